Source: an optimization exercise on an open RTL-to-GDS flow (aim: small area, a short achievable clock period and few clock cycles per item). Production flows keep margins and buffers that such runs may drop.
RTL that was checked went through simulation tests only; none was proved equivalent to the original.
Runs are listed by start time; runs that overlapped did not see each other's results, and the first one shown may already differ from the original design.
Not every run is shown, and edits may drop behaviour that the tests do not exercise.
Function not checked in runs 2, 3, 10, 11, 17, 20, 23, 24 and 26: the RTL went through the layout flow alone.
Power is estimated from default activity; no workload was simulated.

<file path="flow/design.v">
package alu_pkg;
  localparam int unsigned DATA_W = 32;
  localparam int unsigned OP_W   = 4;
  localparam int unsigned SH_W   = 5;
  localparam logic [OP_W-1:0] OP_LRS  = 4'b0000;
  localparam logic [OP_W-1:0] OP_LLS  = 4'b0001;
  localparam logic [OP_W-1:0] OP_ARS  = 4'b0010;
  localparam logic [OP_W-1:0] OP_ALS  = 4'b0011;
  localparam logic [OP_W-1:0] OP_ADD  = 4'b0100;
  localparam logic [OP_W-1:0] OP_SUB  = 4'b0101;
  localparam logic [OP_W-1:0] OP_MUL  = 4'b0110;
  localparam logic [OP_W-1:0] OP_AND  = 4'b1000;
  localparam logic [OP_W-1:0] OP_OR   = 4'b1001;
  localparam logic [OP_W-1:0] OP_NOR  = 4'b1010;
  localparam logic [OP_W-1:0] OP_NAND = 4'b1011;
  localparam logic [OP_W-1:0] OP_XOR  = 4'b1100;
  localparam logic [15:0] OVF_OP_MASK   = 16'h007F;
  localparam logic [15:0] LEGAL_OP_MASK = 16'h1F7F;
  typedef enum logic [1:0] {
    ST_IDLE = 2'd0,
    ST_EXEC = 2'd1,
    ST_RESP = 2'd2
  } state_t;
  typedef struct packed {
    logic [DATA_W-1:0] op1;
    logic [DATA_W-1:0] op2;
    logic [OP_W-1:0]   alu_op;
  } alu_req_t;
endpackage
import alu_pkg::*;
module alu_arbiter_alu
(
  input  logic [DATA_W-1:0] op1,
  input  logic [DATA_W-1:0] op2,
  input  logic [OP_W-1:0]   alu_op,
  output logic [DATA_W-1:0] result_c,
  output logic              zero_c,
  output logic              ovf_c
);
  logic [SH_W-1:0]     sh;
  logic [DATA_W-1:0]   sum;
  logic [DATA_W-1:0]   diff;
  logic [2*DATA_W-1:0] prod;
  logic [2*DATA_W-1:0] wide;
  always_comb begin
    sh       = op2[SH_W-1:0];
    sum      = op1 + op2;
    diff     = op1 - op2;
    prod     = $signed({{DATA_W{op1[DATA_W-1]}}, op1}) * $signed({{DATA_W{op2[DATA_W-1]}}, op2});
    wide     = {{DATA_W{1'b0}}, op1} << sh;
    result_c = '0;
    ovf_c    = 1'b0;
    case (alu_op)
      OP_AND:  result_c = op1 & op2;
      OP_OR:   result_c = op1 | op2;
      OP_NOR:  result_c = ~(op1 | op2);
      OP_NAND: result_c = ~(op1 & op2);
      OP_XOR:  result_c = op1 ^ op2;
      OP_ADD: begin
        result_c = sum;
        ovf_c    = (op1[DATA_W-1] == op2[DATA_W-1]) && (sum[DATA_W-1] != op1[DATA_W-1]);
      end
      OP_SUB: begin
        result_c = diff;
        ovf_c    = (op1[DATA_W-1] != op2[DATA_W-1]) && (diff[DATA_W-1] != op1[DATA_W-1]);
      end
      OP_MUL: begin
        result_c = prod[DATA_W-1:0];
        ovf_c    = !((&prod[2*DATA_W-1:DATA_W-1]) || !(|prod[2*DATA_W-1:DATA_W-1]));
      end
      OP_LRS:  result_c = op1 >> sh;
      OP_ARS:  result_c = DATA_W'($signed(op1) >>> sh);
      OP_LLS: begin
        result_c = wide[DATA_W-1:0];
        ovf_c    = |wide[2*DATA_W-1:DATA_W];
      end
      OP_ALS: begin
        result_c = wide[DATA_W-1:0];
        ovf_c    = (DATA_W'($signed(wide[DATA_W-1:0]) >>> sh) != op1);
      end
      default: result_c = '0;
    endcase
    zero_c = (result_c == '0);
  end
endmodule
import alu_pkg::*;
module alu_arbiter
#(
  parameter int unsigned RR_INIT = 0
) (
  input  logic              clk,
  input  logic              resetn,
  input  logic              req0_valid,
  output logic              req0_ready,
  input  logic [DATA_W-1:0] req0_op1,
  input  logic [DATA_W-1:0] req0_op2,
  input  logic [OP_W-1:0]   req0_alu_op,
  input  logic              req1_valid,
  output logic              req1_ready,
  input  logic [DATA_W-1:0] req1_op1,
  input  logic [DATA_W-1:0] req1_op2,
  input  logic [OP_W-1:0]   req1_alu_op,
  output logic              rsp0_valid,
  input  logic              rsp0_ready,
  output logic              rsp1_valid,
  input  logic              rsp1_ready,
  output logic [DATA_W-1:0] rsp_result,
  output logic              rsp_zero,
  output logic              rsp_ovf,
  output logic              rsp_err,
  output logic              busy
);
  alu_pkg::state_t   state;
  alu_pkg::alu_req_t req_q;
  logic              gid;
  logic              last;
  logic              grant_c;
  logic              idle_c;
  logic              hs_c;
  logic              legal_c;
  alu_pkg::alu_req_t req_sel_c;
  logic [DATA_W-1:0] alu_result_c;
  logic              alu_zero_c;
  logic              alu_ovf_c;
  always_comb begin
    grant_c    = (req0_valid && req1_valid) ? ~last : req1_valid;
    idle_c     = resetn && (state == ST_IDLE);
    req0_ready = idle_c && req0_valid && !grant_c;
    req1_ready = idle_c && req1_valid && grant_c;
    hs_c       = req0_ready || req1_ready;
    req_sel_c  = grant_c ? {req1_op1, req1_op2, req1_alu_op}
                         : {req0_op1, req0_op2, req0_alu_op};
    legal_c    = alu_pkg::LEGAL_OP_MASK[req_q.alu_op];
  end
  alu_arbiter_alu u_alu (
    .op1      (req_q.op1),
    .op2      (req_q.op2),
    .alu_op   (req_q.alu_op),
    .result_c (alu_result_c),
    .zero_c   (alu_zero_c),
    .ovf_c    (alu_ovf_c)
  );
  always_ff @(posedge clk or negedge resetn) begin
    if (!resetn) begin
      state      <= ST_IDLE;
      req_q      <= '0;
      gid        <= 1'b0;
      last       <= (RR_INIT == 0) ? 1'b1 : 1'b0;
      rsp0_valid <= 1'b0;
      rsp1_valid <= 1'b0;
      rsp_result <= '0;
      rsp_zero   <= 1'b0;
      rsp_ovf    <= 1'b0;
      rsp_err    <= 1'b0;
    end else begin
      case (state)
        ST_IDLE: begin
          if (hs_c) begin
            req_q <= req_sel_c;
            gid   <= grant_c;
            state <= ST_EXEC;
          end
        end
        ST_EXEC: begin
          rsp_result <= legal_c ? alu_result_c : '0;
          rsp_zero   <= legal_c ? alu_zero_c : 1'b1;
          rsp_ovf    <= alu_ovf_c && alu_pkg::OVF_OP_MASK[req_q.alu_op];
          rsp_err    <= !legal_c;
          rsp0_valid <= !gid;
          rsp1_valid <= gid;
          state      <= ST_RESP;
        end
        ST_RESP: begin
          if ((rsp0_valid && rsp0_ready) || (rsp1_valid && rsp1_ready)) begin
            rsp0_valid <= 1'b0;
            rsp1_valid <= 1'b0;
            last       <= gid;
            state      <= ST_IDLE;
          end
        end
        default: state <= ST_IDLE;
      endcase
    end
  end
  assign busy = (state != ST_IDLE);
endmodule
</file>
<file path="flow/run.sh">
#!/bin/bash
# synth_recipe.tcl (not shown) runs the flow's synth.tcl, then flattens the netlist and writes it again
# the make line also repeats each setting of config.mk as NAME=value (left out here)
make -C /OpenROAD-flow-scripts/flow DESIGN_CONFIG=/design/flow/config.mk WORK_HOME=/design/flow/orfs CLKGATE_MAP_FILE= SYNTH_SCRIPT=/design/flow/synth_recipe.tcl finish
</file>
<file path="flow/config.mk">
export PLATFORM = sky130hd
export DESIGN_NAME = alu_arbiter
export DESIGN_NICKNAME = alu_arbiter
export VERILOG_FILES = /design/flow/design.v
export SDC_FILE = /design/flow/constraint.sdc
export NUM_CORES = 4
export LEC_CHECK = 0
export CAP_MARGIN = 20
export CORE_MARGIN = 2
export CORE_UTILIZATION = 55
export SETUP_SLACK_MARGIN = 0.2
export SLEW_MARGIN = 20
</file>
<file path="flow/constraint.sdc">
create_clock -name core_clock -period 11.5 [get_ports {clk}]
set_input_delay 2.3000 -clock core_clock [delete_from_list [all_inputs] [get_ports {clk}]]
set_output_delay 2.3000 -clock core_clock [all_outputs]
set_load 0.01 [all_outputs]
</file>
==> metrics.md, run 1 <==
| Metric | Value |
|---|---|
| Port Buffers | `181` |
| Die width | `314 µm` |
| Via count | `49800` |
| Number of global-route vias before repair | `50100` |
| Max reg flops | `68` |
| Synthesis-to-layout area growth | `6.26%` |
| Die Area | `98400 µm²` |
| Routability-driven placement congestion ratio | `1.09` |
| GRT met3 Usage | `16.7%` |
| WP data arrival | `11080 ps` |
| Crit path buf inv count | `3` |
| Worst path slowest cell | `a2111oi_1` |
| Cell Area, Synth | `52800 µm²` |
| Dominant synthesized flop cell | `dfrtp_1` |
| FP Rows | `113` |
| Least-Margin Pin Slew | `1210 ps` |
| Mean Syn Cell Area | `8.61 µm²` |
| Post-Route Skew | `44.5 ps` |
| Worst-path maximum fanout | `39` |
| Initial Util | `55.5%` |
| DR vias/cell | `6.81` |
| Dpl hpwl | `184000 µm` |
| Max-slew violation count | `0` |
| Iteration count of the initial detailed-routing pass | `13` |
| Critical Path Most Common Cell | `fa_1` |
| FF+latch count, synth | `109` |
| Final hold violation count | `0` |
| Total grt overflow | `0` |
| EDFF count, synth | `0` |
| Crit path required time | `11850 ps` |
| CP peak stage delay | `750 ps` |
| Routed len/inst | `32.3 µm` |
| Commonest non-fill, non-tap cell in the layout | `fa_1` |
| YS warnings | `2` |
| Crit. End Element | `flip-flop` |
| Total track usage | `48.5%` |
| Unrepaired setup endpoints after global routing | `no` |
| Fin Setup TNS | `0 ps` |
| Cell family with most CP delay | `adder cells` |
| Largest net degree at the start of global routing | `132` |
| Max cap viols | `0` |
| CTS buffer count | `9` |
| DRC errors left | `0` |
| CTS clk-pin slew, worst paths | `120 ps` |
| Fmax | `0.0932 GHz` |
| Final ANT Viol Nets | `0` |
| Worst skew pair latency | `450 ps` |
| Final Setup Violations | `0` |
| Hold Crit Class | `reg -> reg` |
| Hold_buf cts | `0` |
| Syn Nets | `7634` |
| Seq/Total Area, Yosys | `5.17%` |
| Met2 usage in global routing | `70.4%` |
| Final Core Density | `59.0%` |
| Setup CP Type | `reg -> reg` |
| Post-synth cell types | `99` |
| Tmin final | `10730 ps` |
| Initial drt markers | `7086` |
| Top flop regs | `req_q x68, rsp_result x32, state x2` |
| I/O pins | `182` |
| Final worst path period share | `93.3%` |
| # resized after CTS | `0` |
| Relative slew margins | `19.0%` |
| GR Layer Usage met1 | `58.8%` |
| Core area | `95000 µm²` |
| Setup crit start kind | `flip-flop` |
| Antenna violations before repair | `9` |
| Busiest grt layer | `met2` |
| Clock Sinks | `109` |
| First-pass GRT wire length | `344000 µm` |
| Most frequent cells in the layout | `fa_1, nand2_1, inv_1` |
| Layout Nets | `7544` |
| Post-Syn Instances | `6127` |
| CTS max path bufs | `2` |
| Setup Buffers After CTS | `0` |
| CTS tree | `done` |
| Post-synthesis async set-or-reset flop share | `100%` |
| Post-Route WL | `236000 µm` |
| Top reg by flops | `req_q` |
| Status | `no timing/DRC/antenna violations` |
| Clock Tree Root | `clkbuf_16` |
| Fraction of layout cells with a size suffix above 1 | `6.02%` |
| Height of the die | `314 µm` |
| H-tree depth | `3` |
## final cells by class
type	count	area [µm²]
Antenna cell	5	12.5
Clock buffer	9	225
Clock inverter	7	88.8
Fill cell	8649	39000
Inverter	836	3150
Multi-Input combinational cell	4726	45100
Sequential cell	109	2760
Tap cell	1265	1580
Timing Repair Buffer	353	3150
Timing Repair inverter	2	15.0
## worst reg2reg max path: cells and delay by family, from the launching register on
kind / cells / cell delay [ps]
AOI/OAI and AO/OA: 6 / 1760
buffers and inverters: 3 / 960
xor gates and xnor gates: 1 / 280
adders and majority gates: 9 / 4610
DFF: 1 / 370
and+or+nand+nor: 7 / 2690
## routing by layer
| metal | share of wire [%] | wire, µm | vias to the layer above |
|---|---|---|---|
| met2 | 42 | 99500 | 3954 |
| met3 | 14 | 32000 | 1192 |
| li1 | - | - | 19900 |
| met5 | 0.017 | 40 | - |
| met1 | 34 | 79500 | 24700 |
| met4 | 11 | 25400 | 6 |
## metrics by stage
stage / cell area [µm²] / hold WS, ps / setup WS [ps] / instances
2_1_floorplan: 52800 / 466 / 718 / 6127
5_1_grt: 56000 / 502 / 408 / 7307
6_report: 56100 / 483 / 770 / 7312
3_3_place_gp: 55700 / 461 / 750 / 7288
4_1_cts: 56000 / 485 / 631 / 7304
3_5_place_dp: 55700 / 463 / 638 / 7288
## final timing paths
kind	from	endpoint	slack (ps)	cells past startpoint
setup / recovery	req_q[51]	rsp_ovf	770	26
hold / removal	rsp_err	rsp_err	480	2
setup reg to reg	req_q[51]	rsp_ovf	770	26
hold reg to reg	rsp_err	rsp_err	480	2
max in group asynchronous	resetn	req_q[60]	7940	3
min in group asynchronous	resetn	rsp_result[1]	1780	1
## cells by family after synthesis
group / share of synthesized area [%]
AO/OA/AOI/OAI: 13.9
XOR/XNOR: 1.53
adder cells (fa/ha/maj): 47.8
buffers and inverters: 9.49
flip-flops: 5.17
multiplexers: 6.89
AND/OR/NAND/NOR: 15.2
## cells in the mapped netlist, drive strengths merged, types with 40 or more instances
| library cell | instances | share of area, % |
|---|---|---|
| buf | 160 | 1.4 |
| nand2 | 837 | 6.0 |
| fa | 1084 | 41 |
| a21oi | 293 | 2.8 |
| inv | 816 | 5.8 |
| nand3 | 82 | 0.78 |
| mux2i | 167 | 3.2 |
| nor3 | 69 | 0.65 |
| mux4 | 68 | 3.0 |
| xnor2 | 71 | 1.2 |
| o21ai | 206 | 2.0 |
| a221oi | 43 | 0.71 |
| o211ai | 70 | 1.0 |
| clkbuf | 296 | 2.1 |
| a31oi | 40 | 0.47 |
| ha | 281 | 6.7 |
| dfrtp | 108 | 5.1 |
| a21o | 40 | 0.57 |
| nor2 | 683 | 4.9 |
Testbench counts, summed over its fixed seeds: cycles 9,600, items 3,200.
Power of run 1 is left out: the tool's default activity adds up to more than one toggle a clock period on the data nets, which glitch-free logic cannot reach.
==> run 2: changes to the inputs <==
==> flow/design.v (replaced) <==
package alu_pkg;
  localparam int unsigned DATA_W = 32;
  localparam int unsigned OP_W   = 4;
  localparam int unsigned SH_W   = 5;
  localparam logic [OP_W-1:0] OP_LRS  = 4'b0000;
  localparam logic [OP_W-1:0] OP_LLS  = 4'b0001;
  localparam logic [OP_W-1:0] OP_ARS  = 4'b0010;
  localparam logic [OP_W-1:0] OP_ALS  = 4'b0011;
  localparam logic [OP_W-1:0] OP_ADD  = 4'b0100;
  localparam logic [OP_W-1:0] OP_SUB  = 4'b0101;
  localparam logic [OP_W-1:0] OP_MUL  = 4'b0110;
  localparam logic [OP_W-1:0] OP_AND  = 4'b1000;
  localparam logic [OP_W-1:0] OP_OR   = 4'b1001;
  localparam logic [OP_W-1:0] OP_NOR  = 4'b1010;
  localparam logic [OP_W-1:0] OP_NAND = 4'b1011;
  localparam logic [OP_W-1:0] OP_XOR  = 4'b1100;
  localparam int unsigned MUL_K     = 4;
  localparam int unsigned MUL_STEPS = DATA_W / MUL_K;
endpackage
import alu_pkg::*;
module alu_arbiter_alu
(
  input  logic [DATA_W-1:0] op1,
  input  logic [DATA_W-1:0] op2,
  input  logic [OP_W-1:0]   alu_op,
  output logic [DATA_W-1:0] result_c,   
  output logic              zero_c,
  output logic              ovf_c,
  output logic              err_c
);
  logic              s_add, s_shr, s_shl, s_logic, s_mul, sub, ars, als;
  logic [3:0]        lut;
  logic [DATA_W-1:0] b_x;
  logic [DATA_W-1:0] sum;
  logic              add_ovf, add_zero;
  logic              fill;
  logic [DATA_W-1:0] x;
  logic [DATA_W-1:0] mask;
  logic              drop_or;    
  logic              drop_and;   
  logic              sh_ovf;
  logic [DATA_W-1:0] logic_r;
  logic [DATA_W-1:0] shl_r;
  always_comb begin
    s_add   = (alu_op == OP_ADD) || (alu_op == OP_SUB);
    sub     = alu_op[0];
    s_shr   = (alu_op == OP_LRS) || (alu_op == OP_ARS);
    s_shl   = (alu_op == OP_LLS) || (alu_op == OP_ALS);
    ars     = (alu_op == OP_ARS);
    als     = alu_op[1];
    s_mul   = (alu_op == OP_MUL);
    s_logic = alu_op[3];
    err_c   = (alu_op == 4'b0111) || (alu_op == 4'b1101) || (alu_op == 4'b1110) ||
              (alu_op == 4'b1111);
    case (alu_op)
      OP_AND:  lut = 4'b1000;
      OP_OR:   lut = 4'b1110;
      OP_NOR:  lut = 4'b0001;
      OP_NAND: lut = 4'b0111;
      OP_XOR:  lut = 4'b0110;
      default: lut = 4'b0000;
    endcase
    b_x      = op2 ^ {DATA_W{sub}};
    sum      = op1 + b_x + DATA_W'(sub);
    add_ovf  = (op1[DATA_W-1] == b_x[DATA_W-1]) && (sum[DATA_W-1] != op1[DATA_W-1]);
    add_zero = &((op1 ^ b_x) ~^ {op1[DATA_W-2:0] | b_x[DATA_W-2:0], sub});
    fill = ars & op1[DATA_W-1];
    for (int i = 0; i < DATA_W; i++) x[i] = s_shl ? op1[DATA_W-1-i] : op1[i];
    drop_or  = 1'b0;
    drop_and = 1'b1;
    for (int k = SH_W - 1; k >= 0; k--) begin
      mask = DATA_W'((64'd1 << (1 << k)) - 64'd1);
      if (op2[k]) begin
        drop_or  = drop_or | (|(x & mask));
        drop_and = drop_and & (&(x | ~mask));
        x        = (x >> (1 << k)) | ({DATA_W{fill}} & ~({DATA_W{1'b1}} >> (1 << k)));
      end
    end
    for (int i = 0; i < DATA_W; i++) shl_r[i] = x[DATA_W-1-i];
    sh_ovf = als ? !((drop_and & x[0]) | (!drop_or & !x[0])) : drop_or;
    for (int i = 0; i < DATA_W; i++) logic_r[i] = lut[{op1[i], op2[i]}];
    result_c = logic_r
             | ({DATA_W{s_add}} & sum)
             | ({DATA_W{s_shr}} & x)
             | ({DATA_W{s_shl}} & shl_r)
             | ({DATA_W{s_mul}} & op2);
    ovf_c    = (s_add & add_ovf) | (s_shl & sh_ovf);
    zero_c   = s_add ? add_zero : (s_shr | s_shl) ? ~|x : s_logic ? ~|logic_r : 1'b1;
  end
endmodule
module alu_arbiter_mul
(
  input  logic [DATA_W-1:0]       op1,
  input  logic [DATA_W-1:0]       mpl,
  input  logic                    prev,
  input  logic [DATA_W-1:0]       hi,
  output logic [DATA_W+MUL_K-1:0] acc_c
);
  localparam int N = DATA_W + MUL_K;
  localparam int R = MUL_K / 2;
  always_comb begin
    logic [MUL_K:0]  bx;
    logic            neg, one, two;
    logic [DATA_W:0] pp;
    logic [N-1:0]    ps, pc, kv, tv, cc;
    logic [N-1:0]    gg, gp, p0;
    bx = {mpl[MUL_K-1:0], prev};
    kv = '0;
    kv = kv - ({{(N-1){1'b0}}, 1'b1} << (DATA_W - 1));
    for (int j = 0; j < R; j++) kv = kv - ({{(N-1){1'b0}}, 1'b1} << (DATA_W + 2 * j));
    ps = {{MUL_K{1'b0}}, ~hi[DATA_W-1], hi[DATA_W-2:0]};
    pc = '0;
    for (int j = 0; j < R; j++) begin
      neg = bx[2*j+2];
      one = bx[2*j+1] ^ bx[2*j];
      two = (bx[2*j+2] & !bx[2*j+1] & !bx[2*j]) | (!bx[2*j+2] & bx[2*j+1] & bx[2*j]);
      pp  = ({(DATA_W+1){one}} & {op1[DATA_W-1], op1}) | ({(DATA_W+1){two}} & {op1, 1'b0});
      pp  = pp ^ {(DATA_W+1){neg}};
      pp[DATA_W] = ~pp[DATA_W];
      kv[2*j] = neg;
      tv  = {{(MUL_K-1){1'b0}}, pp};
      tv  = tv << (2 * j);
      if (j == 0) begin
        pc = tv;
      end else begin
        cc = ((ps & pc) | (ps & tv) | (pc & tv)) << 1;
        ps = ps ^ pc ^ tv;
        pc = cc;
      end
    end
    cc = ((ps & pc) | (ps & kv) | (pc & kv)) << 1;
    ps = ps ^ pc ^ kv;
    p0 = ps ^ cc;
    gg = ps & cc;
    gp = p0;
    for (int l = 0; (1 << l) < N; l++)
      for (int i = (2 << l) - 1; i < N; i += (2 << l)) begin
        gg[i] = gg[i] | (gp[i] & gg[i - (1 << l)]);
        gp[i] = gp[i] & gp[i - (1 << l)];
      end
    for (int l = 5; l >= 0; l--)
      for (int i = 3 * (1 << l) - 1; i < N; i += (2 << l)) begin
        if ((1 << l) < N) begin
          gg[i] = gg[i] | (gp[i] & gg[i - (1 << l)]);
          gp[i] = gp[i] & gp[i - (1 << l)];
        end
      end
    acc_c = p0 ^ {gg[N-2:0], 1'b0};
  end
endmodule
import alu_pkg::*;
module alu_arbiter
#(
  parameter int unsigned RR_INIT = 0
) (
  input  logic              clk,
  input  logic              resetn,
  input  logic              req0_valid,
  output logic              req0_ready,
  input  logic [DATA_W-1:0] req0_op1,
  input  logic [DATA_W-1:0] req0_op2,
  input  logic [OP_W-1:0]   req0_alu_op,
  input  logic              req1_valid,
  output logic              req1_ready,
  input  logic [DATA_W-1:0] req1_op1,
  input  logic [DATA_W-1:0] req1_op2,
  input  logic [OP_W-1:0]   req1_alu_op,
  output logic              rsp0_valid,
  input  logic              rsp0_ready,
  output logic              rsp1_valid,
  input  logic              rsp1_ready,
  output logic [DATA_W-1:0] rsp_result,
  output logic              rsp_zero,
  output logic              rsp_ovf,
  output logic              rsp_err,
  output logic              busy
);
  localparam int unsigned CNT_W = (MUL_STEPS > 1) ? $clog2(MUL_STEPS) : 1;
  logic              busy_q;
  logic              mul_q;     
  logic [CNT_W-1:0]  cnt_q;
  logic              gid;
  logic              last;
  logic [DATA_W-1:0] res_q;     
  logic              zero_q;
  logic              ovf_q;
  logic              err_q;
  logic              s_mul_q;   
  logic [DATA_W-1:0] a_q;       
  logic [DATA_W-1:0] hi_q;      
  logic              prev_q;    
  logic              grant_c;
  logic              hs_c;
  logic              take_c;
  logic [DATA_W-1:0] a_in, b_in;
  logic [OP_W-1:0]   op_in;
  logic [DATA_W-1:0] alu_result_c;
  logic              alu_zero_c, alu_ovf_c, alu_err_c;
  logic [DATA_W+MUL_K-1:0] acc_c;
  always_comb begin
    grant_c    = (req0_valid && req1_valid) ? ~last : req1_valid;
    req0_ready = resetn && !busy_q && req0_valid && !grant_c;
    req1_ready = resetn && !busy_q && req1_valid && grant_c;
    hs_c       = req0_ready || req1_ready;
    a_in       = grant_c ? req1_op1 : req0_op1;
    b_in       = grant_c ? req1_op2 : req0_op2;
    op_in      = grant_c ? req1_alu_op : req0_alu_op;
    take_c     = (rsp0_valid && rsp0_ready) || (rsp1_valid && rsp1_ready);
    busy       = busy_q;
  end
  alu_arbiter_alu u_alu (
    .op1      (a_in),
    .op2      (b_in),
    .alu_op   (op_in),
    .result_c (alu_result_c),
    .zero_c   (alu_zero_c),
    .ovf_c    (alu_ovf_c),
    .err_c    (alu_err_c)
  );
  alu_arbiter_mul u_mul (
    .op1   (a_q),
    .mpl   (res_q),
    .prev  (prev_q),
    .hi    (hi_q),
    .acc_c (acc_c)
  );
  always_comb begin
    rsp_result = res_q;
    rsp_zero   = s_mul_q ? ~|res_q : zero_q;
    rsp_ovf    = s_mul_q ? (hi_q != {DATA_W{res_q[DATA_W-1]}}) : ovf_q;
    rsp_err    = err_q;
  end
  always_ff @(posedge clk or negedge resetn) begin
    if (!resetn) begin
      busy_q     <= 1'b0;
      mul_q      <= 1'b0;
      cnt_q      <= '0;
      gid        <= 1'b0;
      last       <= (RR_INIT == 0) ? 1'b1 : 1'b0;
      rsp0_valid <= 1'b0;
      rsp1_valid <= 1'b0;
    end else begin
      if (hs_c) begin
        busy_q     <= 1'b1;
        gid        <= grant_c;
        last       <= grant_c;
        mul_q      <= (op_in == OP_MUL);
        cnt_q      <= '0;
        rsp0_valid <= (op_in != OP_MUL) && !grant_c;
        rsp1_valid <= (op_in != OP_MUL) && grant_c;
      end else if (mul_q) begin
        cnt_q <= cnt_q + 1'b1;
        if (cnt_q == CNT_W'(MUL_STEPS - 1)) begin
          mul_q      <= 1'b0;
          rsp0_valid <= !gid;
          rsp1_valid <= gid;
        end
      end else if (take_c) begin
        busy_q     <= 1'b0;
        rsp0_valid <= 1'b0;
        rsp1_valid <= 1'b0;
      end
    end
  end
  always_ff @(posedge clk) begin
    if (!busy_q) begin
      res_q   <= alu_result_c;
      zero_q  <= alu_zero_c;
      ovf_q   <= alu_ovf_c;
      err_q   <= alu_err_c;
      s_mul_q <= (op_in == OP_MUL);
      a_q     <= a_in;
      hi_q    <= '0;
      prev_q  <= 1'b0;
    end else if (mul_q) begin
      hi_q   <= acc_c[DATA_W+MUL_K-1:MUL_K];
      res_q  <= {acc_c[MUL_K-1:0], res_q[DATA_W-1:MUL_K]};
      prev_q <= res_q[MUL_K-1];
    end
  end
endmodule
--- a/flow/config.mk
+++ b/flow/config.mk
@@ -5,8 +5,9 @@
 export SDC_FILE = /design/flow/constraint.sdc
 export NUM_CORES = 4
 export LEC_CHECK = 0
+export ABC_CLOCK_PERIOD_IN_PS = 3000
 export CAP_MARGIN = 20
 export CORE_MARGIN = 2
-export CORE_UTILIZATION = 55
-export SETUP_SLACK_MARGIN = 0.2
+export CORE_UTILIZATION = 45
+export SETUP_SLACK_MARGIN = 5
 export SLEW_MARGIN = 20
==> metrics.md, run 2 <==
| Metric | Value |
|---|---|
| Status | `no timing/DRC/antenna violations` |
| DRC errors left | `0` |
| Tmin final | `6460 ps` |
| Iteration count of the initial detailed-routing pass | `6` |
| Peak supply drop | `0.221 mV` |
| Via count | `21000` |
| Met3 wire length | `6520 µm` |
| Placed Area | `21200 µm²` |
| R2R Setup Slk | `5300 ps` |
| CTS buffer count | `9` |
| Worst skew pair latency | `410 ps` |
| Final Cell Area | `21900 µm²` |
| Largest family of logic cells by synthesized area | `compound AO/OA/AOI/OAI gates` |
| Top flop regs | `a_q x32, hi_q x32, res_q x32` |
| Crit path required time | `11660 ps` |
| Xor/xnor share of the synthesized area | `4.98%` |
| Total grt overflow | `0` |
| Max-slew violation count | `0` |
| First-pass GRT wire length | `127000 µm` |
| Post-Route WL | `86900 µm` |
| Fraction of layout cells with a size suffix above 1 | `6.57%` |
| EDFF count, synth | `68` |
| Final hold violation count | `0` |
| Fin Setup TNS | `0 ps` |
| Largest cells by area after synthesis | `edfxtp_1, mux2i_1, ha_1` |
| FP Rows | `75` |
| Hold depth | `1` |
| Mean Syn Cell Area | `7.61 µm²` |
| Syn Nets | `2867` |
| Final Setup Violations | `0` |
| Final ANT Viol Nets | `0` |
| Place WS | `3160 ps` |
| Post-synth cell types | `91` |
| M1 WL | `33800 µm` |
| Routability-driven placement congestion ratio | `1.05` |
| Post-Syn Instances | `2544` |
| Dominant synthesized flop cell | `edfxtp_1` |
| Total track usage | `38.2%` |
| Clock Sinks | `110` |
| Compound-Gate Fraction of Synth Area | `27.6%` |
| Dpl hpwl | `66900 µm` |
| Synth top cells by count | `nor2_1, nand2_1, mux2i_1, a21oi_1, o21ai_0` |
| Initial Util | `45.8%` |
| Cell Area, Synth | `19300 µm²` |
| H-tree depth | `3` |
| Antenna violations before repair | `1` |
| FF+latch count, synth | `110` |
| Hold_buf cts | `0` |
| Seq/Total Area, Yosys | `15.1%` |
| Initial drt markers | `2464` |
| Simple-gate area share of the yosys netlist | `17.4%` |
| Core area | `42200 µm²` |
| Post-synthesis async set-or-reset flop share | `8.18%` |
| Clock Tree Root | `clkbuf_16` |
| Fmax | `0.155 GHz` |
| R2r worst-path depth | `20` |
| Crit. End Element | `flip-flop` |
| Worst-path maximum fanout | `21` |
| LEAKAGE | `8.95 nW` |
| Die width | `211 µm` |
| Relative slew margins | `18.7%` |
| Least-Margin Pin Slew | `1220 ps` |
| Routed len/inst | `27.9 µm` |
| Setup crit start kind | `input pin` |
| WP data arrival | `6610 ps` |
| YS warnings | `3` |
| Synth top area share | `10.6%` |
| Power Dens Cells | `332 nW/µm²` |
| Largest net degree at the start of global routing | `98` |
| Hold Crit Class | `reg -> reg` |
| Pwr Total | `7.26 mW` |
| CTS clk-pin slew, worst paths | `90 ps` |
| Max cap viols | `0` |
| CTS tree | `done` |
| Highest metal used | `met5` |
| Die Area | `44700 µm²` |
| CTS max path bufs | `2` |
| Mux contribution to synthesized area | `11.7%` |
| Layout Nets | `2889` |
| Final worst path period share | `56.2%` |
| Adder-cell area share of the yosys netlist | `15.3%` |
| Worst Setup Slack, final | `5040 ps` |
| Height of the die | `211 µm` |
| Routed wl met2 | `39800 µm` |
| Synthesis-to-layout area growth | `13.1%` |
| Post-Route Skew | `18.0 ps` |
| DR vias/cell | `6.75` |
| Setup CP Type | `in -> reg` |
| Number of global-route vias before repair | `19700` |
| Top-count cell post-synth | `nor2_1` |
| Port Buffers | `181` |
| I/O pins | `182` |
| Most frequent cells in the layout | `nor2_1, nand2_1, clkdlybuf4s50_1` |
| Commonest non-fill, non-tap cell in the layout | `nor2_1` |
| Antenna Cells | `0` |
| Unrepaired setup endpoints after global routing | `no` |
| Post-synth top area cell | `edfxtp_1` |
==> run 2: cell types whose count changed after synthesis, moves of 100 or more <==
cell,previous run,this run
fa_1,1084,49
inv_1,808,123
nand2_1,837,247
nor2_1,683,264
clkbuf_1,295,135
ha_1,281,132
a21oi_1,291,176
dfrtp_1,108,8
==> run 2: final timing paths <==
check / startpoint / end
max: req1_alu_op[3] / zero_q
min: gid / gid
max reg2reg: prev_q / hi_q[29]
min reg2reg: gid / gid
max in group asynchronous: resetn / last
min in group asynchronous: resetn / busy_q
==> run 2: where the power goes <==
group	leakage (nW)	switching (mW)	internal, mW
combinational	7.73	3.46	2.46
clock	0.157	0.195	0.177
sequential	1.05	0.315	0.648
total	8.95	3.97	3.28
==> run 2: kinds of logic (layout without fill, tap and decap cells) <==
kind of cell,after synthesis,count (layout)
and+or+nand+nor,752,752
buffers and inverters,353,377
AOI/OAI and AO/OA,796,799
xor gates and xnor gates,110,110
DFF,110,110
adders and majority gates,213,213
muxes,210,210
==> run 2: area by class of cell <==
cell class | instances | area (µm²)
clock buffers | 9 | 225
flip-flops and latches | 110 | 2930
repair buffers | 237 | 2370
fillers | 4106 | 20300
inverters | 124 | 468
clock inverters | 7 | 95.1
well taps | 539 | 674
multi-input cells | 2084 | 15100
==> run 2: what timing repair did <==
item	in CTS	in global routing
gates cloned	4	1
setup endpoints to repair	49	26
pin swaps	4	3
setup buffers	7	3
resized for setup	44	27
==> run 2: layer usage <==
metal | up-vias | track usage [%]
li1 | 9441 | -
met1 | 10100 | 46.5
met2 | 1176 | 62.7
met3 | 276 | 5.31
met4 | 2 | 25.8
met5 | - | 0
==> run 2: per-stage QoR <==
step           hold slack (ps)  util (%)  std cells
2_1_floorplan              473         -       2544
3_3_place_gp               488      50.2       3079
3_5_place_dp               500      50.2       3079
4_1_cts                    520      51.5       3106
5_1_grt                    541      51.8       3110
6_report                   518      51.8       3110
==> run 2: critical path, cell delays in order <==
cell	delay, ps
clkdlybuf4s50_1	530
or3b_4	610
buf_4	290
mux2i_1	190
mux2i_1	590
o22ai_1	360
a221oi_1	510
nand3_1	210
o21ai_1	660
nor3_1	110
nand4b_1	150
o31ai_2	80
==> run 3: changes to the inputs <==
--- a/flow/design.v
+++ b/flow/design.v
@@ -32,6 +32,7 @@
   logic [3:0]        lut;
   logic [DATA_W-1:0] b_x;
   logic [DATA_W-1:0] sum;
+  logic [DATA_W-1:0] p0, gg, gp;
   logic              add_ovf, add_zero;
   logic              fill;
   logic [DATA_W-1:0] x;
@@ -60,8 +61,18 @@
       OP_XOR:  lut = 4'b0110;
       default: lut = 4'b0000;
     endcase
-    b_x      = op2 ^ {DATA_W{sub}};
-    sum      = op1 + b_x + DATA_W'(sub);
+    b_x = op2 ^ {DATA_W{sub}};
+    p0  = op1 ^ b_x;
+    gg  = op1 & b_x;
+    gp  = p0;
+    gg[0] = gg[0] | (p0[0] & sub);
+    for (int l = 0; (1 << l) < DATA_W; l++)
+      for (int i = 0; i < DATA_W; i++)
+        if (i & (1 << l)) begin
+          gg[i] = gg[i] | (gp[i] & gg[((i >> l) << l) - 1]);
+          gp[i] = gp[i] & gp[((i >> l) << l) - 1];
+        end
+    sum      = p0 ^ {gg[DATA_W-2:0], sub};
     add_ovf  = (op1[DATA_W-1] == b_x[DATA_W-1]) && (sum[DATA_W-1] != op1[DATA_W-1]);
     add_zero = &((op1 ^ b_x) ~^ {op1[DATA_W-2:0] | b_x[DATA_W-2:0], sub});
     fill = ars & op1[DATA_W-1];
--- a/flow/config.mk
+++ b/flow/config.mk
@@ -5,7 +5,7 @@
 export SDC_FILE = /design/flow/constraint.sdc
 export NUM_CORES = 4
 export LEC_CHECK = 0
-export ABC_CLOCK_PERIOD_IN_PS = 3000
+export ABC_AREA = 1
 export CAP_MARGIN = 20
 export CORE_MARGIN = 2
 export CORE_UTILIZATION = 45
==> metrics.md, run 3 <==
| Metric | Value |
|---|---|
| Status | `no timing/DRC/antenna violations` |
| Initial Util | `45.8%` |
| Hold Crit Class | `reg -> reg` |
| Synth top area share | `12.8%` |
| Post-Route WL | `67100 µm` |
| DR vias/cell | `5.98` |
| Height of the die | `192 µm` |
| Relative slew margins | `23.3%` |
| Antenna Cells | `0` |
| Antenna violations before repair | `0` |
| Unrepaired setup endpoints after global routing | `no` |
| CTS buffer count | `9` |
| Setup crit start kind | `input pin` |
| Syn Nets | `2680` |
| Final worst path period share | `54.1%` |
| I/O pins | `182` |
| Fin Setup TNS | `0 ps` |
| Cell Area, Synth | `15900 µm²` |
| Largest net degree at the start of global routing | `84` |
| Synthesis-to-layout area growth | `17.8%` |
| Final Setup Violations | `0` |
| Post-synth top area cell | `edfxtp_1` |
| Worst skew pair latency | `380 ps` |
| Routability-driven placement congestion ratio | `1.00` |
| Top-count cell post-synth | `nand2_1` |
| Core area | `34700 µm²` |
| Reg area | `2930 µm²` |
| Placed Area | `17900 µm²` |
| Setup CP Type | `in -> reg` |
| Post-synth cell types | `57` |
| Clock Tree Root | `clkbuf_16` |
| Tmin final | `6220 ps` |
| Die width | `192 µm` |
| Iteration count of the initial detailed-routing pass | `6` |
| CTS clk-pin slew, worst paths | `90 ps` |
| Max-slew violation count | `0` |
| Fillers | `3491` |
| CTS tree | `done` |
| Multi-input logic area | `11500 µm²` |
| Commonest non-fill, non-tap cell in the layout | `nand2_1` |
| Post-Syn Instances | `2354` |
| H-tree depth | `3` |
| Worst hold margin | `497 ps` |
| EDFF count, synth | `68` |
| Dominant synthesized flop cell | `edfxtp_1` |
| Post-Route Skew | `18.6 ps` |
| YS warnings | `3` |
| Fraction of layout cells with a size suffix above 1 | `5.30%` |
| Die Area | `36900 µm²` |
| Initial drt markers | `1695` |
| CTS max path bufs | `2` |
| Dpl hpwl | `51000 µm` |
| DRC errors left | `0` |
| WP data arrival | `6360 ps` |
| Largest cells by area after synthesis | `edfxtp_1, nand2_1, ha_1` |
| Seq/Total Area, Yosys | `18.4%` |
| Mean Syn Cell Area | `6.76 µm²` |
| Total grt overflow | `0` |
| Port Buffers | `181` |
| Most frequent cells in the layout | `nand2_1, nand3_1, inv_1` |
| Final Cell Area | `18700 µm²` |
| Layout Nets | `2795` |
| Top flop regs | `a_q x32, hi_q x32, res_q x32` |
| First-pass GRT wire length | `97400 µm` |
| Fmax | `0.161 GHz` |
| Final hold violation count | `0` |
| Post-synthesis async set-or-reset flop share | `8.18%` |
| Least-Margin Pin Slew | `1150 ps` |
| FF+latch count, synth | `110` |
| Hold_buf cts | `0` |
| Routed len/inst | `22.9 µm` |
| Worst-path maximum fanout | `19` |
| Synth top cells by count | `nand2_1, nand3_1, inv_1, nor2_1, o21ai_0` |
| Crit path required time | `11630 ps` |
| Number of global-route vias before repair | `16300` |
| Max cap viols | `0` |
| FP Rows | `68` |
| Crit. End Element | `flip-flop` |
| Via count | `17500` |
| Clock Sinks | `110` |
| Final ANT Viol Nets | `0` |
| Total track usage | `35.4%` |
[run 3: changes by cell type in the layout (fill, tap and decap cells not counted), moves of 37 or more]
cell,before,now
nand3_1,38,308
nand2_1,246,443
mux2i_1,168,0
inv_1,122,284
nor2_1,262,156
xor2_1,40,121
a221oi_1,60,3
a21oi_1,174,126
xnor2_1,70,24
nor3_1,52,15
[run 3: kinds of logic after synthesis]
group / after synthesis / synth area share, %
AND/OR/NAND/NOR: 1018 / 28.3
AO/OA/AOI/OAI: 476 / 17.6
buffers and inverters: 420 / 10.7
flip-flops: 110 / 18.4
XOR/XNOR: 146 / 8.04
adder cells (fa/ha/maj): 184 / 17.0
[run 3: worst max-delay path, stage by stage]
cell and delay (ps):
clkbuf_4 310, nand2_8 150, buf_4 210, o21ai_0 640, xor2_1 250, inv_1 60
ha_1 370, nand2_1 100, o21ai_0 360, a21oi_4 80, o21ai_4 220, fa_2 500
a2111oi_4 430, o221ai_1 190, o21ai_1 110, inv_1 50
[run 3: what timing repair did]
item,CTS,global route
gates resized for setup,30,30
setup buffers,1,11
endpoints found under the setup margin,39,44
pin swaps,2,4
gates cloned,2,6
[run 3: worst paths after layout]
path | startpoint | to | slack, ps | depth (start not counted)
max | req1_valid | res_q[16] | 5280 | 16
min | last | last | 500 | 2
max reg2reg | res_q[3] | hi_q[27] | 5620 | 25
min reg2reg | last | last | 500 | 2
max in group asynchronous | resetn | cnt_q[1] | 9110 | 1
min in group asynchronous | resetn | rsp1_valid | 2010 | 1
[run 3: per-stage QoR]
| stage | setup WS, ps | util (%) | std cells |
|---|---|---|---|
| 2_1_floorplan | 5090 | - | 2354 |
| 3_3_place_gp | 2840 | 51.6 | 2892 |
| 3_5_place_dp | 2730 | 51.6 | 2892 |
| 4_1_cts | 4910 | 52.9 | 2911 |
| 5_1_grt | 5090 | 54.0 | 2929 |
| 6_report | 5280 | 54.0 | 2929 |
[run 3: routing by layer]
| metal | vias up | global-route usage, % | routed length [µm] |
|---|---|---|---|
| li1 | 8226 | - | - |
| met1 | 8291 | 44.3 | 26900 |
| met2 | 824 | 59.3 | 31300 |
| met3 | 171 | 3.23 | 4550 |
| met4 | 0 | 20.8 | 4330 |
| met5 | - | 0 | 0 |
[run 3: area by class of cell]
cell class,instances,area share [%]
clock buffers,9,1.20
clock inverters,7,0.434
inverters,298,6.05
multi-input cells,1826,61.1
flip-flops and latches,110,15.6
well taps,455,3.04
repair buffers,224,12.5
Power of run 3 is not shown: the default activity estimate is doubtful for this run.
==> run 4: changes to the inputs <==
--- a/flow/design.v
+++ b/flow/design.v
@@ -16,6 +16,7 @@
   localparam logic [OP_W-1:0] OP_XOR  = 4'b1100;
   localparam int unsigned MUL_K     = 4;
   localparam int unsigned MUL_STEPS = DATA_W / MUL_K;
+  localparam int unsigned MUL_CNT_W = 3;   
 endpackage
 import alu_pkg::*;
 module alu_arbiter_alu
@@ -186,7 +187,7 @@
   output logic              rsp_err,
   output logic              busy
 );
-  localparam int unsigned CNT_W = (MUL_STEPS > 1) ? $clog2(MUL_STEPS) : 1;
+  localparam int unsigned CNT_W = MUL_CNT_W;
   logic              busy_q;
   logic              mul_q;     
   logic [CNT_W-1:0]  cnt_q;
==> metrics.md, run 4 <==
| Metric | Value |
|---|---|
| Status | `no timing/DRC/antenna violations` |
| Post-synth top area cell | `edfxtp_1` |
| Crit. End Element | `flip-flop` |
| Fillers | `3491` |
| Max cap viols | `0` |
| Hold Crit Class | `reg -> reg` |
| Tmin final | `6220 ps` |
| Initial Util | `45.8%` |
| Iteration count of the initial detailed-routing pass | `6` |
| Worst skew pair latency | `380 ps` |
| Number of global-route vias before repair | `16300` |
| Final worst path period share | `54.1%` |
| Total grt overflow | `0` |
| Via count | `17500` |
| EDFF count, synth | `68` |
| End of the worst hold path | `last` |
| Clock Tree Root | `clkbuf_16` |
| WP data arrival | `6360 ps` |
| Hold depth | `2` |
| Most frequent cells in the layout | `nand2_1, nand3_1, inv_1` |
| I/O pins | `182` |
| Worst path slowest cell | `o21ai_0` |
| Max-slew violation count | `0` |
| Top flop regs | `a_q x32, hi_q x32, res_q x32` |
| Setup crit start kind | `input pin` |
| First-pass GRT wire length | `97400 µm` |
| DRC errors left | `0` |
| R2r worst-path depth | `25` |
| Commonest non-fill, non-tap cell in the layout | `nand2_1` |
| Mean Syn Cell Area | `6.76 µm²` |
| H-tree depth | `3` |
| Top-count cell post-synth | `nand2_1` |
| Post-Syn Instances | `2354` |
| Simple-gate area share of the yosys netlist | `28.3%` |
| CP cell instances | `clkbuf_4, nand2_8, buf_4, o21ai_0, xor2_1, inv_1, ha_1, nand2_1, o21ai_0, a21oi_4, o21ai_4, fa_2, a2111oi_4, o221ai_1, o21ai_1, inv_1` |
| YS warnings | `3` |
| Total track usage | `35.4%` |
| Post-Route WL | `67100 µm` |
| Least-Margin Pin Slew | `1150 ps` |
| Compound-Gate Fraction of Synth Area | `17.6%` |
| Critical Path Start | `req1_valid` |
| CTS tree | `done` |
| Antenna Cells | `0` |
| Dominant synthesized flop cell | `edfxtp_1` |
| Height of the die | `192 µm` |
| Largest net degree at the start of global routing | `84` |
| CP peak stage delay | `640 ps` |
| Synthesis-to-layout area growth | `17.8%` |
| Die width | `192 µm` |
| Post-Route Skew | `18.6 ps` |
| Xor/xnor share of the synthesized area | `8.04%` |
| Clock Sinks | `110` |
| Fmax | `0.161 GHz` |
| Synth top area share | `12.8%` |
| Largest family of logic cells by synthesized area | `simple AND/OR/NAND/NOR gates` |
| Placed Instances | `2892` |
| Min-delay src | `last` |
| Relative slew margins | `23.3%` |
| Post-synth cell types | `57` |
| Final hold violation count | `0` |
| Routability-driven placement congestion ratio | `1.00` |
| Reg2reg end | `hi_q[27]` |
| Routed len/inst | `22.9 µm` |
| Antenna violations before repair | `0` |
| Fin cells | `2929` |
| Die Area | `36900 µm²` |
| FF+latch count, synth | `110` |
| Setup CP Type | `in -> reg` |
| Fraction of layout cells with a size suffix above 1 | `5.30%` |
| Adder-cell area share of the yosys netlist | `17.0%` |
| Seq/Total Area, Yosys | `18.4%` |
| Post-synthesis async set-or-reset flop share | `8.18%` |
| Unrepaired setup endpoints after global routing | `no` |
| CTS max path bufs | `2` |
| CTS buffer count | `9` |
| R2R Setup Slk | `5620 ps` |
| Worst-path maximum fanout | `19` |
| Hold_buf cts | `0` |
| Layout Nets | `2795` |
| Worst r2r src | `res_q[3]` |
| Final ANT Viol Nets | `0` |
| Synth top cells by count | `nand2_1, nand3_1, inv_1, nor2_1, o21ai_0` |
| Port Buffers | `181` |
| Fin Setup TNS | `0 ps` |
| Syn Nets | `2680` |
| CTS clk-pin slew, worst paths | `90 ps` |
| FP Rows | `68` |
| Final Setup Violations | `0` |
| Largest cells by area after synthesis | `edfxtp_1, nand2_1, ha_1` |
| DR vias/cell | `5.98` |
| Core area | `34700 µm²` |
| Initial drt markers | `1695` |
| Dpl hpwl | `51000 µm` |
| Crit path required time | `11630 ps` |
| Mux contribution to synthesized area | `0%` |
| Cell Area, Synth | `15900 µm²` |
## run 4: worst max path at each step
stage,to
after floorplan,res_q[16]
after global placement,res_q[16]
after detailed placement,res_q[16]
after CTS,res_q[16]
after global routing,res_q[16]
final,res_q[16]
## run 4: kinds of logic after synthesis
kind of cell	Yosys count
compound gates	476
xor+xnor	146
fa+ha+maj	184
buf+inv	420
flops	110
simple gates	1018
## run 4: what timing repair did
action / in CTS / in global routing
endpoints found under the setup margin: 39 / 44
pin swaps: 2 / 4
resized for setup: 30 / 30
cloned: 2 / 6
setup buffers: 1 / 11
## run 4: area by class of cell
class	count	area [µm²]	area share, %
inverters	298	1130	6.05
clock inverters	7	81.3	0.434
flip-flops and latches	110	2930	15.6
clock buffers	9	225	1.20
multi-input cells	1826	11500	61.1
repair buffers	224	2340	12.5
well taps	455	569	3.04
## run 4: metrics by stage
stage	setup WS [ps]	instance area [µm²]	util [%]	hold slack, ps
4_1_cts	4910	18400	52.9	497
6_report	5280	18700	54.0	497
3_3_place_gp	2840	17900	51.6	478
3_5_place_dp	2730	17900	51.6	488
5_1_grt	5090	18700	54.0	504
2_1_floorplan	5090	15900	-	464
## run 4: critical path, delay by kind of cell
family                   cells  cell delay, ps
AO/OA/AOI/OAI                7            2030
adder cells (fa/ha/maj)      2             870
buffers and inverters        4             630
AND/OR/NAND/NOR              2             250
XOR/XNOR                     1             250
## run 4: layer usage
layer  track usage [%]  vias up  part of all wire (%)
li1                  -     8226                     -
met1              44.3     8291                    40
met2              59.3      824                    47
met3              3.23      171                   6.8
met4              20.8        0                   6.4
met5                 0        -                     0
Testbench counts for the RTL of run 4, summed over its fixed seeds: cycles 8,544, items 3,200.
Power of run 4 is not shown: the default activity estimate is doubtful for this run.
==> run 5: changes to the inputs <==
==> flow/flow/run.sh (new file) <==
#!/bin/bash
set -euo pipefail
cd "$(dirname "$0")/.."
MARGIN=$(cat flow/margin.txt)
sed -E "s/ 'SETUP_SLACK_MARGIN=[^']*'//; s/ SETUP_SLACK_MARGIN=[^ ]+//; s/(make -C [^ ]+ )/\1SETUP_SLACK_MARGIN=${MARGIN} /" standard.sh > standard_margin.sh
grep -q "SETUP_SLACK_MARGIN=${MARGIN}" standard_margin.sh
bash standard_margin.sh > flow_make.log 2>&1
==> flow/flow/margin.txt (new file) <==
6.3
==> flow/standard.sh (new file) <==
#!/bin/bash
# synth_recipe.tcl (not shown) runs the flow's synth.tcl, then flattens the netlist and writes it again
# the make line also repeats each setting of config.mk as NAME=value (left out here)
make -C /OpenROAD-flow-scripts/flow DESIGN_CONFIG=/design/flow/config.mk WORK_HOME=/design/flow/orfs CLKGATE_MAP_FILE= SYNTH_SCRIPT=/design/flow/synth_recipe.tcl "${@:-finish}"
removed: flow/run.sh
==> metrics.md, run 5 <==
| Metric | Value |
|---|---|
| Status | `no timing/DRC/antenna violations` |
| DRC errors left | `0` |
| Initial Util | `45.8%` |
| Synthesis-to-layout area growth | `33.0%` |
| Relative slew margins | `45.9%` |
| Final Setup Violations | `0` |
| Port Buffers | `181` |
| CP peak stage delay | `490 ps` |
| Cell Area, Synth | `15900 µm²` |
| Largest net degree at the start of global routing | `58` |
| CTS max path bufs | `2` |
| Post-synthesis async set-or-reset flop share | `8.18%` |
| Dpl hpwl | `51300 µm` |
| Post-Route Skew | `12.4 ps` |
| FF+latch count, synth | `110` |
| Worst skew pair latency | `380 ps` |
| Most frequent cells in the layout | `nand2_1, nand3_1, inv_1` |
| Largest cells by area after synthesis | `edfxtp_1, nand2_1, ha_1` |
| Largest family of logic cells by synthesized area | `simple AND/OR/NAND/NOR gates` |
| Least-Margin Pin Slew | `811 ps` |
| Via count | `18400` |
| EDFF count, synth | `68` |
| Xor/xnor share of the synthesized area | `8.04%` |
| Worst-path maximum fanout | `8` |
| Compound-Gate Fraction of Synth Area | `17.6%` |
| Tmin final | `5480 ps` |
| Crit. End Element | `flip-flop` |
| FP Rows | `68` |
| Critical Path Most Common Cell | `nand2_2` |
| Antenna Cells | `0` |
| Hold_buf cts | `0` |
| Total grt overflow | `0` |
| Top-count cell post-synth | `nand2_1` |
| Setup crit start kind | `input pin` |
| CTS clk-pin slew, worst paths | `90 ps` |
| Total track usage | `39.1%` |
| Crit path required time | `11640 ps` |
| Unrepaired setup endpoints after global routing | `yes` |
| YS warnings | `3` |
| Die Area | `36900 µm²` |
| Routability-driven placement congestion ratio | `0.997` |
| Commonest non-fill, non-tap cell in the layout | `nand2_1` |
| H-tree depth | `3` |
| Simple-gate area share of the yosys netlist | `28.3%` |
| Max-slew violation count | `0` |
| Clock Sinks | `110` |
| Final Core Density | `61.0%` |
| Layout Nets | `2903` |
| CTS buffer count | `9` |
| Dominant synthesized flop cell | `edfxtp_1` |
| Die width | `192 µm` |
| Seq/Total Area, Yosys | `18.4%` |
| Top flop regs | `a_q x32, hi_q x32, res_q x32` |
| Height of the die | `192 µm` |
| Antenna violations before repair | `1` |
| Fraction of layout cells with a size suffix above 1 | `16.4%` |
| Iteration count of the initial detailed-routing pass | `9` |
| Post-Syn Instances | `2354` |
| Max cap viols | `0` |
| Adder-cell area share of the yosys netlist | `17.0%` |
| Routed len/inst | `24.1 µm` |
| CTS tree | `done` |
| Post-Route WL | `73200 µm` |
| I/O pins | `182` |
| Mux contribution to synthesized area | `0%` |
| Clock Tree Root | `clkbuf_16` |
| Initial drt markers | `2048` |
| Mean Syn Cell Area | `6.76 µm²` |
| Core area | `34700 µm²` |
| Worst path slowest cell | `fa_2` |
| Number of global-route vias before repair | `17500` |
| First-pass GRT wire length | `107000 µm` |
| Setup CP Type | `in -> reg` |
| Post-synth top area cell | `edfxtp_1` |
| DR vias/cell | `6.06` |
| Final hold violation count | `0` |
| Synth top cells by count | `nand2_1, nand3_1, inv_1, nor2_1, o21ai_0` |
| Syn Nets | `2680` |
| Hold Crit Class | `reg -> reg` |
| Fin Setup TNS | `0 ps` |
| Post-synth cell types | `57` |
| Final worst path period share | `47.7%` |
| Final ANT Viol Nets | `0` |
| WP data arrival | `5620 ps` |
| Fmax | `0.182 GHz` |
| Synth top area share | `12.8%` |
run 5: cell counts after synthesis:
Identical to the previous run, type by type.
run 5: repair_timing:
item / CTS / global route
endpoints found under the setup margin: 68 / 52
gates resized for setup: 272 / 116
pin swaps: 57 / 51
setup buffers: 70 / 33
cloned: 20 / 6
run 5: layout make-up:
class	instances	area [µm²]
clock buffers	10	239
repair inverters	5	38.8
inverters	298	1180
flip-flops and latches	110	2930
fillers	3223	13600
well taps	455	569
repair buffers	317	3360
multi-input cells	1836	12800
clock inverters	6	77.6
run 5: cells by family (layout without fill, tap and decap cells):
family          count (synthesis)  count (layout)
xor+xnor                      146             146
fa+ha+maj                     184             184
buf+inv                       420             636
simple gates                 1018            1029
flops                         110             110
compound gates                476             477
run 5: path summary, 6_finish.rpt:
path                       startpoint        end  slack (ps)  cells past startpoint
max                        req0_valid  res_q[16]        6020                     25
min                          cnt_q[0]   cnt_q[0]         510                      1
max reg2reg                  res_q[1]   hi_q[26]        6480                     26
min reg2reg                  cnt_q[0]   cnt_q[0]         510                      1
max in group asynchronous      resetn       last        9520                      1
min in group asynchronous      resetn        gid        1740                      1
run 5: critical path, delay by kind of cell:
kind / cells / cell delay (ps)
xor gates and xnor gates: 1 / 160
adders and majority gates: 2 / 770
and+or+nand+nor: 11 / 1060
AOI/OAI and AO/OA: 6 / 930
buffers and inverters: 5 / 400
run 5: metrics by stage:
stage	area (µm²)	instances	setup slack (ps)	hold slack, ps
after global routing	21200	3037	5880	539
after global placement	18000	2892	3610	483
after CTS	20300	2998	6040	507
after detailed placement	18000	2892	3510	486
final	21200	3037	6020	506
after floorplan	16100	2354	5430	464
run 5: per-layer routing:
metal / track usage (%) / part of all wire, %
met1: 47.3 / 37
met2: 63.0 / 45
met5: 0 / 0
met4: 29.9 / 9.1
met3: 5.37 / 8.4
Power of run 5 is not shown: the default activity estimate is doubtful for this run.
==> run 6: changes to the inputs <==
--- a/flow/design.v
+++ b/flow/design.v
@@ -25,16 +25,15 @@
   input  logic [DATA_W-1:0] op2,
   input  logic [OP_W-1:0]   alu_op,
   output logic [DATA_W-1:0] result_c,   
-  output logic              zero_c,
   output logic              ovf_c,
   output logic              err_c
 );
-  logic              s_add, s_shr, s_shl, s_logic, s_mul, sub, ars, als;
+  logic              s_add, s_shr, s_shl, s_mul, sub, ars, als;
   logic [3:0]        lut;
   logic [DATA_W-1:0] b_x;
   logic [DATA_W-1:0] sum;
   logic [DATA_W-1:0] p0, gg, gp;
-  logic              add_ovf, add_zero;
+  logic              add_ovf;
   logic              fill;
   logic [DATA_W-1:0] x;
   logic [DATA_W-1:0] mask;
@@ -51,7 +50,6 @@
     ars     = (alu_op == OP_ARS);
     als     = alu_op[1];
     s_mul   = (alu_op == OP_MUL);
-    s_logic = alu_op[3];
     err_c   = (alu_op == 4'b0111) || (alu_op == 4'b1101) || (alu_op == 4'b1110) ||
               (alu_op == 4'b1111);
     case (alu_op)
@@ -75,7 +73,6 @@
         end
     sum      = p0 ^ {gg[DATA_W-2:0], sub};
     add_ovf  = (op1[DATA_W-1] == b_x[DATA_W-1]) && (sum[DATA_W-1] != op1[DATA_W-1]);
-    add_zero = &((op1 ^ b_x) ~^ {op1[DATA_W-2:0] | b_x[DATA_W-2:0], sub});
     fill = ars & op1[DATA_W-1];
     for (int i = 0; i < DATA_W; i++) x[i] = s_shl ? op1[DATA_W-1-i] : op1[i];
     drop_or  = 1'b0;
@@ -97,7 +94,6 @@
              | ({DATA_W{s_shl}} & shl_r)
              | ({DATA_W{s_mul}} & op2);
     ovf_c    = (s_add & add_ovf) | (s_shl & sh_ovf);
-    zero_c   = s_add ? add_zero : (s_shr | s_shl) ? ~|x : s_logic ? ~|logic_r : 1'b1;
   end
 endmodule
 module alu_arbiter_mul
@@ -194,7 +190,6 @@
   logic              gid;
   logic              last;
   logic [DATA_W-1:0] res_q;     
-  logic              zero_q;
   logic              ovf_q;
   logic              err_q;
   logic              s_mul_q;   
@@ -207,7 +202,7 @@
   logic [DATA_W-1:0] a_in, b_in;
   logic [OP_W-1:0]   op_in;
   logic [DATA_W-1:0] alu_result_c;
-  logic              alu_zero_c, alu_ovf_c, alu_err_c;
+  logic              alu_ovf_c, alu_err_c;
   logic [DATA_W+MUL_K-1:0] acc_c;
   always_comb begin
     grant_c    = (req0_valid && req1_valid) ? ~last : req1_valid;
@@ -225,7 +220,6 @@
     .op2      (b_in),
     .alu_op   (op_in),
     .result_c (alu_result_c),
-    .zero_c   (alu_zero_c),
     .ovf_c    (alu_ovf_c),
     .err_c    (alu_err_c)
   );
@@ -238,7 +232,7 @@
   );
   always_comb begin
     rsp_result = res_q;
-    rsp_zero   = s_mul_q ? ~|res_q : zero_q;
+    rsp_zero   = ~|res_q;
     rsp_ovf    = s_mul_q ? (hi_q != {DATA_W{res_q[DATA_W-1]}}) : ovf_q;
     rsp_err    = err_q;
   end
@@ -277,7 +271,6 @@
   always_ff @(posedge clk) begin
     if (!busy_q) begin
       res_q   <= alu_result_c;
-      zero_q  <= alu_zero_c;
       ovf_q   <= alu_ovf_c;
       err_q   <= alu_err_c;
       s_mul_q <= (op_in == OP_MUL);
--- a/flow/config.mk
+++ b/flow/config.mk
@@ -11,3 +11,4 @@
 export CORE_UTILIZATION = 45
 export SETUP_SLACK_MARGIN = 5
 export SLEW_MARGIN = 20
+export TNS_END_PERCENT = 0
==> metrics.md, run 6 <==
| Metric | Value |
|---|---|
| Worst-path maximum fanout | `7` |
| Crit path required time | `9200 ps` |
| Setup crit start kind | `input pin` |
| R2R Setup Slk | `6340 ps` |
| CTS max path bufs | `2` |
| Hold Crit Class | `reg -> reg` |
| Via count | `17000` |
| Die width | `187 µm` |
| Worst skew pair latency | `380 ps` |
| WP data arrival | `3110 ps` |
| CTS clk-pin slew, worst paths | `80 ps` |
| Clock Sinks | `109` |
| Fmax | `0.185 GHz` |
| Post-Syn Instances | `2233` |
| Top-count cell post-synth | `nand2_1` |
| Least-Margin Pin Slew | `922 ps` |
| DRC errors left | `0` |
| Mux contribution to synthesized area | `0%` |
| Adder-cell area share of the yosys netlist | `15.4%` |
| Tmin final | `5410 ps` |
| Max cap viols | `0` |
| FF+latch count, synth | `109` |
| Iteration count of the initial detailed-routing pass | `7` |
| Post-synth top area cell | `edfxtp_1` |
| Number of global-route vias before repair | `16100` |
| Post-synth cell types | `59` |
| Cell Area, Synth | `15000 µm²` |
| Largest cells by area after synthesis | `edfxtp_1, nand3_1, nand2_1` |
| Antenna violations before repair | `1` |
| Worst Setup EP | `req1_ready` |
| Post-Route Skew | `13.3 ps` |
| Final hold violation count | `0` |
| Total track usage | `36.3%` |
| Seq/Total Area, Yosys | `19.3%` |
| Simple-gate area share of the yosys netlist | `33.0%` |
| EDFF count, synth | `67` |
| Synth top cells by count | `nand2_1, nand3_1, inv_1, nor2_1, a21oi_1` |
| R2r worst-path depth | `22` |
| Final worst path period share | `47.0%` |
| Total grt overflow | `0` |
| Syn Nets | `2528` |
| Largest net degree at the start of global routing | `75` |
| Routability-driven placement congestion ratio | `0.980` |
| I/O pins | `182` |
| Crit. End Element | `output port` |
| YS warnings | `3` |
| Initial Util | `45.9%` |
| Final ANT Viol Nets | `0` |
| Synth top area share | `13.4%` |
| Setup CP Type | `in -> out` |
| Core area | `32700 µm²` |
| Worst r2r src | `res_q[1]` |
| Dominant synthesized flop cell | `edfxtp_1` |
| Hold depth | `1` |
| Unrepaired setup endpoints after global routing | `yes` |
| Post-Route WL | `64400 µm` |
| Compound-Gate Fraction of Synth Area | `15.6%` |
| CTS tree | `done` |
| Critical Path Start | `req0_valid` |
| Height of the die | `187 µm` |
| Mean Syn Cell Area | `6.73 µm²` |
| Initial drt markers | `1796` |
| Reg2reg end | `hi_q[29]` |
| Top flop regs | `a_q x32, hi_q x32, res_q x32` |
| Most frequent cells in the layout | `nand2_1, nand3_1, inv_1` |
| Clock Tree Root | `clkbuf_16` |
| Status | `no timing/DRC/antenna violations` |
| Largest family of logic cells by synthesized area | `simple AND/OR/NAND/NOR gates` |
| Relative slew margins | `37.7%` |
| FP Rows | `66` |
| Xor/xnor share of the synthesized area | `6.70%` |
| Fraction of layout cells with a size suffix above 1 | `9.66%` |
| Commonest non-fill, non-tap cell in the layout | `nand2_1` |
| Final Setup Violations | `0` |
| Post-synthesis async set-or-reset flop share | `8.26%` |
| H-tree depth | `3` |
| DR vias/cell | `5.98` |
| Max-slew violation count | `0` |
| Dpl hpwl | `46900 µm` |
| Port Buffers | `181` |
| Die Area | `34900 µm²` |
| First-pass GRT wire length | `96600 µm` |
| CTS buffer count | `9` |
| Fin Setup TNS | `0 ps` |
| Layout Nets | `2682` |
| Routed len/inst | `22.7 µm` |
| Synthesis-to-layout area growth | `23.1%` |
[run 6: layout make-up]
cell class                 instances  area (µm²)
antenna                            2        5.00
fill                            3247       14200
inverter                         229         923
timing repair buffer             256        2750
multi-input combinational       1778       11000
clock inverter                     6        52.6
timing repair inverter             4        31.3
sequential                       109        2900
tap                              442         553
clock buffer                      10         239
[run 6: cell families (layout without fill, tap and decap cells)]
group	count (synthesis)	count (layout)
compound gates	396	396
xor+xnor	115	115
simple gates	1113	1114
flops	109	109
buf+inv	347	505
other cells	0	2
fa+ha+maj	153	153
[run 6: routing by layer]
layer / up-vias / routed length, µm / track usage [%]
met3: 190 / 5350 / 5.30
met5: - / 0 / 0
met1: 7958 / 25100 / 45.0
met2: 879 / 29700 / 59.7
met4: 0 / 4250 / 22.2
li1: 7925 / - / -
[run 6: per-stage QoR]
step / cell area, µm² / setup slack, ps / hold WS [ps] / utilization (%) / cells
6_report: 18500 / 6090 / 514 / 56.5 / 2836
5_1_grt: 18500 / 6020 / 541 / 56.5 / 2834
4_1_cts: 18200 / 6210 / 496 / 55.5 / 2814
3_5_place_dp: 17000 / 3890 / 487 / 51.9 / 2759
3_3_place_gp: 17000 / 3980 / 479 / 51.9 / 2759
2_1_floorplan: 15100 / 5620 / 464 / - / 2233
[run 6: repair_timing]
action,CTS,global route
hold buffers,0,0
setup endpoints to repair,57,50
pin swaps,24,21
resized for setup,112,38
gates cloned,16,0
setup buffers,23,20
[run 6: worst min-delay path by stage]
stage             start        to  slack [ps]
2_1_floorplan  cnt_q[0]  cnt_q[0]         460
3_3_place_gp       last      last         480
3_5_place_dp       last      last         490
4_1_cts            last      last         500
5_1_grt            last      last         540
6_report       cnt_q[1]  cnt_q[1]         510
[run 6: worst max-delay path: stages]
cell and delay [ps]:
buf_6 110, nand2_8 60, nand2_8 110, buf_16 170, buf_4 140, nor2_4 110, buf_6 110
Testbench counts for the RTL of run 6, summed over its fixed seeds: cycles 8,544, items 3,200.
Power of run 6 is not shown: the default activity estimate is doubtful for this run.
==> run 7: changes to the inputs <==
==> flow/run.sh (new file) <==
#!/bin/bash
# synth_recipe.tcl (not shown) runs the flow's synth.tcl, then flattens the netlist and writes it again
# the make line also repeats each setting of config.mk as NAME=value (left out here)
make -C /OpenROAD-flow-scripts/flow DESIGN_CONFIG=/design/flow/config.mk WORK_HOME=/design/flow/orfs CLKGATE_MAP_FILE= SYNTH_SCRIPT=/design/flow/synth_recipe.tcl finish
--- a/flow/config.mk
+++ b/flow/config.mk
@@ -11,4 +11,3 @@
 export CORE_UTILIZATION = 45
 export SETUP_SLACK_MARGIN = 5
 export SLEW_MARGIN = 20
-export TNS_END_PERCENT = 0
removed: flow/flow/run.sh
removed: flow/flow/margin.txt
removed: flow/standard.sh
==> metrics.md, run 7 <==
| Metric | Value |
|---|---|
| DR vias/cell | `5.87` |
| Iteration count of the initial detailed-routing pass | `6` |
| Antenna violations before repair | `1` |
| Least-Margin Pin Slew | `1010 ps` |
| Tmin final | `6220 ps` |
| Seq/Total Area, Yosys | `19.3%` |
| Post-Syn Instances | `2233` |
| Post-synth cell types | `59` |
| Fin cells | `2789` |
| Post-synthesis async set-or-reset flop share | `8.26%` |
| Placed Instances | `2757` |
| Post-synth top area cell | `edfxtp_1` |
| Relative slew margins | `32.4%` |
| Fmax | `0.161 GHz` |
| Unrepaired setup endpoints after global routing | `no` |
| Largest cells by area after synthesis | `edfxtp_1, nand3_1, nand2_1` |
| Commonest non-fill, non-tap cell in the layout | `nand2_1` |
| Fin Setup TNS | `0 ps` |
| Clock Sinks | `109` |
| Number of global-route vias before repair | `15600` |
| CTS tree | `done` |
| Via count | `16400` |
| Crit path required time | `11630 ps` |
| Synthesis-to-layout area growth | `16.5%` |
| Max-slew violation count | `0` |
| Clock Tree Root | `clkbuf_16` |
| Post-Route Skew | `16.0 ps` |
| Top-count cell post-synth | `nand2_1` |
| Post-Route WL | `60800 µm` |
| Final worst path period share | `54.1%` |
| Largest net degree at the start of global routing | `60` |
| Fillers | `3301` |
| Total track usage | `34.5%` |
| CTS buffer count | `9` |
| Port Buffers | `181` |
| Setup crit start kind | `input pin` |
| Final ANT Viol Nets | `0` |
| CTS max path bufs | `2` |
| Max cap viols | `0` |
| FP Rows | `66` |
| Layout Nets | `2635` |
| Worst skew pair latency | `380 ps` |
| YS warnings | `3` |
| H-tree depth | `3` |
| Most frequent cells in the layout | `nand2_1, nand3_1, inv_1` |
| Dominant synthesized flop cell | `edfxtp_1` |
| FF+latch count, synth | `109` |
| Height of the die | `187 µm` |
| Total grt overflow | `0` |
| Synth top area share | `13.4%` |
| Routability-driven placement congestion ratio | `0.983` |
| I/O pins | `182` |
| Crit. End Element | `flip-flop` |
| Fraction of layout cells with a size suffix above 1 | `5.33%` |
| Hold Crit Class | `reg -> reg` |
| EDFF count, synth | `67` |
| CTS clk-pin slew, worst paths | `80 ps` |
| Cell Area, Synth | `15000 µm²` |
| First-pass GRT wire length | `92400 µm` |
| Syn Nets | `2528` |
| Initial drt markers | `1789` |
| Final hold violation count | `0` |
| Synth top cells by count | `nand2_1, nand3_1, inv_1, nor2_1, a21oi_1` |
| WP data arrival | `6350 ps` |
| Routed len/inst | `21.8 µm` |
| Final Setup Violations | `0` |
| Setup CP Type | `in -> reg` |
| Initial Util | `45.9%` |
| DRC errors left | `0` |
| Die Area | `34900 µm²` |
| Mean Syn Cell Area | `6.73 µm²` |
| Status | `no timing/DRC/antenna violations` |
| Worst-path maximum fanout | `40` |
| Core area | `32700 µm²` |
| Die width | `187 µm` |
| Dpl hpwl | `46100 µm` |
| Top flop regs | `a_q x32, hi_q x32, res_q x32` |
==> run 7: cell type report <==
cell class / count / area (µm²) / area share [%]
Tap cell: 442 / 553 / 3.16
Timing Repair Buffer: 212 / 2120 / 12.1
Multi-Input combinational cell: 1779 / 10700 / 61.2
Antenna cell: 2 / 5.00 / 0.0286
Sequential cell: 109 / 2900 / 16.6
Clock inverter: 6 / 51.3 / 0.293
Inverter: 229 / 912 / 5.21
Clock buffer: 10 / 250 / 1.43
==> run 7: critical path, cell delays in order <==
cell and delay (ps):
buf_2 300, nand2_8 170, clkinv_16 150, or2_1 160
o21ai_4 120, buf_12 170, inv_12 130, nand3_1 130
o21ai_0 90, inv_1 70, fa_1 440, nand3_1 120
and2_1 180, nor2_1 80, o21ai_2 190, a21oi_2 130
nand3_1 140, nand2_4 120, fa_1 420, xnor2_1 170
o21ai_0 100, a21oi_1 200, nand3_1 110, o21ai_1 80
inv_1 40
==> run 7: worst paths after layout <==
check                      startpoint        end  slack (ps)  cells after the start
min                              last       last         490                      2
max reg2reg                  res_q[1]   hi_q[30]        5600                     23
min in group asynchronous      resetn        gid        1860                      1
max in group asynchronous      resetn       last        9290                      1
max                        req1_valid  res_q[17]        5280                     25
min reg2reg                      last       last         490                      2
==> run 7: kinds of logic after synthesis <==
group / Yosys count / synth area share, %
flops: 109 / 19.3
compound gates: 396 / 15.6
buf+inv: 347 / 10.0
fa+ha+maj: 153 / 15.4
simple gates: 1113 / 33.0
xor+xnor: 115 / 6.70
==> run 7: through the flow <==
stage	hold slack, ps	area, µm²	worst slack, ps	utilization, %
floorplan	454	15000	5240	-
global placement	466	16900	3530	51.7
detailed placement	467	16900	3390	51.7
CTS	496	17300	4960	53.0
global route	516	17500	5090	53.5
finish	494	17500	5280	53.5
==> run 7: per-layer routing <==
layer	vias up	global-route usage, %	routed length [µm]
met5	-	0	0
met4	0	21.0	4030
met3	162	5.53	4520
met2	739	54.9	27500
met1	7653	44.0	24800
li1	7811	-	-
==> run 7: repair_timing <==
action                     4_1_cts  5_1_grt
resized for setup               23       15
pin swaps                        3        1
setup endpoints to repair       41       39
setup buffers                    3        7
gates cloned                     2        2
hold buffers                     0        0
Power of run 7 is not shown: the default activity estimate is doubtful for this run.
==> run 8: changes to the inputs <==
==> flow/flow/run.sh (new file) <==
#!/bin/bash
# The standard layout (standard.sh: ORFS from synthesis to the final layout), with two
# changes to how timing repair works; the SDC, clock period and everything else are unchanged:
#  - every port still gets its own buffer, but the smallest one (buf_1); repair resizes those on
#    critical paths.
# make's full output goes to flow_make.log; ORFS keeps each step's log under orfs/logs/.
set -euo pipefail
cd "$(dirname "$0")/.."
MARGIN=$(cat flow/margin.txt)
sed -E "s/ 'SETUP_SLACK_MARGIN=[^']*'//; s/ SETUP_SLACK_MARGIN=[^ ]+//; s/(make -C [^ ]+ )/\1SETUP_SLACK_MARGIN=${MARGIN} 'BUFFER_PORTS_ARGS=-buffer_cell sky130_fd_sc_hd__buf_1' /" standard.sh > standard_margin.sh
grep -q "SETUP_SLACK_MARGIN=${MARGIN} 'BUFFER_PORTS_ARGS" standard_margin.sh
bash standard_margin.sh > flow_make.log 2>&1
==> flow/flow/margin.txt (new file) <==
6.7
==> flow/standard.sh (new file) <==
#!/bin/bash
# synth_recipe.tcl (not shown) runs the flow's synth.tcl, then flattens the netlist and writes it again
# the make line also repeats each setting of config.mk as NAME=value (left out here)
make -C /OpenROAD-flow-scripts/flow DESIGN_CONFIG=/design/flow/config.mk WORK_HOME=/design/flow/orfs CLKGATE_MAP_FILE= SYNTH_SCRIPT=/design/flow/synth_recipe.tcl "${@:-finish}"
--- a/flow/config.mk
+++ b/flow/config.mk
@@ -11,3 +11,4 @@
 export CORE_UTILIZATION = 45
 export SETUP_SLACK_MARGIN = 5
 export SLEW_MARGIN = 20
+export TNS_END_PERCENT = 0
removed: flow/run.sh
==> metrics.md, run 8 <==
| Metric | Value |
|---|---|
| Top flop regs | `a_q x32, hi_q x32, res_q x32` |
| Crit path required time | `11630 ps` |
| Cell Area, Synth | `15000 µm²` |
| Most frequent cells in the layout | `nand2_1, nand3_1, inv_1` |
| CTS clk-pin slew, worst paths | `80 ps` |
| Via count | `17100` |
| Synth top area share | `13.4%` |
| Commonest non-fill, non-tap cell in the layout | `nand2_1` |
| Relative slew margins | `43.2%` |
| Total track usage | `35.2%` |
| Setup crit start kind | `input pin` |
| Worst-path maximum fanout | `13` |
| Worst skew pair latency | `370 ps` |
| First-pass GRT wire length | `94000 µm` |
| Hold_buf cts | `0` |
| Mean Syn Cell Area | `6.73 µm²` |
| WP data arrival | `5510 ps` |
| Post-Route WL | `62700 µm` |
| Final Setup Violations | `0` |
| Status | `no timing/DRC/antenna violations` |
| Height of the die | `187 µm` |
| Synthesis-to-layout area growth | `15.4%` |
| FP Rows | `66` |
| Final hold violation count | `0` |
| CTS buffer count | `9` |
| Dpl hpwl | `45200 µm` |
| Port Buffers | `181` |
| Total grt overflow | `0` |
| Clock Sinks | `109` |
| Layout Nets | `2682` |
| FF+latch count, synth | `109` |
| I/O pins | `182` |
| Synth top cells by count | `nand2_1, nand3_1, inv_1, nor2_1, a21oi_1` |
| Post-synthesis async set-or-reset flop share | `8.26%` |
| Initial Util | `45.9%` |
| Post-Route Skew | `11.1 ps` |
| CP peak stage delay | `470 ps` |
| Core area | `32700 µm²` |
| Final worst path period share | `46.8%` |
| Max-slew violation count | `0` |
| Worst path slowest cell | `fa_2` |
| CTS max path bufs | `2` |
| YS warnings | `3` |
| Crit. End Element | `flip-flop` |
| Post-synth cell types | `59` |
| Dominant synthesized flop cell | `edfxtp_1` |
| Die width | `187 µm` |
| Number of global-route vias before repair | `15900` |
| Routed len/inst | `22.1 µm` |
| Hold Crit Class | `reg -> reg` |
| Clock Tree Root | `clkbuf_16` |
| Max cap viols | `0` |
| Antenna violations before repair | `0` |
| Unrepaired setup endpoints after global routing | `yes` |
| Iteration count of the initial detailed-routing pass | `6` |
| Final ANT Viol Nets | `0` |
| Least-Margin Pin Slew | `852 ps` |
| Fraction of layout cells with a size suffix above 1 | `9.20%` |
| Setup CP Type | `in -> reg` |
| CTS tree | `done` |
| DRC errors left | `0` |
| Tmin final | `5380 ps` |
| DR vias/cell | `6.01` |
| Initial drt markers | `2015` |
| Top-count cell post-synth | `nand2_1` |
| Die Area | `34900 µm²` |
| CP cell instances | `buf_8, nand2_8, buf_4, buf_4, nand2_4, o21ai_2, inv_2, ha_1, nand3_1, nor2_1, a211oi_2, nand2_4, fa_2, a221oi_2, nand3_1, o21ai_1, inv_1` |
| Largest net degree at the start of global routing | `66` |
| Post-synth top area cell | `edfxtp_1` |
| Fmax | `0.186 GHz` |
| Syn Nets | `2528` |
| Largest cells by area after synthesis | `edfxtp_1, nand3_1, nand2_1` |
| Routability-driven placement congestion ratio | `1.02` |
| Fin Setup TNS | `0 ps` |
| Post-Syn Instances | `2233` |
| EDFF count, synth | `67` |
| H-tree depth | `3` |
| Seq/Total Area, Yosys | `19.3%` |
run 8: cell count changes in the layout (fill, tap and decap cells not counted), moves of 9 or more:
cell | before | now
bufbuf_16 | 0 | 10
nand2_1 | 462 | 453
buf_1 | 0 | 176
clkdlybuf4s50_1 | 178 | 0
buf_4 | 24 | 49
o21ai_0 | 101 | 91
run 8: path summary, 6_finish.rpt:
path                             from          to  slack (ps)  cells after the start
max                        req0_valid   res_q[16]        6120                     17
min                          cnt_q[1]    cnt_q[1]         510                      1
max reg2reg                  res_q[1]    hi_q[29]        6250                     23
min reg2reg                  cnt_q[1]    cnt_q[1]         510                      1
max in group asynchronous      resetn        last        9520                      1
min in group asynchronous      resetn  rsp1_valid        1750                      1
run 8: cell type report:
type	count	area (µm²)
antenna	1	2.50
clock buffer	9	225
clock inverter	7	50.0
fill	3318	15400
inverter	229	917
multi-input combinational	1781	11000
sequential	109	2900
tap	442	553
timing repair buffer	253	1660
timing repair inverter	4	33.8
run 8: cell families after synthesis:
group / synth area share, %
AO/OA/AOI/OAI: 15.6
XOR/XNOR: 6.70
adder cells (fa/ha/maj): 15.4
buffers and inverters: 10.0
flip-flops: 19.3
AND/OR/NAND/NOR: 33.0
run 8: repair_timing:
action,in CTS,in global routing
setup buffers,28,13
endpoints found under the setup margin,60,57
cloned,18,1
gates resized for setup,92,30
pin swaps,17,18
run 8: per-layer routing:
layer  vias to the layer above  part of all wire, %  GRT usage (%)
met5                         -                    0              0
met4                         0                  7.2           22.6
met3                       195                  8.7           4.57
met2                       991                   46           57.3
met1                      7948                   38           43.9
li1                       7917                    -              -
run 8: per-stage QoR:
step	instances	hold WS, ps	setup WS (ps)	cell area [µm²]	util, %
after floorplan	2233	464	5620	15100	-
after global placement	2758	485	4410	15800	48.4
after detailed placement	2758	483	4250	15800	48.4
after CTS	2820	508	6220	17100	52.2
after global routing	2834	546	6000	17300	53.0
final	2835	505	6120	17300	53.0
run 8: critical path, delay by kind of cell:
kind	cells	cell delay, ps
and+or+nand+nor	6	680
AOI/OAI and AO/OA	4	1010
adders and majority gates	2	860
buffers and inverters	5	640
Power of run 8 is not shown: the default activity estimate is doubtful for this run.
==> run 9: changes to the inputs <==
==> flow/flow/margin.txt (replaced) <==
6.3
--- a/flow/config.mk
+++ b/flow/config.mk
@@ -8,7 +8,7 @@
 export ABC_AREA = 1
 export CAP_MARGIN = 20
 export CORE_MARGIN = 2
-export CORE_UTILIZATION = 45
+export CORE_UTILIZATION = 60
 export SETUP_SLACK_MARGIN = 5
 export SLEW_MARGIN = 20
 export TNS_END_PERCENT = 0
==> metrics.md, run 9 <==
| Metric | Value |
|---|---|
| Least-Margin Pin Slew | `891 ps` |
| Reg2reg end | `hi_q[29]` |
| Post-Syn Instances | `2233` |
| Number of global-route vias before repair | `16200` |
| Post-synth cell types | `59` |
| Via count | `17400` |
| Port Buffers | `181` |
| GRT met3 Usage | `8.78%` |
| Worst-path maximum fanout | `6` |
| CTS clk-pin slew, worst paths | `80 ps` |
| Worst path slowest cell | `buf_12` |
| Synthesis-to-layout area growth | `13.6%` |
| Die Area | `26300 µm²` |
| CTS buffer count | `9` |
| Die width | `162 µm` |
| Cell Area, Synth | `15000 µm²` |
| Worst skew pair latency | `370 ps` |
| CTS max path bufs | `2` |
| Syn Nets | `2528` |
| YS warnings | `3` |
| Antenna violations before repair | `0` |
| Mean Syn Cell Area | `6.73 µm²` |
| CP peak stage delay | `150 ps` |
| Largest net degree at the start of global routing | `67` |
| WP data arrival | `3140 ps` |
| Dominant synthesized flop cell | `edfxtp_1` |
| Crit path required time | `9200 ps` |
| Setup crit start kind | `input pin` |
| Tmin final | `5440 ps` |
| GR Layer Usage met1 | `52.3%` |
| Fraction of layout cells with a size suffix above 1 | `8.90%` |
| Routability-driven placement congestion ratio | `0.999` |
| Final Setup Violations | `0` |
| Unrepaired setup endpoints after global routing | `yes` |
| Critical Path Start | `req0_valid` |
| Fmax | `0.184 GHz` |
| FP Rows | `57` |
| Clock Sinks | `109` |
| CP cell instances | `buf_8, nand2_8, buf_8, buf_12, nand2_8, nor2_4, buf_6` |
| Synth top area share | `13.4%` |
| Seq/Total Area, Yosys | `19.3%` |
| Busiest grt layer | `met2` |
| I/O pins | `182` |
| Total track usage | `44.6%` |
| Met2 usage in global routing | `73.0%` |
| Initial Util | `61.4%` |
| Top flop regs | `a_q x32, hi_q x32, res_q x32` |
| H-tree depth | `3` |
| Clock Tree Root | `clkbuf_16` |
| Status | `no timing/DRC/antenna violations` |
| Fin Setup TNS | `0 ps` |
| Iteration count of the initial detailed-routing pass | `7` |
| Max cap viols | `0` |
| Core area | `24500 µm²` |
| FF+latch count, synth | `109` |
| Hold Crit Class | `reg -> reg` |
| Worst r2r src | `res_q[1]` |
| Final worst path period share | `47.3%` |
| DRC errors left | `0` |
| Final hold violation count | `0` |
| Post-synth top area cell | `edfxtp_1` |
| Most frequent cells in the layout | `nand2_1, nand3_1, inv_1` |
| Commonest non-fill, non-tap cell in the layout | `nand2_1` |
| Total grt overflow | `0` |
| Worst Setup EP | `req1_ready` |
| Hold_buf cts | `0` |
| Synth top cells by count | `nand2_1, nand3_1, inv_1, nor2_1, a21oi_1` |
| DR vias/cell | `6.42` |
| Layout Nets | `2671` |
| Setup CP Type | `in -> out` |
| Largest cells by area after synthesis | `edfxtp_1, nand3_1, nand2_1` |
| First-pass GRT wire length | `89700 µm` |
| Final ANT Viol Nets | `0` |
| Post-Route WL | `60300 µm` |
| EDFF count, synth | `67` |
| Crit. End Element | `output port` |
| Antenna Cells | `0` |
| Routed len/inst | `22.3 µm` |
| Worst hold margin | `511 ps` |
| Post-Route Skew | `13.3 ps` |
| R2R Setup Slk | `6290 ps` |
| Dpl hpwl | `42600 µm` |
| CTS tree | `done` |
| Height of the die | `162 µm` |
| R2r worst-path depth | `23` |
| Relative slew margins | `39.9%` |
| Max-slew violation count | `0` |
| Initial drt markers | `2221` |
| Post-synthesis async set-or-reset flop share | `8.26%` |
| Top-count cell post-synth | `nand2_1` |
[run 9: cells by family (layout without fill, tap and decap cells)]
kind of cell | after synthesis | in the layout | synth area share [%]
AO/OA/AOI/OAI | 396 | 396 | 15.6
XOR/XNOR | 115 | 115 | 6.70
adder cells (fa/ha/maj) | 153 | 153 | 15.4
buffers and inverters | 347 | 489 | 10.0
flip-flops | 109 | 109 | 19.3
AND/OR/NAND/NOR | 1113 | 1119 | 33.0
[run 9: repair_timing]
action,4_1_cts,5_1_grt
gates cloned,10,7
setup endpoints to repair,57,51
setup buffers,15,20
pin swaps,11,18
resized for setup,74,50
[run 9: how the worst min path moves through the flow]
stage / to / startpoint / cells after the start / slack, ps
after floorplan: cnt_q[0] / cnt_q[0] / 1 / 460
after global placement: last / last / 2 / 480
after detailed placement: cnt_q[2] / cnt_q[2] / 1 / 500
after CTS: cnt_q[0] / cnt_q[0] / 1 / 510
after global routing: cnt_q[0] / cnt_q[0] / 1 / 540
final: cnt_q[2] / cnt_q[2] / 1 / 510
[run 9: layer usage]
metal  up-vias  wire length (µm)
met1      7984             21100
li1       7904                 -
met5         -                 0
met3       303              6730
met2      1169             27200
met4         0              5270
[run 9: through the flow]
step                      cells  instance area (µm²)  setup WS [ps]  util [%]
after floorplan            2233                15100           5620         -
after global placement     2637                15700           4160      64.0
after detailed placement   2637                15700           3920      64.0
after CTS                  2678                16500           6120      67.6
after global routing       2705                17100           6010      69.8
final                      2705                17100           6060      69.8
[run 9: area by class of cell]
cell class	instances	area, µm²
clock buffers	9	225
clock inverters	7	93.8
fillers	2067	7400
inverters	229	908
multi-input cells	1783	11000
flip-flops and latches	109	2900
well taps	324	405
repair buffers	240	1460
repair inverters	4	31.3
[run 9: critical path, delay by kind of cell]
family | cells | cell delay, ps
simple gates | 3 | 310
buf+inv | 4 | 520
Power of run 9 is not shown: default switching activity piles up to over one toggle a cycle in this logic, so the estimate is an artifact.
==> run 10: changes to the inputs <==
--- a/flow/design.v
+++ b/flow/design.v
@@ -24,6 +24,11 @@
   input  logic [DATA_W-1:0] op1,
   input  logic [DATA_W-1:0] op2,
   input  logic [OP_W-1:0]   alu_op,
+  input  logic              mul_en,     
+  input  logic [DATA_W-1:0] mul_a,
+  input  logic [DATA_W-1:0] mul_b,
+  input  logic              mul_cin,
+  output logic [DATA_W-1:0] sum_c,
   output logic [DATA_W-1:0] result_c,   
   output logic              ovf_c,
   output logic              err_c
@@ -33,6 +38,8 @@
   logic [DATA_W-1:0] b_x;
   logic [DATA_W-1:0] sum;
   logic [DATA_W-1:0] p0, gg, gp;
+  logic [DATA_W-1:0] add_a, add_b;
+  logic              add_cin;
   logic              add_ovf;
   logic              fill;
   logic [DATA_W-1:0] x;
@@ -60,18 +67,22 @@
       OP_XOR:  lut = 4'b0110;
       default: lut = 4'b0000;
     endcase
-    b_x = op2 ^ {DATA_W{sub}};
-    p0  = op1 ^ b_x;
-    gg  = op1 & b_x;
+    b_x     = op2 ^ {DATA_W{sub}};
+    add_a   = mul_en ? mul_a : op1;
+    add_b   = mul_en ? mul_b : b_x;
+    add_cin = mul_en ? mul_cin : sub;
+    p0  = add_a ^ add_b;
+    gg  = add_a & add_b;
     gp  = p0;
-    gg[0] = gg[0] | (p0[0] & sub);
+    gg[0] = gg[0] | (p0[0] & add_cin);
     for (int l = 0; (1 << l) < DATA_W; l++)
       for (int i = 0; i < DATA_W; i++)
         if (i & (1 << l)) begin
           gg[i] = gg[i] | (gp[i] & gg[((i >> l) << l) - 1]);
           gp[i] = gp[i] & gp[((i >> l) << l) - 1];
         end
-    sum      = p0 ^ {gg[DATA_W-2:0], sub};
+    sum      = p0 ^ {gg[DATA_W-2:0], add_cin};
+    sum_c    = sum;
     add_ovf  = (op1[DATA_W-1] == b_x[DATA_W-1]) && (sum[DATA_W-1] != op1[DATA_W-1]);
     fill = ars & op1[DATA_W-1];
     for (int i = 0; i < DATA_W; i++) x[i] = s_shl ? op1[DATA_W-1-i] : op1[i];
@@ -98,11 +109,14 @@
 endmodule
 module alu_arbiter_mul
 (
-  input  logic [DATA_W-1:0]       op1,
-  input  logic [DATA_W-1:0]       mpl,
-  input  logic                    prev,
-  input  logic [DATA_W-1:0]       hi,
-  output logic [DATA_W+MUL_K-1:0] acc_c
+  input  logic [DATA_W-1:0] op1,
+  input  logic [DATA_W-1:0] mpl,
+  input  logic              prev,
+  input  logic [DATA_W-1:0] hi,
+  output logic [MUL_K-1:0]  lo_c,
+  output logic [DATA_W-1:0] hi_a,
+  output logic [DATA_W-1:0] hi_b,
+  output logic              hi_cin
 );
   localparam int N = DATA_W + MUL_K;
   localparam int R = MUL_K / 2;
@@ -111,7 +125,7 @@
     logic            neg, one, two;
     logic [DATA_W:0] pp;
     logic [N-1:0]    ps, pc, kv, tv, cc;
-    logic [N-1:0]    gg, gp, p0;
+    logic [MUL_K:0]  lo;
     bx = {mpl[MUL_K-1:0], prev};
     kv = '0;
     kv = kv - ({{(N-1){1'b0}}, 1'b1} << (DATA_W - 1));
@@ -138,22 +152,11 @@
     end
     cc = ((ps & pc) | (ps & kv) | (pc & kv)) << 1;
     ps = ps ^ pc ^ kv;
-    p0 = ps ^ cc;
-    gg = ps & cc;
-    gp = p0;
-    for (int l = 0; (1 << l) < N; l++)
-      for (int i = (2 << l) - 1; i < N; i += (2 << l)) begin
-        gg[i] = gg[i] | (gp[i] & gg[i - (1 << l)]);
-        gp[i] = gp[i] & gp[i - (1 << l)];
-      end
-    for (int l = 5; l >= 0; l--)
-      for (int i = 3 * (1 << l) - 1; i < N; i += (2 << l)) begin
-        if ((1 << l) < N) begin
-          gg[i] = gg[i] | (gp[i] & gg[i - (1 << l)]);
-          gp[i] = gp[i] & gp[i - (1 << l)];
-        end
-      end
-    acc_c = p0 ^ {gg[N-2:0], 1'b0};
+    lo     = {1'b0, ps[MUL_K-1:0]} + {1'b0, cc[MUL_K-1:0]};
+    lo_c   = lo[MUL_K-1:0];
+    hi_a   = ps[N-1:MUL_K];
+    hi_b   = cc[N-1:MUL_K];
+    hi_cin = lo[MUL_K];
   end
 endmodule
 import alu_pkg::*;
@@ -203,7 +206,10 @@
   logic [OP_W-1:0]   op_in;
   logic [DATA_W-1:0] alu_result_c;
   logic              alu_ovf_c, alu_err_c;
-  logic [DATA_W+MUL_K-1:0] acc_c;
+  logic [DATA_W-1:0] alu_sum_c;
+  logic [MUL_K-1:0]  mul_lo_c;
+  logic [DATA_W-1:0] mul_hi_a, mul_hi_b;
+  logic              mul_hi_cin;
   always_comb begin
     grant_c    = (req0_valid && req1_valid) ? ~last : req1_valid;
     req0_ready = resetn && !busy_q && req0_valid && !grant_c;
@@ -219,6 +225,11 @@
     .op1      (a_in),
     .op2      (b_in),
     .alu_op   (op_in),
+    .mul_en   (busy_q),
+    .mul_a    (mul_hi_a),
+    .mul_b    (mul_hi_b),
+    .mul_cin  (mul_hi_cin),
+    .sum_c    (alu_sum_c),
     .result_c (alu_result_c),
     .ovf_c    (alu_ovf_c),
     .err_c    (alu_err_c)
@@ -227,8 +238,11 @@
     .op1   (a_q),
     .mpl   (res_q),
     .prev  (prev_q),
-    .hi    (hi_q),
-    .acc_c (acc_c)
+    .hi     (hi_q),
+    .lo_c   (mul_lo_c),
+    .hi_a   (mul_hi_a),
+    .hi_b   (mul_hi_b),
+    .hi_cin (mul_hi_cin)
   );
   always_comb begin
     rsp_result = res_q;
@@ -278,8 +292,8 @@
       hi_q    <= '0;
       prev_q  <= 1'b0;
     end else if (mul_q) begin
-      hi_q   <= acc_c[DATA_W+MUL_K-1:MUL_K];
-      res_q  <= {acc_c[MUL_K-1:0], res_q[DATA_W-1:MUL_K]};
+      hi_q   <= alu_sum_c;
+      res_q  <= {mul_lo_c, res_q[DATA_W-1:MUL_K]};
       prev_q <= res_q[MUL_K-1];
     end
   end
--- a/flow/config.mk
+++ b/flow/config.mk
@@ -8,7 +8,7 @@
 export ABC_AREA = 1
 export CAP_MARGIN = 20
 export CORE_MARGIN = 2
-export CORE_UTILIZATION = 60
+export CORE_UTILIZATION = 45
 export SETUP_SLACK_MARGIN = 5
 export SLEW_MARGIN = 20
 export TNS_END_PERCENT = 0
==> metrics.md, run 10 <==
| Metric | Value |
|---|---|
| Relative slew margins | `23.2%` |
| Routed len/inst | `25.0 µm` |
| Status | `no timing/DRC/antenna violations` |
| Top-count cell post-synth | `nand2_1` |
| Hold_buf cts | `0` |
| Total track usage | `40.0%` |
| Hold Crit Class | `reg -> reg` |
| Routability-driven placement congestion ratio | `0.961` |
| Synth top area share | `14.4%` |
| WP data arrival | `6080 ps` |
| Max-slew violation count | `0` |
| Worst-path maximum fanout | `7` |
| Fin Setup TNS | `0 ps` |
| Post-synthesis async set-or-reset flop share | `8.26%` |
| CTS clk-pin slew, worst paths | `90 ps` |
| Post-Route Skew | `26.7 ps` |
| CTS buffer count | `9` |
| Top flop regs | `a_q x32, hi_q x32, res_q x32` |
| Clock Tree Root | `clkbuf_16` |
| Height of the die | `181 µm` |
| Mean Syn Cell Area | `6.62 µm²` |
| CTS tree | `done` |
| Unrepaired setup endpoints after global routing | `yes` |
| Largest net degree at the start of global routing | `65` |
| FP Rows | `64` |
| Commonest non-fill, non-tap cell in the layout | `nand2_1` |
| H-tree depth | `3` |
| Setup CP Type | `in -> reg` |
| Fraction of layout cells with a size suffix above 1 | `9.55%` |
| Clock Sinks | `109` |
| FF+latch count, synth | `109` |
| Largest cells by area after synthesis | `nand3_1, edfxtp_1, nand2_1` |
| YS warnings | `3` |
| Antenna violations before repair | `0` |
| Worst skew pair latency | `390 ps` |
| DRC errors left | `0` |
| Synth top cells by count | `nand2_1, nand3_1, inv_1, o21ai_0, nor2_1` |
| Final worst path period share | `51.6%` |
| Post-synth cell types | `62` |
| Final Setup Violations | `0` |
| Least-Margin Pin Slew | `1140 ps` |
| Number of global-route vias before repair | `15300` |
| Tmin final | `5930 ps` |
| Post-Syn Instances | `2133` |
| Max cap viols | `0` |
| Setup crit start kind | `input pin` |
| Crit. End Element | `flip-flop` |
| Total grt overflow | `0` |
| Final hold violation count | `0` |
| Synthesis-to-layout area growth | `14.8%` |
| Initial drt markers | `2273` |
| Final ANT Viol Nets | `0` |
| I/O pins | `182` |
| Port Buffers | `181` |
| Post-Route WL | `67000 µm` |
| Crit path required time | `11650 ps` |
| Layout Nets | `2527` |
| CTS max path bufs | `2` |
| Die Area | `32800 µm²` |
| Post-synth top area cell | `nand3_1` |
| Die width | `181 µm` |
| Initial Util | `45.9%` |
| Core area | `30700 µm²` |
| Dominant synthesized flop cell | `edfxtp_1` |
| Dpl hpwl | `48400 µm` |
| Syn Nets | `2383` |
| Cell Area, Synth | `14100 µm²` |
| Final Core Density | `52.7%` |
| Fmax | `0.169 GHz` |
| R2R Setup Slk | `5630 ps` |
| First-pass GRT wire length | `98100 µm` |
| Most frequent cells in the layout | `nand2_1, nand3_1, buf_1` |
| Seq/Total Area, Yosys | `20.5%` |
| EDFF count, synth | `67` |
| Iteration count of the initial detailed-routing pass | `6` |
| DR vias/cell | `6.26` |
| Via count | `16800` |
[run 10: cell types whose count changed in the layout (fill, tap and decap cells not counted), sizes merged, moves of 13 or more]
cell    before  now
ha         100   70
fa          53   38
a211oi      10   24
a21oi      105  118
nor2       170  134
inv        230  194
o21ai      152  192
xor2       103   77
nand2      490  442
buf        233  248
o22ai       62   75
mux2i        0   16
[run 10: timing repair]
action	4_1_cts	5_1_grt
gates cloned	12	1
endpoints found under the setup margin	66	60
pin swaps	21	20
resized for setup	66	38
setup buffers	30	15
[run 10: worst max-delay path, stage by stage]
cell and delay [ps]:
buf_8 110, nand2_8 110, nand2_8 120, buf_16 180
buf_12 150, mux2i_4 210, o21ai_0 460, o21ai_0 170
inv_1 100, ha_1 310, a21oi_2 230, o31ai_2 110
a21oi_1 120, o21ai_0 230, inv_1 110, nand2_1 190
a21oi_1 240, xor2_1 360, nor2_1 80, nor2_1 130
nor2_1 50
[run 10: final cells by class]
type                            count  area (µm²)
Fill cell                        3180       14500
Clock inverter                      7        86.3
Timing Repair Buffer              254        1480
Inverter                          191         766
Clock buffer                        9         225
Multi-Input combinational cell   1708       10200
Timing Repair inverter              4        35.0
Antenna cell                        1        2.50
Sequential cell                   109        2900
Tap cell                          396         495
[run 10: path summary, 6_finish.rpt]
path | start | to | cells past startpoint
max in group asynchronous | resetn | last | 1
max reg2reg | res_q[0] | res_q[4] | 25
min | cnt_q[1] | cnt_q[1] | 1
max | req0_valid | res_q[25] | 21
min reg2reg | cnt_q[1] | cnt_q[1] | 1
min in group asynchronous | resetn | gid | 1
[run 10: cells by family (layout without fill, tap and decap cells)]
group	Yosys count	after routing	share of synthesized area, %
AO/OA/AOI/OAI	451	453	18.3
XOR/XNOR	87	87	5.40
adder cells (fa/ha/maj)	108	108	11.6
buffers and inverters	320	465	9.72
flip-flops	109	109	20.5
multiplexers	16	16	1.13
other	0	1	0
AND/OR/NAND/NOR	1042	1044	33.3
[run 10: stage by stage]
stage               setup slack (ps)  hold slack (ps)  cells  cell area [µm²]
floorplan                       5480              464   2133            14200
CTS                             5590              511   2661            15900
global route                    5480              557   2678            16200
global placement                3760              488   2603            14900
detailed placement              3600              496   2603            14900
finish                          5570              508   2679            16200
[run 10: layer usage]
| layer | wire length, µm | GRT usage (%) | up-vias |
|---|---|---|---|
| met4 | 3690 | 19.9 | 0 |
| met3 | 7650 | 9.59 | 150 |
| met1 | 27700 | 54.7 | 7985 |
| li1 | - | - | 7656 |
| met5 | 0 | 0 | - |
| met2 | 28000 | 58.7 | 989 |
Power of run 10 is left out for the same reason.
==> run 11: changes to the inputs <==
--- a/flow/config.mk
+++ b/flow/config.mk
@@ -11,4 +11,4 @@
 export CORE_UTILIZATION = 45
 export SETUP_SLACK_MARGIN = 5
 export SLEW_MARGIN = 20
-export TNS_END_PERCENT = 0
+export TNS_END_PERCENT = 10
==> metrics.md, run 11 <==
| Metric | Value |
|---|---|
| Routed len/inst | `24.6 µm` |
| Fillers | `3080` |
| Port Buffers | `181` |
| Mean Syn Cell Area | `6.62 µm²` |
| Hold_buf cts | `0` |
| Hold Crit Class | `reg -> reg` |
| YS warnings | `3` |
| Least-Margin Pin Slew | `1000 ps` |
| Die width | `181 µm` |
| Top-count cell post-synth | `nand2_1` |
| Clock Sinks | `109` |
| FF+latch count, synth | `109` |
| Largest cells by area after synthesis | `nand3_1, edfxtp_1, nand2_1` |
| WP data arrival | `6030 ps` |
| Final worst path period share | `51.2%` |
| Total grt overflow | `0` |
| EDFF count, synth | `67` |
| Height of the die | `181 µm` |
| Worst path slowest cell | `a211oi_1` |
| Post-Syn Instances | `2133` |
| Routability-driven placement congestion ratio | `0.992` |
| Cell Area, Synth | `14100 µm²` |
| Core area | `30700 µm²` |
| Crit path buf inv count | `5` |
| Setup CP Type | `in -> reg` |
| Clock Tree Root | `clkbuf_16` |
| CTS tree | `done` |
| Dpl hpwl | `47600 µm` |
| Synth top cells by count | `nand2_1, nand3_1, inv_1, o21ai_0, nor2_1` |
| CTS buffer count | `9` |
| Number of global-route vias before repair | `15300` |
| Max cap viols | `0` |
| Post-synth top area cell | `nand3_1` |
| Fin Setup TNS | `0 ps` |
| Synth top area share | `14.4%` |
| Crit path required time | `11640 ps` |
| Unrepaired setup endpoints after global routing | `yes` |
| CP cell instances | `buf_6, nand2_8, nand2_8, inv_16, or2_4, o21ai_4, a21oi_2, o21ai_1, nand2_1, fa_2, fa_2, nand3_2, nand2_2, buf_4, fa_1, inv_1, o21ai_0, a211oi_1, nand3_1, o21ai_1, inv_1` |
| Post-synth cell types | `62` |
| Top flop regs | `a_q x32, hi_q x32, res_q x32` |
| Largest net degree at the start of global routing | `65` |
| Final hold violation count | `0` |
| I/O pins | `182` |
| Syn Nets | `2383` |
| FP Rows | `64` |
| Final Setup Violations | `0` |
| First-pass GRT wire length | `97300 µm` |
| Relative slew margins | `33.2%` |
| Fraction of layout cells with a size suffix above 1 | `11.4%` |
| Worst-path maximum fanout | `10` |
| CTS max path bufs | `2` |
| Reg area | `2900 µm²` |
| Fmax | `0.170 GHz` |
| Most frequent cells in the layout | `nand2_1, nand3_1, buf_1` |
| Post-Route Skew | `14.9 ps` |
| Cell family with most CP delay | `adder cells` |
| Post-synthesis async set-or-reset flop share | `8.26%` |
| Layout Nets | `2543` |
| Initial drt markers | `2442` |
| Synthesis-to-layout area growth | `17.6%` |
| Final ANT Viol Nets | `0` |
| Worst skew pair latency | `380 ps` |
| CTS clk-pin slew, worst paths | `90 ps` |
| DRC errors left | `0` |
| Tmin final | `5880 ps` |
| Setup crit start kind | `input pin` |
| Initial Util | `45.9%` |
| Status | `no timing/DRC/antenna violations` |
| Via count | `16800` |
| Crit. End Element | `flip-flop` |
| Post-Route WL | `66200 µm` |
| Iteration count of the initial detailed-routing pass | `8` |
| Seq/Total Area, Yosys | `20.5%` |
| H-tree depth | `3` |
| DR vias/cell | `6.23` |
| Die Area | `32800 µm²` |
| Dominant synthesized flop cell | `edfxtp_1` |
| Commonest non-fill, non-tap cell in the layout | `nand2_1` |
| Multi-input logic area | `10500 µm²` |
| Max-slew violation count | `0` |
| Total track usage | `39.7%` |
| Antenna violations before repair | `0` |
| CP peak stage delay | `520 ps` |
-- run 11: final cells by class --
type	count	share of cell area (%)
Antenna cell	1	0.0151
Clock buffer	9	1.36
Clock inverter	7	0.437
Inverter	191	4.62
Multi-Input combinational cell	1709	63.0
Sequential cell	109	17.5
Tap cell	396	2.98
Timing Repair Buffer	269	9.90
Timing Repair inverter	4	0.181
-- run 11: final timing paths --
| check | from | end | slack (ps) | cells after the start |
|---|---|---|---|---|
| max | req0_valid | res_q[4] | 5620 | 21 |
| min | cnt_q[0] | cnt_q[0] | 520 | 1 |
| max reg2reg | res_q[1] | res_q[4] | 5680 | 27 |
| min reg2reg | cnt_q[0] | cnt_q[0] | 520 | 1 |
| max in group asynchronous | resetn | last | 9450 | 1 |
| min in group asynchronous | resetn | cnt_q[2] | 1780 | 1 |
-- run 11: metrics by stage --
stage          hold slack, ps  util [%]  cells  setup slack [ps]  instance area [µm²]
5_1_grt                   532      54.0   2694              5560                16600
3_5_place_dp              489      48.4   2602              3610                14900
3_3_place_gp              489      48.4   2602              3700                14900
4_1_cts                   516      52.9   2681              5490                16300
6_report                  519      54.0   2695              5620                16600
2_1_floorplan             464         -   2133              5480                14200
-- run 11: cells by family (layout without fill, tap and decap cells) --
group,Yosys count,count (layout),synth area share [%]
compound gates,451,452,18.3
xor+xnor,87,87,5.40
fa+ha+maj,108,108,11.6
buf+inv,320,480,9.72
flops,109,109,20.5
mux,16,16,1.13
other cells,0,1,0
simple gates,1042,1046,33.3
-- run 11: repair_timing --
| action | in CTS | in global routing |
|---|---|---|
| pin swaps | 37 | 43 |
| gates cloned | 14 | 1 |
| setup buffers | 49 | 12 |
| endpoints found under the hold margin | 0 | 0 |
| endpoints found under the setup margin | 66 | 60 |
| resized for setup | 98 | 54 |
-- run 11: metal layers --
metal	global-route usage (%)	wire length, µm	up-vias
li1	-	-	7703
met1	55.8	27400	7965
met2	59.7	28000	992
met3	7.58	7550	132
met4	15.9	3230	0
met5	0	0	-
-- run 11: worst register-to-register path, stage by stage (launching register included) --
cell and delay (ps):
edfxtp_1 450, buf_12 170, clkinvlp_4 120, nand2_2 80
o21ai_4 80, buf_12 130, o22ai_4 60, xor2_2 150
fa_1 500, inv_2 40, fa_2 560, ha_4 210
nand3_2 60, nand3_2 120, o21ai_1 130, inv_1 80
fa_2 370, fa_2 380, nand3_2 90, nand2_2 70
buf_4 140, fa_1 460, inv_1 130, o21ai_0 190
a211oi_1 520, nand3_1 160, o21ai_1 100, inv_1 50
Power of run 11 is left out for the same reason.
==> run 12: changes to the inputs <==
==> flow/design.v: back to that of run 6 <==
--- a/flow/config.mk
+++ b/flow/config.mk
@@ -11,4 +11,4 @@
 export CORE_UTILIZATION = 45
 export SETUP_SLACK_MARGIN = 5
 export SLEW_MARGIN = 20
-export TNS_END_PERCENT = 10
+export TNS_END_PERCENT = 0
==> metrics.md, run 12 <==
| Metric | Value |
|---|---|
| Status | `no timing/DRC/antenna violations` |
| Fillers | `3322` |
| FF+latch count, synth | `109` |
| CTS clk-pin slew, worst paths | `80 ps` |
| Top flop regs | `a_q x32, hi_q x32, res_q x32` |
| Total track usage | `35.2%` |
| First-pass GRT wire length | `94000 µm` |
| Hold Crit Class | `reg -> reg` |
| H-tree depth | `3` |
| Hold_buf cts | `0` |
| Initial drt markers | `1978` |
| Clock Tree Root | `clkbuf_16` |
| Antenna violations before repair | `0` |
| Worst hold margin | `505 ps` |
| Antenna Cells | `0` |
| Via count | `17000` |
| Least-Margin Pin Slew | `836 ps` |
| Final worst path period share | `46.9%` |
| Final hold violation count | `0` |
| Cell Area, Synth | `15000 µm²` |
| Height of the die | `187 µm` |
| Mean Syn Cell Area | `6.73 µm²` |
| Final Setup Violations | `0` |
| Largest net degree at the start of global routing | `66` |
| Die Area | `34900 µm²` |
| Relative slew margins | `44.2%` |
| Synth top area share | `13.4%` |
| Largest cells by area after synthesis | `edfxtp_1, nand3_1, nand2_1` |
| Dominant synthesized flop cell | `edfxtp_1` |
| R2R Setup Slk | `6260 ps` |
| Synth top cells by count | `nand2_1, nand3_1, inv_1, nor2_1, a21oi_1` |
| Unrepaired setup endpoints after global routing | `yes` |
| WP data arrival | `5520 ps` |
| Dpl hpwl | `45200 µm` |
| Post-Route WL | `62700 µm` |
| I/O pins | `182` |
| CTS buffer count | `9` |
| Seq/Total Area, Yosys | `19.3%` |
| Syn Nets | `2528` |
| Layout Nets | `2682` |
| Routed len/inst | `22.1 µm` |
| Most frequent cells in the layout | `nand2_1, nand3_1, inv_1` |
| Post-synth cell types | `59` |
| DRC errors left | `0` |
| Post-synthesis async set-or-reset flop share | `8.26%` |
| Tmin final | `5390 ps` |
| Iteration count of the initial detailed-routing pass | `7` |
| Fraction of layout cells with a size suffix above 1 | `9.20%` |
| Clock Sinks | `109` |
| Routability-driven placement congestion ratio | `1.02` |
| Post-synth top area cell | `edfxtp_1` |
| YS warnings | `3` |
| Fmax | `0.186 GHz` |
| Commonest non-fill, non-tap cell in the layout | `nand2_1` |
| Initial Util | `45.9%` |
| Crit. End Element | `flip-flop` |
| DR vias/cell | `5.99` |
| Setup CP Type | `in -> reg` |
| Core area | `32700 µm²` |
| FP Rows | `66` |
| Die width | `187 µm` |
| Post-Route Skew | `10.4 ps` |
| CTS tree | `done` |
| Post-Syn Instances | `2233` |
| Total grt overflow | `0` |
| Fin Setup TNS | `0 ps` |
| Crit path required time | `11630 ps` |
| Number of global-route vias before repair | `15900` |
| EDFF count, synth | `67` |
| Worst-path maximum fanout | `13` |
| Max cap viols | `0` |
| Setup crit start kind | `input pin` |
| Max-slew violation count | `0` |
| Port Buffers | `181` |
| Top-count cell post-synth | `nand2_1` |
| Worst skew pair latency | `370 ps` |
| CTS max path bufs | `2` |
| Final ANT Viol Nets | `0` |
| Synthesis-to-layout area growth | `15.4%` |
## run 12: changes by cell type after synthesis, sizes merged, moves of 15 or more
cell    before  now
clkbuf      64   48
o21ai      190  152
mux2i       16    0
fa          38   53
xor2        77  103
nor2       134  169
inv        188  226
ha          70  100
nand2      440  485
## run 12: repair_timing
| item | in CTS | in global routing |
|---|---|---|
| setup buffers | 28 | 13 |
| setup endpoints to repair | 56 | 53 |
| cloned | 18 | 1 |
| resized for setup | 88 | 34 |
| pin swaps | 16 | 18 |
## run 12: logic make-up after synthesis
kind of cell	Yosys count	share of synthesized area, %
and+or+nand+nor	1113	33.0
AOI/OAI and AO/OA	396	15.6
buffers and inverters	347	10.0
adders and majority gates	153	15.4
xor gates and xnor gates	115	6.70
DFF	109	19.3
## run 12: final timing paths
| kind | depth (start not counted) | to | from |
|---|---|---|---|
| worst max-delay path | 17 | res_q[16] | req0_valid |
| worst min-delay path | 1 | cnt_q[1] | cnt_q[1] |
| worst max register to register | 23 | hi_q[29] | res_q[1] |
| worst min register to register | 1 | cnt_q[1] | cnt_q[1] |
| max in group asynchronous | 1 | last | resetn |
| min in group asynchronous | 1 | rsp1_valid | resetn |
## run 12: per-stage QoR
stage	utilization (%)	cells	instance area, µm²	setup WS [ps]
final	53.0	2834	17300	6110
after global routing	53.0	2834	17300	6000
after CTS	52.2	2820	17100	6210
after detailed placement	48.4	2758	15800	4250
after global placement	48.4	2758	15800	4410
after floorplan	-	2233	15100	5620
## run 12: layout make-up
cell class	instances	area [µm²]	share of cell area, %
Clock inverter	7	50.0	0.289
Timing Repair inverter	4	33.8	0.195
Timing Repair Buffer	253	1660	9.55
Tap cell	442	553	3.19
Sequential cell	109	2900	16.7
Multi-Input combinational cell	1781	11000	63.5
Inverter	229	917	5.29
Clock buffer	9	225	1.30
## run 12: critical path, stage by stage
cell and delay [ps]:
buf_8 110, nand2_8 80, buf_4 120, buf_4 190
nand2_4 170, o21ai_2 310, inv_2 180, ha_1 390
nand3_1 130, nor2_1 80, a211oi_2 310, nand2_4 100
fa_2 470, a221oi_2 300, nand3_1 130, o21ai_1 100
inv_1 50
## run 12: metal layers
metal | share of wire, % | GRT usage (%) | vias to the layer above
met1 | 39 | 43.8 | 7998
met2 | 46 | 57.3 | 853
li1 | - | - | 7923
met3 | 7.7 | 4.83 | 210
met5 | 0 | 0 | -
met4 | 7.5 | 22.8 | 0
Testbench counts for the RTL of run 12, summed over its fixed seeds: cycles 8,544, items 3,200.
Power of run 12 is not shown: the default activity estimate is doubtful for this run.
==> run 13: changes to the inputs <==
--- a/flow/config.mk
+++ b/flow/config.mk
@@ -6,9 +6,9 @@
 export NUM_CORES = 4
 export LEC_CHECK = 0
 export ABC_AREA = 1
-export CAP_MARGIN = 20
+export CAP_MARGIN = 0
 export CORE_MARGIN = 2
 export CORE_UTILIZATION = 45
 export SETUP_SLACK_MARGIN = 5
-export SLEW_MARGIN = 20
+export SLEW_MARGIN = 0
 export TNS_END_PERCENT = 0
==> metrics.md, run 13 <==
| Metric | Value |
|---|---|
| R2R Setup Slk | `6260 ps` |
| Antenna violations before repair | `0` |
| Fmax | `0.186 GHz` |
| Commonest non-fill, non-tap cell in the layout | `nand2_1` |
| Seq/Total Area, Yosys | `19.3%` |
| Placed Instances | `2758` |
| Final worst path period share | `46.9%` |
| I/O pins | `182` |
| Via count | `17000` |
| Antenna Cells | `0` |
| Worst-path maximum fanout | `13` |
| Top-count cell post-synth | `nand2_1` |
| Post-Syn Instances | `2233` |
| Setup CP Type | `in -> reg` |
| Setup crit start kind | `input pin` |
| Initial drt markers | `1978` |
| R2r worst-path depth | `23` |
| Dominant synthesized flop cell | `edfxtp_1` |
| Most frequent cells in the layout | `nand2_1, nand3_1, inv_1` |
| Hold Crit Class | `reg -> reg` |
| Height of the die | `187 µm` |
| YS warnings | `3` |
| Dpl hpwl | `45200 µm` |
| Fraction of layout cells with a size suffix above 1 | `9.20%` |
| Post-synth cell types | `59` |
| Port Buffers | `181` |
| CTS tree | `done` |
| Die width | `187 µm` |
| Post-Route Skew | `10.4 ps` |
| Worst skew pair latency | `370 ps` |
| Max-slew violation count | `0` |
| WP data arrival | `5520 ps` |
| Iteration count of the initial detailed-routing pass | `7` |
| DRC errors left | `0` |
| Clock Tree Root | `clkbuf_16` |
| CTS buffer count | `9` |
| Unrepaired setup endpoints after global routing | `yes` |
| Mean Syn Cell Area | `6.73 µm²` |
| Initial Util | `45.9%` |
| Top flop regs | `a_q x32, hi_q x32, res_q x32` |
| Synth top area share | `13.4%` |
| Clock Sinks | `109` |
| Final hold violation count | `0` |
| Worst r2r src | `res_q[1]` |
| CTS clk-pin slew, worst paths | `80 ps` |
| EDFF count, synth | `67` |
| Routability-driven placement congestion ratio | `1.02` |
| Fin Setup TNS | `0 ps` |
| CTS max path bufs | `2` |
| Largest cells by area after synthesis | `edfxtp_1, nand3_1, nand2_1` |
| Crit. End Element | `flip-flop` |
| H-tree depth | `3` |
| Hold depth | `1` |
| Routed len/inst | `22.1 µm` |
| Cell Area, Synth | `15000 µm²` |
| Post-synth top area cell | `edfxtp_1` |
| End of the worst hold path | `cnt_q[1]` |
| Final ANT Viol Nets | `0` |
| Fillers | `3322` |
| Max cap viols | `0` |
| Fin cells | `2834` |
| FP Rows | `66` |
| Status | `no timing/DRC/antenna violations` |
| Final Core Density | `53.0%` |
| Layout Nets | `2682` |
| Reg2reg end | `hi_q[29]` |
| Post-Route WL | `62700 µm` |
| Total track usage | `35.2%` |
| Min-delay src | `cnt_q[1]` |
| Relative slew margins | `44.2%` |
| Post-synthesis async set-or-reset flop share | `8.26%` |
| FF+latch count, synth | `109` |
| Syn Nets | `2528` |
| Core area | `32700 µm²` |
| Die Area | `34900 µm²` |
| Synthesis-to-layout area growth | `15.4%` |
| Final Setup Violations | `0` |
| Total grt overflow | `0` |
| Tmin final | `5390 ps` |
| Number of global-route vias before repair | `15900` |
| Hold_buf cts | `0` |
| First-pass GRT wire length | `94000 µm` |
| DR vias/cell | `5.99` |
| Synth top cells by count | `nand2_1, nand3_1, inv_1, nor2_1, a21oi_1` |
| Crit path required time | `11630 ps` |
| Least-Margin Pin Slew | `836 ps` |
| Largest net degree at the start of global routing | `66` |
==> run 13: worst max-delay path by stage <==
stage	startpoint	depth (start not counted)	slack [ps]	end
3_3_place_gp	req0_valid	24	4410	res_q[16]
5_1_grt	res_q[1]	23	6000	hi_q[29]
4_1_cts	res_q[1]	21	6210	hi_q[30]
2_1_floorplan	req0_valid	25	5620	res_q[16]
3_5_place_dp	req0_valid	24	4250	res_q[16]
6_report	req0_valid	17	6110	res_q[16]
==> run 13: layout make-up <==
| type | count | area, µm² | area share [%] |
|---|---|---|---|
| Timing Repair inverter | 4 | 33.8 | 0.195 |
| Sequential cell | 109 | 2900 | 16.7 |
| Timing Repair Buffer | 253 | 1660 | 9.55 |
| Inverter | 229 | 917 | 5.29 |
| Tap cell | 442 | 553 | 3.19 |
| Clock buffer | 9 | 225 | 1.30 |
| Clock inverter | 7 | 50.0 | 0.289 |
| Multi-Input combinational cell | 1781 | 11000 | 63.5 |
==> run 13: repair_timing <==
action,CTS,global route
setup endpoints to repair,56,53
resized for setup,88,34
setup buffers,28,13
pin swaps,16,18
gates cloned,18,1
==> run 13: cells by family after synthesis <==
logic type,count (synthesis),synth area share (%)
compound gates,396,15.6
xor+xnor,115,6.70
fa+ha+maj,153,15.4
buf+inv,347,10.0
flops,109,19.3
simple gates,1113,33.0
==> run 13: critical path, cell delays in order <==
cell,delay [ps]
buf_8,110
nand2_8,80
buf_4,120
buf_4,190
nand2_4,170
o21ai_2,310
inv_2,180
ha_1,390
nand3_1,130
nor2_1,80
a211oi_2,310
nand2_4,100
fa_2,470
a221oi_2,300
nand3_1,130
o21ai_1,100
inv_1,50
==> run 13: metal layers <==
layer,global-route usage [%],share of wire (%)
met3,4.83,7.7
met5,0,0
met2,57.3,46
met4,22.8,7.5
met1,43.8,39
==> run 13: metrics by stage <==
stage / setup slack [ps] / cell area (µm²) / hold WS (ps)
after global routing: 6000 / 17300 / 546
after global placement: 4410 / 15800 / 485
after CTS: 6210 / 17100 / 508
after detailed placement: 4250 / 15800 / 483
after floorplan: 5620 / 15100 / 464
final: 6110 / 17300 / 505
Power of run 13 is not shown: the default activity estimate is doubtful for this run.
==> run 14: changes to the inputs <==
==> flow/flow/margin.txt (replaced) <==
6.0
--- a/flow/config.mk
+++ b/flow/config.mk
@@ -6,9 +6,9 @@
 export NUM_CORES = 4
 export LEC_CHECK = 0
 export ABC_AREA = 1
-export CAP_MARGIN = 0
+export CAP_MARGIN = 20
 export CORE_MARGIN = 2
 export CORE_UTILIZATION = 45
 export SETUP_SLACK_MARGIN = 5
-export SLEW_MARGIN = 0
+export SLEW_MARGIN = 20
 export TNS_END_PERCENT = 0
==> metrics.md, run 14 <==
| Metric | Value |
|---|---|
| Status | `no timing/DRC/antenna violations` |
| Core area | `32700 µm²` |
| Final worst path period share | `47.6%` |
| CTS tree | `done` |
| Initial Util | `45.9%` |
| Setup crit start kind | `input pin` |
| Clock Tree Root | `clkbuf_16` |
| Layout Nets | `2659` |
| EDFF count, synth | `67` |
| WP data arrival | `5720 ps` |
| Total track usage | `33.4%` |
| Relative slew margins | `44.6%` |
| Antenna Cells | `0` |
| Routed len/inst | `21.8 µm` |
| Max cap viols | `0` |
| FF+latch count, synth | `109` |
| DR vias/cell | `5.95` |
| Fmax | `0.183 GHz` |
| Multi-input logic area | `10900 µm²` |
| Number of global-route vias before repair | `15400` |
| CTS clk-pin slew, worst paths | `80 ps` |
| Commonest non-fill, non-tap cell in the layout | `nand2_1` |
| Iteration count of the initial detailed-routing pass | `6` |
| Final hold violation count | `0` |
| R2R Setup Slk | `6180 ps` |
| Synthesis-to-layout area growth | `12.3%` |
| Worst skew pair latency | `370 ps` |
| Fillers | `3368` |
| Final Setup Violations | `0` |
| Top flop regs | `a_q x32, hi_q x32, res_q x32` |
| Dpl hpwl | `45200 µm` |
| Clock Sinks | `109` |
| Port Buffers | `181` |
| Post-Route WL | `61200 µm` |
| Final Cell Area | `16900 µm²` |
| Synth top area share | `13.4%` |
| YS warnings | `3` |
| Post-synthesis async set-or-reset flop share | `8.26%` |
| CTS buffer count | `9` |
| Dominant synthesized flop cell | `edfxtp_1` |
| Seq/Total Area, Yosys | `19.3%` |
| FP Rows | `66` |
| I/O pins | `182` |
| Most frequent cells in the layout | `nand2_1, nand3_1, inv_1` |
| Crit path required time | `11750 ps` |
| Antenna violations before repair | `0` |
| Hold_buf cts | `0` |
| Reg area | `2900 µm²` |
| H-tree depth | `3` |
| Initial drt markers | `2013` |
| Largest cells by area after synthesis | `edfxtp_1, nand3_1, nand2_1` |
| R2r worst-path depth | `23` |
| Post-synth cell types | `59` |
| Die width | `187 µm` |
| Cell Area, Synth | `15000 µm²` |
| Routability-driven placement congestion ratio | `1.02` |
| Unrepaired setup endpoints after global routing | `yes` |
| Mean Syn Cell Area | `6.73 µm²` |
| DRC errors left | `0` |
| Hold depth | `2` |
| Die Area | `34900 µm²` |
| Tmin final | `5480 ps` |
| Worst-path maximum fanout | `21` |
| Final ANT Viol Nets | `0` |
| Post-synth top area cell | `edfxtp_1` |
| Fin Setup TNS | `0 ps` |
| Total grt overflow | `0` |
| Via count | `16700` |
| Placed Area | `15800 µm²` |
| CTS max path bufs | `2` |
| Post-Route Skew | `11.0 ps` |
| Largest net degree at the start of global routing | `66` |
| Top-count cell post-synth | `nand2_1` |
| Setup CP Type | `in -> reg` |
| Max-slew violation count | `0` |
| Least-Margin Pin Slew | `822 ps` |
| First-pass GRT wire length | `90100 µm` |
| Hold Crit Class | `reg -> reg` |
| Fraction of layout cells with a size suffix above 1 | `7.47%` |
| Height of the die | `187 µm` |
| Crit. End Element | `flip-flop` |
| Synth top cells by count | `nand2_1, nand3_1, inv_1, nor2_1, a21oi_1` |
| Post-Syn Instances | `2233` |
| Syn Nets | `2528` |
-- run 14: cells by family after synthesis --
logic type | count (synthesis) | synth area share [%]
AND/OR/NAND/NOR | 1113 | 33.0
AO/OA/AOI/OAI | 396 | 15.6
buffers and inverters | 347 | 10.0
adder cells (fa/ha/maj) | 153 | 15.4
XOR/XNOR | 115 | 6.70
flip-flops | 109 | 19.3
-- run 14: path summary, 6_finish.rpt --
kind	from	to
worst max-delay path	req0_valid	res_q[9]
worst min-delay path	last	last
worst max register to register	res_q[1]	hi_q[29]
worst min register to register	last	last
max in group asynchronous	resetn	last
min in group asynchronous	resetn	rsp1_valid
-- run 14: area by class of cell --
class                           instances  area share, %
Clock buffer                            9           1.34
Multi-Input combinational cell       1780           64.5
Tap cell                              442           3.28
Sequential cell                       109           17.2
Timing Repair Buffer                  232           7.83
Inverter                              229           5.43
Clock inverter                          7          0.297
Timing Repair inverter                  3          0.178
-- run 14: stage by stage --
| stage | hold slack (ps) | instances | utilization [%] | setup slack, ps |
|---|---|---|---|---|
| floorplan | 464 | 2233 | - | 5620 |
| global placement | 485 | 2758 | 48.4 | 4410 |
| detailed placement | 483 | 2758 | 48.4 | 4250 |
| CTS | 499 | 2781 | 49.9 | 5710 |
| global route | 540 | 2811 | 51.6 | 5890 |
| finish | 498 | 2811 | 51.6 | 6020 |
-- run 14: routing by layer --
metal	routed length [µm]	track usage (%)	vias to the layer above
li1	-	-	7855
met4	3810	19.2	0
met1	24000	42.6	7815
met2	28400	54.7	885
met3	4970	4.12	173
met5	0	0	-
-- run 14: critical path, cell delays in order --
cell and delay (ps):
buf_4 130, nand2_4 90, nand2_8 110, buf_16 190, nand2_1 70, nand2_1 360, ha_1 470, nand3_2 70
and2_4 160, nor2_4 140, o21ai_4 80, a21oi_4 210, inv_1 90, fa_1 400, or2_2 320, a21oi_2 160
a211oi_2 70, nand3_1 120, o21ai_1 70, inv_1 100
-- run 14: repair_timing --
| item | in CTS | in global routing |
|---|---|---|
| pin swaps | 3 | 16 |
| setup buffers | 4 | 20 |
| gates cloned | 3 | 10 |
| resized for setup | 30 | 57 |
| setup endpoints to repair | 51 | 52 |
Power of run 14 is not shown: the default activity estimate is doubtful for this run.
==> run 15: changes to the inputs <==
--- a/flow/config.mk
+++ b/flow/config.mk
@@ -11,4 +11,4 @@
 export CORE_UTILIZATION = 45
 export SETUP_SLACK_MARGIN = 5
 export SLEW_MARGIN = 20
-export TNS_END_PERCENT = 0
+export TNS_END_PERCENT = 5
==> metrics.md, run 15 <==
| Metric | Value |
|---|---|
| Mean Syn Cell Area | `6.73 µm²` |
| Dpl hpwl | `45200 µm` |
| Largest cells by area after synthesis | `edfxtp_1, nand3_1, nand2_1` |
| Die width | `187 µm` |
| Post-Syn Instances | `2233` |
| Antenna violations before repair | `0` |
| I/O pins | `182` |
| Dominant synthesized flop cell | `edfxtp_1` |
| Seq/Total Area, Yosys | `19.3%` |
| Crit. End Element | `flip-flop` |
| EDFF count, synth | `67` |
| DR vias/cell | `5.98` |
| FF+latch count, synth | `109` |
| CTS buffer count | `9` |
| Syn Nets | `2528` |
| Place WS | `4250 ps` |
| Worst-path maximum fanout | `21` |
| Die Area | `34900 µm²` |
| Fillers | `3359` |
| Iteration count of the initial detailed-routing pass | `6` |
| Max-slew violation count | `0` |
| CTS tree | `done` |
| Final worst path period share | `47.9%` |
| Clock Tree Root | `clkbuf_16` |
| Top-count cell post-synth | `nand2_1` |
| Worst skew pair latency | `370 ps` |
| Antenna Cells | `0` |
| Top flop regs | `a_q x32, hi_q x32, res_q x32` |
| CTS max path bufs | `2` |
| Synth top cells by count | `nand2_1, nand3_1, inv_1, nor2_1, a21oi_1` |
| FP Rows | `66` |
| Relative slew margins | `41.4%` |
| Final Setup Violations | `0` |
| Post-synth top area cell | `edfxtp_1` |
| Largest net degree at the start of global routing | `66` |
| Tmin final | `5510 ps` |
| Least-Margin Pin Slew | `870 ps` |
| Fin Setup TNS | `0 ps` |
| Max cap viols | `0` |
| Commonest non-fill, non-tap cell in the layout | `nand2_1` |
| Unrepaired setup endpoints after global routing | `yes` |
| Hold_buf cts | `0` |
| Routed len/inst | `21.8 µm` |
| Routability-driven placement congestion ratio | `1.02` |
| Fmax | `0.181 GHz` |
| YS warnings | `3` |
| Final ANT Viol Nets | `0` |
| Height of the die | `187 µm` |
| Status | `no timing/DRC/antenna violations` |
| Total track usage | `33.8%` |
| Setup CP Type | `in -> reg` |
| Synthesis-to-layout area growth | `12.9%` |
| Port Buffers | `181` |
| H-tree depth | `3` |
| Final hold violation count | `0` |
| Worst hold margin | `499 ps` |
| DRC errors left | `0` |
| Initial Util | `45.9%` |
| Worst Setup Slack, final | `5990 ps` |
| Post-Route Skew | `10.2 ps` |
| Post-Route WL | `61500 µm` |
| First-pass GRT wire length | `90700 µm` |
| Core area | `32700 µm²` |
| Crit path required time | `11750 ps` |
| Post-synthesis async set-or-reset flop share | `8.26%` |
| Layout Nets | `2664` |
| Hold Crit Class | `reg -> reg` |
| Via count | `16800` |
| Number of global-route vias before repair | `15500` |
| Synth top area share | `13.4%` |
| Cell Area, Synth | `15000 µm²` |
| Total grt overflow | `0` |
| Fraction of layout cells with a size suffix above 1 | `7.71%` |
| Setup crit start kind | `input pin` |
| Initial drt markers | `2056` |
| Clock Sinks | `109` |
| CTS clk-pin slew, worst paths | `80 ps` |
| Most frequent cells in the layout | `nand2_1, nand3_1, inv_1` |
| WP data arrival | `5760 ps` |
| Post-synth cell types | `59` |
==> run 15: final timing paths <==
kind / endpoint / slack [ps] / depth (start not counted) / startpoint
hold / removal: last / 500 / 2 / last
hold reg to reg: last / 500 / 2 / last
max in group asynchronous: last / 9440 / 1 / resetn
setup reg to reg: hi_q[29] / 6210 / 23 / res_q[1]
setup / recovery: res_q[9] / 5990 / 20 / req0_valid
min in group asynchronous: cnt_q[2] / 1790 / 1 / resetn
==> run 15: layout make-up <==
class,instances,area (µm²),area share (%)
flip-flops and latches,109,2900,17.1
multi-input cells,1780,10900,64.2
repair inverters,3,30.0,0.177
clock buffers,9,225,1.33
well taps,442,553,3.26
inverters,229,916,5.40
repair buffers,237,1390,8.22
clock inverters,7,50.0,0.295
==> run 15: timing repair <==
item,4_1_cts,5_1_grt
pin swaps,3,18
endpoints found under the hold margin,0,0
setup endpoints to repair,51,52
resized for setup,36,52
gates cloned,5,9
setup buffers,6,22
==> run 15: metal layers <==
| metal | routed length [µm] | up-vias | global-route usage [%] |
|---|---|---|---|
| met4 | 3590 | 0 | 19.1 |
| met5 | 0 | - | 0 |
| met1 | 24200 | 7867 | 43.0 |
| met2 | 28700 | 942 | 55.3 |
| li1 | - | 7870 | - |
| met3 | 5050 | 164 | 4.18 |
==> run 15: cell families after synthesis <==
family                     Yosys count  share of synthesized area, %
AOI/OAI and AO/OA                  396                          15.6
xor gates and xnor gates           115                          6.70
adders and majority gates          153                          15.4
buffers and inverters              347                          10.0
DFF                                109                          19.3
and+or+nand+nor                   1113                          33.0
==> run 15: critical path, stage by stage <==
cell      delay [ps]
buf_4            130
nand2_4           90
nand2_8          110
buf_16           190
nand2_1           70
nand2_1          380
ha_1             480
nand3_2           80
and2_4           160
nor2_4           140
o21ai_4           80
a21oi_4          210
inv_1             90
fa_1             400
or2_2            320
a21oi_2          160
a211oi_2          80
nand3_1          120
o21ai_1           70
inv_1             90
==> run 15: through the flow <==
stage | util [%] | instance area (µm²) | std cells
2_1_floorplan | - | 15100 | 2233
3_3_place_gp | 48.4 | 15800 | 2758
3_5_place_dp | 48.4 | 15800 | 2758
4_1_cts | 50.2 | 16400 | 2785
5_1_grt | 51.8 | 17000 | 2816
6_report | 51.8 | 17000 | 2816
Power of run 15 is not shown: the default activity estimate is doubtful for this run.
==> run 16: changes to the inputs <==
==> flow/flow/margin.txt (replaced) <==
5.7
--- a/flow/config.mk
+++ b/flow/config.mk
@@ -11,4 +11,4 @@
 export CORE_UTILIZATION = 45
 export SETUP_SLACK_MARGIN = 5
 export SLEW_MARGIN = 20
-export TNS_END_PERCENT = 5
+export TNS_END_PERCENT = 0
==> metrics.md, run 16 <==
| Metric | Value |
|---|---|
| DRC errors left | `0` |
| Most frequent cells in the layout | `nand2_1, nand3_1, inv_1` |
| Hold_buf cts | `0` |
| Unrepaired setup endpoints after global routing | `yes` |
| Final Core Density | `49.8%` |
| Port Buffers | `181` |
| Antenna Cells | `0` |
| Die width | `187 µm` |
| H-tree depth | `3` |
| YS warnings | `3` |
| Worst skew pair latency | `370 ps` |
| Tmin final | `5920 ps` |
| WP data arrival | `6050 ps` |
| Status | `no timing/DRC/antenna violations` |
| Die Area | `34900 µm²` |
| Worst-path maximum fanout | `13` |
| Synthesis-to-layout area growth | `8.45%` |
| Total track usage | `33.4%` |
| Largest cells by area after synthesis | `edfxtp_1, nand3_1, nand2_1` |
| Fillers | `3411` |
| CTS buffer count | `9` |
| Number of global-route vias before repair | `15400` |
| Final ANT Viol Nets | `0` |
| Largest net degree at the start of global routing | `66` |
| Final Setup Violations | `0` |
| First-pass GRT wire length | `90000 µm` |
| Final hold violation count | `0` |
| Height of the die | `187 µm` |
| Layout Nets | `2628` |
| Crit path required time | `11630 ps` |
| Routed len/inst | `21.3 µm` |
| Setup CP Type | `in -> reg` |
| Final worst path period share | `51.5%` |
| Clock Sinks | `109` |
| Post-Syn Instances | `2233` |
| Post-Route Skew | `10.4 ps` |
| Least-Margin Pin Slew | `1110 ps` |
| Commonest non-fill, non-tap cell in the layout | `nand2_1` |
| Multi-input logic area | `10700 µm²` |
| I/O pins | `182` |
| Syn Nets | `2528` |
| Post-Route WL | `59100 µm` |
| Crit. End Element | `flip-flop` |
| Hold Crit Class | `reg -> reg` |
| FP Rows | `66` |
| Routability-driven placement congestion ratio | `1.02` |
| Relative slew margins | `26.2%` |
| Post-synth cell types | `59` |
| Setup crit start kind | `input pin` |
| Dominant synthesized flop cell | `edfxtp_1` |
| Top-count cell post-synth | `nand2_1` |
| Iteration count of the initial detailed-routing pass | `6` |
| Initial drt markers | `1997` |
| Initial Util | `45.9%` |
| Post-synth top area cell | `edfxtp_1` |
| Synth top area share | `13.4%` |
| Total grt overflow | `0` |
| CTS clk-pin slew, worst paths | `80 ps` |
| Top flop regs | `a_q x32, hi_q x32, res_q x32` |
| Dpl hpwl | `45200 µm` |
| Final Cell Area | `16300 µm²` |
| Post-synthesis async set-or-reset flop share | `8.26%` |
| CTS max path bufs | `2` |
| Reg area | `2900 µm²` |
| Fmax | `0.169 GHz` |
| Fraction of layout cells with a size suffix above 1 | `5.26%` |
| Core area | `32700 µm²` |
| Synth top cells by count | `nand2_1, nand3_1, inv_1, nor2_1, a21oi_1` |
| EDFF count, synth | `67` |
| Cell Area, Synth | `15000 µm²` |
| Mean Syn Cell Area | `6.73 µm²` |
| Antenna violations before repair | `0` |
| Clock Tree Root | `clkbuf_16` |
| Seq/Total Area, Yosys | `19.3%` |
| Via count | `16500` |
| Placed Area | `15800 µm²` |
| DR vias/cell | `5.95` |
| Max cap viols | `0` |
| Max-slew violation count | `0` |
| CTS tree | `done` |
| Fin Setup TNS | `0 ps` |
| FF+latch count, synth | `109` |
## run 16: cell counts after synthesis
No cell type changed its count.
## run 16: per-stage QoR
stage / worst slack [ps] / hold slack (ps) / cells
6_report: 5580 / 500 / 2780
5_1_grt: 5400 / 541 / 2780
4_1_cts: 5670 / 499 / 2780
3_5_place_dp: 4250 / 483 / 2758
3_3_place_gp: 4410 / 485 / 2758
2_1_floorplan: 5620 / 464 / 2233
## run 16: worst paths after layout
path	from	to	slack [ps]	cells past startpoint
setup / recovery	req0_valid	res_q[16]	5580	17
hold / removal	last	last	500	2
setup reg to reg	res_q[1]	hi_q[29]	5720	22
hold reg to reg	last	last	500	2
max in group asynchronous	resetn	busy_q	9210	1
min in group asynchronous	resetn	rsp1_valid	1900	1
## run 16: cell families (layout without fill, tap and decap cells)
kind of cell,Yosys count,after routing,share of synthesized area [%]
compound gates,396,396,15.6
xor+xnor,115,115,6.70
fa+ha+maj,153,153,15.4
buf+inv,347,450,10.0
flops,109,109,19.3
simple gates,1113,1115,33.0
## run 16: per-layer routing
| metal | GRT usage (%) | routed length, µm | up-vias |
|---|---|---|---|
| met2 | 54.8 | 27300 | 846 |
| met5 | 0 | 0 | - |
| met4 | 19.1 | 3510 | 0 |
| li1 | - | - | 7804 |
| met1 | 42.5 | 23600 | 7715 |
| met3 | 4.08 | 4640 | 163 |
## run 16: area by class of cell
cell class | instances | area share, %
clock inverter | 7 | 0.307
clock buffer | 9 | 1.38
tap | 442 | 3.39
inverter | 229 | 5.47
multi-input combinational | 1779 | 65.9
sequential | 109 | 17.8
timing repair buffer | 205 | 5.79
## run 16: critical path: stages
cell and delay [ps]:
buf_1 130, nand2_4 120, buf_4 120, buf_4 180
nand2_4 140, o21ai_2 410, inv_1 260, ha_1 260
a21oi_1 220, o21ai_0 240, a211oi_1 440, nand2_4 160
fa_2 490, a221oi_2 300, nand3_1 120, o21ai_1 100
inv_1 50
## run 16: repair_timing
| item | in CTS | in global routing |
|---|---|---|
| pin swaps | 3 | 0 |
| endpoints found under the setup margin | 45 | 39 |
| setup buffers | 3 | 0 |
| resized for setup | 28 | 1 |
| gates cloned | 3 | 0 |
Power of run 16 is not shown: the default activity estimate is doubtful for this run.
==> run 17: changes to the inputs <==
--- a/flow/design.v
+++ b/flow/design.v
@@ -25,7 +25,9 @@
   input  logic [DATA_W-1:0] op2,
   input  logic [OP_W-1:0]   alu_op,
   output logic [DATA_W-1:0] result_c,   
-  output logic              ovf_c,
+  output logic              ovf_c,      
+  output logic              add_c,      
+  output logic              add_bx31_c,   
   output logic              err_c
 );
   logic              s_add, s_shr, s_shl, s_mul, sub, ars, als;
@@ -33,7 +35,6 @@
   logic [DATA_W-1:0] b_x;
   logic [DATA_W-1:0] sum;
   logic [DATA_W-1:0] p0, gg, gp;
-  logic              add_ovf;
   logic              fill;
   logic [DATA_W-1:0] x;
   logic [DATA_W-1:0] mask;
@@ -72,7 +73,8 @@
           gp[i] = gp[i] & gp[((i >> l) << l) - 1];
         end
     sum      = p0 ^ {gg[DATA_W-2:0], sub};
-    add_ovf  = (op1[DATA_W-1] == b_x[DATA_W-1]) && (sum[DATA_W-1] != op1[DATA_W-1]);
+    add_c      = s_add;
+    add_bx31_c = b_x[DATA_W-1];
     fill = ars & op1[DATA_W-1];
     for (int i = 0; i < DATA_W; i++) x[i] = s_shl ? op1[DATA_W-1-i] : op1[i];
     drop_or  = 1'b0;
@@ -93,7 +95,7 @@
              | ({DATA_W{s_shr}} & x)
              | ({DATA_W{s_shl}} & shl_r)
              | ({DATA_W{s_mul}} & op2);
-    ovf_c    = (s_add & add_ovf) | (s_shl & sh_ovf);
+    ovf_c    = s_shl & sh_ovf;
   end
 endmodule
 module alu_arbiter_mul
@@ -105,42 +107,36 @@
   output logic [DATA_W+MUL_K-1:0] acc_c
 );
   localparam int N = DATA_W + MUL_K;
-  localparam int R = MUL_K / 2;
   always_comb begin
     logic [MUL_K:0]  bx;
-    logic            neg, one, two;
-    logic [DATA_W:0] pp;
-    logic [N-1:0]    ps, pc, kv, tv, cc;
+    logic            neg0, neg1, one, two;
+    logic [DATA_W:0] pp0, pp1;
+    logic [N-1:0]    hx, r0, r1, ps, pc;
     logic [N-1:0]    gg, gp, p0;
     bx = {mpl[MUL_K-1:0], prev};
-    kv = '0;
-    kv = kv - ({{(N-1){1'b0}}, 1'b1} << (DATA_W - 1));
-    for (int j = 0; j < R; j++) kv = kv - ({{(N-1){1'b0}}, 1'b1} << (DATA_W + 2 * j));
-    ps = {{MUL_K{1'b0}}, ~hi[DATA_W-1], hi[DATA_W-2:0]};
-    pc = '0;
-    for (int j = 0; j < R; j++) begin
-      neg = bx[2*j+2];
-      one = bx[2*j+1] ^ bx[2*j];
-      two = (bx[2*j+2] & !bx[2*j+1] & !bx[2*j]) | (!bx[2*j+2] & bx[2*j+1] & bx[2*j]);
-      pp  = ({(DATA_W+1){one}} & {op1[DATA_W-1], op1}) | ({(DATA_W+1){two}} & {op1, 1'b0});
-      pp  = pp ^ {(DATA_W+1){neg}};
-      pp[DATA_W] = ~pp[DATA_W];
-      kv[2*j] = neg;
-      tv  = {{(MUL_K-1){1'b0}}, pp};
-      tv  = tv << (2 * j);
-      if (j == 0) begin
-        pc = tv;
-      end else begin
-        cc = ((ps & pc) | (ps & tv) | (pc & tv)) << 1;
-        ps = ps ^ pc ^ tv;
-        pc = cc;
-      end
-    end
-    cc = ((ps & pc) | (ps & kv) | (pc & kv)) << 1;
-    ps = ps ^ pc ^ kv;
-    p0 = ps ^ cc;
-    gg = ps & cc;
+    neg0 = bx[2];
+    one  = bx[1] ^ bx[0];
+    two  = (bx[2] & !bx[1] & !bx[0]) | (!bx[2] & bx[1] & bx[0]);
+    pp0  = (({(DATA_W+1){one}} & {op1[DATA_W-1], op1}) | ({(DATA_W+1){two}} & {op1, 1'b0}))
+           ^ {(DATA_W+1){neg0}};
+    neg1 = bx[4];
+    one  = bx[3] ^ bx[2];
+    two  = (bx[4] & !bx[3] & !bx[2]) | (!bx[4] & bx[3] & bx[2]);
+    pp1  = (({(DATA_W+1){one}} & {op1[DATA_W-1], op1}) | ({(DATA_W+1){two}} & {op1, 1'b0}))
+           ^ {(DATA_W+1){neg1}};
+    hx = {{MUL_K{hi[DATA_W-1]}}, hi};
+    r0 = {{(MUL_K-1){pp0[DATA_W]}}, pp0};
+    r1 = {{(MUL_K-3){pp1[DATA_W]}}, pp1, 2'b00};
+    r1[1] = neg1;
+    ps = hx ^ r0 ^ r1;
+    pc = {((hx[N-2:0] & r0[N-2:0]) | (hx[N-2:0] & r1[N-2:0]) | (r0[N-2:0] & r1[N-2:0])), 1'b0};
+    ps[0] = hx[0];
+    pc[0] = r0[0];
+    pc[1] = neg1;
+    p0 = ps ^ pc;
+    gg = ps & pc;
     gp = p0;
+    gg[0] = gg[0] | (p0[0] & neg0);
     for (int l = 0; (1 << l) < N; l++)
       for (int i = (2 << l) - 1; i < N; i += (2 << l)) begin
         gg[i] = gg[i] | (gp[i] & gg[i - (1 << l)]);
@@ -153,7 +149,7 @@
           gp[i] = gp[i] & gp[i - (1 << l)];
         end
       end
-    acc_c = p0 ^ {gg[N-2:0], 1'b0};
+    acc_c = p0 ^ {gg[N-2:0], neg0};
   end
 endmodule
 import alu_pkg::*;
@@ -190,7 +186,9 @@
   logic              gid;
   logic              last;
   logic [DATA_W-1:0] res_q;     
-  logic              ovf_q;
+  logic              ovf_q;     
+  logic              add_q;     
+  logic              bx31_q;    
   logic              err_q;
   logic              s_mul_q;   
   logic [DATA_W-1:0] a_q;       
@@ -202,7 +200,7 @@
   logic [DATA_W-1:0] a_in, b_in;
   logic [OP_W-1:0]   op_in;
   logic [DATA_W-1:0] alu_result_c;
-  logic              alu_ovf_c, alu_err_c;
+  logic              alu_ovf_c, alu_err_c, alu_add_c, alu_bx31_c;
   logic [DATA_W+MUL_K-1:0] acc_c;
   always_comb begin
     grant_c    = (req0_valid && req1_valid) ? ~last : req1_valid;
@@ -221,6 +219,8 @@
     .alu_op   (op_in),
     .result_c (alu_result_c),
     .ovf_c    (alu_ovf_c),
+    .add_c    (alu_add_c),
+    .add_bx31_c (alu_bx31_c),
     .err_c    (alu_err_c)
   );
   alu_arbiter_mul u_mul (
@@ -233,7 +233,9 @@
   always_comb begin
     rsp_result = res_q;
     rsp_zero   = ~|res_q;
-    rsp_ovf    = s_mul_q ? (hi_q != {DATA_W{res_q[DATA_W-1]}}) : ovf_q;
+    rsp_ovf    = s_mul_q ? (hi_q != {DATA_W{res_q[DATA_W-1]}})
+               : add_q   ? ((a_q[DATA_W-1] == bx31_q) && (res_q[DATA_W-1] != a_q[DATA_W-1]))
+               : ovf_q;
     rsp_err    = err_q;
   end
   always_ff @(posedge clk or negedge resetn) begin
@@ -272,6 +274,8 @@
     if (!busy_q) begin
       res_q   <= alu_result_c;
       ovf_q   <= alu_ovf_c;
+      add_q   <= alu_add_c;
+      bx31_q  <= alu_bx31_c;
       err_q   <= alu_err_c;
       s_mul_q <= (op_in == OP_MUL);
       a_q     <= a_in;
==> flow/flow/margin.txt (replaced) <==
6.0
==> metrics.md, run 17 <==
| Metric | Value |
|---|---|
| Status | `no timing/DRC/antenna violations` |
| Setup crit start kind | `input pin` |
| Final Setup Violations | `0` |
| R2r worst-path depth | `26` |
| Total track usage | `36.0%` |
| First-pass GRT wire length | `91000 µm` |
| Largest net degree at the start of global routing | `64` |
| Unrepaired setup endpoints after global routing | `yes` |
| Initial Util | `45.4%` |
| Die width | `184 µm` |
| Layout Nets | `2585` |
| DR vias/cell | `5.86` |
| Post-Syn Instances | `2200` |
| Cell Area, Synth | `14600 µm²` |
| CTS buffer count | `9` |
| CP peak stage delay | `510 ps` |
| Final ANT Viol Nets | `0` |
| Final worst path period share | `48.6%` |
| Antenna Cells | `0` |
| Via count | `16200` |
| Reg area | `2960 µm²` |
| Fraction of layout cells with a size suffix above 1 | `6.62%` |
| FF+latch count, synth | `111` |
| Clock Sinks | `111` |
| CTS max path bufs | `2` |
| Tmin final | `5590 ps` |
| Mean Syn Cell Area | `6.66 µm²` |
| Worst path slowest cell | `fa_1` |
| Critical Path Most Common Cell | `nand2_2` |
| DRC errors left | `0` |
| R2R Setup Slk | `6180 ps` |
| Worst Setup Slack, final | `5910 ps` |
| Min-delay src | `cnt_q[0]` |
| Crit path buf inv count | `5` |
| Post-synthesis async set-or-reset flop share | `8.11%` |
| Commonest non-fill, non-tap cell in the layout | `nand2_1` |
| H-tree depth | `3` |
| Initial drt markers | `1430` |
| Least-Margin Pin Slew | `1030 ps` |
| Post-synth top area cell | `edfxtp_1` |
| Place WS | `4380 ps` |
| Fmax | `0.179 GHz` |
| Iteration count of the initial detailed-routing pass | `6` |
| YS warnings | `3` |
| Dpl hpwl | `46900 µm` |
| Setup CP Type | `in -> reg` |
| End of the worst hold path | `cnt_q[0]` |
| Fin Setup TNS | `0 ps` |
| Relative slew margins | `31.4%` |
| Largest cells by area after synthesis | `edfxtp_1, nand3_1, nand2_1` |
| Total grt overflow | `0` |
| Most frequent cells in the layout | `nand2_1, nand3_1, inv_1` |
| Post-Route Skew | `13.0 ps` |
| Routed len/inst | `22.2 µm` |
| Crit path required time | `11630 ps` |
| Height of the die | `184 µm` |
| Post-synth cell types | `60` |
| Top flop regs | `a_q x32, hi_q x32, res_q x32` |
| Worst skew pair latency | `370 ps` |
| Hold Crit Class | `reg -> reg` |
| FP Rows | `66` |
| Cell family with most CP delay | `adder cells` |
| Fillers | `3336` |
| Clock Tree Root | `clkbuf_16` |
| Post-Route WL | `61500 µm` |
| Hold_buf cts | `0` |
| Synth top cells by count | `nand2_1, nand3_1, inv_1, a21oi_1, nor2_1` |
| EDFF count, synth | `69` |
| WP data arrival | `5720 ps` |
| Seq/Total Area, Yosys | `20.2%` |
| Final hold violation count | `0` |
| Max cap viols | `0` |
| CP cell instances | `buf_8, nand2_8, nand2_8, bufbuf_16, o21ai_1, inv_1, ha_1, nand2_2, nand2_2, nand2_2, nand2_4, nand3_4, nand2_4, inv_2, fa_1, o21ai_2, a221oi_2, nand3_1, o21ai_1, inv_1` |
| I/O pins | `182` |
| Die Area | `34000 µm²` |
| Worst-path maximum fanout | `23` |
| Dominant synthesized flop cell | `edfxtp_1` |
| Synthesis-to-layout area growth | `11.9%` |
| Multi-input logic area | `10300 µm²` |
| Number of global-route vias before repair | `15400` |
| Antenna violations before repair | `0` |
| Reg2reg end | `hi_q[31]` |
| Top-count cell post-synth | `nand2_1` |
| Syn Nets | `2462` |
| Synth top area share | `14.1%` |
| Routability-driven placement congestion ratio | `0.991` |
| Port Buffers | `181` |
| Max-slew violation count | `0` |
| CTS clk-pin slew, worst paths | `80 ps` |
| Core area | `32300 µm²` |
| CTS tree | `done` |
| Crit. End Element | `flip-flop` |
| Hold depth | `1` |
| Worst r2r src | `res_q[1]` |
==> run 17: changes by cell type after synthesis, sizes merged, moves of 5 or more <==
| cell | delta |
|---|---|
| nor2 | -33 |
| inv | +43 |
| and2 | +6 |
| a21oi | +29 |
| nand2 | -23 |
| o21ai | -14 |
| nand3 | -12 |
| ha | -36 |
| nor3 | +7 |
| nand4 | +5 |
==> run 17: cell families after synthesis <==
family | share of synthesized area (%)
AOI/OAI and AO/OA | 16.1
buffers and inverters | 11.2
adders and majority gates | 13.1
DFF | 20.2
and+or+nand+nor | 32.4
xor gates and xnor gates | 7.05
==> run 17: how the worst max path moves through the flow <==
stage                           from        end  slack, ps  cells past startpoint
after floorplan           req1_valid  res_q[16]       5650                     29
after global placement    req0_valid  res_q[16]       4450                     27
after detailed placement  req0_valid  res_q[16]       4380                     27
after CTS                 req0_valid  res_q[31]       5860                     21
after global routing      req0_valid  res_q[16]       5750                     28
final                     req0_valid  res_q[16]       5910                     20
==> run 17: stage by stage <==
step / cell area [µm²] / hold slack [ps] / utilization [%] / std cells
global route: 16400 / 526 / 50.8 / 2770
detailed placement: 15500 / 487 / 48.0 / 2731
global placement: 15500 / 482 / 48.0 / 2731
floorplan: 14700 / 464 / - / 2200
CTS: 16100 / 497 / 49.9 / 2759
finish: 16400 / 500 / 50.8 / 2770
==> run 17: final cells by class <==
class	instances	share of cell area, %
sequential	111	18.1
multi-input combinational	1704	62.6
clock buffer	9	1.37
timing repair buffer	226	7.58
clock inverter	7	0.481
timing repair inverter	2	0.122
tap	442	3.37
inverter	269	6.40
==> run 17: worst reg2reg max path, cell delays in order (launching register included) <==
cell and delay (ps):
edfxtp_1 400, buf_4 240, inv_4 360, nand2_1 100, nand2_1 70, buf_4 320
o22ai_1 150, xor2_1 180, fa_1 510, inv_1 40, ha_1 330, a21o_1 200
a221oi_1 240, nand2_1 200, nand2_1 130, o2111ai_1 300, nand2_1 150, nand2_1 150
nand2_1 100, nand2_1 100, nand2_1 80, nand2_1 70, fa_1 440, nand2_1 80
nand2_1 50, o221ai_1 160, inv_1 50
==> run 17: per-layer routing <==
layer	vias up	routed length (µm)	share of wire, %	global-route usage (%)
met3	143	3720	6.0	3.73
li1	7668	-	-	-
met5	-	0	0	0
met4	0	3930	6.4	20.6
met2	713	29000	47	61.3
met1	7714	24800	40	44.3
==> run 17: timing repair <==
action / CTS / global route
cloned: 4 / 4
pin swaps: 5 / 17
setup buffers: 8 / 7
resized for setup: 37 / 40
endpoints found under the setup margin: 37 / 51
Power of run 17 is not shown: the default activity estimate is doubtful for this run.
==> run 18: changes to the inputs <==
--- a/flow/design.v
+++ b/flow/design.v
@@ -19,16 +19,41 @@
   localparam int unsigned MUL_CNT_W = 3;   
 endpackage
 import alu_pkg::*;
+module alu_arbiter_dec
+(
+  input  logic [OP_W-1:0] alu_op,
+  output logic [11:0]     ctl_c       
+);
+  logic [3:0] lut;
+  always_comb begin
+    case (alu_op)
+      OP_AND:  lut = 4'b1000;
+      OP_OR:   lut = 4'b1110;
+      OP_NOR:  lut = 4'b0001;
+      OP_NAND: lut = 4'b0111;
+      OP_XOR:  lut = 4'b0110;
+      default: lut = 4'b0000;
+    endcase
+    ctl_c = {lut,
+             (alu_op == 4'b0111) || (alu_op == 4'b1101) || (alu_op == 4'b1110) ||
+             (alu_op == 4'b1111),
+             alu_op == OP_MUL,
+             alu_op[1],
+             alu_op == OP_ARS,
+             (alu_op == OP_LLS) || (alu_op == OP_ALS),
+             (alu_op == OP_LRS) || (alu_op == OP_ARS),
+             alu_op[0],
+             (alu_op == OP_ADD) || (alu_op == OP_SUB)};
+  end
+endmodule
 module alu_arbiter_alu
 (
   input  logic [DATA_W-1:0] op1,
   input  logic [DATA_W-1:0] op2,
-  input  logic [OP_W-1:0]   alu_op,
+  input  logic [11:0]       ctl,        
   output logic [DATA_W-1:0] result_c,   
   output logic              ovf_c,      
-  output logic              add_c,      
-  output logic              add_bx31_c,   
-  output logic              err_c
+  output logic              add_bx31_c   
 );
   logic              s_add, s_shr, s_shl, s_mul, sub, ars, als;
   logic [3:0]        lut;
@@ -44,23 +69,7 @@
   logic [DATA_W-1:0] logic_r;
   logic [DATA_W-1:0] shl_r;
   always_comb begin
-    s_add   = (alu_op == OP_ADD) || (alu_op == OP_SUB);
-    sub     = alu_op[0];
-    s_shr   = (alu_op == OP_LRS) || (alu_op == OP_ARS);
-    s_shl   = (alu_op == OP_LLS) || (alu_op == OP_ALS);
-    ars     = (alu_op == OP_ARS);
-    als     = alu_op[1];
-    s_mul   = (alu_op == OP_MUL);
-    err_c   = (alu_op == 4'b0111) || (alu_op == 4'b1101) || (alu_op == 4'b1110) ||
-              (alu_op == 4'b1111);
-    case (alu_op)
-      OP_AND:  lut = 4'b1000;
-      OP_OR:   lut = 4'b1110;
-      OP_NOR:  lut = 4'b0001;
-      OP_NAND: lut = 4'b0111;
-      OP_XOR:  lut = 4'b0110;
-      default: lut = 4'b0000;
-    endcase
+    {lut, s_mul, als, ars, s_shl, s_shr, sub, s_add} = {ctl[11:8], ctl[6:0]};
     b_x = op2 ^ {DATA_W{sub}};
     p0  = op1 ^ b_x;
     gg  = op1 & b_x;
@@ -73,7 +82,6 @@
           gp[i] = gp[i] & gp[((i >> l) << l) - 1];
         end
     sum      = p0 ^ {gg[DATA_W-2:0], sub};
-    add_c      = s_add;
     add_bx31_c = b_x[DATA_W-1];
     fill = ars & op1[DATA_W-1];
     for (int i = 0; i < DATA_W; i++) x[i] = s_shl ? op1[DATA_W-1-i] : op1[i];
@@ -198,9 +206,9 @@
   logic              hs_c;
   logic              take_c;
   logic [DATA_W-1:0] a_in, b_in;
-  logic [OP_W-1:0]   op_in;
   logic [DATA_W-1:0] alu_result_c;
-  logic              alu_ovf_c, alu_err_c, alu_add_c, alu_bx31_c;
+  logic              alu_ovf_c, alu_bx31_c;
+  logic [11:0]       ctl0_c, ctl1_c, ctl_in;
   logic [DATA_W+MUL_K-1:0] acc_c;
   always_comb begin
     grant_c    = (req0_valid && req1_valid) ? ~last : req1_valid;
@@ -209,19 +217,19 @@
     hs_c       = req0_ready || req1_ready;
     a_in       = grant_c ? req1_op1 : req0_op1;
     b_in       = grant_c ? req1_op2 : req0_op2;
-    op_in      = grant_c ? req1_alu_op : req0_alu_op;
+    ctl_in     = grant_c ? ctl1_c : ctl0_c;
     take_c     = (rsp0_valid && rsp0_ready) || (rsp1_valid && rsp1_ready);
     busy       = busy_q;
   end
+  alu_arbiter_dec u_dec0 (.alu_op (req0_alu_op), .ctl_c (ctl0_c));
+  alu_arbiter_dec u_dec1 (.alu_op (req1_alu_op), .ctl_c (ctl1_c));
   alu_arbiter_alu u_alu (
     .op1      (a_in),
     .op2      (b_in),
-    .alu_op   (op_in),
+    .ctl      (ctl_in),
     .result_c (alu_result_c),
     .ovf_c    (alu_ovf_c),
-    .add_c    (alu_add_c),
-    .add_bx31_c (alu_bx31_c),
-    .err_c    (alu_err_c)
+    .add_bx31_c (alu_bx31_c)
   );
   alu_arbiter_mul u_mul (
     .op1   (a_q),
@@ -252,10 +260,10 @@
         busy_q     <= 1'b1;
         gid        <= grant_c;
         last       <= grant_c;
-        mul_q      <= (op_in == OP_MUL);
+        mul_q      <= ctl_in[6];
         cnt_q      <= '0;
-        rsp0_valid <= (op_in != OP_MUL) && !grant_c;
-        rsp1_valid <= (op_in != OP_MUL) && grant_c;
+        rsp0_valid <= !ctl_in[6] && !grant_c;
+        rsp1_valid <= !ctl_in[6] && grant_c;
       end else if (mul_q) begin
         cnt_q <= cnt_q + 1'b1;
         if (cnt_q == CNT_W'(MUL_STEPS - 1)) begin
@@ -274,10 +282,10 @@
     if (!busy_q) begin
       res_q   <= alu_result_c;
       ovf_q   <= alu_ovf_c;
-      add_q   <= alu_add_c;
+      add_q   <= ctl_in[0];
       bx31_q  <= alu_bx31_c;
-      err_q   <= alu_err_c;
-      s_mul_q <= (op_in == OP_MUL);
+      err_q   <= ctl_in[7];
+      s_mul_q <= ctl_in[6];
       a_q     <= a_in;
       hi_q    <= '0;
       prev_q  <= 1'b0;
==> metrics.md, run 18 <==
| Metric | Value |
|---|---|
| Worst-path maximum fanout | `26` |
| Synth top area share | `15.0%` |
| Post-Route WL | `60500 µm` |
| Layout Nets | `2618` |
| Routed len/inst | `21.6 µm` |
| I/O pins | `182` |
| Final ANT Viol Nets | `0` |
| Synth top cells by count | `nand3_1, nand2_1, inv_1, nor2_1, xor2_1` |
| Antenna violations before repair | `1` |
| Post-synthesis async set-or-reset flop share | `8.11%` |
| WP data arrival | `3190 ps` |
| Setup CP Type | `in -> out` |
| Core area | `32500 µm²` |
| DR vias/cell | `5.92` |
| CTS clk-pin slew, worst paths | `70 ps` |
| Final worst path period share | `47.7%` |
| CTS max path bufs | `2` |
| Relative slew margins | `29.3%` |
| Dpl hpwl | `45900 µm` |
| Clock Tree Root | `clkbuf_16` |
| DRC errors left | `0` |
| Crit. End Element | `output port` |
| Synthesis-to-layout area growth | `10.4%` |
| Fmax | `0.182 GHz` |
| Post-Syn Instances | `2245` |
| Seq/Total Area, Yosys | `19.9%` |
| EDFF count, synth | `69` |
| Largest cells by area after synthesis | `nand3_1, edfxtp_1, nand2_1` |
| Final Core Density | `50.6%` |
| Commonest non-fill, non-tap cell in the layout | `nand3_1` |
| Total track usage | `35.1%` |
| Tmin final | `5490 ps` |
| Dominant synthesized flop cell | `edfxtp_1` |
| Top-count cell post-synth | `nand3_1` |
| Placed Instances | `2769` |
| Antenna Cells | `0` |
| Final hold violation count | `0` |
| Crit path required time | `9200 ps` |
| First-pass GRT wire length | `91200 µm` |
| Hold_buf cts | `0` |
| Unrepaired setup endpoints after global routing | `yes` |
| Initial Util | `45.8%` |
| FF+latch count, synth | `111` |
| Largest net degree at the start of global routing | `49` |
| Mean Syn Cell Area | `6.64 µm²` |
| Clock Sinks | `111` |
| FP Rows | `66` |
| Port Buffers | `181` |
| Routability-driven placement congestion ratio | `1.04` |
| YS warnings | `4` |
| Final Cell Area | `16400 µm²` |
| Final Setup Violations | `0` |
| Max-slew violation count | `0` |
| Least-Margin Pin Slew | `1060 ps` |
| Post-synth cell types | `60` |
| Initial drt markers | `1777` |
| Fillers | `3426` |
| Placed Area | `15700 µm²` |
| Fraction of layout cells with a size suffix above 1 | `6.40%` |
| Status | `no timing/DRC/antenna violations` |
| Cell Area, Synth | `14900 µm²` |
| Fin cells | `2803` |
| Iteration count of the initial detailed-routing pass | `6` |
| Post-Route Skew | `11.4 ps` |
| Post-synth top area cell | `nand3_1` |
| Die width | `186 µm` |
| H-tree depth | `3` |
| Setup crit start kind | `input pin` |
| Worst skew pair latency | `370 ps` |
| Fin Setup TNS | `0 ps` |
| Number of global-route vias before repair | `15700` |
| Via count | `16600` |
| CTS buffer count | `9` |
| Hold Crit Class | `reg -> reg` |
| Total grt overflow | `0` |
| CTS tree | `done` |
| Syn Nets | `2507` |
| Height of the die | `186 µm` |
| Top flop regs | `a_q x32, hi_q x32, res_q x32` |
| Die Area | `34600 µm²` |
| Max cap viols | `0` |
| Most frequent cells in the layout | `nand3_1, nand2_1, inv_1` |
## run 18: cell count changes in the layout (fill, tap and decap cells not counted), sizes merged, moves of 16 or more
| cell | change |
|---|---|
| nor2 | +21 |
| nand2 | +22 |
| o211ai | +16 |
| nand3 | +58 |
| a21oi | -36 |
| o21ai | -18 |
| inv | -21 |
## run 18: critical path, cell delays in order
cell,delay [ps]
buf_16,150
inv_1,80
a21oi_4,190
buf_8,220
nor2_2,80
buf_1,150
## run 18: kinds of logic after synthesis
kind of cell	synth area share [%]
compound gates	15.1
xor+xnor	7.05
fa+ha+maj	12.9
buf+inv	10.3
flops	19.9
simple gates	34.7
## run 18: path summary, 6_finish.rpt
check                                 from          to  slack [ps]  cells past startpoint
worst max-delay path            req1_valid  req0_ready        6010                      6
worst min-delay path              cnt_q[0]    cnt_q[0]         500                      1
worst max register to register    res_q[1]    hi_q[30]        6440                     25
worst min register to register    cnt_q[0]    cnt_q[0]         500                      1
max in group asynchronous           resetn        last        9500                      1
min in group asynchronous           resetn  rsp1_valid        1770                      1
## run 18: cell type report
cell class | count | area, µm² | share of cell area (%)
Sequential cell | 111 | 2960 | 18.0
Tap cell | 442 | 553 | 3.36
Clock inverter | 7 | 63.8 | 0.388
Timing Repair inverter | 1 | 5.00 | 0.0304
Inverter | 249 | 945 | 5.74
Clock buffer | 9 | 225 | 1.37
Multi-Input combinational cell | 1771 | 10600 | 64.4
Timing Repair Buffer | 213 | 1110 | 6.72
## run 18: metrics by stage
stage | setup WS, ps | hold WS, ps
floorplan | 5940 | 446
global placement | 4410 | 474
detailed placement | 4300 | 491
CTS | 5950 | 506
global route | 5930 | 540
finish | 6010 | 500
## run 18: repair_timing
item                       CTS  global route
pin swaps                    3             7
resized for setup           29            26
setup endpoints to repair   49            50
setup buffers                2             5
gates cloned                 7             4
## run 18: routing by layer
layer  GRT usage [%]  vias to the layer above  wire, µm  share of wire, %
met3            2.86                      171      3930               6.5
met2            59.3                      732     28400                47
met1            43.5                     7852     24100                40
li1                -                     7852         -                 -
met5               0                        -         0                 0
met4            21.2                        0      4110               6.8
Testbench counts for the RTL of run 18, summed over its fixed seeds: cycles 8,544, items 3,200.
Power of run 18 is not shown: the default activity estimate is doubtful for this run.
==> run 19: changes to the inputs <==
--- a/flow/config.mk
+++ b/flow/config.mk
@@ -9,6 +9,8 @@
 export CAP_MARGIN = 20
 export CORE_MARGIN = 2
 export CORE_UTILIZATION = 45
+export GPL_ROUTABILITY_DRIVEN = 0
+export PLACE_DENSITY = 0.75
 export SETUP_SLACK_MARGIN = 5
 export SLEW_MARGIN = 20
 export TNS_END_PERCENT = 0
==> metrics.md, run 19 <==
| Metric | Value |
|---|---|
| Crit. End Element | `output port` |
| Syn Nets | `2507` |
| EDFF count, synth | `69` |
| Initial Util | `45.8%` |
| Worst-path maximum fanout | `5` |
| Largest net degree at the start of global routing | `62` |
| Final Setup Violations | `0` |
| End of the worst hold path | `cnt_q[0]` |
| Dpl hpwl | `41300 µm` |
| Height of the die | `186 µm` |
| Synthesis-to-layout area growth | `13.1%` |
| Via count | `17300` |
| Synth top cells by count | `nand3_1, nand2_1, inv_1, nor2_1, xor2_1` |
| Post-Route Skew | `20.4 ps` |
| Post-synth cell types | `60` |
| Reg2reg end | `hi_q[30]` |
| Least-Margin Pin Slew | `1060 ps` |
| Die width | `186 µm` |
| Relative slew margins | `29.1%` |
| Fmax | `0.181 GHz` |
| Max-slew violation count | `0` |
| Core area | `32500 µm²` |
| Final ANT Viol Nets | `0` |
| Port Buffers | `181` |
| CTS tree | `done` |
| Clock Tree Root | `clkbuf_16` |
| CTS max path bufs | `2` |
| R2r worst-path depth | `26` |
| Top-count cell post-synth | `nand3_1` |
| Min-delay src | `cnt_q[0]` |
| Crit path required time | `9200 ps` |
| Seq/Total Area, Yosys | `19.9%` |
| Setup CP Type | `in -> out` |
| Final worst path period share | `48.1%` |
| Fraction of layout cells with a size suffix above 1 | `7.72%` |
| Layout Nets | `2641` |
| Total grt overflow | `0` |
| Antenna violations before repair | `0` |
| Clock Sinks | `111` |
| Post-synthesis async set-or-reset flop share | `8.11%` |
| Post-Route WL | `57600 µm` |
| Initial drt markers | `2308` |
| Fin Setup TNS | `0 ps` |
| Worst skew pair latency | `380 ps` |
| Mean Syn Cell Area | `6.64 µm²` |
| FP Rows | `66` |
| R2R Setup Slk | `6480 ps` |
| Largest cells by area after synthesis | `nand3_1, edfxtp_1, nand2_1` |
| H-tree depth | `3` |
| Max cap viols | `0` |
| Final hold violation count | `0` |
| Tmin final | `5530 ps` |
| Post-Syn Instances | `2245` |
| DR vias/cell | `6.13` |
| Fillers | `3231` |
| Most frequent cells in the layout | `nand3_1, nand2_1, inv_1` |
| Routed len/inst | `20.4 µm` |
| I/O pins | `182` |
| Hold depth | `1` |
| First-pass GRT wire length | `85700 µm` |
| DRC errors left | `0` |
| Die Area | `34600 µm²` |
| Status | `no timing/DRC/antenna violations` |
| Top flop regs | `a_q x32, hi_q x32, res_q x32` |
| Cell Area, Synth | `14900 µm²` |
| CTS clk-pin slew, worst paths | `100 ps` |
| WP data arrival | `3230 ps` |
| FF+latch count, synth | `111` |
| Unrepaired setup endpoints after global routing | `yes` |
| Synth top area share | `15.0%` |
| Total track usage | `32.6%` |
| Dominant synthesized flop cell | `edfxtp_1` |
| CTS buffer count | `9` |
| Iteration count of the initial detailed-routing pass | `7` |
| Number of global-route vias before repair | `15700` |
| Setup crit start kind | `input pin` |
| Worst r2r src | `res_q[3]` |
| YS warnings | `4` |
| Post-synth top area cell | `nand3_1` |
| Hold Crit Class | `reg -> reg` |
| Hold_buf cts | `0` |
| Commonest non-fill, non-tap cell in the layout | `nand3_1` |
==> run 19: cell type report <==
type	instances	area, µm²	share of cell area [%]
multi-input combinational	1771	10700	63.5
sequential	111	2960	17.6
clock inverter	7	101	0.602
antenna	1	2.50	0.0149
timing repair buffer	237	1360	8.07
clock buffer	9	225	1.34
tap	442	553	3.28
inverter	249	946	5.62
==> run 19: how the worst max path moves through the flow <==
| stage | start | endpoint | slack (ps) | cells past startpoint |
|---|---|---|---|---|
| 2_1_floorplan | req1_valid | res_q[16] | 5940 | 23 |
| 3_3_place_gp | req0_valid | res_q[16] | 4750 | 22 |
| 3_5_place_dp | req0_valid | res_q[16] | 4600 | 22 |
| 4_1_cts | req0_valid | res_q[16] | 5900 | 22 |
| 5_1_grt | req0_valid | res_q[16] | 5920 | 23 |
| 6_report | req1_valid | req1_ready | 5970 | 7 |
==> run 19: kinds of logic after synthesis <==
group	share of synthesized area, %
AOI/OAI and AO/OA	15.1
xor gates and xnor gates	7.05
buffers and inverters	10.3
and+or+nand+nor	34.7
DFF	19.9
adders and majority gates	12.9
==> run 19: metal layers <==
| metal | part of all wire (%) | up-vias | GRT usage, % |
|---|---|---|---|
| met5 | 0 | - | 0 |
| met2 | 44 | 1159 | 52.9 |
| met1 | 37 | 7963 | 40.3 |
| li1 | - | 7911 | - |
| met4 | 7.6 | 0 | 19.1 |
| met3 | 11 | 288 | 6.08 |
==> run 19: repair_timing <==
item	in CTS	in global routing
setup buffers	8	22
pin swaps	3	19
endpoints found under the setup margin	35	55
cloned	6	6
resized for setup	26	45
endpoints found under the hold margin	0	0
==> run 19: metrics by stage <==
step	area [µm²]	setup slack [ps]	util (%)	hold slack, ps	cells
3_3_place_gp	15700	4750	48.4	464	2768
6_report	16800	5970	51.8	488	2827
3_5_place_dp	15700	4600	48.4	469	2768
4_1_cts	16400	5900	50.3	483	2798
2_1_floorplan	15000	5940	-	446	2245
5_1_grt	16800	5920	51.8	503	2826
==> run 19: worst max-delay path, stage by stage <==
cell	delay [ps]
buf_8	80
buf_12	120
buf_4	150
nand2_8	100
buf_4	180
nor2_4	130
clkbuf_2	160
Power of run 19 is not shown: the default activity estimate is doubtful for this run.
==> run 20: changes to the inputs <==
--- a/flow/design.v
+++ b/flow/design.v
@@ -202,7 +202,7 @@
   logic [DATA_W-1:0] a_q;       
   logic [DATA_W-1:0] hi_q;      
   logic              prev_q;    
-  logic              grant_c;
+  logic              sel1_c;
   logic              hs_c;
   logic              take_c;
   logic [DATA_W-1:0] a_in, b_in;
@@ -211,13 +211,13 @@
   logic [11:0]       ctl0_c, ctl1_c, ctl_in;
   logic [DATA_W+MUL_K-1:0] acc_c;
   always_comb begin
-    grant_c    = (req0_valid && req1_valid) ? ~last : req1_valid;
-    req0_ready = resetn && !busy_q && req0_valid && !grant_c;
-    req1_ready = resetn && !busy_q && req1_valid && grant_c;
+    req0_ready = resetn && !busy_q && req0_valid && !(req1_valid && !last);
+    req1_ready = resetn && !busy_q && req1_valid && !(req0_valid && last);
+    sel1_c     = !req0_valid || (req1_valid && !last);
     hs_c       = req0_ready || req1_ready;
-    a_in       = grant_c ? req1_op1 : req0_op1;
-    b_in       = grant_c ? req1_op2 : req0_op2;
-    ctl_in     = grant_c ? ctl1_c : ctl0_c;
+    a_in       = sel1_c ? req1_op1 : req0_op1;
+    b_in       = sel1_c ? req1_op2 : req0_op2;
+    ctl_in     = sel1_c ? ctl1_c : ctl0_c;
     take_c     = (rsp0_valid && rsp0_ready) || (rsp1_valid && rsp1_ready);
     busy       = busy_q;
   end
@@ -258,12 +258,12 @@
     end else begin
       if (hs_c) begin
         busy_q     <= 1'b1;
-        gid        <= grant_c;
-        last       <= grant_c;
+        gid        <= sel1_c;
+        last       <= sel1_c;
         mul_q      <= ctl_in[6];
         cnt_q      <= '0;
-        rsp0_valid <= !ctl_in[6] && !grant_c;
-        rsp1_valid <= !ctl_in[6] && grant_c;
+        rsp0_valid <= !ctl_in[6] && !sel1_c;
+        rsp1_valid <= !ctl_in[6] && sel1_c;
       end else if (mul_q) begin
         cnt_q <= cnt_q + 1'b1;
         if (cnt_q == CNT_W'(MUL_STEPS - 1)) begin
--- a/flow/config.mk
+++ b/flow/config.mk
@@ -9,8 +9,6 @@
 export CAP_MARGIN = 20
 export CORE_MARGIN = 2
 export CORE_UTILIZATION = 45
-export GPL_ROUTABILITY_DRIVEN = 0
-export PLACE_DENSITY = 0.75
 export SETUP_SLACK_MARGIN = 5
 export SLEW_MARGIN = 20
 export TNS_END_PERCENT = 0
==> metrics.md, run 20 <==
| Metric | Value |
|---|---|
| Status | `no timing/DRC/antenna violations` |
| Worst-path maximum fanout | `8` |
| CTS clk-pin slew, worst paths | `80 ps` |
| Final Setup Violations | `0` |
| Fillers | `3316` |
| Antenna violations before repair | `0` |
| FF+latch count, synth | `111` |
| Fin Setup TNS | `0 ps` |
| Post-Syn Instances | `2246` |
| H-tree depth | `3` |
| Crit path required time | `9200 ps` |
| Iteration count of the initial detailed-routing pass | `6` |
| Total grt overflow | `0` |
| Via count | `16900` |
| Clock Sinks | `111` |
| Initial drt markers | `1889` |
| CTS buffer count | `9` |
| Synth top cells by count | `nand2_1, nand3_1, inv_1, nor2_1, xor2_1` |
| Post-Route WL | `61000 µm` |
| Routed len/inst | `21.6 µm` |
| Setup CP Type | `in -> out` |
| Port Buffers | `181` |
| I/O pins | `182` |
| EDFF count, synth | `69` |
| Setup crit start kind | `input pin` |
| Dpl hpwl | `45300 µm` |
| Max-slew violation count | `0` |
| Mean Syn Cell Area | `6.59 µm²` |
| Synth top area share | `15.1%` |
| Max cap viols | `0` |
| First-pass GRT wire length | `89700 µm` |
| Fmax | `0.180 GHz` |
| Min-delay src | `cnt_q[1]` |
| Synthesis-to-layout area growth | `12.4%` |
| CTS tree | `done` |
| Layout Nets | `2637` |
| Worst skew pair latency | `370 ps` |
| Final ANT Viol Nets | `0` |
| Hold_buf cts | `0` |
| Top-count cell post-synth | `nand2_1` |
| Largest cells by area after synthesis | `nand3_1, edfxtp_1, nand2_1` |
| Final worst path period share | `48.4%` |
| Crit. End Element | `output port` |
| DR vias/cell | `6.00` |
| Hold Crit Class | `reg -> reg` |
| Cell Area, Synth | `14800 µm²` |
| Relative slew margins | `20.3%` |
| YS warnings | `4` |
| DRC errors left | `0` |
| Initial Util | `45.6%` |
| Least-Margin Pin Slew | `1200 ps` |
| Top flop regs | `a_q x32, hi_q x32, res_q x32` |
| Height of the die | `185 µm` |
| Routability-driven placement congestion ratio | `1.03` |
| Dominant synthesized flop cell | `edfxtp_1` |
| Post-synthesis async set-or-reset flop share | `8.11%` |
| Die Area | `34300 µm²` |
| FP Rows | `66` |
| Worst r2r src | `res_q[1]` |
| Number of global-route vias before repair | `15500` |
| Largest net degree at the start of global routing | `67` |
| Syn Nets | `2508` |
| Commonest non-fill, non-tap cell in the layout | `nand2_1` |
| Tmin final | `5560 ps` |
| Seq/Total Area, Yosys | `20.0%` |
| Antenna Cells | `0` |
| Fraction of layout cells with a size suffix above 1 | `6.76%` |
| Final hold violation count | `0` |
| Critical Path Start | `req1_valid` |
| Most frequent cells in the layout | `nand2_1, nand3_1, inv_1` |
| Post-synth cell types | `55` |
| Clock Tree Root | `clkbuf_16` |
| Core area | `32500 µm²` |
| Unrepaired setup endpoints after global routing | `yes` |
| CTS max path bufs | `2` |
| Die width | `185 µm` |
| Post-Route Skew | `17.5 ps` |
| Post-synth top area cell | `nand3_1` |
| WP data arrival | `3260 ps` |
| Total track usage | `34.7%` |
## run 20: cell types whose count changed after synthesis, moves of 6 or more
cell / before / now
o2111ai_1: 10 / 16
nand2_1: 440 / 464
nor2_1: 155 / 147
o21ai_1: 39 / 47
a21oi_1: 97 / 91
clkbuf_1: 41 / 49
nand2_2: 34 / 14
buf_1: 20 / 14
## run 20: metrics by stage
step | instances | cell area [µm²] | utilization (%) | hold WS [ps] | setup slack, ps
2_1_floorplan | 2246 | 14900 | - | 446 | 5890
3_3_place_gp | 2775 | 15700 | 48.4 | 470 | 4550
3_5_place_dp | 2775 | 15700 | 48.4 | 482 | 4400
4_1_cts | 2795 | 16100 | 49.7 | 501 | 5720
5_1_grt | 2822 | 16600 | 51.3 | 523 | 5880
6_report | 2822 | 16600 | 51.3 | 490 | 5940
## run 20: layout make-up
cell class              count  area (µm²)  share of cell area (%)
clock buffers              10         229                    1.38
clock inverters             6        53.8                   0.323
inverters                 254         957                    5.75
multi-input cells        1765       10600                    63.7
flip-flops and latches    111        2960                    17.8
well taps                 442         553                    3.32
repair buffers            234        1290                    7.74
## run 20: worst max-delay path, cell delays in order
cell	delay, ps
buf_2	140
nand2_8	150
nand2_8	110
buf_4	170
nor2_2	190
buf_1	200
## run 20: what timing repair did
action / in CTS / in global routing
setup buffers: 1 / 20
setup endpoints to repair: 35 / 36
gates cloned: 3 / 7
resized for setup: 16 / 49
pin swaps: 2 / 16
## run 20: final timing paths
check | endpoint | slack (ps) | depth (start not counted)
max in group asynchronous | last | 9410 | 1
worst max register to register | hi_q[22] | 6490 | 23
worst min-delay path | cnt_q[1] | 490 | 2
worst min register to register | cnt_q[1] | 490 | 2
min in group asynchronous | busy_q | 1810 | 1
worst max-delay path | req0_ready | 5940 | 6
## run 20: kinds of logic after synthesis
| kind of cell | synth area share [%] |
|---|---|
| xor gates and xnor gates | 6.81 |
| buffers and inverters | 10.4 |
| adders and majority gates | 13.0 |
| AOI/OAI and AO/OA | 15.1 |
| DFF | 20.0 |
| and+or+nand+nor | 34.7 |
## run 20: per-layer routing
metal  GRT usage [%]  share of wire (%)  wire (µm)  vias to the layer above
li1                -                  -          -                     7920
met1            44.6                 40      24300                     7983
met2            57.8                 46      28100                      861
met3            3.11                7.7       4710                      173
met4            18.5                6.4       3880                        0
met5               0                  0          0                        -
Power of run 20 is not shown: the default activity estimate is doubtful for this run.
==> run 21: changes to the inputs <==
--- a/flow/design.v
+++ b/flow/design.v
@@ -202,7 +202,7 @@
   logic [DATA_W-1:0] a_q;       
   logic [DATA_W-1:0] hi_q;      
   logic              prev_q;    
-  logic              sel1_c;
+  logic              grant_c;
   logic              hs_c;
   logic              take_c;
   logic [DATA_W-1:0] a_in, b_in;
@@ -211,13 +211,13 @@
   logic [11:0]       ctl0_c, ctl1_c, ctl_in;
   logic [DATA_W+MUL_K-1:0] acc_c;
   always_comb begin
-    req0_ready = resetn && !busy_q && req0_valid && !(req1_valid && !last);
-    req1_ready = resetn && !busy_q && req1_valid && !(req0_valid && last);
-    sel1_c     = !req0_valid || (req1_valid && !last);
+    grant_c    = (req0_valid && req1_valid) ? ~last : req1_valid;
+    req0_ready = resetn && !busy_q && req0_valid && !grant_c;
+    req1_ready = resetn && !busy_q && req1_valid && grant_c;
     hs_c       = req0_ready || req1_ready;
-    a_in       = sel1_c ? req1_op1 : req0_op1;
-    b_in       = sel1_c ? req1_op2 : req0_op2;
-    ctl_in     = sel1_c ? ctl1_c : ctl0_c;
+    a_in       = grant_c ? req1_op1 : req0_op1;
+    b_in       = grant_c ? req1_op2 : req0_op2;
+    ctl_in     = grant_c ? ctl1_c : ctl0_c;
     take_c     = (rsp0_valid && rsp0_ready) || (rsp1_valid && rsp1_ready);
     busy       = busy_q;
   end
@@ -258,12 +258,12 @@
     end else begin
       if (hs_c) begin
         busy_q     <= 1'b1;
-        gid        <= sel1_c;
-        last       <= sel1_c;
+        gid        <= grant_c;
+        last       <= grant_c;
         mul_q      <= ctl_in[6];
         cnt_q      <= '0;
-        rsp0_valid <= !ctl_in[6] && !sel1_c;
-        rsp1_valid <= !ctl_in[6] && sel1_c;
+        rsp0_valid <= !ctl_in[6] && !grant_c;
+        rsp1_valid <= !ctl_in[6] && grant_c;
       end else if (mul_q) begin
         cnt_q <= cnt_q + 1'b1;
         if (cnt_q == CNT_W'(MUL_STEPS - 1)) begin
==> flow/flow/margin.txt (replaced) <==
5.85
==> metrics.md, run 21 <==
| Metric | Value |
|---|---|
| Status | `no timing/DRC/antenna violations` |
| Place WS | `3980 ps` |
| Largest cells by area after synthesis | `nand3_1, edfxtp_1, nand2_1` |
| Worst-path maximum fanout | `12` |
| Setup CP Type | `in -> out` |
| Max-slew violation count | `0` |
| Number of global-route vias before repair | `15600` |
| Final hold violation count | `0` |
| FF+latch count, synth | `111` |
| YS warnings | `4` |
| Fin Setup TNS | `0 ps` |
| Port Buffers | `181` |
| Synth top area share | `15.0%` |
| Most frequent cells in the layout | `nand3_1, nand2_1, inv_1` |
| Fraction of layout cells with a size suffix above 1 | `6.15%` |
| Post-synth top area cell | `nand3_1` |
| Initial drt markers | `1950` |
| Clock Tree Root | `clkbuf_16` |
| Cell Area, Synth | `14900 µm²` |
| Initial Util | `45.8%` |
| I/O pins | `182` |
| Dpl hpwl | `45000 µm` |
| Iteration count of the initial detailed-routing pass | `6` |
| Die width | `186 µm` |
| Final ANT Viol Nets | `0` |
| Via count | `16600` |
| CTS tree | `done` |
| Setup crit start kind | `input pin` |
| DRC errors left | `0` |
| Unrepaired setup endpoints after global routing | `yes` |
| Clock Sinks | `111` |
| Final worst path period share | `48.9%` |
| Tmin final | `5620 ps` |
| Post-Route Skew | `11.9 ps` |
| Largest net degree at the start of global routing | `56` |
| Routed len/inst | `21.3 µm` |
| Least-Margin Pin Slew | `1070 ps` |
| DR vias/cell | `5.92` |
| Commonest non-fill, non-tap cell in the layout | `nand3_1` |
| Total grt overflow | `0` |
| Hold_buf cts | `0` |
| Fillers | `3475` |
| Antenna violations before repair | `1` |
| Die Area | `34600 µm²` |
| Crit path required time | `9200 ps` |
| Syn Nets | `2507` |
| Post-Syn Instances | `2245` |
| Height of the die | `186 µm` |
| Total track usage | `34.4%` |
| Hold Crit Class | `reg -> reg` |
| Worst Setup Slack, final | `5880 ps` |
| Fmax | `0.178 GHz` |
| Worst skew pair latency | `370 ps` |
| Post-Route WL | `59600 µm` |
| Post-synth cell types | `60` |
| H-tree depth | `3` |
| Seq/Total Area, Yosys | `19.9%` |
| Routability-driven placement congestion ratio | `1.01` |
| First-pass GRT wire length | `90000 µm` |
| Final Setup Violations | `0` |
| Top-count cell post-synth | `nand3_1` |
| Crit. End Element | `output port` |
| Synthesis-to-layout area growth | `9.74%` |
| Layout Nets | `2615` |
| CTS clk-pin slew, worst paths | `80 ps` |
| Core area | `32500 µm²` |
| Post-synthesis async set-or-reset flop share | `8.11%` |
| Synth top cells by count | `nand3_1, nand2_1, inv_1, nor2_1, xor2_1` |
| Dominant synthesized flop cell | `edfxtp_1` |
| Mean Syn Cell Area | `6.64 µm²` |
| Top flop regs | `a_q x32, hi_q x32, res_q x32` |
| CTS max path bufs | `2` |
| FP Rows | `66` |
| WP data arrival | `3320 ps` |
| Relative slew margins | `28.8%` |
| CTS buffer count | `9` |
| Max cap viols | `0` |
| EDFF count, synth | `69` |
run 21: cell types whose count changed after synthesis, sizes merged, moves of 3 or more:
cell	change
clkbuf	-8
xnor2	+4
o2111ai	-6
nor2	+9
a21oi	+7
o21ai	-6
nor3	-3
o211a	+3
a31oi	+3
inv	-3
buf	+8
nor4	-3
run 21: logic make-up (layout without fill, tap and decap cells):
group	Yosys count	after routing	synth area share, %
xor gates and xnor gates	119	119	7.05
DFF	111	111	19.9
AOI/OAI and AO/OA	374	376	15.1
other	0	1	0
adders and majority gates	120	120	12.9
buffers and inverters	369	475	10.3
and+or+nand+nor	1152	1157	34.7
run 21: path summary, 6_finish.rpt:
check                           start    endpoint  slack (ps)  cells past startpoint
setup / recovery           req0_valid  req1_ready        5880                      5
setup reg to reg             res_q[1]    hi_q[30]        6340                     25
hold reg to reg              cnt_q[0]    cnt_q[0]         500                      1
hold / removal               cnt_q[0]    cnt_q[0]         500                      1
min in group asynchronous      resetn  rsp1_valid        1790                      1
max in group asynchronous      resetn        last        9440                      1
run 21: final cells by class:
class,instances,area (µm²),share of cell area (%)
flip-flops and latches,111,2960,18.1
multi-input cells,1772,10600,64.8
well taps,442,553,3.38
inverters,249,943,5.77
clock buffers,9,225,1.38
diodes,1,2.50,0.0153
clock inverters,7,61.3,0.375
repair buffers,210,1020,6.23
run 21: metrics by stage:
stage	instances	utilization, %	hold WS [ps]	instance area (µm²)
3_5_place_dp	2767	48.3	481	15700
6_report	2801	50.3	498	16400
5_1_grt	2800	50.2	518	16300
2_1_floorplan	2245	-	446	14900
3_3_place_gp	2767	48.3	461	15700
4_1_cts	2791	49.7	493	16200
run 21: what timing repair did:
item	4_1_cts	5_1_grt
setup endpoints to repair	35	43
pin swaps	1	5
cloned	6	3
setup buffers	2	6
gates resized for setup	24	17
run 21: worst max-delay path, cell delays in order:
cell and delay (ps):
buf_4 190, nand2_8 180, nand2_4 190, nor2_2 250, buf_1 190
run 21: routing by layer:
metal  share of wire [%]  vias up  routed length (µm)  global-route usage, %
met4                 7.1        0                4210                   22.1
met5                   0        -                   0                      0
met1                  39     7741               23400                   43.0
met3                 7.8      180                4670                   3.95
li1                    -     7858                   -                      -
met2                  46      803               27400                   56.5
Testbench counts for the RTL of run 21, summed over its fixed seeds: cycles 8,544, items 3,200.
Power of run 21 is not shown: the default activity estimate is doubtful for this run.
==> run 22: changes to the inputs <==
==> flow/flow/margin.txt (replaced) <==
6.15
==> metrics.md, run 22 <==
| Metric | Value |
|---|---|
| Most frequent cells in the layout | `nand3_1, nand2_1, inv_1` |
| FP Rows | `66` |
| Worst skew pair latency | `370 ps` |
| WP data arrival | `5570 ps` |
| Busiest grt layer | `met2` |
| Routed len/inst | `21.8 µm` |
| GR Layer Usage met1 | `43.6%` |
| CP cell instances | `buf_1, inv_1, o21ai_4, clkbuf_16, xor2_2, ha_1, nand3_2, o211ai_1, buf_4, fa_1, a21oi_1, nand2_1, a21oi_1, nand3_1, o21ai_1, inv_1` |
| Die Area | `34600 µm²` |
| YS warnings | `4` |
| Worst path slowest cell | `a21oi_1` |
| Via count | `16900` |
| H-tree depth | `3` |
| Final Setup Violations | `0` |
| Layout Nets | `2646` |
| Fraction of layout cells with a size suffix above 1 | `8.16%` |
| DR vias/cell | `5.96` |
| Largest net degree at the start of global routing | `49` |
| First-pass GRT wire length | `91700 µm` |
| Unrepaired setup endpoints after global routing | `yes` |
| Clock Tree Root | `clkbuf_16` |
| Placed Instances | `2769` |
| End of the worst hold path | `cnt_q[0]` |
| Post-Syn Instances | `2245` |
| Antenna Cells | `0` |
| Post-synth cell types | `60` |
| Height of the die | `186 µm` |
| Post-synthesis async set-or-reset flop share | `8.11%` |
| Routability-driven placement congestion ratio | `1.04` |
| Reg2reg end | `hi_q[30]` |
| Syn Nets | `2507` |
| CTS buffer count | `9` |
| Setup crit start kind | `input pin` |
| Synth top cells by count | `nand3_1, nand2_1, inv_1, nor2_1, xor2_1` |
| Dominant synthesized flop cell | `edfxtp_1` |
| EDFF count, synth | `69` |
| R2r worst-path depth | `25` |
| Worst-path maximum fanout | `6` |
| Final hold violation count | `0` |
| Total track usage | `35.2%` |
| Mean Syn Cell Area | `6.64 µm²` |
| Post-synth top area cell | `nand3_1` |
| Post-Route Skew | `9.35 ps` |
| Min-delay src | `cnt_q[0]` |
| Crit. End Element | `flip-flop` |
| Relative slew margins | `30.1%` |
| FF+latch count, synth | `111` |
| Top flop regs | `a_q x32, hi_q x32, res_q x32` |
| CTS max path bufs | `2` |
| Number of global-route vias before repair | `15800` |
| CTS clk-pin slew, worst paths | `80 ps` |
| Antenna violations before repair | `1` |
| Initial drt markers | `1864` |
| Port Buffers | `181` |
| I/O pins | `182` |
| Fin Setup TNS | `0 ps` |
| Fmax | `0.184 GHz` |
| DRC errors left | `0` |
| Initial Util | `45.8%` |
| Iteration count of the initial detailed-routing pass | `6` |
| Max cap viols | `0` |
| Synth top area share | `15.0%` |
| Hold depth | `1` |
| Max-slew violation count | `0` |
| Core area | `32500 µm²` |
| Worst r2r src | `res_q[1]` |
| Status | `no timing/DRC/antenna violations` |
| Post-Route WL | `61600 µm` |
| Final ANT Viol Nets | `0` |
| Final worst path period share | `47.3%` |
| Seq/Total Area, Yosys | `19.9%` |
| Die width | `186 µm` |
| Top-count cell post-synth | `nand3_1` |
| Total grt overflow | `0` |
| Clock Sinks | `111` |
| Dpl hpwl | `45900 µm` |
| CTS tree | `done` |
| GRT met3 Usage | `2.70%` |
| Setup CP Type | `in -> reg` |
| Met2 usage in global routing | `59.6%` |
| Fin cells | `2831` |
| Synthesis-to-layout area growth | `13.1%` |
| Commonest non-fill, non-tap cell in the layout | `nand3_1` |
| CP peak stage delay | `490 ps` |
| Least-Margin Pin Slew | `1050 ps` |
| R2R Setup Slk | `6520 ps` |
| Cell Area, Synth | `14900 µm²` |
| Tmin final | `5440 ps` |
| Crit path required time | `11630 ps` |
| Largest cells by area after synthesis | `nand3_1, edfxtp_1, nand2_1` |
| Hold Crit Class | `reg -> reg` |
run 22: cell counts after synthesis:
No cell type changed its count.
run 22: cell families after synthesis:
logic type | Yosys count | share of synthesized area (%)
simple gates | 1152 | 34.7
compound gates | 374 | 15.1
buf+inv | 369 | 10.3
fa+ha+maj | 120 | 12.9
xor+xnor | 119 | 7.05
flops | 111 | 19.9
run 22: final cells by class:
| class | count | area (µm²) |
|---|---|---|
| fillers | 3404 | 15700 |
| clock inverters | 7 | 63.8 |
| flip-flops and latches | 111 | 2960 |
| multi-input cells | 1771 | 10700 |
| clock buffers | 9 | 225 |
| repair buffers | 241 | 1400 |
| well taps | 442 | 553 |
| inverters | 249 | 945 |
| repair inverters | 1 | 5.00 |
run 22: worst max path at each step:
stage / start / end / slack, ps / cells after the start
global route: req1_valid / res_q[16] / 6010 / 23
finish: req1_alu_op[0] / res_q[4] / 6060 / 16
detailed placement: req1_valid / res_q[17] / 4300 / 21
floorplan: req1_valid / res_q[16] / 5940 / 23
global placement: req1_valid / res_q[12] / 4410 / 20
CTS: req1_valid / res_q[17] / 5960 / 24
run 22: stage by stage:
stage	util [%]	cell area [µm²]	setup WS [ps]	hold WS (ps)
floorplan	-	15000	5940	446
global placement	48.4	15700	4410	474
detailed placement	48.4	15700	4300	491
CTS	50.1	16300	5960	506
global route	51.8	16900	6010	540
finish	51.8	16900	6060	496
run 22: timing repair:
action                     CTS  global route
cloned                       8             7
setup buffers                3            28
setup endpoints to repair   53            54
pin swaps                    5            21
resized for setup           37            48
hold buffers                 0             0
run 22: routing by layer:
layer | wire (µm) | part of all wire, % | vias to the layer above
met2 | 28800 | 47 | 816
li1 | - | - | 7913
met4 | 4280 | 7.0 | 0
met1 | 24100 | 39 | 7959
met5 | 0 | 0 | -
met3 | 4320 | 7.0 | 179
run 22: critical path, delay by kind of cell:
kind,cells,cell delay (ps)
compound gates,5,1180
buf+inv,5,810
fa+ha+maj,2,710
simple gates,3,380
xor+xnor,1,180
Power of run 22 is not shown: the default activity estimate is doubtful for this run.
==> run 23: changes to the inputs <==
--- a/flow/design.v
+++ b/flow/design.v
@@ -241,7 +241,7 @@
   always_comb begin
     rsp_result = res_q;
     rsp_zero   = ~|res_q;
-    rsp_ovf    = s_mul_q ? (hi_q != {DATA_W{res_q[DATA_W-1]}})
+    rsp_ovf    = s_mul_q ? !((~|hi_q & !res_q[DATA_W-1]) | (&hi_q & res_q[DATA_W-1]))
                : add_q   ? ((a_q[DATA_W-1] == bx31_q) && (res_q[DATA_W-1] != a_q[DATA_W-1]))
                : ovf_q;
     rsp_err    = err_q;
==> flow/flow/margin.txt (replaced) <==
6.0
==> metrics.md, run 23 <==
| Metric | Value |
|---|---|
| WP data arrival | `5640 ps` |
| Clock Sinks | `111` |
| FP Rows | `66` |
| Place WS | `3960 ps` |
| Fraction of layout cells with a size suffix above 1 | `5.43%` |
| Cell Area, Synth | `14700 µm²` |
| Worst skew pair latency | `370 ps` |
| Antenna violations before repair | `0` |
| Height of the die | `185 µm` |
| Final worst path period share | `47.9%` |
| CTS buffer count | `9` |
| CTS tree | `done` |
| Layout Nets | `2614` |
| Final hold violation count | `0` |
| Crit path required time | `11630 ps` |
| YS warnings | `4` |
| Max-slew violation count | `0` |
| Syn Nets | `2493` |
| Final ANT Viol Nets | `0` |
| Crit. End Element | `flip-flop` |
| Dominant synthesized flop cell | `edfxtp_1` |
| Routed len/inst | `21.8 µm` |
| Iteration count of the initial detailed-routing pass | `6` |
| DR vias/cell | `5.95` |
| Mean Syn Cell Area | `6.58 µm²` |
| Largest cells by area after synthesis | `nand3_1, edfxtp_1, nand2_1` |
| Total track usage | `35.6%` |
| EDFF count, synth | `69` |
| Post-synth top area cell | `nand3_1` |
| Hold Crit Class | `reg -> reg` |
| Setup crit start kind | `input pin` |
| Setup CP Type | `in -> reg` |
| Die width | `185 µm` |
| Top flop regs | `a_q x32, hi_q x32, res_q x32` |
| Largest net degree at the start of global routing | `50` |
| CP peak stage delay | `420 ps` |
| Worst Setup Slack, final | `5990 ps` |
| I/O pins | `182` |
| Hold_buf cts | `0` |
| Dpl hpwl | `45600 µm` |
| Routability-driven placement congestion ratio | `1.01` |
| Via count | `16700` |
| Post-synth cell types | `56` |
| Synthesis-to-layout area growth | `12.2%` |
| Tmin final | `5510 ps` |
| Antenna Cells | `0` |
| Top-count cell post-synth | `nand2_1` |
| First-pass GRT wire length | `91200 µm` |
| Crit path buf inv count | `3` |
| Final Setup Violations | `0` |
| CP cell instances | `buf_4, nand2_8, nand2_8, bufbuf_16, o21ai_1, xor2_1, ha_1, a21o_1, nand3_1, nand3_4, fa_1, xor2_1, nand2_1, nand2_1, a211oi_2, nand3_1, o21ai_0, inv_1` |
| Post-Syn Instances | `2231` |
| FF+latch count, synth | `111` |
| H-tree depth | `3` |
| Seq/Total Area, Yosys | `20.1%` |
| Post-synthesis async set-or-reset flop share | `8.11%` |
| DRC errors left | `0` |
| Initial Util | `45.4%` |
| Max cap viols | `0` |
| Number of global-route vias before repair | `15500` |
| Commonest non-fill, non-tap cell in the layout | `nand2_1` |
| Unrepaired setup endpoints after global routing | `yes` |
| Initial drt markers | `1996` |
| Worst path slowest cell | `fa_1` |
| Port Buffers | `181` |
| Status | `no timing/DRC/antenna violations` |
| Post-Route WL | `60900 µm` |
| Synth top area share | `14.9%` |
| Synth top cells by count | `nand2_1, nand3_1, inv_1, nor2_1, o21ai_0` |
| CTS max path bufs | `2` |
| Clock Tree Root | `clkbuf_16` |
| Cell family with most CP delay | `compound AO/OA/AOI/OAI gates` |
| Relative slew margins | `29.0%` |
| Total grt overflow | `0` |
| Fin Setup TNS | `0 ps` |
| Post-Route Skew | `9.39 ps` |
| Fmax | `0.182 GHz` |
| Least-Margin Pin Slew | `1050 ps` |
| Worst-path maximum fanout | `13` |
| Most frequent cells in the layout | `nand2_1, nand3_1, inv_1` |
| Die Area | `34100 µm²` |
| CTS clk-pin slew, worst paths | `80 ps` |
| Core area | `32400 µm²` |
-- run 23: changes by cell type after synthesis, moves of 7 or more --
| cell | before | now |
|---|---|---|
| nand3_1 | 447 | 437 |
| o21ai_1 | 39 | 9 |
| clkbuf_1 | 41 | 56 |
| nand2_1 | 440 | 458 |
| buf_2 | 43 | 35 |
| nand2_2 | 34 | 7 |
| a211oi_1 | 6 | 13 |
| o21ai_0 | 73 | 120 |
-- run 23: logic make-up after synthesis --
| kind of cell | synth area share [%] |
|---|---|
| adders and majority gates | 13.1 |
| AOI/OAI and AO/OA | 15.1 |
| buffers and inverters | 10.0 |
| and+or+nand+nor | 34.4 |
| DFF | 20.1 |
| muxes | 0.0682 |
| xor gates and xnor gates | 7.10 |
-- run 23: cell type report --
| cell class | instances | area, µm² |
|---|---|---|
| fillers | 3421 | 15900 |
| clock buffers | 9 | 225 |
| multi-input cells | 1762 | 10500 |
| flip-flops and latches | 111 | 2960 |
| clock inverters | 7 | 105 |
| repair buffers | 226 | 1250 |
| well taps | 442 | 553 |
| inverters | 242 | 916 |
-- run 23: routing by layer --
metal	global-route usage [%]	vias to the layer above	part of all wire (%)
li1	-	7848	-
met1	45.0	7832	40
met2	59.5	818	46
met3	3.60	159	7.6
met4	19.8	0	6.4
met5	0	-	0
-- run 23: metrics by stage --
step	hold slack, ps	cells	utilization, %	cell area [µm²]
4_1_cts	486	2798	50.6	16400
6_report	484	2799	50.9	16500
2_1_floorplan	446	2231	-	14700
5_1_grt	522	2799	50.9	16500
3_5_place_dp	474	2761	48.3	15600
3_3_place_gp	464	2761	48.3	15600
-- run 23: repair_timing --
action	4_1_cts	5_1_grt
gates cloned	8	1
endpoints found under the setup margin	35	43
gates resized for setup	47	15
setup buffers	13	0
pin swaps	6	3
-- run 23: final timing paths --
check	start	endpoint	slack (ps)	depth (start not counted)
hold reg to reg	cnt_q[0]	cnt_q[0]	480	1
hold / removal	cnt_q[0]	cnt_q[0]	480	1
min in group asynchronous	resetn	gid	1790	1
setup reg to reg	res_q[1]	hi_q[25]	6190	25
max in group asynchronous	resetn	last	9440	1
setup / recovery	req0_valid	res_q[9]	5990	18
Power of run 23 is not shown: the default activity estimate is doubtful for this run.
==> run 24: changes to the inputs <==
--- a/flow/design.v
+++ b/flow/design.v
@@ -51,6 +51,9 @@
   input  logic [DATA_W-1:0] op1,
   input  logic [DATA_W-1:0] op2,
   input  logic [11:0]       ctl,        
+  input  logic              hold,       
+  input  logic              mul_sh,     
+  input  logic [DATA_W-1:0] mul_res,
   output logic [DATA_W-1:0] result_c,   
   output logic              ovf_c,      
   output logic              add_bx31_c   
@@ -97,12 +100,14 @@
     end
     for (int i = 0; i < DATA_W; i++) shl_r[i] = x[DATA_W-1-i];
     sh_ovf = als ? !((drop_and & x[0]) | (!drop_or & !x[0])) : drop_or;
+    lut = lut & {4{!hold}};
     for (int i = 0; i < DATA_W; i++) logic_r[i] = lut[{op1[i], op2[i]}];
     result_c = logic_r
-             | ({DATA_W{s_add}} & sum)
-             | ({DATA_W{s_shr}} & x)
-             | ({DATA_W{s_shl}} & shl_r)
-             | ({DATA_W{s_mul}} & op2);
+             | ({DATA_W{s_add & !hold}} & sum)
+             | ({DATA_W{s_shr & !hold}} & x)
+             | ({DATA_W{s_shl & !hold}} & shl_r)
+             | ({DATA_W{s_mul & !hold}} & op2)
+             | ({DATA_W{mul_sh}} & mul_res);
     ovf_c    = s_shl & sh_ovf;
   end
 endmodule
@@ -227,6 +232,9 @@
     .op1      (a_in),
     .op2      (b_in),
     .ctl      (ctl_in),
+    .hold     (busy_q),
+    .mul_sh   (mul_q),
+    .mul_res  ({acc_c[MUL_K-1:0], res_q[DATA_W-1:MUL_K]}),
     .result_c (alu_result_c),
     .ovf_c    (alu_ovf_c),
     .add_bx31_c (alu_bx31_c)
@@ -241,7 +249,7 @@
   always_comb begin
     rsp_result = res_q;
     rsp_zero   = ~|res_q;
-    rsp_ovf    = s_mul_q ? !((~|hi_q & !res_q[DATA_W-1]) | (&hi_q & res_q[DATA_W-1]))
+    rsp_ovf    = s_mul_q ? (hi_q != {DATA_W{res_q[DATA_W-1]}})
                : add_q   ? ((a_q[DATA_W-1] == bx31_q) && (res_q[DATA_W-1] != a_q[DATA_W-1]))
                : ovf_q;
     rsp_err    = err_q;
@@ -279,8 +287,10 @@
     end
   end
   always_ff @(posedge clk) begin
+    if (!busy_q || mul_q) res_q <= alu_result_c;
+  end
+  always_ff @(posedge clk) begin
     if (!busy_q) begin
-      res_q   <= alu_result_c;
       ovf_q   <= alu_ovf_c;
       add_q   <= ctl_in[0];
       bx31_q  <= alu_bx31_c;
@@ -291,7 +301,6 @@
       prev_q  <= 1'b0;
     end else if (mul_q) begin
       hi_q   <= acc_c[DATA_W+MUL_K-1:MUL_K];
-      res_q  <= {acc_c[MUL_K-1:0], res_q[DATA_W-1:MUL_K]};
       prev_q <= res_q[MUL_K-1];
     end
   end
==> metrics.md, run 24 <==
| Metric | Value |
|---|---|
| Critical Path Most Common Cell | `nand2_8` |
| Post-Syn Instances | `2286` |
| Status | `no timing/DRC/antenna violations` |
| Setup CP Type | `in -> out` |
| Post-synth cell types | `60` |
| Clock Tree Root | `clkbuf_16` |
| Largest cells by area after synthesis | `nand3_1, edfxtp_1, nand2_1` |
| Port Buffers | `181` |
| Crit path buf inv count | `4` |
| Relative slew margins | `29.0%` |
| Core area | `33300 µm²` |
| Largest net degree at the start of global routing | `49` |
| Height of the die | `187 µm` |
| Mean Syn Cell Area | `6.60 µm²` |
| Crit. End Element | `output port` |
| CTS clk-pin slew, worst paths | `90 ps` |
| Most frequent cells in the layout | `nand2_1, nand3_1, inv_1` |
| Final ANT Viol Nets | `0` |
| FP Rows | `67` |
| Largest family of logic cells by synthesized area | `simple AND/OR/NAND/NOR gates` |
| Via count | `17300` |
| Routability-driven placement congestion ratio | `1.04` |
| Fraction of layout cells with a size suffix above 1 | `9.32%` |
| First-pass GRT wire length | `96300 µm` |
| Worst skew pair latency | `390 ps` |
| Final worst path period share | `48.6%` |
| Post-Route WL | `65600 µm` |
| Mux contribution to synthesized area | `0.133%` |
| Worst path slowest cell | `clkbuf_4` |
| Max-slew violation count | `0` |
| Worst hold margin | `502 ps` |
| Fmax | `0.179 GHz` |
| Post-synth top area cell | `nand3_1` |
| Tmin final | `5580 ps` |
| Cell family with most CP delay | `buffers and inverters` |
| CP cell instances | `clkbuf_4, nand2_8, buf_12, nand2_8, buf_4, nor2_4, clkbuf_2` |
| Clock Sinks | `111` |
| WP data arrival | `3280 ps` |
| Unrepaired setup endpoints after global routing | `yes` |
| H-tree depth | `3` |
| Synthesis-to-layout area growth | `13.8%` |
| Xor/xnor share of the synthesized area | `6.85%` |
| Layout Nets | `2693` |
| Final hold violation count | `0` |
| Post-synthesis async set-or-reset flop share | `8.11%` |
| Setup crit start kind | `input pin` |
| Initial drt markers | `2023` |
| Compound-Gate Fraction of Synth Area | `15.2%` |
| Cell Area, Synth | `15100 µm²` |
| Fin Setup TNS | `0 ps` |
| Total grt overflow | `0` |
| Synth top cells by count | `nand2_1, nand3_1, inv_1, o21ai_0, xor2_1` |
| I/O pins | `182` |
| YS warnings | `4` |
| Antenna Cells | `0` |
| Total track usage | `36.3%` |
| Post-Route Skew | `21.5 ps` |
| Final Core Density | `51.6%` |
| Commonest non-fill, non-tap cell in the layout | `nand2_1` |
| Routed len/inst | `22.7 µm` |
| FF+latch count, synth | `111` |
| DR vias/cell | `6.00` |
| Hold Crit Class | `reg -> reg` |
| Hold_buf cts | `0` |
| Adder-cell area share of the yosys netlist | `12.7%` |
| Crit path required time | `9200 ps` |
| Final Setup Violations | `0` |
| Syn Nets | `2548` |
| DRC errors left | `0` |
| Dominant synthesized flop cell | `edfxtp_1` |
| CTS max path bufs | `2` |
| CP peak stage delay | `180 ps` |
| Least-Margin Pin Slew | `1060 ps` |
| CTS tree | `done` |
| Simple-gate area share of the yosys netlist | `35.4%` |
| Antenna violations before repair | `2` |
| Top flop regs | `a_q x32, hi_q x32, res_q x32` |
| Initial Util | `45.3%` |
| Worst-path maximum fanout | `6` |
| Die Area | `35000 µm²` |
| Seq/Total Area, Yosys | `19.6%` |
| Top-count cell post-synth | `nand2_1` |
| Worst Setup Slack, final | `5920 ps` |
| CTS buffer count | `9` |
| Synth top area share | `14.0%` |
| Dpl hpwl | `47500 µm` |
| Number of global-route vias before repair | `15600` |
| EDFF count, synth | `69` |
| Die width | `187 µm` |
| Place WS | `4280 ps` |
| Iteration count of the initial detailed-routing pass | `8` |
| Max cap viols | `0` |
[run 24: cell types whose count changed after synthesis, sizes merged, moves of 8 or more]
cell,delta
nand2,+66
nor2,-50
o211ai,-21
nand4,+18
or2,+18
o21ai,+16
a21oi,+13
and2,-12
nand3,-10
buf,+9
clkbuf,-8
o31ai,+8
[run 24: stage by stage]
step / cell area [µm²] / std cells
final: 17200 / 2884
after global routing: 17200 / 2884
after CTS: 16600 / 2851
after detailed placement: 16000 / 2817
after global placement: 16000 / 2817
after floorplan: 15200 / 2286
[run 24: what timing repair did]
| item | CTS | global route |
|---|---|---|
| hold endpoints to repair | 0 | 0 |
| gates resized for setup | 24 | 71 |
| pin swaps | 4 | 16 |
| setup buffers | 10 | 30 |
| cloned | 8 | 3 |
| endpoints found under the setup margin | 43 | 45 |
[run 24: area by class of cell]
| type | count | area [µm²] |
|---|---|---|
| inverter | 245 | 942 |
| clock inverter | 6 | 52.6 |
| tap | 448 | 561 |
| fill | 3417 | 16100 |
| clock buffer | 10 | 250 |
| multi-input combinational | 1815 | 11000 |
| timing repair buffer | 248 | 1390 |
| timing repair inverter | 1 | 8.76 |
| sequential | 111 | 2960 |
[run 24: routing by layer]
layer / track usage [%] / up-vias / wire, µm
met1: 46.3 / 8087 / 26000
met4: 20.6 / 2 / 4320
met2: 58.6 / 915 / 29500
li1: - / 8095 / -
met3: 5.83 / 195 / 5730
met5: 0 / - / 13
[run 24: path summary, 6_finish.rpt]
check / depth (start not counted) / startpoint / to / slack, ps
worst max-delay path: 7 / req0_valid / req1_ready / 5920
worst min-delay path: 2 / cnt_q[2] / cnt_q[2] / 500
worst max register to register: 24 / res_q[1] / hi_q[31] / 6390
worst min register to register: 2 / cnt_q[2] / cnt_q[2] / 500
max in group asynchronous: 1 / resetn / last / 9480
min in group asynchronous: 1 / resetn / gid / 1760
[run 24: cells by family (layout without fill, tap and decap cells)]
group                      count (synthesis)  count (layout)
AOI/OAI and AO/OA                        394             394
xor gates and xnor gates                 118             118
adders and majority gates                120             120
buffers and inverters                    366             510
DFF                                      111             111
muxes                                      2               2
and+or+nand+nor                         1175            1181
[run 24: worst register-to-register path: stages, from the launching register on]
cell      delay [ps]
edfxtp_1         330
buf_4            370
clkinv_2         410
nand2_1          190
nand2_2          350
o22ai_1          290
xor2_1           230
fa_1             440
ha_1             330
a21oi_1          200
nor2_1            60
a211oi_1         170
nand2_1          140
nand2_1           90
nand2_1          110
nand2_1          110
nand2_1          140
nand2_1          100
nand2_1           90
nand2_1           90
nand2_1           60
fa_1             380
xnor2_1          130
o21ai_0          140
inv_1             60
Power of run 24 is not shown: the default activity estimate is doubtful for this run.
==> run 25: changes to the inputs <==
--- a/flow/design.v
+++ b/flow/design.v
@@ -51,9 +51,6 @@
   input  logic [DATA_W-1:0] op1,
   input  logic [DATA_W-1:0] op2,
   input  logic [11:0]       ctl,        
-  input  logic              hold,       
-  input  logic              mul_sh,     
-  input  logic [DATA_W-1:0] mul_res,
   output logic [DATA_W-1:0] result_c,   
   output logic              ovf_c,      
   output logic              add_bx31_c   
@@ -100,14 +97,12 @@
     end
     for (int i = 0; i < DATA_W; i++) shl_r[i] = x[DATA_W-1-i];
     sh_ovf = als ? !((drop_and & x[0]) | (!drop_or & !x[0])) : drop_or;
-    lut = lut & {4{!hold}};
     for (int i = 0; i < DATA_W; i++) logic_r[i] = lut[{op1[i], op2[i]}];
     result_c = logic_r
-             | ({DATA_W{s_add & !hold}} & sum)
-             | ({DATA_W{s_shr & !hold}} & x)
-             | ({DATA_W{s_shl & !hold}} & shl_r)
-             | ({DATA_W{s_mul & !hold}} & op2)
-             | ({DATA_W{mul_sh}} & mul_res);
+             | ({DATA_W{s_add}} & sum)
+             | ({DATA_W{s_shr}} & x)
+             | ({DATA_W{s_shl}} & shl_r)
+             | ({DATA_W{s_mul}} & op2);
     ovf_c    = s_shl & sh_ovf;
   end
 endmodule
@@ -232,9 +227,6 @@
     .op1      (a_in),
     .op2      (b_in),
     .ctl      (ctl_in),
-    .hold     (busy_q),
-    .mul_sh   (mul_q),
-    .mul_res  ({acc_c[MUL_K-1:0], res_q[DATA_W-1:MUL_K]}),
     .result_c (alu_result_c),
     .ovf_c    (alu_ovf_c),
     .add_bx31_c (alu_bx31_c)
@@ -287,10 +279,8 @@
     end
   end
   always_ff @(posedge clk) begin
-    if (!busy_q || mul_q) res_q <= alu_result_c;
-  end
-  always_ff @(posedge clk) begin
     if (!busy_q) begin
+      res_q   <= alu_result_c;
       ovf_q   <= alu_ovf_c;
       add_q   <= ctl_in[0];
       bx31_q  <= alu_bx31_c;
@@ -301,6 +291,7 @@
       prev_q  <= 1'b0;
     end else if (mul_q) begin
       hi_q   <= acc_c[DATA_W+MUL_K-1:MUL_K];
+      res_q  <= {acc_c[MUL_K-1:0], res_q[DATA_W-1:MUL_K]};
       prev_q <= res_q[MUL_K-1];
     end
   end
--- a/flow/config.mk
+++ b/flow/config.mk
@@ -8,7 +8,7 @@
 export ABC_AREA = 1
 export CAP_MARGIN = 20
 export CORE_MARGIN = 2
-export CORE_UTILIZATION = 45
+export CORE_UTILIZATION = 50
 export SETUP_SLACK_MARGIN = 5
 export SLEW_MARGIN = 20
 export TNS_END_PERCENT = 0
==> metrics.md, run 25 <==
| Metric | Value |
|---|---|
| Post-synthesis async set-or-reset flop share | `8.11%` |
| Fin Setup TNS | `0 ps` |
| Commonest non-fill, non-tap cell in the layout | `nand3_1` |
| Relative slew margins | `31.1%` |
| Total track usage | `37.2%` |
| Largest cells by area after synthesis | `nand3_1, edfxtp_1, nand2_1` |
| Routed len/inst | `21.5 µm` |
| Synth top cells by count | `nand3_1, nand2_1, inv_1, nor2_1, xor2_1` |
| Cell Area, Synth | `14900 µm²` |
| FF+latch count, synth | `111` |
| CTS max path bufs | `2` |
| Hold Crit Class | `reg -> reg` |
| Final hold violation count | `0` |
| FP Rows | `63` |
| Final worst path period share | `47.9%` |
| Status | `no timing/DRC/antenna violations` |
| Worst path slowest cell | `buf_4` |
| Height of the die | `177 µm` |
| CTS clk-pin slew, worst paths | `70 ps` |
| Worst-path maximum fanout | `6` |
| Crit path required time | `9200 ps` |
| Fmax | `0.182 GHz` |
| Mean Syn Cell Area | `6.64 µm²` |
| Total grt overflow | `0` |
| Post-Syn Instances | `2245` |
| Dpl hpwl | `43900 µm` |
| Initial Util | `50.5%` |
| WP data arrival | `3200 ps` |
| Critical Path Most Common Cell | `nand2_8` |
| Multi-input logic area | `10700 µm²` |
| Port Buffers | `181` |
| DR vias/cell | `6.05` |
| Syn Nets | `2507` |
| Die width | `177 µm` |
| Most frequent cells in the layout | `nand3_1, nand2_1, inv_1` |
| Largest net degree at the start of global routing | `68` |
| Final Setup Violations | `0` |
| Reg area | `2960 µm²` |
| Seq/Total Area, Yosys | `19.9%` |
| First-pass GRT wire length | `88400 µm` |
| Post-synth cell types | `60` |
| Max cap viols | `0` |
| Iteration count of the initial detailed-routing pass | `6` |
| CP cell instances | `buf_6, nand2_8, nand2_8, buf_4, nor2_2, clkbuf_2` |
| Synth top area share | `15.0%` |
| Via count | `16800` |
| Die Area | `31200 µm²` |
| Fraction of layout cells with a size suffix above 1 | `7.50%` |
| Top flop regs | `a_q x32, hi_q x32, res_q x32` |
| Final ANT Viol Nets | `0` |
| Post-Route WL | `59800 µm` |
| Initial drt markers | `2197` |
| H-tree depth | `3` |
| Routability-driven placement congestion ratio | `1.09` |
| Crit. End Element | `output port` |
| CP peak stage delay | `170 ps` |
| Setup crit start kind | `input pin` |
| Antenna violations before repair | `0` |
| Unrepaired setup endpoints after global routing | `yes` |
| Hold_buf cts | `0` |
| Worst skew pair latency | `370 ps` |
| Dominant synthesized flop cell | `edfxtp_1` |
| Post-Route Skew | `9.49 ps` |
| CTS buffer count | `9` |
| Top-count cell post-synth | `nand3_1` |
| Post-synth top area cell | `nand3_1` |
| Least-Margin Pin Slew | `1030 ps` |
| Tmin final | `5500 ps` |
| I/O pins | `182` |
| Fillers | `2969` |
| CTS tree | `done` |
| DRC errors left | `0` |
| Core area | `29500 µm²` |
| Setup CP Type | `in -> out` |
| Max-slew violation count | `0` |
| Clock Tree Root | `clkbuf_16` |
| YS warnings | `4` |
| Layout Nets | `2643` |
| EDFF count, synth | `69` |
| Number of global-route vias before repair | `15300` |
| Synthesis-to-layout area growth | `12.0%` |
| Clock Sinks | `111` |
run 25: path summary, 6_finish.rpt:
path | slack, ps | cells after the start | startpoint | to
max in group asynchronous | 9430 | 1 | resetn | last
setup / recovery | 6000 | 6 | req0_valid | req1_ready
setup reg to reg | 6380 | 25 | res_q[1] | hi_q[30]
hold reg to reg | 500 | 1 | cnt_q[0] | cnt_q[0]
min in group asynchronous | 1790 | 1 | resetn | rsp0_valid
hold / removal | 500 | 1 | cnt_q[0] | cnt_q[0]
run 25: cell type report:
| cell class | instances | area share, % |
|---|---|---|
| multi-input cells | 1771 | 63.8 |
| clock buffers | 9 | 1.35 |
| repair buffers | 239 | 8.23 |
| clock inverters | 7 | 0.322 |
| flip-flops and latches | 111 | 17.7 |
| diodes | 1 | 0.0150 |
| well taps | 390 | 2.92 |
| inverters | 249 | 5.62 |
run 25: logic make-up after synthesis:
family	after synthesis	synth area share [%]
buf+inv	369	10.3
flops	111	19.9
compound gates	374	15.1
xor+xnor	119	7.05
fa+ha+maj	120	12.9
simple gates	1152	34.7
run 25: routing by layer:
metal  track usage, %  part of all wire [%]  vias up
li1                 -                     -     7918
met5                0                     0        -
met4             21.6                   6.9        0
met3             4.94                   8.0      193
met1             47.4                    40     7806
met2             60.6                    46      885
run 25: stage by stage:
stage	hold WS [ps]	util, %	setup slack [ps]	instances	cell area, µm²
after floorplan	446	-	5940	2245	15000
after global placement	471	53.2	4510	2718	15700
after detailed placement	473	53.2	4370	2718	15700
after CTS	491	54.5	5870	2738	16100
after global routing	524	56.6	5970	2776	16700
final	496	56.6	6000	2777	16700
run 25: worst max-delay path, delay by kind of cell:
kind	cells	cell delay (ps)
buffers and inverters	3	470
and+or+nand+nor	3	410
run 25: timing repair:
| item | in CTS | in global routing |
|---|---|---|
| gates resized for setup | 20 | 41 |
| cloned | 3 | 10 |
| endpoints found under the setup margin | 35 | 36 |
| pin swaps | 1 | 12 |
| setup buffers | 1 | 27 |
Testbench counts for the RTL of run 25, summed over its fixed seeds: cycles 8,544, items 3,200.
Power of run 25 is not shown: the default activity estimate is doubtful for this run.
==> run 26: changes to the inputs <==
--- a/flow/design.v
+++ b/flow/design.v
@@ -202,7 +202,7 @@
   logic [DATA_W-1:0] a_q;       
   logic [DATA_W-1:0] hi_q;      
   logic              prev_q;    
-  logic              grant_c;
+  logic              sel1_c;
   logic              hs_c;
   logic              take_c;
   logic [DATA_W-1:0] a_in, b_in;
@@ -211,13 +211,13 @@
   logic [11:0]       ctl0_c, ctl1_c, ctl_in;
   logic [DATA_W+MUL_K-1:0] acc_c;
   always_comb begin
-    grant_c    = (req0_valid && req1_valid) ? ~last : req1_valid;
-    req0_ready = resetn && !busy_q && req0_valid && !grant_c;
-    req1_ready = resetn && !busy_q && req1_valid && grant_c;
-    hs_c       = req0_ready || req1_ready;
-    a_in       = grant_c ? req1_op1 : req0_op1;
-    b_in       = grant_c ? req1_op2 : req0_op2;
-    ctl_in     = grant_c ? ctl1_c : ctl0_c;
+    req0_ready = resetn && !busy_q && req0_valid && !(req1_valid && !last);
+    req1_ready = resetn && !busy_q && req1_valid && !(req0_valid && last);
+    sel1_c     = !req0_valid || (req1_valid && !last);
+    hs_c       = !busy_q && (req0_valid || req1_valid);
+    a_in       = sel1_c ? req1_op1 : req0_op1;
+    b_in       = sel1_c ? req1_op2 : req0_op2;
+    ctl_in     = sel1_c ? ctl1_c : ctl0_c;
     take_c     = (rsp0_valid && rsp0_ready) || (rsp1_valid && rsp1_ready);
     busy       = busy_q;
   end
@@ -258,12 +258,12 @@
     end else begin
       if (hs_c) begin
         busy_q     <= 1'b1;
-        gid        <= grant_c;
-        last       <= grant_c;
+        gid        <= sel1_c;
+        last       <= sel1_c;
         mul_q      <= ctl_in[6];
         cnt_q      <= '0;
-        rsp0_valid <= !ctl_in[6] && !grant_c;
-        rsp1_valid <= !ctl_in[6] && grant_c;
+        rsp0_valid <= !ctl_in[6] && !sel1_c;
+        rsp1_valid <= !ctl_in[6] && sel1_c;
       end else if (mul_q) begin
         cnt_q <= cnt_q + 1'b1;
         if (cnt_q == CNT_W'(MUL_STEPS - 1)) begin
--- a/flow/config.mk
+++ b/flow/config.mk
@@ -8,7 +8,7 @@
 export ABC_AREA = 1
 export CAP_MARGIN = 20
 export CORE_MARGIN = 2
-export CORE_UTILIZATION = 50
+export CORE_UTILIZATION = 45
 export SETUP_SLACK_MARGIN = 5
 export SLEW_MARGIN = 20
 export TNS_END_PERCENT = 0
==> metrics.md, run 26 <==
| Metric | Value |
|---|---|
| Clock Tree Root | `clkbuf_16` |
| Post-synthesis async set-or-reset flop share | `8.11%` |
| Post-Route Skew | `17.3 ps` |
| Commonest non-fill, non-tap cell in the layout | `nand3_1` |
| Worst path slowest cell | `nor2_2` |
| R2r worst-path depth | `24` |
| Dpl hpwl | `45800 µm` |
| Fmax | `0.181 GHz` |
| Most frequent cells in the layout | `nand3_1, nand2_1, inv_1` |
| Post-synth cell types | `59` |
| Total track usage | `35.0%` |
| Antenna violations before repair | `0` |
| Post-Route WL | `60000 µm` |
| Max-slew violation count | `0` |
| I/O pins | `182` |
| FP Rows | `66` |
| Largest cells by area after synthesis | `nand3_1, edfxtp_1, nand2_1` |
| R2R Setup Slk | `6410 ps` |
| Syn Nets | `2500` |
| Final Setup Violations | `0` |
| First-pass GRT wire length | `90500 µm` |
| Fin Setup TNS | `0 ps` |
| Top-count cell post-synth | `nand3_1` |
| DRC errors left | `0` |
| Synth top area share | `15.2%` |
| Largest net degree at the start of global routing | `62` |
| Cell Area, Synth | `14900 µm²` |
| CTS buffer count | `9` |
| Iteration count of the initial detailed-routing pass | `6` |
| Crit. End Element | `output port` |
| Max cap viols | `0` |
| Initial drt markers | `1884` |
| Seq/Total Area, Yosys | `19.9%` |
| Fillers | `3425` |
| Worst skew pair latency | `380 ps` |
| Via count | `16600` |
| Crit path buf inv count | `4` |
| Setup CP Type | `in -> out` |
| Tmin final | `5520 ps` |
| Reg area | `2960 µm²` |
| CP peak stage delay | `160 ps` |
| Core area | `32500 µm²` |
| Top flop regs | `a_q x32, hi_q x32, res_q x32` |
| Hold_buf cts | `0` |
| EDFF count, synth | `69` |
| Mean Syn Cell Area | `6.64 µm²` |
| Status | `no timing/DRC/antenna violations` |
| Routed len/inst | `21.4 µm` |
| Hold Crit Class | `reg -> reg` |
| Relative slew margins | `44.2%` |
| YS warnings | `4` |
| Height of the die | `186 µm` |
| Layout Nets | `2616` |
| CTS clk-pin slew, worst paths | `80 ps` |
| Setup crit start kind | `input pin` |
| Die Area | `34500 µm²` |
| CTS tree | `done` |
| End of the worst hold path | `cnt_q[0]` |
| Final hold violation count | `0` |
| Cell family with most CP delay | `simple AND/OR/NAND/NOR gates` |
| Antenna Cells | `0` |
| Least-Margin Pin Slew | `837 ps` |
| Synth top cells by count | `nand3_1, nand2_1, inv_1, nor2_1, xor2_1` |
| FF+latch count, synth | `111` |
| Final worst path period share | `48.0%` |
| Post-synth top area cell | `nand3_1` |
| DR vias/cell | `5.92` |
| Synthesis-to-layout area growth | `10.6%` |
| Crit path required time | `9200 ps` |
| Post-Syn Instances | `2238` |
| Dominant synthesized flop cell | `edfxtp_1` |
| H-tree depth | `3` |
| Multi-input logic area | `10500 µm²` |
| CP cell instances | `clkbuf_2, inv_1, nand2_4, nand2_8, nor2_2, inv_1, nor2_2, buf_1` |
| WP data arrival | `3220 ps` |
| Initial Util | `45.7%` |
| Worst r2r src | `res_q[1]` |
| Worst-path maximum fanout | `22` |
| Die width | `186 µm` |
| Number of global-route vias before repair | `15600` |
| Unrepaired setup endpoints after global routing | `yes` |
| Reg2reg end | `hi_q[25]` |
| CTS max path bufs | `2` |
| Port Buffers | `181` |
| Fraction of layout cells with a size suffix above 1 | `5.89%` |
| Clock Sinks | `111` |
| Hold depth | `1` |
| Routability-driven placement congestion ratio | `0.974` |
| Total grt overflow | `0` |
| Final ANT Viol Nets | `0` |
| Worst path depth | `8` |
| Min-delay src | `cnt_q[0]` |
[run 26: what timing repair did]
| item | 4_1_cts | 5_1_grt |
|---|---|---|
| resized for setup | 27 | 15 |
| setup buffers | 6 | 9 |
| pin swaps | 4 | 4 |
| cloned | 6 | 1 |
| setup endpoints to repair | 42 | 42 |
[run 26: kinds of logic (layout without fill, tap and decap cells)]
group                    after synthesis  after routing  share of synthesized area (%)
AO/OA/AOI/OAI                        374            374                           15.3
XOR/XNOR                             119            119                           7.07
adder cells (fa/ha/maj)              120            120                           12.9
buffers and inverters                364            483                           10.2
flip-flops                           111            111                           19.9
AND/OR/NAND/NOR                     1150           1152                           34.6
[run 26: worst max-delay path by stage]
stage	from	end	slack [ps]
after floorplan	req0_valid	res_q[16]	5770
after global placement	req0_valid	res_q[16]	4320
after detailed placement	req0_valid	res_q[16]	4170
after CTS	req1_valid	req1_ready	5910
final	req1_valid	req1_ready	5980
after global routing	req1_valid	req1_ready	5870
[run 26: routing by layer]
metal,share of wire [%],vias up,GRT usage [%]
li1,-,7846,-
met1,40,7762,43.9
met2,47,819,59.0
met3,7.3,153,3.83
met4,6.1,0,19.1
met5,0,-,0
[run 26: stage by stage]
step / utilization, % / setup slack, ps / hold WS, ps / cell area [µm²] / cells
2_1_floorplan: - / 5770 / 464 / 14900 / 2238
5_1_grt: 50.5 / 5870 / 526 / 16400 / 2801
4_1_cts: 50.0 / 5910 / 513 / 16300 / 2791
3_5_place_dp: 48.2 / 4170 / 500 / 15700 / 2763
6_report: 50.5 / 5980 / 513 / 16400 / 2801
3_3_place_gp: 48.2 / 4320 / 490 / 15700 / 2763
[run 26: final cells by class]
| class | instances | area share [%] |
|---|---|---|
| tap | 442 | 3.37 |
| multi-input combinational | 1765 | 64.0 |
| timing repair buffer | 219 | 7.15 |
| clock buffer | 10 | 1.39 |
| clock inverter | 6 | 0.312 |
| sequential | 111 | 18.0 |
| inverter | 248 | 5.72 |
Power of run 26 is not shown: the default activity estimate is doubtful for this run.

## afterwards: timing with drivers on the ports
How much do the figures lean on ideal ports? The routed layouts below were timed once more, with nothing changed but the port constraints.
Step 1: set_driving_cell puts a clkbuf_16 on clk and a buf_2 on each other input, an assumption about the parent block.
Step 2, shift: input delay + t, output delay - t, t = (earliest + latest rising clock arrival at the registers) / 2. This alone moves slack from input paths to output paths.
Slacks: ideal / step 1 / step 2; pairs: ideal / step 1.
run	t, ns	setup slack, ns	slew at the worst register clock pin (ns)
run 1	0.499	0.770 / 0.770 / 0.770	0.12 / 0.12
run 2	0.453	5.042 / 5.073 / 4.620	0.10 / 0.10
run 3	0.424	5.276 / 5.266 / 4.883	0.09 / 0.09
run 4	0.424	5.276 / 5.266 / 4.883	0.09 / 0.09
run 5	0.430	6.017 / 6.017 / 5.586	0.09 / 0.09
run 6	0.428	6.093 / 6.049 / 5.671	0.08 / 0.08
run 7	0.417	5.281 / 5.308 / 4.891	0.08 / 0.08
run 8	0.415	6.117 / 6.071 / 5.716	0.08 / 0.08
run 9	0.423	6.056 / 6.018 / 5.660	0.09 / 0.09
run 10	0.432	5.568 / 5.567 / 5.134	0.10 / 0.10
run 11	0.425	5.617 / 5.621 / 5.196	0.09 / 0.09
run 12	0.414	6.112 / 6.062 / 5.703	0.08 / 0.08
run 13	0.414	6.112 / 6.062 / 5.703	0.08 / 0.08
run 14	0.421	6.022 / 6.000 / 5.630	0.08 / 0.08
run 15	0.413	5.989 / 5.990 / 5.600	0.08 / 0.08
run 16	0.420	5.583 / 5.617 / 5.197	0.08 / 0.08
run 17	0.415	5.912 / 5.914 / 5.503	0.08 / 0.08
run 18	0.404	6.010 / 5.865 / 5.554	0.09 / 0.09
run 19	0.419	5.971 / 5.923 / 5.577	0.10 / 0.10
run 20	0.400	5.938 / 5.917 / 5.628	0.08 / 0.08
run 21	0.407	5.882 / 5.849 / 5.509	0.09 / 0.09
run 22	0.403	6.058 / 6.012 / 5.623	0.09 / 0.09
run 23	0.419	5.993 / 5.955 / 5.536	0.08 / 0.08
run 24	0.435	5.915 / 5.885 / 5.534	0.09 / 0.09
run 25	0.417	5.996 / 5.958 / 5.651	0.08 / 0.08
run 26	0.414	5.980 / 5.946 / 5.613	0.08 / 0.08
After both steps every run listed still meets setup and hold. The setup slack of run 23, which loses most, moves by -0.038 ns with the drivers and by -0.457 ns with both steps.
